From an optimization exercise on the open Yosys and OpenROAD flow, aimed at small area; shortcuts taken in it are not production practice.
The RTL was checked by simulation tests, not by an equivalence proof against the original design.
Order is by start time. A run may have started before the one above it ended, and the first run may already hold edits.
Some runs may be left out. An edit can pass the tests and still lose a function that they never use.

$ cat flow/config.mk
export PLATFORM = sky130hd
export DESIGN_NAME = tdes_enc
export DESIGN_NICKNAME = tdes_enc
export VERILOG_FILES = /design/flow/design.v
export SDC_FILE = /design/flow/constraint.sdc
export NUM_CORES = 4
export LEC_CHECK = 0
export CAP_MARGIN = 20
export CORE_MARGIN = 2
export CORE_UTILIZATION = 40
export SLEW_MARGIN = 20
$ cat flow/design.v
`default_nettype none
package tdes_types_pkg;
	localparam int HALF_W = 64;
	localparam int CW = 16;
	typedef logic [HALF_W-1:0] half_t;
	typedef struct packed {
		half_t hi;
		half_t lo;
	} block_t;
	typedef struct packed {
		half_t k1;
		half_t k2;
		half_t k3;
	} key_set_t;
	function automatic half_t key_step(input half_t key);
		logic [CW-1:0] t1;
		logic [CW-1:0] t2;
		logic [CW-1:0] t3;
		logic [CW-1:0] t4;
		t1 = key[4*CW-1 -: CW] ^ CW'(key[CW-3:0]);
		t2 = t1 ^ key[3*CW-1 -: CW];
		t3 = t2 ^ key[2*CW-1 -: CW];
		t4 = t3 ^ key[CW-1:0];
		key_step = {t1, t2, t3, t4};
	endfunction
endpackage
`default_nettype wire
`default_nettype none
package tdes_ctrl_pkg;
	typedef enum logic [1:0] {
		PASS_ENC1,
		PASS_DEC2,
		PASS_ENC3
	} pass_t;
	typedef struct packed {
		logic  load;
		logic  run;
		pass_t pass;
		logic  last_round;
	} seq_ctrl_t;
endpackage
`default_nettype wire
`default_nettype none
module tdes_sequencer (
	input  wire                     clk,
	input  wire                     rst,
	output tdes_ctrl_pkg::seq_ctrl_t ctrl
);
	localparam int ROUND_W = $clog2(16);
	localparam logic [ROUND_W-1:0] ROUND_LAST = 16 - 1;
	localparam logic [1:0] PASS_LAST = 3 - 1;
	typedef enum logic [1:0] {
		PH_LOAD,
		PH_RUN,
		PH_DONE
	} phase_t;
	phase_t             phase;
	logic [ROUND_W-1:0] round_cnt;
	tdes_ctrl_pkg::pass_t              pass_q;
	logic               at_last;
	assign at_last = (round_cnt == ROUND_LAST);
	always_ff @(posedge clk) begin
		if (rst) begin
			phase     <= PH_LOAD;
			round_cnt <= '0;
			pass_q    <= tdes_ctrl_pkg::PASS_ENC1;
		end else begin
			case (phase)
				PH_LOAD: begin
					phase     <= PH_RUN;
					round_cnt <= '0;
					pass_q    <= tdes_ctrl_pkg::PASS_ENC1;
				end
				PH_RUN: begin
					if (at_last) begin
						round_cnt <= '0;
						if (pass_q == PASS_LAST)
							phase <= PH_DONE;
						else
							pass_q <= tdes_ctrl_pkg::pass_t'(pass_q + 2'd1);
					end else begin
						round_cnt <= round_cnt + 1'b1;
					end
				end
				default: begin
					phase <= PH_DONE;
				end
			endcase
		end
	end
	always_comb begin
		ctrl.load       = (phase == PH_LOAD);
		ctrl.run        = (phase == PH_RUN);
		ctrl.pass       = pass_q;
		ctrl.last_round = (phase == PH_RUN) && at_last;
	end
endmodule
`default_nettype wire
`default_nettype none
module tdes_key_schedule (
	input  wire                      clk,
	input  wire                      rst,
	input  tdes_ctrl_pkg::seq_ctrl_t ctrl,
	input  tdes_types_pkg::key_set_t keys,
	output tdes_types_pkg::half_t    round_key,
	output tdes_types_pkg::key_set_t ek
);
	tdes_types_pkg::half_t key_q;
	tdes_types_pkg::half_t next_base;
	always_comb begin
		case (ctrl.pass)
			tdes_ctrl_pkg::PASS_ENC1: next_base = keys.k2;
			tdes_ctrl_pkg::PASS_DEC2: next_base = keys.k3;
			default:   next_base = key_q;
		endcase
	end
	always_ff @(posedge clk) begin
		if (ctrl.load) begin
			key_q <= keys.k1;
		end else if (ctrl.run) begin
			if (ctrl.last_round)
				key_q <= next_base;
			else
				key_q <= tdes_types_pkg::key_step(key_q);
		end
	end
	assign round_key = key_q;
	always_ff @(posedge clk) begin
		if (rst) begin
			ek <= '0;
		end else if (ctrl.run && ctrl.last_round) begin
			case (ctrl.pass)
				tdes_ctrl_pkg::PASS_ENC1: ek.k1 <= key_q;
				tdes_ctrl_pkg::PASS_DEC2: ek.k2 <= key_q;
				default:   ek.k3 <= key_q;
			endcase
		end
	end
endmodule
`default_nettype wire
`default_nettype none
module tdes_round_datapath (
	input  wire                      clk,
	input  wire                      rst,
	input  tdes_ctrl_pkg::seq_ctrl_t ctrl,
	input  tdes_types_pkg::block_t   pt,
	input  tdes_types_pkg::half_t    round_key,
	output tdes_types_pkg::block_t   ct
);
	tdes_types_pkg::half_t  l_q;
	tdes_types_pkg::half_t  r_q;
	tdes_types_pkg::half_t  mix;
	tdes_types_pkg::block_t rnd;
	logic   final_round;
	assign mix = l_q ^ r_q ^ round_key;
	assign final_round = ctrl.run && ctrl.last_round && (ctrl.pass == tdes_ctrl_pkg::PASS_ENC3);
	always_comb begin
		if (ctrl.pass == tdes_ctrl_pkg::PASS_DEC2) begin
			rnd.hi = mix;
			rnd.lo = l_q;
		end else begin
			rnd.hi = r_q;
			rnd.lo = mix;
		end
	end
	always_ff @(posedge clk) begin
		if (ctrl.load) begin
			l_q <= pt.hi;
			r_q <= pt.lo;
		end else if (ctrl.run) begin
			l_q <= rnd.hi;
			r_q <= rnd.lo;
		end
	end
	always_ff @(posedge clk) begin
		if (rst)
			ct <= '0;
		else if (final_round)
			ct <= rnd;
	end
endmodule
`default_nettype wire
`default_nettype none
module tdes_enc (
	input  wire                      clk,
	input  wire                      rst,
	input  wire  [127:0]             pt,
	input  wire  [191:0]             keys,
	output logic [127:0]             ct,
	output logic [191:0]             ek
);
	tdes_ctrl_pkg::seq_ctrl_t ctrl;
	tdes_types_pkg::half_t     round_key;
	tdes_types_pkg::block_t    ct_s;
	tdes_types_pkg::key_set_t  ek_s;
	assign ct = ct_s;
	assign ek = ek_s;
	tdes_sequencer sequencer_i (
		.clk  (clk),
		.rst  (rst),
		.ctrl (ctrl)
	);
	tdes_key_schedule key_schedule_i (
		.clk       (clk),
		.rst       (rst),
		.ctrl      (ctrl),
		.keys      (tdes_types_pkg::key_set_t'(keys)),
		.round_key (round_key),
		.ek        (ek_s)
	);
	tdes_round_datapath round_datapath_i (
		.clk       (clk),
		.rst       (rst),
		.ctrl      (ctrl),
		.pt        (tdes_types_pkg::block_t'(pt)),
		.round_key (round_key),
		.ct        (ct_s)
	);
endmodule
`default_nettype wire
$ cat flow/constraint.sdc
create_clock -name core_clock -period 5.0 [get_ports {clk}]
set_input_delay 1.0000 -clock core_clock [delete_from_list [all_inputs] [get_ports {clk}]]
set_output_delay 1.0000 -clock core_clock [all_outputs]
set_load 0.01 [all_outputs]
$ cat flow/run.sh
#!/bin/bash
# synth_recipe.tcl (not shown) runs the flow's synth.tcl, then flattens the netlist and writes it again
# the make line also repeats each setting of config.mk as NAME=value (left out here)
make -C /OpenROAD-flow-scripts/flow DESIGN_CONFIG=/design/flow/config.mk WORK_HOME=/design/flow/orfs CLKGATE_MAP_FILE= SYNTH_SCRIPT=/design/flow/synth_recipe.tcl finish
==> results of run 1 <==
final timing paths:
kind	depth (start not counted)	to	slack, ps	startpoint
setup / recovery	6	key_schedule_i.ek[17]	1860	sequencer_i.pass_q[0]
hold / removal	2	key_schedule_i.ek[151]	470	key_schedule_i.ek[151]
hold reg to reg	2	key_schedule_i.ek[151]	470	key_schedule_i.ek[151]
setup reg to reg	6	key_schedule_i.ek[17]	1860	sequencer_i.pass_q[0]
placed cells by master (no fill, tap or decap), drive strengths merged, types with 39 or more instances in the layout:
| cell | instances |
|---|---|
| o31ai | 218 |
| mux2i | 44 |
| dfxtp | 328 |
| nor2 | 146 |
| buf | 39 |
| edfxtp | 192 |
| xnor2 | 167 |
| o21ai | 140 |
| clkbuf | 90 |
| nand4 | 193 |
| clkdlybuf4s50 | 640 |
| a21oi | 222 |
| or3 | 129 |
| a31oi | 276 |
| a311oi | 128 |
sequential cells by signal, indices dropped and copies added, names as in the netlist:
signal,cells
sequencer_i.phase,2
round_datapath_i.l_q,64
key_schedule_i.ek,192
round_datapath_i.ct,128
sequencer_i.round_cnt,4
round_datapath_i.r_q,64
key_schedule_i.key_q,64
sequencer_i.pass_q,2
tightest hold or removal path: stages, from the launching register on:
cell,delay (ps)
dfxtp_1,310
o31ai_1,60
a21oi_1,60
layout make-up:
class | count | area [sq um]
Fill cell | 5842 | 31100
Multi-Input combinational cell | 1842 | 12600
Sequential cell | 520 | 12300
Timing Repair Buffer | 679 | 6900
Clock buffer | 90 | 1800
Tap cell | 864 | 1080
Clock inverter | 19 | 191
Inverter | 6 | 35.0
Antenna cell | 11 | 27.5
cell usage after synthesis (all sizes together), types with 6 or more instances:
cell type  number  area share [%]
a2111oi        13            0.43
a21oi         222             4.2
a22o            7            0.23
a311oi        128             4.2
a31oi         276             6.5
buf           225             4.7
clkbuf        163             2.3
dfxtp         328              25
edfxtp        192              22
inv             6           0.084
mux2i          44             1.6
nand2          18            0.25
nand3          14            0.26
nand4         193             4.5
nor2          146             2.1
nor2b          17            0.41
o21ai         140             2.6
o221a          12            0.51
o22a           21            0.69
o31ai         218             6.1
or3           129             3.0
xnor2         167             5.5
xnor3          19             1.6
xor2           16            0.52
through the flow:
stage,area [sq um],setup WS [ps],utilization [%],std cells
after floorplan,26700,573,-,2756
after global placement,32800,1840,49.7,3908
after detailed placement,32800,1740,49.7,3908
after CTS,34800,1730,52.8,4017
after global routing,34900,1720,52.9,4028
final,34900,1860,52.9,4031
logic make-up after synthesis:
logic type	synth area share, %
compound gates	26.0
xor+xnor	7.78
mux	1.78
flops	46.2
fa+ha+maj	0.187
buf+inv	7.13
simple gates	11.0
metal layers:
layer / track usage [%] / wire length [um] / up-vias
met5: 0 / 25 / -
met4: 16.3 / 5930 / 4
met3: 5.85 / 10100 / 253
met2: 49.2 / 52000 / 1465
met1: 41.1 / 45600 / 13000
li1: - / - / 11500
==> results by group, run 1 <==
Placed design
  – GPL Wtd Cong: 0.852
  – Input/output buffers: 641
  – DP Wirelength: 73600 um

Yosys
  – Mean Syn Cell Area: 9.69 sq um
  – Mapped Area: 26700 sq um
  – EDFF count, synth: 192
  – Cell count after synthesis: 2756
  – Synth Flop Type: dfxtp_1
  – Async SR Flop Fraction: 0%
  – Post-synth net total: 3082
  – Sequential cell area fraction in the yosys report: 46.2%
  – Yosys warns: 3
  – Yosys cell types: 54
  – Synthesized flop and latch total: 520

Clocking
  – Hold buffer count at cts: 0
  – Clock latency on the worst-skew pair: 630 ps
  – CTS H-tree lvls: 2
  – Clk slew on worst S/H paths: 60 ps
  – Post_cts resized: 0
  – TritonCTS clock tree: built
  – CTS buffer count: 58
  – Root buf cell: clkbuf_16
  – Post-CTS setup buffers: 0
  – Clock tree buffer depth: 3
  – # clock sinks: 520

Detailed routing
  – Starting DRT DRC Count: 3114
  – Post-route antenna net violation count: 0
  – Drt drc: 0
  – Router iterations before antenna repair: 6
  – Routed wire length per instance: 28.2 um
  – Routed vias/inst: 6.50
  – Vias after detailed routing: 26200
  – Routed WL: 114000 um

Global route
  – GRT Overall Usage: 31.3%
  – Largest net degree at the start of global routing: 208
  – Initial antenna violation count: 15
  – Overflow left after global routing: 0
  – Vias in the first global route: 25000
  – First-pass GRT wire length: 165000 um

Critical path
  – Startpoint types: register
  – Crit-path max FO: 68
  – Setup CP Type: register to register
  – CP bufs+invs: 2
  – CP cell instances: inv_1 -> ha_4 -> or2_2 -> buf_4 -> o31ai_1 -> a21oi_1
  – Critical path capture point type: register
  – Max stage delay on crit path: 960 ps
  – Arrival time worst endpoint: 3690 ps
  – Family with the most delay on the worst path: simple AND/OR/NAND/NOR gates
  – Slowest cell on the critical path: or2_2
  – CP required: 5540 ps

STA
  – Max Slew Vio Count: 0
  – Final setup fails: 0
  – Slew HR: 19.7%
  – Worst Tran Pin Value: 1200 ps
  – Fin crit period: 3140 ps
  – Hold Fails Final Rpt: 0
  – Setup Total Neg Slack: 0 ps
  – RSZ-0062 raised after global routing: false
  – Tcrit/Tclk final: 62.9%
  – F_max: 318 MHz
  – Setup Skew: 20.9 ps
  – Final hold slack: 469 ps

Layout
  – P&R area growth vs syn: 30.8%
  – Share of layout cells above drive strength 1: 5.13%
  – Nets: 3433

Floorplanning
  – Initial core utilization: 40.5%
  – Die Ht: 262 um
  – Die width: 262 um
  – Cell Rows: 94
  – Die ar.: 68900 sq um
  – Core ar.: 66000 sq um
  – I/O pin cnt: 642

Min path
  – Min-delay worst type: register to register

Job
  – Max-cap violations: 0

Run status
  – Status: timing/DRC/antenna clean
Power of run 1 is not shown: the default activity estimate is doubtful for this run.
==> run 2: changes to the inputs <==
==> flow/design.v (replaced) <==
`default_nettype none
module tdes_enc (
	input  wire          clk,
	input  wire          rst,
	input  wire  [127:0] pt,
	input  wire  [191:0] keys,
	output logic [127:0] ct,
	output logic [191:0] ek
);
	logic        ld;           
	logic [3:0]  rc;           
	logic        p1, p2, dn;   
	logic [63:0] x_q, y_q, k_q, e1_q, e2_q;
	wire run   = ~ld & ~dn;
	wire lastr = (rc == 4'd15);
	function automatic logic [63:0] key_step(input logic [63:0] k);
		logic [15:0] t1, t2, t3, t4;
		t1 = k[63:48] ^ {2'b00, k[13:0]};
		t2 = t1 ^ k[47:32];
		t3 = t2 ^ k[31:16];
		t4 = t3 ^ k[15:0];
		key_step = {t1, t2, t3, t4};
	endfunction
	always_ff @(posedge clk) begin
		ld <= rst;
		rc <= ld ? 4'd0 : rc + 4'd1;
		if (rst) begin
			p1 <= 1'b0;
			p2 <= 1'b0;
			dn <= 1'b0;
		end else if (~ld && lastr) begin
			p1 <= 1'b1;
			p2 <= p1;
			dn <= p2;
		end
	end
	always_ff @(posedge clk) begin
		if (ld) begin
			x_q <= pt[127:64];
			y_q <= pt[63:0];
		end else if (run) begin
			if (!(rc == 4'd0 && p1))
				x_q <= y_q;
			y_q <= x_q ^ y_q ^ k_q;
		end
	end
	always_ff @(posedge clk) begin
		if (ld)
			k_q <= keys[191:128];
		else if (run) begin
			if (!lastr)
				k_q <= key_step(k_q);
			else if (!p2)
				k_q <= p1 ? keys[63:0] : keys[127:64];
		end
	end
	always_ff @(posedge clk) begin
		if (rst) begin
			e1_q <= '0;
			e2_q <= '0;
		end else if (run && lastr) begin
			if (!p1)
				e1_q <= k_q;
			else if (!p2)
				e2_q <= k_q;
		end
	end
	assign ct = dn ? {x_q, y_q} : 128'd0;
	assign ek = {e1_q, e2_q, dn ? k_q : 64'd0};
endmodule
`default_nettype wire
==> results by group, run 2 <==
Yosys
  – Main area contributors after synthesis: edfxtp_1 33%, dfxtp_1 16%, and2_1 6.9% (was dfxtp_1 25%, edfxtp_1 22%, a31oi_1 6.5%)
  – Synth Flop Type: edfxtp_1 (was dfxtp_1)
  – Yosys warns: 1 (was 3)
  – Mean Syn Cell Area: 10.2 sq um (was 9.69 sq um)
  – Sequential cell area fraction in the yosys report: 48.7% (was 46.2%)
  – Post-synth top cells: 192 x and2_1, 192 x edfxtp_1, 160 x nand3_1 (was 328 x dfxtp_1, 276 x a31oi_1, 222 x a21oi_1)
  – EDFF count, synth: 192 (unchanged)
  – Post-synth net total: 2033 (was 3082)
  – Area leader, netlist: edfxtp_1 (was dfxtp_1)
  – Yosys cell types: 51 (was 54)
  – Mapped Area: 17400 sq um (was 26700 sq um)
  – Synthesized flop and latch total: 328 (was 520)
  – Cell count after synthesis: 1709 (was 2756)
  – Top cell type's share of synthesized area: 33.1% (was 24.6%)
  – Async SR Flop Fraction: 0% (unchanged)

Critical path
  – CP bufs+invs: 2 (unchanged)
  – Cell count along the critical path: 3 (was 6)
  – Arrival time worst endpoint: 2860 ps (was 3690 ps)
  – Startpoint types: register (unchanged)
  – CP cell instances: buf_4 -> and2_1 -> clkdlybuf4s50_1 (was inv_1 -> ha_4 -> or2_2 -> buf_4 -> o31ai_1 -> a21oi_1)
  – Family with the most delay on the worst path: buffers and inverters (was simple AND/OR/NAND/NOR gates)
  – Worst r2r src: rc[0] (was sequencer_i.pass_q[0])
  – Max stage delay on crit path: 990 ps (was 960 ps)
  – Setup CP Type: register to primary output (was register to register)
  – Slowest cell on the critical path: dfxtp_4 (was or2_2)
  – Crit-path max FO: 103 (was 68)
  – CP required: 4000 ps (was 5540 ps)
  – Critical path capture point type: primary output (was register)
  – CP Launch Point: dn (was sequencer_i.pass_q[0])
  – Worst r2r path cells: 4 (was 6)

Detailed routing
  – Drt drc: 0 (unchanged)
  – Post-route antenna net violation count: 0 (unchanged)
  – Routed vias/inst: 5.64 (was 6.50)
  – Starting DRT DRC Count: 1481 (was 3114)
  – Router iterations before antenna repair: 5 (was 6)
  – Routed WL: 81800 um (was 114000 um)
  – Vias after detailed routing: 16100 (was 26200)
  – Routed wire length per instance: 28.7 um (was 28.2 um)

Clocking
  – CTS buffer count: 39 (was 58)
  – Hold buffer count at cts: 0 (unchanged)
  – Root buf cell: clkbuf_16 (unchanged)
  – Clock tree buffer depth: 3 (unchanged)
  – # clock sinks: 328 (was 520)
  – Post-CTS setup buffers: 0 (unchanged)
  – CTS H-tree lvls: 2 (unchanged)
  – Post_cts resized: 0 (unchanged)
  – Clk slew on worst S/H paths: 60 ps (about the same)
  – TritonCTS clock tree: built (unchanged)
  – Clock latency on the worst-skew pair: 560 ps (was 630 ps)

STA
  – Hold Fails Final Rpt: 0 (unchanged)
  – Final hold slack: 453 ps (was 469 ps)
  – Tcrit/Tclk final: 77.3% (was 62.9%)
  – Worst Tran Pin Value: 1120 ps (was 1200 ps)
  – F_max: 259 MHz (was 318 MHz)
  – Fin crit period: 3860 ps (was 3140 ps)
  – Max Slew Vio Count: 0 (unchanged)
  – Slew HR: 25.2% (was 19.7%)
  – RSZ-0062 raised after global routing: false (unchanged)
  – Setup Total Neg Slack: 0 ps (unchanged)
  – Final setup fails: 0 (unchanged)
  – Setup Skew: 17.5 ps (was 20.9 ps)

Floorplanning
  – Die ar.: 45200 sq um (was 68900 sq um)
  – Core ar.: 43100 sq um (was 66000 sq um)
  – Initial core utilization: 40.4% (was 40.5%)
  – I/O pin cnt: 642 (unchanged)
  – Die width: 213 um (was 262 um)
  – Cell Rows: 76 (was 94)
  – Die Ht: 213 um (was 262 um)

Layout
  – P&R area growth vs syn: 44.9% (was 30.8%)
  – Most frequent cells in the layout: 640 x clkdlybuf4s50_1, 192 x and2_1, 192 x edfxtp_1, 159 x nand3_1, 134 x o21ai_0 (was 640 x clkdlybuf4s50_1, 328 x dfxtp_1, 276 x a31oi_1, 221 x a21oi_1, 218 x o31ai_1)
  – Most common cell after layout, fill and taps aside: clkdlybuf4s50_1 (unchanged)
  – Layout Utilization: 58.6% (was 52.9%)
  – Nets: 2548 (was 3433)
  – Share of layout cells above drive strength 1: 7.64% (was 5.13%)

Job
  – Max-cap violations: 0 (unchanged)

Min path
  – Min-delay worst type: register to register (unchanged)
  – Hold Path Origin: rc[0] (was key_schedule_i.ek[151])
  – Worst hold path depth: 1 (was 2)

Global route
  – Vias in the first global route: 15700 (was 25000)
  – Largest net degree at the start of global routing: 229 (was 208)
  – Overflow left after global routing: 0 (unchanged)
  – Initial antenna violation count: 15 (unchanged)
  – First-pass GRT wire length: 113000 um (was 165000 um)
  – GRT Overall Usage: 34.9% (was 31.3%)

Placed design
  – GPL Wtd Cong: 0.869 (was 0.852)
  – DP Wirelength: 58500 um (was 73600 um)
  – Input/output buffers: 641 (unchanged)

Run status
  – Status: timing/DRC/antenna clean (unchanged)
## run 2: cell count changes after synthesis, sizes merged, moves of 91 or more
| cell | change |
|---|---|
| or3 | -128 |
| o31ai | -215 |
| a21oi | -91 |
| a311oi | -128 |
| buf | -132 |
| nand4 | -191 |
| nand3 | +146 |
| dfxtp | -192 |
| a31oi | -275 |
| nor2 | -139 |
| and2 | +192 |
## run 2: path summary, 6_finish.rpt
kind	to	slack (ps)
min	rc[0]	450
min reg2reg	rc[0]	450
max reg2reg	k_q[56]	2160
max	ek[23]	1140
## run 2: metrics by stage
step                      instance area [sq um]  setup slack, ps  instances
after global placement                    23900             1750       2766
after CTS                                 25200             1110       2836
after detailed placement                  24000             1710       2767
after floorplan                           17400              755       1709
final                                     25300             1140       2850
after global routing                      25200              981       2849
## run 2: routing by layer
metal / share of wire [%] / wire length [um] / track usage (%)
met1: 38 / 30800 / 42.0
met2: 50 / 40600 / 60.1
met3: 8.8 / 7160 / 8.21
met4: 3.8 / 3110 / 14.3
met5: 0.054 / 44 / 0
## run 2: cells by family (layout without fill, tap and decap cells)
group / after synthesis / after routing / share of synthesized area, %
fa+ha+maj: 2 / 2 / 0.144
buf+inv: 202 / 745 / 5.33
other cells: 0 / 13 / 0
simple gates: 461 / 461 / 14.4
xor+xnor: 200 / 200 / 11.4
mux: 66 / 66 / 4.25
flops: 328 / 328 / 48.7
compound gates: 450 / 450 / 15.8
## run 2: area by class of cell
cell class | count | area (sq um)
antenna | 13 | 32.5
clock buffer | 60 | 1130
clock inverter | 9 | 81.3
fill | 3755 | 17800
inverter | 10 | 37.5
multi-input combinational | 1179 | 8090
sequential | 328 | 8500
tap | 585 | 732
timing repair buffer | 666 | 6650
Power of run 2 is not shown: the default activity estimate is doubtful for this run.
==> run 3: changes to the inputs <==
==> flow/design.v (replaced) <==
`default_nettype none
module tdes_enc (
	input  wire          clk,
	input  wire          rst,
	input  wire  [127:0] pt,
	input  wire  [191:0] keys,
	output logic [127:0] ct,
	output logic [191:0] ek
);
	logic        ld;           
	logic [3:0]  rc;           
	logic        p1, p2, nd;   
	logic [63:0] x_q, y_q, k_q;   
	logic [63:0] e1_q, e2_q;
	wire run   = ~ld & nd;
	wire lastr = (rc == 4'd15);
	function automatic logic [63:0] key_step(input logic [63:0] k);
		logic [15:0] t1, t2, t3, t4;
		t1 = k[63:48] ^ {2'b00, k[13:0]};
		t2 = t1 ^ k[47:32];
		t3 = t2 ^ k[31:16];
		t4 = t3 ^ k[15:0];
		key_step = {t1, t2, t3, t4};
	endfunction
	always_ff @(posedge clk) begin
		ld <= rst;
		rc <= ld ? 4'd0 : rc + 4'd1;
		if (rst) begin
			p1 <= 1'b0;
			p2 <= 1'b0;
			nd <= 1'b1;
		end else if (~ld && lastr) begin
			p1 <= 1'b1;
			p2 <= p1;
			nd <= ~p2;
		end
	end
	always_ff @(posedge clk) begin
		if (ld) begin
			x_q <= ~pt[127:64];
			y_q <= ~pt[63:0];
		end else if (run) begin
			if (!(rc == 4'd0 && p1))
				x_q <= y_q;
			y_q <= x_q ^ y_q ^ k_q;   
		end
	end
	always_ff @(posedge clk) begin
		if (ld)
			k_q <= ~keys[191:128];
		else if (run) begin
			if (!lastr)
				k_q <= key_step(k_q) ^ 64'h3fff_c000_3fff_c000;   
			else if (!p2)
				k_q <= ~(p1 ? keys[63:0] : keys[127:64]);
		end
	end
	wire e1_en = rst | (run & lastr & ~p1);
	wire e2_en = rst | (run & lastr & p1 & ~p2);
	always_ff @(posedge clk) begin
		if (e1_en)
			e1_q <= ~(k_q | {64{rst}});
		if (e2_en)
			e2_q <= ~(k_q | {64{rst}});
	end
	assign ct = ~({x_q, y_q} | {128{nd}});
	assign ek = {e1_q, e2_q, ~(k_q | {64{nd}})};
endmodule
`default_nettype wire
==> flow/flow/run.sh (new file) <==
#!/bin/bash
# Standard ORFS layout (standard.sh), with smaller port buffers and a
# clock tree of small buffers without dummy loads.
set -euo pipefail
export BUFFER_PORTS_ARGS="-buffer_cell sky130_fd_sc_hd__buf_1"
export CTS_ARGS="-sink_clustering_enable -repair_clock_nets -dont_use_dummy_load -buf_list sky130_fd_sc_hd__clkbuf_4"
bash standard.sh finish > standard_flow.log 2>&1
==> flow/standard.sh (new file) <==
#!/bin/bash
# synth_recipe.tcl (not shown) runs the flow's synth.tcl, then flattens the netlist and writes it again
# the make line also repeats each setting of config.mk as NAME=value (left out here)
make -C /OpenROAD-flow-scripts/flow DESIGN_CONFIG=/design/flow/config.mk WORK_HOME=/design/flow/orfs CLKGATE_MAP_FILE= SYNTH_SCRIPT=/design/flow/synth_recipe.tcl "${@:-finish}"
--- a/flow/config.mk
+++ b/flow/config.mk
@@ -8,4 +8,4 @@
 export CAP_MARGIN = 20
 export CORE_MARGIN = 2
-export CORE_UTILIZATION = 40
+export CORE_UTILIZATION = 60
 export SLEW_MARGIN = 20
removed: flow/run.sh
==> results by group, run 3 <==
Yosys
  – Synthesized flop and latch total: 328 (unchanged)
  – Mean Syn Cell Area: 12.0 sq um (was 10.2 sq um)
  – Mapped Area: 16500 sq um (was 17400 sq um)
  – Post-synth net total: 1706 (was 2033)
  – Top-count cell post-synth: edfxtp_1
  – Cell count after synthesis: 1382 (was 1709)
  – Main area contributors after synthesis: edfxtp_1 58%, mux2i_1 10%, xnor2_1 8.3% (was edfxtp_1 33%, dfxtp_1 16%, and2_1 6.9%)
  – EDFF count, synth: 320 (was 192)
  – Top cell type's share of synthesized area: 58.1% (was 33.1%)
  – Yosys warns: 1 (unchanged)
  – Synth Flop Type: edfxtp_1 (unchanged)
  – Post-synth top cells: 320 x edfxtp_1, 291 x nor2_1, 169 x mux2i_1 (was 192 x and2_1, 192 x edfxtp_1, 160 x nand3_1)
  – Yosys cell types: 32 (was 51)
  – Area leader, netlist: edfxtp_1 (unchanged)
  – Sequential cell area fraction in the yosys report: 59.1% (was 48.7%)
  – Async SR Flop Fraction: 0% (unchanged)

Floorplanning
  – Die width: 170 um (was 213 um)
  – Cell Rows: 60 (was 76)
  – Initial core utilization: 61.2% (was 40.4%)
  – Die Ht: 170 um (was 213 um)

Run status
  – Status: aborted with a tool error (was timing/DRC/antenna clean)
  – Failed at: I/O pin placement (3_2_place_iop)
  – Error: [ERROR PPL-0024] Number of IO pins (642) exceeds maximum number of available positions (608). Increase the die perimeter from 679.92um to 873.12um.
[run 3: cell count changes after synthesis, sizes merged, moves of 61 or more]
| cell | before | now |
|---|---|---|
| nand2 | 78 | 12 |
| and2 | 192 | 0 |
| dfxtp | 136 | 8 |
| edfxtp | 192 | 320 |
| xnor2 | 93 | 156 |
| mux2 | 64 | 3 |
| o21ai | 195 | 9 |
| nor2 | 7 | 291 |
| nand3 | 160 | 4 |
| mux2i | 2 | 169 |
[run 3: kinds of logic after synthesis]
logic type               share of synthesized area, %
XOR/XNOR                                         11.5
AO/OA/AOI/OAI                                    6.37
buffers and inverters                            4.72
flip-flops                                       59.1
AND/OR/NAND/NOR                                  7.71
multiplexers                                     10.4
adder cells (fa/ha/maj)                         0.151
==> run 4: changes to the inputs <==
--- a/flow/config.mk
+++ b/flow/config.mk
@@ -7,5 +7,5 @@
 export LEC_CHECK = 0
 export CAP_MARGIN = 20
-export CORE_MARGIN = 2
-export CORE_UTILIZATION = 60
+export CORE_AREA = 5 5 220 220
+export DIE_AREA = 0 0 225 225
 export SLEW_MARGIN = 20
==> results by group, run 4 <==
Run status
  – Status: timing/DRC/antenna clean (was aborted with a tool error)

Critical path
  – Max stage delay on crit path: 710 ps
  – CP bufs+invs: 2
  – CP cell instances: buf_4 -> nor2_1 -> buf_1
  – Reg-to-reg slack, setup: 2230 ps
  – Crit-path max FO: 90
  – Startpoint types: register
  – Family with the most delay on the worst path: buffers and inverters
  – Setup CP Type: register to primary output
  – Slowest cell on the critical path: buf_4
  – Critical path capture point type: primary output
  – CP required: 4000 ps
  – Arrival time worst endpoint: 2450 ps

STA
  – Slew HR: 25.4%
  – RSZ-0062 raised after global routing: false
  – Final setup fails: 0
  – Tcrit/Tclk final: 68.9%
  – Setup Skew: 62.9 ps
  – Fin crit period: 3450 ps
  – Worst Tran Pin Value: 1120 ps
  – Max Slew Vio Count: 0
  – Worst setup margin: 1550 ps
  – Hold Fails Final Rpt: 0
  – F_max: 290 MHz
  – Setup Total Neg Slack: 0 ps

Yosys
  – Yosys cell types: 32 (unchanged)
  – Mapped Area: 16500 sq um (unchanged)
  – Top-count cell post-synth: edfxtp_1 (unchanged)
  – Simple-gate portion of the synthesized area: 7.71% (unchanged)
  – Yosys warns: 1 (unchanged)
  – Cell count after synthesis: 1382 (unchanged)
  – Post-synth net total: 1706 (unchanged)
  – Sequential cell area fraction in the yosys report: 59.1% (unchanged)
  – Largest family of logic cells by synthesized area: XOR/XNOR gates (unchanged)
  – EDFF count, synth: 320 (unchanged)
  – Async SR Flop Fraction: 0% (unchanged)
  – Main area contributors after synthesis: edfxtp_1 58%, mux2i_1 10%, xnor2_1 8.3% (unchanged)
  – Multiplexer area fraction after synthesis: 10.4% (unchanged)
  – Area leader, netlist: edfxtp_1 (unchanged)
  – Compound-gate portion of the synthesized area: 6.37% (unchanged)
  – Top cell type's share of synthesized area: 58.1% (unchanged)
  – Mean Syn Cell Area: 12.0 sq um (unchanged)
  – Synth Flop Type: edfxtp_1 (unchanged)
  – Synthesized flop and latch total: 328 (unchanged)
  – Adder-cell area share of the yosys netlist: 0.151% (unchanged)
  – Post-synth top cells: 320 x edfxtp_1, 291 x nor2_1, 169 x mux2i_1 (unchanged)
  – Xor/xnor cell area share of the yosys netlist: 11.5% (unchanged)

Floorplanning
  – Die width: 225 um (was 170 um)
  – Initial core utilization: 36.3% (was 61.2%)
  – I/O pin cnt: 642
  – Core ar.: 45600 sq um
  – Die Ht: 225 um (was 170 um)
  – Die ar.: 50600 sq um
  – Cell Rows: 78 (was 60)

Placed design
  – GPL Wtd Cong: 0.908
  – Dpl ws: 2040 ps
  – Placed cell count: 2528
  – Input/output buffers: 641
  – DP Wirelength: 49000 um

Detailed routing
  – Router iterations before antenna repair: 5
  – Vias after detailed routing: 13200
  – Routed WL: 64600 um
  – Post-route antenna net violation count: 0
  – Routed vias/inst: 5.02
  – Routed wire length per instance: 24.6 um
  – Starting DRT DRC Count: 871
  – Drt drc: 0

Layout
  – Filler cells: 4419
  – Final Non-Filler Cells: 2631
  – P&R area growth vs syn: 21.9%
  – Share of layout cells above drive strength 1: 6.48%
  – Most frequent cells in the layout: 640 x buf_1, 320 x edfxtp_1, 291 x nor2_1, 169 x mux2i_1, 156 x xnor2_1
  – Most common cell after layout, fill and taps aside: buf_1
  – Nets: 2349

Job
  – Max-cap violations: 0

Clocking
  – Post-CTS setup buffers: 0
  – Clock latency on the worst-skew pair: 800 ps
  – CTS H-tree lvls: 3
  – Root buf cell: clkbuf_4
  – Clk slew on worst S/H paths: 60 ps
  – Hold buffer count at cts: 0
  – Clock tree buffer depth: 3
  – # clock sinks: 328
  – TritonCTS clock tree: built
  – CTS buffer count: 94
  – Post_cts resized: 0

Global route
  – Largest net degree at the start of global routing: 100
  – GRT Overall Usage: 24.4%
  – Initial antenna violation count: 5
  – First-pass GRT wire length: 90200 um
  – Vias in the first global route: 13500
  – Overflow left after global routing: 0

Min path
  – Min-delay worst type: register to register
-- run 4: cell counts after synthesis --
No cell type changed its count.
-- run 4: worst register-to-register path: cells and delay by family (launching register included) --
family	cells	cell delay, ps
and+or+nand+nor	4	1640
adders and majority gates	1	250
DFF	1	380
-- run 4: metrics by stage --
step	utilization, %	area, sq um	hold slack, ps
floorplan	-	16500	414
global placement	42.5	19400	431
detailed placement	42.5	19400	435
CTS	44.1	20100	378
global route	44.2	20100	396
finish	44.2	20100	454
-- run 4: final timing paths --
kind	startpoint	endpoint	cells after the start
max	nd	ek[10]	3
min	rc[0]	rc[0]	1
max reg2reg	rc[0]	e2_q[52]	5
min reg2reg	rc[0]	rc[0]	1
-- run 4: area by class of cell --
cell class                 instances  area (sq um)  area share (%)
sequential                       328          9780            48.5
multi-input combinational        876          6040            30.0
timing repair buffer             663          2610            12.9
tap                              600           751            3.73
clock buffer                      94           706            3.50
inverter                          62           240            1.19
antenna                            8          20.0          0.0994
-- run 4: logic make-up (layout without fill, tap and decap cells) --
group	after synthesis	after routing
AND/OR/NAND/NOR	324	324
adder cells (fa/ha/maj)	2	2
flip-flops	328	328
XOR/XNOR	206	206
multiplexers	172	172
buffers and inverters	178	819
other	0	8
AO/OA/AOI/OAI	172	172
-- run 4: layer usage --
metal | routed length [um] | track usage, %
met4 | 1740 | 8.11
met3 | 4660 | 6.15
met2 | 32400 | 41.8
met1 | 25800 | 30.3
met5 | 13 | 0
Power of run 4 is not shown: the default activity estimate is doubtful for this run.
==> run 5: changes to the inputs <==
--- a/flow/design.v
+++ b/flow/design.v
@@ -39,20 +39,27 @@
 		if (ld) begin
 			x_q <= ~pt[127:64];
-			y_q <= ~pt[63:0];
 		end else if (run) begin
 			if (!(rc == 4'd0 && p1))
 				x_q <= y_q;
-			y_q <= x_q ^ y_q ^ k_q;   
 		end
 	end
 	always_ff @(posedge clk) begin
 		if (ld)
-			k_q <= ~keys[191:128];
-		else if (run) begin
-			if (!lastr)
-				k_q <= key_step(k_q) ^ 64'h3fff_c000_3fff_c000;   
-			else if (!p2)
-				k_q <= ~(p1 ? keys[63:0] : keys[127:64]);
-		end
+			y_q <= ~pt[63:0];
+		else
+			y_q <= y_q ^ ({64{run}} & (x_q ^ k_q));
+	end
+	wire k_en   = ld | (run & ~(lastr & p2));
+	wire k_s1   = ld;
+	wire k_s2   = ~ld & lastr & ~p1;
+	wire k_s3   = ~ld & lastr & p1;
+	wire k_step = ~ld & ~lastr;
+	wire [63:0] k_nx = ({64{k_s1}} & keys[191:128]) |
+	                   ({64{k_s2}} & keys[127:64]) |
+	                   ({64{k_s3}} & keys[63:0]) |
+	                   ({64{k_step}} & ~(key_step(k_q) ^ 64'h3fff_c000_3fff_c000));
+	always_ff @(posedge clk) begin
+		if (k_en)
+			k_q <= ~k_nx;
 	end
 	wire e1_en = rst | (run & lastr & ~p1);
==> flow/flow/run.sh (replaced) <==
#!/bin/bash
# The standard layout (standard.sh) with three changes:
#  - synthesis maps logic with an area-oriented abc script (flow/my_synth.tcl),
#  - ports are buffered with the smallest buffer,
#  - the clock tree uses small buffers and no dummy loads.
set -euo pipefail
W=$(pwd)
sed "s#SYNTH_SCRIPT=[^ ]*#SYNTH_SCRIPT=$W/flow/my_synth.tcl#" standard.sh > my_standard.sh
export BUFFER_PORTS_ARGS="-buffer_cell sky130_fd_sc_hd__buf_1"
export CTS_ARGS="-sink_clustering_enable -sink_clustering_size 10 -sink_clustering_max_diameter 40 -repair_clock_nets -dont_use_dummy_load -buf_list sky130_fd_sc_hd__clkbuf_4"
bash my_standard.sh finish > standard_flow.log 2>&1
==> flow/flow/area.abc (new file) <==
strash
dc2
dch -f
amap
==> flow/flow/my_synth.tcl (new file) <==
# The standard flow's synthesis (synth_recipe.tcl) with only the abc step's script swapped
# for the area-oriented one beside this file. Registers are mapped before abc,
# so they come out as in the standard synthesis.
set ::my_abc_script [file join [file dirname [file normalize [info script]]] area.abc]
proc abc {args} {
  set i [lsearch -exact $args -script]
  if { $i >= 0 } { lset args [expr {$i + 1}] $::my_abc_script }
  puts "abc with $::my_abc_script"
  yosys abc {*}$args
}
source [file join [file dirname [file dirname [file normalize [info script]]]] synth_recipe.tcl]
==> results by group, run 5 <==
STA
  – Hold Fails Final Rpt: 0 (unchanged)
  – F_max: 299 MHz (was 290 MHz)
  – Worst Tran Pin Value: 1020 ps (was 1120 ps)
  – Setup Total Neg Slack: 0 ps (unchanged)
  – Setup Skew: 89.8 ps (was 62.9 ps)
  – Tcrit/Tclk final: 67.0% (was 68.9%)
  – Fin crit period: 3350 ps (was 3450 ps)
  – RSZ-0062 raised after global routing: false (unchanged)
  – Slew HR: 32.0% (was 25.4%)
  – Max Slew Vio Count: 0 (unchanged)
  – Final setup fails: 0 (unchanged)

Critical path
  – Family with the most delay on the worst path: buffers and inverters (unchanged)
  – Reg-to-reg slack, setup: 1780 ps (was 2230 ps)
  – Setup CP Type: register to primary output (unchanged)
  – Slowest cell on the critical path: buf_12 (was buf_4)
  – CP cell instances: buf_12 -> nor2_1 -> buf_1 (was buf_4 -> nor2_1 -> buf_1)
  – CP required: 4000 ps (about the same)
  – Arrival time worst endpoint: 2350 ps (was 2450 ps)
  – Critical path capture point type: primary output (unchanged)
  – Worst r2r path cells: 9 (was 5)
  – Crit-path max FO: 194 (was 90)
  – Startpoint types: register (unchanged)
  – Worst r2r src: ld (was rc[0])
  – Reg-to-Reg End: k_q[25] (was e2_q[52])
  – Max stage delay on crit path: 570 ps (was 710 ps)
  – CP bufs+invs: 2 (unchanged)

Detailed routing
  – Met3 Wirelength: 5640 um (was 4660 um)
  – Routed WL: 59600 um (was 64600 um)
  – Routed met2 length: 28700 um (was 32400 um)
  – Router iterations before antenna repair: 6 (was 5)
  – Drt drc: 0 (unchanged)
  – Routed length on met1: 22900 um (was 25800 um)
  – Vias after detailed routing: 14200 (was 13200)
  – Routed wire length per instance: 22.3 um (was 24.6 um)
  – Max Used Layer: met4 (was met5)
  – Starting DRT DRC Count: 1099 (was 871)
  – Post-route antenna net violation count: 0 (unchanged)
  – Routed vias/inst: 5.29 (was 5.02)

Floorplanning
  – Cell Rows: 78 (unchanged)
  – Core ar.: 45600 sq um (unchanged)
  – Die width: 225 um (unchanged)
  – I/O pin cnt: 642 (unchanged)
  – Die ar.: 50600 sq um (unchanged)
  – Die Ht: 225 um (unchanged)
  – Initial core utilization: 31.3% (was 36.3%)

Yosys
  – EDFF count, synth: 256 (was 320)
  – Yosys cell types: 23 (was 32)
  – Top-count cell post-synth: nor2_1 (was edfxtp_1)
  – Synthesized flop and latch total: 328 (unchanged)
  – Cell count after synthesis: 1356 (was 1382)
  – Yosys warns: 1 (unchanged)
  – Sequential cell area fraction in the yosys report: 63.9% (was 59.1%)
  – Top cell type's share of synthesized area: 53.8% (was 58.1%)
  – Post-synth net total: 1680 (was 1706)
  – Post-synth top cells: 390 x nor2_1, 256 x edfxtp_1, 168 x a21oi_1 (was 320 x edfxtp_1, 291 x nor2_1, 169 x mux2i_1)
  – Async SR Flop Fraction: 0% (unchanged)
  – Synth Flop Type: edfxtp_1 (unchanged)
  – Mean Syn Cell Area: 10.5 sq um (was 12.0 sq um)
  – Area leader, netlist: edfxtp_1 (unchanged)
  – Main area contributors after synthesis: edfxtp_1 54%, nor2_1 10%, dfxtp_1 10% (was edfxtp_1 58%, mux2i_1 10%, xnor2_1 8.3%)
  – Mapped Area: 14300 sq um (was 16500 sq um)

Global route
  – GRT Overall Usage: 21.9% (was 24.4%)
  – Vias in the first global route: 13800 (was 13500)
  – Initial antenna violation count: 3 (was 5)
  – First-pass GRT wire length: 85000 um (was 90200 um)
  – Largest net degree at the start of global routing: 195 (was 100)
  – Overflow left after global routing: 0 (unchanged)

Clocking
  – CTS H-tree lvls: 2 (was 3)
  – # clock sinks: 328 (unchanged)
  – Hold buffer count at cts: 0 (unchanged)
  – CTS buffer count: 55 (was 94)
  – Root buf cell: clkbuf_4 (unchanged)
  – TritonCTS clock tree: built (unchanged)
  – Post_cts resized: 0 (unchanged)
  – Post-CTS setup buffers: 0 (unchanged)
  – Clk slew on worst S/H paths: 110 ps (was 60 ps)
  – Clock tree buffer depth: 3 (unchanged)
  – Clock latency on the worst-skew pair: 780 ps (was 800 ps)

Placed design
  – DP Wirelength: 41800 um (was 49000 um)
  – GPL Wtd Cong: 0.884 (was 0.908)
  – Input/output buffers: 641 (unchanged)

Min path
  – Min-delay worst type: input port to register (was register to register)
  – WHS Endpoint: y_q[47] (was rc[0])
  – Hold Path Origin: pt[47] (was rc[0])
  – Worst hold path depth: 2 (was 1)

Layout
  – P&R area growth vs syn: 27.0% (was 21.9%)
  – Filler cells: 4688 (was 4419)
  – Nets: 2398 (was 2349)
  – Share of layout cells above drive strength 1: 4.20% (was 6.48%)
  – Most frequent cells in the layout: 640 x buf_1, 387 x nor2_1, 256 x edfxtp_1, 167 x a21oi_1, 115 x o22ai_1 (was 640 x buf_1, 320 x edfxtp_1, 291 x nor2_1, 169 x mux2i_1, 156 x xnor2_1)
  – Most common cell after layout, fill and taps aside: buf_1 (unchanged)

Job
  – Max-cap violations: 0 (unchanged)

Run status
  – Status: timing/DRC/antenna clean (unchanged)
-- run 5: changes by cell type in the layout (fill, tap and decap cells not counted), moves of 43 or more --
cell,change
mux2i_1,-169
xnor2_1,-156
o22ai_1,+115
nor2_1,+96
o21ai_0,+91
a21oi_1,+80
clkinv_1,+67
dfxtp_1,+65
edfxtp_1,-64
inv_1,-61
a221oi_1,+43
a22o_1,+43
xor2_1,-43
-- run 5: per-stage QoR --
stage	setup WS, ps	cell area [sq um]	util (%)	hold WS [ps]	instances
finish	1650	18100	39.8	352	2675
global route	1500	18100	39.8	267	2675
CTS	1590	18100	39.8	238	2672
detailed placement	1820	17700	38.9	466	2617
global placement	1870	17700	38.9	431	2617
floorplan	28.7	14300	-	414	1356
-- run 5: how the worst max path moves through the flow --
stage | startpoint | endpoint | slack [ps] | cells past startpoint
floorplan | ld | e1_q[0] | 30 | 5
global placement | ld | k_q[17] | 1870 | 9
detailed placement | rc[0] | k_q[28] | 1820 | 10
CTS | nd | ct[100] | 1590 | 3
global route | ld | k_q[28] | 1500 | 9
finish | nd | ct[100] | 1650 | 3
-- run 5: area by class of cell --
class | instances | area, sq um | share of cell area (%)
clock buffers | 55 | 413 | 2.28
flip-flops and latches | 328 | 9140 | 50.4
repair buffers | 661 | 2600 | 14.3
multi-input cells | 959 | 4970 | 27.4
well taps | 600 | 751 | 4.14
diodes | 3 | 7.51 | 0.0414
inverters | 69 | 264 | 1.46
-- run 5: metal layers --
layer	up-vias	GRT usage, %
met4	0	9.57
met3	130	4.44
met5	-	0
met2	830	36.5
li1	6571	-
met1	6621	27.5
-- run 5: cell families after synthesis --
| family | Yosys count | synth area share, % |
|---|---|---|
| AND/OR/NAND/NOR | 451 | 12.2 |
| adder cells (fa/ha/maj) | 2 | 0.175 |
| flip-flops | 328 | 63.9 |
| AO/OA/AOI/OAI | 506 | 21.9 |
| buffers and inverters | 69 | 1.81 |
Power of run 5 is not shown: the default activity estimate is doubtful for this run.
==> run 6: changes to the inputs <==
--- a/flow/flow/run.sh
+++ b/flow/flow/run.sh
@@ -8,4 +8,4 @@
 sed "s#SYNTH_SCRIPT=[^ ]*#SYNTH_SCRIPT=$W/flow/my_synth.tcl#" standard.sh > my_standard.sh
 export BUFFER_PORTS_ARGS="-buffer_cell sky130_fd_sc_hd__buf_1"
-export CTS_ARGS="-sink_clustering_enable -sink_clustering_size 10 -sink_clustering_max_diameter 40 -repair_clock_nets -dont_use_dummy_load -buf_list sky130_fd_sc_hd__clkbuf_4"
+export CTS_ARGS="-sink_clustering_enable -sink_clustering_size 16 -sink_clustering_max_diameter 50 -repair_clock_nets -dont_use_dummy_load -buf_list sky130_fd_sc_hd__clkbuf_8"
 bash my_standard.sh finish > standard_flow.log 2>&1
==> results by group, run 6 <==
STA
  – Final setup fails: 0 (unchanged)
  – Fin crit period: 3190 ps (was 3350 ps)
  – RSZ-0062 raised after global routing: false (unchanged)
  – F_max: 314 MHz (was 299 MHz)
  – Setup Skew: 46.3 ps (was 89.8 ps)
  – Hold Fails Final Rpt: 0 (unchanged)
  – Setup Total Neg Slack: 0 ps (unchanged)
  – Tcrit/Tclk final: 63.8% (was 67.0%)
  – Max Slew Vio Count: 0 (unchanged)
  – Final hold slack: 470 ps (was 352 ps)
  – Slew HR: 31.3% (was 32.0%)
  – Worst Tran Pin Value: 1030 ps (was 1020 ps)

Yosys
  – Mapped Area: 14300 sq um (unchanged)
  – Post-synth net total: 1680 (unchanged)
  – Cell count after synthesis: 1356 (unchanged)
  – Top-count cell post-synth: nor2_1 (unchanged)
  – Main area contributors after synthesis: edfxtp_1 54%, nor2_1 10%, dfxtp_1 10% (unchanged)
  – Xor/xnor cell area share of the yosys netlist: 0% (unchanged)
  – Adder-cell area share of the yosys netlist: 0.175% (unchanged)
  – Yosys warns: 1 (unchanged)
  – Synth Flop Type: edfxtp_1 (unchanged)
  – Multiplexer area fraction after synthesis: 0% (unchanged)
  – Yosys cell types: 23 (unchanged)
  – Area leader, netlist: edfxtp_1 (unchanged)
  – Post-synth top cells: 390 x nor2_1, 256 x edfxtp_1, 168 x a21oi_1 (unchanged)
  – Compound-gate portion of the synthesized area: 21.9% (unchanged)
  – Largest family of logic cells by synthesized area: compound AO/OA/AOI/OAI gates (unchanged)
  – Mean Syn Cell Area: 10.5 sq um (unchanged)
  – Simple-gate portion of the synthesized area: 12.2% (unchanged)
  – EDFF count, synth: 256 (unchanged)
  – Synthesized flop and latch total: 328 (unchanged)
  – Async SR Flop Fraction: 0% (unchanged)
  – Top cell type's share of synthesized area: 53.8% (unchanged)
  – Sequential cell area fraction in the yosys report: 63.9% (unchanged)

Detailed routing
  – Vias after detailed routing: 14100 (was 14200)
  – Routed wire length per instance: 22.4 um (was 22.3 um)
  – Routed vias/inst: 5.30 (was 5.29)
  – Drt drc: 0 (unchanged)
  – Post-route antenna net violation count: 0 (unchanged)
  – Routed WL: 59600 um (about the same)
  – Starting DRT DRC Count: 1170 (was 1099)
  – Router iterations before antenna repair: 6 (unchanged)

Layout
  – Most frequent cells in the layout: 640 x buf_1, 387 x nor2_1, 256 x edfxtp_1, 167 x a21oi_1, 115 x o22ai_1 (unchanged)
  – P&R area growth vs syn: 28.1% (was 27.0%)
  – Share of layout cells above drive strength 1: 3.55% (was 4.20%)
  – Most common cell after layout, fill and taps aside: buf_1 (unchanged)
  – Layout Utilization: 40.1% (was 39.8%)
  – Filler cells: 4654 (was 4688)
  – Nets: 2384 (was 2398)

Global route
  – Overflow left after global routing: 0 (unchanged)
  – First-pass GRT wire length: 84900 um (was 85000 um)
  – Largest net degree at the start of global routing: 195 (unchanged)
  – GRT Overall Usage: 21.9% (about the same)
  – Initial antenna violation count: 3 (unchanged)
  – Vias in the first global route: 13700 (was 13800)

Clocking
  – # clock sinks: 328 (unchanged)
  – CTS H-tree lvls: 2 (unchanged)
  – Post-CTS setup buffers: 0 (unchanged)
  – TritonCTS clock tree: built (unchanged)
  – CTS buffer count: 41 (was 55)
  – Clock latency on the worst-skew pair: 590 ps (was 780 ps)
  – Root buf cell: clkbuf_8 (was clkbuf_4)
  – Clock tree buffer depth: 3 (unchanged)
  – Post_cts resized: 0 (unchanged)
  – Hold buffer count at cts: 0 (unchanged)
  – Clk slew on worst S/H paths: 60 ps (was 110 ps)

Critical path
  – Setup CP Type: register to register (was register to primary output)
  – Max stage delay on crit path: 560 ps (was 570 ps)
  – CP required: 5250 ps (was 4000 ps)
  – CP cell instances: ha_1 -> and3_1 -> nand2_1 -> clkinv_1 -> nand2_1 -> buf_4 -> inv_2 -> buf_4 -> a222oi_1 -> a21boi_0 (was buf_12 -> nor2_1 -> buf_1)
  – Slowest cell on the critical path: inv_2 (was buf_12)
  – Arrival time worst endpoint: 3440 ps (was 2350 ps)
  – Critical path capture point type: register (was primary output)
  – Crit-path max FO: 30 (was 194)
  – Startpoint types: register (unchanged)

Floorplanning
  – Initial core utilization: 31.3% (unchanged)
  – Die width: 225 um (unchanged)
  – Cell Rows: 78 (unchanged)
  – I/O pin cnt: 642 (unchanged)
  – Die ar.: 50600 sq um (unchanged)
  – Die Ht: 225 um (unchanged)
  – Core ar.: 45600 sq um (unchanged)

Placed design
  – Input/output buffers: 641 (unchanged)
  – DP Wirelength: 41800 um (unchanged)
  – GPL Wtd Cong: 0.884 (unchanged)

Job
  – Max-cap violations: 0 (unchanged)

Run status
  – Status: timing/DRC/antenna clean (unchanged)

Min path
  – Min-delay worst type: register to register (was input port to register)
run 6: cell counts after synthesis:
Identical to the previous run, type by type.
run 6: cells by family (layout without fill, tap and decap cells):
group	Yosys count	after routing
AO/OA/AOI/OAI	506	506
AND/OR/NAND/NOR	451	451
flip-flops	328	328
buffers and inverters	69	771
adder cells (fa/ha/maj)	2	2
other	0	3
run 6: critical path: cells and delay by family (launching register included):
family,cells,cell delay (ps)
compound gates,2,370
fa+ha+maj,1,200
buf+inv,4,1440
flops,1,380
simple gates,3,440
run 6: metal layers:
layer,track usage (%),routed length [um],vias to the layer above
met1,27.7,23200,6665
met2,36.8,28900,800
met3,4.75,5330,114
li1,-,-,6519
met5,0,0,-
met4,8.35,2170,0
run 6: final timing paths:
check	startpoint	to	slack [ps]	cells after the start
setup / recovery	rc[0]	k_q[28]	1810	10
hold / removal	rc[0]	rc[0]	470	1
hold reg to reg	rc[0]	rc[0]	470	1
setup reg to reg	rc[0]	k_q[28]	1810	10
run 6: final cells by class:
type	count	area (sq um)	share of cell area [%]
Tap cell	600	751	4.10
Inverter	69	264	1.44
Antenna cell	3	7.51	0.0410
Timing Repair Buffer	661	2600	14.2
Clock buffer	41	564	3.09
Sequential cell	328	9140	49.9
Multi-Input combinational cell	959	4970	27.2
run 6: through the flow:
stage | std cells | setup WS, ps | instance area (sq um)
detailed placement | 2617 | 1820 | 17700
floorplan | 1356 | 28.7 | 14300
global placement | 2617 | 1870 | 17700
finish | 2661 | 1810 | 18300
CTS | 2658 | 1780 | 18300
global route | 2661 | 1550 | 18300
Power of run 6 is not shown: the default activity estimate is doubtful for this run.
==> run 7: changes to the inputs <==
--- a/flow/flow/run.sh
+++ b/flow/flow/run.sh
@@ -8,4 +8,6 @@
 sed "s#SYNTH_SCRIPT=[^ ]*#SYNTH_SCRIPT=$W/flow/my_synth.tcl#" standard.sh > my_standard.sh
 export BUFFER_PORTS_ARGS="-buffer_cell sky130_fd_sc_hd__buf_1"
-export CTS_ARGS="-sink_clustering_enable -sink_clustering_size 16 -sink_clustering_max_diameter 50 -repair_clock_nets -dont_use_dummy_load -buf_list sky130_fd_sc_hd__clkbuf_8"
+export REMOVE_ABC_BUFFERS=1
+export RECOVER_POWER=100
+export CTS_ARGS="-sink_clustering_enable -sink_clustering_size 10 -sink_clustering_max_diameter 40 -repair_clock_nets -dont_use_dummy_load -buf_list sky130_fd_sc_hd__clkbuf_4"
 bash my_standard.sh finish > standard_flow.log 2>&1
--- a/flow/config.mk
+++ b/flow/config.mk
@@ -6,6 +6,6 @@
 export NUM_CORES = 4
 export LEC_CHECK = 0
-export CAP_MARGIN = 20
+export CAP_MARGIN = 5
 export CORE_AREA = 5 5 220 220
 export DIE_AREA = 0 0 225 225
-export SLEW_MARGIN = 20
+export SLEW_MARGIN = 5
==> results by group, run 7 <==
Run status
  – Status: finished with violations (was timing/DRC/antenna clean)
  – Layout Check Fail Reasons: max-capacitance violations, max-slew violations

Yosys
  – Post-synth top cells: 390 x nor2_1, 256 x edfxtp_1, 168 x a21oi_1 (unchanged)
  – Synthesized flop and latch total: 328 (unchanged)
  – Compound-gate portion of the synthesized area: 21.9% (unchanged)
  – Xor/xnor cell area share of the yosys netlist: 0% (unchanged)
  – EDFF count, synth: 256 (unchanged)
  – Largest family of logic cells by synthesized area: compound AO/OA/AOI/OAI gates (unchanged)
  – Sequential cell area fraction in the yosys report: 63.9% (unchanged)
  – Mapped Area: 14300 sq um (unchanged)
  – Cell count after synthesis: 1356 (unchanged)
  – Synth Flop Type: edfxtp_1 (unchanged)
  – Yosys warns: 1 (unchanged)
  – Mean Syn Cell Area: 10.5 sq um (unchanged)
  – Adder-cell area share of the yosys netlist: 0.175% (unchanged)
  – Top cell type's share of synthesized area: 53.8% (unchanged)
  – Yosys cell types: 23 (unchanged)
  – Async SR Flop Fraction: 0% (unchanged)
  – Main area contributors after synthesis: edfxtp_1 54%, nor2_1 10%, dfxtp_1 10% (unchanged)
  – Top-count cell post-synth: nor2_1 (unchanged)
  – Multiplexer area fraction after synthesis: 0% (unchanged)
  – Area leader, netlist: edfxtp_1 (unchanged)
  – Simple-gate portion of the synthesized area: 12.2% (unchanged)

Global route
  – Overflow left after global routing: 0 (unchanged)
  – Vias in the first global route: 14000 (was 13700)
  – First-pass GRT wire length: 87100 um (was 84900 um)
  – Largest net degree at the start of global routing: 79 (was 195)
  – GRT Overall Usage: 22.5% (was 21.9%)
  – Initial antenna violation count: 2 (was 3)

Floorplanning
  – Die width: 225 um (unchanged)
  – Core ar.: 45600 sq um (unchanged)
  – Initial core utilization: 31.3% (unchanged)
  – Die Ht: 225 um (unchanged)
  – Cell Rows: 78 (unchanged)
  – I/O pin cnt: 642 (unchanged)
  – Die ar.: 50600 sq um (unchanged)

Critical path
  – Startpoint types: register (unchanged)
  – Arrival time worst endpoint: 3230 ps (was 3440 ps)
  – Reg-to-reg slack, setup: 920 ps (was 1810 ps)
  – Crit-path max FO: 65 (was 30)
  – CP required: 4000 ps (was 5250 ps)
  – Critical path capture point type: primary output (was register)
  – Setup CP Type: register to primary output (was register to register)
  – Worst r2r path cells: 5 (was 10)
  – Reg-to-Reg End: k_q[14] (was k_q[28])
  – Worst r2r src: ld (was rc[0])

Detailed routing
  – Router iterations before antenna repair: 5 (was 6)
  – Routed wire length per instance: 22.8 um (was 22.4 um)
  – Routed vias/inst: 5.33 (was 5.30)
  – Starting DRT DRC Count: 1188 (was 1170)
  – Routed WL: 61000 um (was 59600 um)
  – Post-route antenna net violation count: 0 (unchanged)
  – Drt drc: 0 (unchanged)
  – Vias after detailed routing: 14300 (was 14100)

Clocking
  – # clock sinks: 328 (unchanged)
  – Post-CTS setup buffers: 0 (unchanged)
  – Post_cts resized: 0 (unchanged)
  – Clock latency on the worst-skew pair: 810 ps (was 590 ps)
  – TritonCTS clock tree: built (unchanged)
  – Clock tree buffer depth: 3 (unchanged)
  – CTS buffer count: 57 (was 41)
  – Root buf cell: clkbuf_4 (was clkbuf_8)
  – Hold buffer count at cts: 0 (unchanged)
  – CTS H-tree lvls: 2 (unchanged)
  – Clk slew on worst S/H paths: 100 ps (was 60 ps)

Layout
  – Share of layout cells above drive strength 1: 3.81% (was 3.55%)
  – Final Non-Filler Cells: 2676 (was 2661)
  – Most common cell after layout, fill and taps aside: buf_1 (unchanged)
  – Nets: 2399 (was 2384)
  – Most frequent cells in the layout: 640 x buf_1, 389 x nor2_1, 256 x edfxtp_1, 167 x a21oi_1, 115 x o22ai_1 (was 640 x buf_1, 387 x nor2_1, 256 x edfxtp_1, 167 x a21oi_1, 115 x o22ai_1)
  – Final Cell Area: 18000 sq um (was 18300 sq um)
  – P&R area growth vs syn: 26.2% (was 28.1%)

STA
  – Hold Fails Final Rpt: 0 (unchanged)
  – Worst setup margin: 769 ps (was 1810 ps)
  – RSZ-0062 raised after global routing: false (unchanged)
  – Fin crit period: 4230 ps (was 3190 ps)
  – Tcrit/Tclk final: 84.6% (was 63.8%)
  – Slew HR: -45.9% (was 31.3%)
  – Final setup fails: 0 (unchanged)
  – Worst Tran Pin Value: 2190 ps (was 1030 ps)
  – F_max: 236 MHz (was 314 MHz)
  – Setup Skew: 93.5 ps (was 46.3 ps)
  – Max Slew Vio Count: 296 (was 0)

Placed design
  – Placed cell count: 2616 (was 2617)
  – DP Wirelength: 42300 um (was 41800 um)
  – Input/output buffers: 641 (unchanged)
  – GPL Wtd Cong: 0.914 (was 0.884)
  – Placed inst area: 17700 sq um (about the same)
  – Dpl ws: 1380 ps (was 1820 ps)

Job
  – Max-cap violations: 6 (was 0)

Min path
  – WHS Endpoint: y_q[61] (was rc[0])
  – Min-delay worst type: input port to register (was register to register)
  – Hold Path Origin: pt[61] (was rc[0])
  – Worst hold path depth: 2 (was 1)
==> run 7: cell types whose count changed in the layout (fill, tap and decap cells not counted), sizes merged <==
cell	delta
clkinv	-1
inv	+1
clkbuf	+26
buf	-11
==> run 7: final cells by class <==
type / instances / area, sq um
diodes: 3 / 7.51
clock buffers: 57 / 428
fillers: 4703 / 27500
inverters: 69 / 262
multi-input cells: 959 / 4930
flip-flops and latches: 328 / 9140
well taps: 600 / 751
repair buffers: 660 / 2520
==> run 7: worst max path at each step <==
| stage | start | end | slack (ps) | depth (start not counted) |
|---|---|---|---|---|
| floorplan | ld | e1_q[0] | -7030 | 5 |
| global placement | ld | e2_q[16] | 1450 | 7 |
| finish | nd | ct[110] | 770 | 3 |
| CTS | nd | ct[105] | 1050 | 3 |
| global route | nd | ct[110] | 510 | 3 |
| detailed placement | ld | k_q[17] | 1380 | 8 |
==> run 7: routing by layer <==
metal,routed length (um),up-vias,GRT usage [%]
met1,23900,6731,28.9
met3,5530,142,5.07
met2,29300,816,36.9
li1,-,6583,-
met5,0,-,0
met4,2260,0,9.11
==> run 7: cell families (layout without fill, tap and decap cells) <==
kind of cell             after synthesis  in the layout
AO/OA/AOI/OAI                        506            506
AND/OR/NAND/NOR                      451            451
flip-flops                           328            328
buffers and inverters                 69            786
adder cells (fa/ha/maj)                2              2
other                                  0              3
==> run 7: worst max-delay path, cell delays in order, from the launching register on <==
cell      delay [ps]
dfxtp_4          830
clkbuf_2        1110
nor2_1           310
buf_1            220
==> run 7: stage by stage <==
stage	TNS, ps	hold WS, ps	util, %
2_1_floorplan	-2236450	414	-
3_3_place_gp	0	434	38.8
3_5_place_dp	0	452	38.8
4_1_cts	0	236	39.7
5_1_grt	0	244	39.5
6_report	0	349	39.6
Power of run 7 is not shown: the default activity estimate is doubtful for this run.
==> run 8: changes to the inputs <==
--- a/flow/flow/run.sh
+++ b/flow/flow/run.sh
@@ -9,5 +9,5 @@
 export BUFFER_PORTS_ARGS="-buffer_cell sky130_fd_sc_hd__buf_1"
 export REMOVE_ABC_BUFFERS=1
-export RECOVER_POWER=100
+export PLACE_PINS_ARGS="-min_distance 1 -min_distance_in_tracks"
 export CTS_ARGS="-sink_clustering_enable -sink_clustering_size 10 -sink_clustering_max_diameter 40 -repair_clock_nets -dont_use_dummy_load -buf_list sky130_fd_sc_hd__clkbuf_4"
 bash my_standard.sh finish > standard_flow.log 2>&1
--- a/flow/config.mk
+++ b/flow/config.mk
@@ -6,6 +6,6 @@
 export NUM_CORES = 4
 export LEC_CHECK = 0
-export CAP_MARGIN = 5
-export CORE_AREA = 5 5 220 220
-export DIE_AREA = 0 0 225 225
-export SLEW_MARGIN = 5
+export CAP_MARGIN = 20
+export CORE_AREA = 5 5 155 155
+export DIE_AREA = 0 0 160 160
+export SLEW_MARGIN = 20
==> results by group, run 8 <==
Run status
  – Status: timing/DRC/antenna clean (was finished with violations)

Layout
  – Share of layout cells above drive strength 1: 3.41% (was 3.81%)
  – Area used by multi-input combinational logic: 4970 sq um (was 4930 sq um)
  – Final Non-Filler Cells: 2347 (was 2676)
  – Register area: 9140 sq um (unchanged)
  – Most common cell after layout, fill and taps aside: buf_1 (unchanged)
  – Filler cells: 1525 (was 4703)
  – P&R area growth vs syn: 23.4% (was 26.2%)
  – Nets: 2381 (was 2399)
  – Most frequent cells in the layout: 640 x buf_1, 387 x nor2_1, 256 x edfxtp_1, 167 x a21oi_1, 115 x o22ai_1 (was 640 x buf_1, 389 x nor2_1, 256 x edfxtp_1, 167 x a21oi_1, 115 x o22ai_1)

Critical path
  – CP Launch Point: rc[0] (was nd)
  – Slowest cell on the critical path: clkinv_2 (was clkbuf_2)
  – Max stage delay on crit path: 930 ps (was 1110 ps)
  – CP required: 5480 ps (was 4000 ps)
  – Crit-path max FO: 55 (was 65)
  – Setup CP Type: register to register (was register to primary output)
  – Critical Path End: k_q[28] (was ct[110])
  – Reg-to-Reg End: k_q[28] (was k_q[14])
  – Reg-to-reg slack, setup: 1460 ps (was 920 ps)
  – Critical path capture point type: register (was primary output)
  – CP cell instances: ha_1 -> and3_1 -> nand2_1 -> clkinv_1 -> nand2_1 -> clkinv_2 -> a222oi_1 -> a21boi_0 (was clkbuf_2 -> nor2_1 -> buf_1)
  – Arrival time worst endpoint: 4030 ps (was 3230 ps)
  – Startpoint types: register (unchanged)
  – Worst r2r path cells: 8 (was 5)
  – Most common cell on crit path: nand2_1
  – Worst r2r src: rc[0] (was ld)

STA
  – Max Slew Vio Count: 0 (was 296)
  – Worst setup margin: 1460 ps (was 769 ps)
  – Slew HR: 23.4% (was -45.9%)
  – Fin crit period: 3540 ps (was 4230 ps)
  – Setup Skew: 51.2 ps (was 93.5 ps)
  – Tcrit/Tclk final: 70.8% (was 84.6%)
  – RSZ-0062 raised after global routing: false (unchanged)
  – F_max: 282 MHz (was 236 MHz)
  – Final hold slack: 466 ps (was 349 ps)
  – Worst Tran Pin Value: 1150 ps (was 2190 ps)
  – Final setup fails: 0 (unchanged)
  – Setup Total Neg Slack: 0 ps (unchanged)
  – Hold Fails Final Rpt: 0 (unchanged)

Yosys
  – Area leader, netlist: edfxtp_1 (unchanged)
  – Post-synth top cells: 390 x nor2_1, 256 x edfxtp_1, 168 x a21oi_1 (unchanged)
  – Synth Flop Type: edfxtp_1 (unchanged)
  – Simple-gate portion of the synthesized area: 12.2% (unchanged)
  – Main area contributors after synthesis: edfxtp_1 54%, nor2_1 10%, dfxtp_1 10% (unchanged)
  – Adder-cell area share of the yosys netlist: 0.175% (unchanged)
  – Synthesized flop and latch total: 328 (unchanged)
  – Async SR Flop Fraction: 0% (unchanged)
  – Top cell type's share of synthesized area: 53.8% (unchanged)
  – Largest family of logic cells by synthesized area: compound AO/OA/AOI/OAI gates (unchanged)
  – Multiplexer area fraction after synthesis: 0% (unchanged)
  – Cell count after synthesis: 1356 (unchanged)
  – Top-count cell post-synth: nor2_1 (unchanged)
  – Xor/xnor cell area share of the yosys netlist: 0% (unchanged)
  – Sequential cell area fraction in the yosys report: 63.9% (unchanged)
  – Yosys cell types: 23 (unchanged)
  – EDFF count, synth: 256 (unchanged)
  – Compound-gate portion of the synthesized area: 21.9% (unchanged)
  – Mean Syn Cell Area: 10.5 sq um (unchanged)
  – Yosys warns: 1 (unchanged)
  – Mapped Area: 14300 sq um (unchanged)

Clocking
  – Clk slew on worst S/H paths: 90 ps (was 100 ps)
  – CTS H-tree lvls: 2 (unchanged)
  – Clock tree buffer depth: 3 (unchanged)
  – Post_cts resized: 0 (unchanged)
  – TritonCTS clock tree: built (unchanged)
  – Clock latency on the worst-skew pair: 670 ps (was 810 ps)
  – Post-CTS setup buffers: 0 (unchanged)
  – # clock sinks: 328 (unchanged)
  – Hold buffer count at cts: 0 (unchanged)
  – CTS buffer count: 43 (was 57)
  – Root buf cell: clkbuf_4 (unchanged)

Global route
  – Largest net degree at the start of global routing: 136 (was 79)
  – Vias in the first global route: 14300 (was 14000)
  – Overflow left after global routing: 0 (unchanged)
  – First-pass GRT wire length: 79600 um (was 87100 um)
  – GRT Overall Usage: 39.7% (was 22.5%)
  – Initial antenna violation count: 15 (was 2)

Detailed routing
  – Vias after detailed routing: 14900 (was 14300)
  – Routed wire length per instance: 22.8 um (about the same)
  – Routed vias/inst: 6.33 (was 5.33)
  – Drt drc: 0 (unchanged)
  – Starting DRT DRC Count: 1970 (was 1188)
  – Router iterations before antenna repair: 5 (unchanged)
  – Routed WL: 53600 um (was 61000 um)
  – Post-route antenna net violation count: 0 (unchanged)

Floorplanning
  – Cell Rows: 54 (was 78)
  – I/O pin cnt: 642 (unchanged)
  – Die Ht: 160 um (was 225 um)
  – Die ar.: 25600 sq um (was 50600 sq um)
  – Initial core utilization: 65.0% (was 31.3%)
  – Die width: 160 um (was 225 um)
  – Core ar.: 22000 sq um (was 45600 sq um)

Min path
  – Min-delay worst type: register to register (was input port to register)

Placed design
  – Dpl ws: 1670 ps (was 1380 ps)
  – Placed cell count: 2292 (was 2616)
  – DP Wirelength: 37700 um (was 42300 um)
  – GPL Wtd Cong: 0.974 (was 0.914)
  – Input/output buffers: 641 (unchanged)

Job
  – Max-cap violations: 0 (was 6)
## run 8: cell counts after synthesis
Identical to the previous run, type by type.
## run 8: critical path: cells and delay by family, from the launching register on
kind                       cells  cell delay [ps]
DFF                            1              340
AOI/OAI and AO/OA              2              850
adders and majority gates      1              220
and+or+nand+nor                3              830
buffers and inverters          2             1150
## run 8: through the flow
stage	instance area [sq um]	utilization [%]
after global routing	17600	80.2
after detailed placement	17300	78.6
final	17600	80.2
after global placement	17300	78.6
after floorplan	14300	-
after CTS	17600	80.1
## run 8: logic make-up (layout without fill, tap and decap cells)
family | after synthesis | in the layout
simple gates | 451 | 451
fa+ha+maj | 2 | 2
other cells | 0 | 12
buf+inv | 69 | 768
flops | 328 | 328
compound gates | 506 | 506
## run 8: cell type report
cell class / count / area share, %
Clock buffer: 43 / 1.83
Tap cell: 280 / 1.99
Multi-Input combinational cell: 959 / 28.2
Sequential cell: 328 / 51.9
Timing Repair Buffer: 656 / 14.4
Antenna cell: 12 / 0.170
Inverter: 69 / 1.49
## run 8: layer usage
metal  global-route usage (%)  vias up  part of all wire, %
met5                        0        -                 0.19
met4                     25.9       16                  7.4
met3                     14.8      278                   14
met2                     61.3     1235                   46
met1                     46.9     6761                   33
li1                         -     6561                    -
## run 8: how the worst min path moves through the flow
stage | from | end | depth (start not counted)
after global placement | rc[0] | rc[0] | 1
after detailed placement | rc[0] | rc[0] | 1
after global routing | pt[52] | y_q[52] | 2
final | rc[0] | rc[0] | 1
after floorplan | rc[0] | rc[0] | 1
after CTS | rc[0] | rc[0] | 1
Power of run 8 is not shown: the default activity estimate is doubtful for this run.
==> run 9: changes to the inputs <==
--- a/flow/config.mk
+++ b/flow/config.mk
@@ -7,5 +7,5 @@
 export LEC_CHECK = 0
 export CAP_MARGIN = 20
-export CORE_AREA = 5 5 155 155
-export DIE_AREA = 0 0 160 160
+export CORE_AREA = 5 5 175 175
+export DIE_AREA = 0 0 180 180
 export SLEW_MARGIN = 20
==> results by group, run 9 <==
Clocking
  – Hold buffer count at cts: 0 (unchanged)
  – Clk slew on worst S/H paths: 100 ps (was 90 ps)
  – Clock latency on the worst-skew pair: 670 ps (about the same)
  – # clock sinks: 328 (unchanged)
  – CTS buffer count: 46 (was 43)
  – TritonCTS clock tree: built (unchanged)
  – Clock tree buffer depth: 3 (unchanged)
  – Post_cts resized: 0 (unchanged)
  – Root buf cell: clkbuf_4 (unchanged)
  – Post-CTS setup buffers: 0 (unchanged)
  – CTS H-tree lvls: 2 (unchanged)

Yosys
  – Post-synth top cells: 390 x nor2_1, 256 x edfxtp_1, 168 x a21oi_1 (unchanged)
  – Synthesized flop and latch total: 328 (unchanged)
  – Main area contributors after synthesis: edfxtp_1 54%, nor2_1 10%, dfxtp_1 10% (unchanged)
  – Yosys cell types: 23 (unchanged)
  – Mapped Area: 14300 sq um (unchanged)
  – Top cell type's share of synthesized area: 53.8% (unchanged)
  – Cell count after synthesis: 1356 (unchanged)
  – Sequential cell area fraction in the yosys report: 63.9% (unchanged)
  – Area leader, netlist: edfxtp_1 (unchanged)
  – Mean Syn Cell Area: 10.5 sq um (unchanged)
  – Async SR Flop Fraction: 0% (unchanged)
  – Top-count cell post-synth: nor2_1 (unchanged)
  – Synth Flop Type: edfxtp_1 (unchanged)
  – EDFF count, synth: 256 (unchanged)
  – Yosys warns: 1 (unchanged)

Detailed routing
  – Routed wire length per instance: 21.8 um (was 22.8 um)
  – Vias after detailed routing: 14100 (was 14900)
  – Routed vias/inst: 5.69 (was 6.33)
  – Starting DRT DRC Count: 1325 (was 1970)
  – Routed WL: 53900 um (was 53600 um)
  – Post-route antenna net violation count: 0 (unchanged)
  – Router iterations before antenna repair: 5 (unchanged)
  – Drt drc: 0 (unchanged)

Layout
  – Most common cell after layout, fill and taps aside: buf_1 (unchanged)
  – Nets: 2387 (was 2381)
  – Filler cells: 2576 (was 1525)
  – Share of layout cells above drive strength 1: 3.69% (was 3.41%)
  – Most frequent cells in the layout: 640 x buf_1, 387 x nor2_1, 256 x edfxtp_1, 167 x a21oi_1, 115 x o22ai_1 (unchanged)
  – P&R area growth vs syn: 24.9% (was 23.4%)

Critical path
  – Worst r2r src: ld (was rc[0])
  – CP required: 4000 ps (was 5480 ps)
  – Reg-to-Reg End: k_q[16] (was k_q[28])
  – Critical path capture point type: primary output (was register)
  – Startpoint types: register (unchanged)
  – Setup CP Type: register to primary output (was register to register)
  – Critical Path End: ct[97] (was k_q[28])
  – Arrival time worst endpoint: 2570 ps (was 4030 ps)
  – Worst r2r path cells: 4 (was 8)
  – CP Launch Point: nd (was rc[0])
  – Reg-to-reg slack, setup: 1940 ps (was 1460 ps)
  – Crit-path max FO: 75 (was 55)

Floorplanning
  – Initial core utilization: 49.9% (was 65.0%)
  – Cell Rows: 62 (was 54)
  – I/O pin cnt: 642 (unchanged)
  – Die Ht: 180 um (was 160 um)
  – Core ar.: 28600 sq um (was 22000 sq um)
  – Die width: 180 um (was 160 um)
  – Die ar.: 32400 sq um (was 25600 sq um)

Global route
  – Overflow left after global routing: 0 (unchanged)
  – Initial antenna violation count: 35 (was 15)
  – GRT Overall Usage: 31.5% (was 39.7%)
  – Largest net degree at the start of global routing: 90 (was 136)
  – Vias in the first global route: 13700 (was 14300)
  – First-pass GRT wire length: 79900 um (was 79600 um)

Placed design
  – Dpl ws: 1720 ps (was 1670 ps)
  – DP Wirelength: 38400 um (was 37700 um)
  – GPL Wtd Cong: 0.953 (was 0.974)
  – Input/output buffers: 641 (unchanged)

STA
  – Slew HR: 33.4% (was 23.4%)
  – Final setup fails: 0 (unchanged)
  – Worst setup margin: 1430 ps (was 1460 ps)
  – Hold Fails Final Rpt: 0 (unchanged)
  – F_max: 280 MHz (was 282 MHz)
  – Fin crit period: 3570 ps (was 3540 ps)
  – Tcrit/Tclk final: 71.5% (was 70.8%)
  – Setup Skew: 42.8 ps (was 51.2 ps)
  – RSZ-0062 raised after global routing: false (unchanged)
  – Max Slew Vio Count: 0 (unchanged)
  – Worst Tran Pin Value: 993 ps (was 1150 ps)

Run status
  – Status: timing/DRC/antenna clean (unchanged)

Min path
  – Min-delay worst type: register to register (unchanged)

Job
  – Max-cap violations: 0 (unchanged)
-- run 9: cell counts after synthesis --
Identical to the previous run, type by type.
-- run 9: per-stage QoR --
step / std cells / hold WS, ps / setup TNS, ps / util (%) / area, sq um
2_1_floorplan: 1356 / 414 / -2236450 / - / 14300
5_1_grt: 2466 / 446 / 0 / 62.3 / 17800
3_5_place_dp: 2398 / 440 / 0 / 60.8 / 17400
6_report: 2470 / 459 / 0 / 62.3 / 17800
3_3_place_gp: 2398 / 431 / 0 / 60.8 / 17400
4_1_cts: 2444 / 448 / 0 / 62.0 / 17700
-- run 9: cell type report --
| cell class | instances | area [sq um] | area share [%] |
|---|---|---|---|
| Antenna cell | 25 | 62.6 | 0.351 |
| Clock buffer | 46 | 345 | 1.94 |
| Inverter | 69 | 264 | 1.48 |
| Multi-Input combinational cell | 959 | 4970 | 27.9 |
| Sequential cell | 328 | 9140 | 51.2 |
| Tap cell | 384 | 480 | 2.69 |
| Timing Repair Buffer | 659 | 2570 | 14.4 |
-- run 9: worst min-delay path by stage --
stage,to,slack (ps),from,cells after the start
2_1_floorplan,rc[0],410,rc[0],1
3_3_place_gp,rc[0],430,rc[0],1
3_5_place_dp,rc[0],440,rc[0],1
4_1_cts,y_q[61],450,pt[61],2
5_1_grt,y_q[59],450,pt[59],2
6_report,rc[0],460,rc[0],1
-- run 9: metal layers --
metal  global-route usage, %  vias to the layer above  part of all wire, %  routed length [um]
met3                    12.4                      186                   12                6500
li1                        -                     6595                    -                   -
met5                    1.33                        -                 0.23                 125
met1                    37.1                     6450                   36               19400
met2                    49.6                      799                   46               24900
met4                    16.8                       22                  5.6                3000
-- run 9: critical path, cell delays in order, from the launching register on --
cell	delay, ps
dfxtp_4	700
buf_4	760
nor2_1	200
buf_1	190
-- run 9: cells by family (layout without fill, tap and decap cells) --
group	count (synthesis)	after routing	synth area share (%)
adder cells (fa/ha/maj)	2	2	0.175
other	0	25	0
flip-flops	328	328	63.9
buffers and inverters	69	774	1.81
AND/OR/NAND/NOR	451	451	12.2
AO/OA/AOI/OAI	506	506	21.9
Power of run 9 is not shown: the default activity estimate is doubtful for this run.
==> run 10: changes to the inputs <==
--- a/flow/design.v
+++ b/flow/design.v
@@ -36,11 +36,8 @@
 		end
 	end
+	wire x_take = ~ld & run & ~(rc == 4'd0 && p1);
+	wire x_hold = ~ld & ~(run & ~(rc == 4'd0 && p1));
 	always_ff @(posedge clk) begin
-		if (ld) begin
-			x_q <= ~pt[127:64];
-		end else if (run) begin
-			if (!(rc == 4'd0 && p1))
-				x_q <= y_q;
-		end
+		x_q <= ~(({64{ld}} & pt[127:64]) | ({64{x_take}} & ~y_q) | ({64{x_hold}} & ~x_q));
 	end
 	always_ff @(posedge clk) begin
@@ -50,24 +47,23 @@
 			y_q <= y_q ^ ({64{run}} & (x_q ^ k_q));
 	end
-	wire k_en   = ld | (run & ~(lastr & p2));
 	wire k_s1   = ld;
-	wire k_s2   = ~ld & lastr & ~p1;
-	wire k_s3   = ~ld & lastr & p1;
-	wire k_step = ~ld & ~lastr;
+	wire k_s2   = ~ld & lastr & ~p1 & nd;
+	wire k_s3   = ~ld & lastr & p1 & ~p2;
+	wire k_step = ~ld & ~lastr & nd;
+	wire k_hold = ~ld & ((lastr & p2) | ~nd);
 	wire [63:0] k_nx = ({64{k_s1}} & keys[191:128]) |
 	                   ({64{k_s2}} & keys[127:64]) |
 	                   ({64{k_s3}} & keys[63:0]) |
-	                   ({64{k_step}} & ~(key_step(k_q) ^ 64'h3fff_c000_3fff_c000));
+	                   ({64{k_step}} & ~(key_step(k_q) ^ 64'h3fff_c000_3fff_c000)) |
+	                   ({64{k_hold}} & ~k_q);
+	always_ff @(posedge clk)
+		k_q <= ~k_nx;
+	wire e1_ld = ~rst & run & lastr & ~p1;
+	wire e2_ld = ~rst & run & lastr & p1 & ~p2;
+	wire e1_hd = ~rst & ~e1_ld;
+	wire e2_hd = ~rst & ~e2_ld;
 	always_ff @(posedge clk) begin
-		if (k_en)
-			k_q <= ~k_nx;
-	end
-	wire e1_en = rst | (run & lastr & ~p1);
-	wire e2_en = rst | (run & lastr & p1 & ~p2);
-	always_ff @(posedge clk) begin
-		if (e1_en)
-			e1_q <= ~(k_q | {64{rst}});
-		if (e2_en)
-			e2_q <= ~(k_q | {64{rst}});
+		e1_q <= ({64{e1_ld}} & ~k_q) | ({64{e1_hd}} & e1_q);
+		e2_q <= ({64{e2_ld}} & ~k_q) | ({64{e2_hd}} & e2_q);
 	end
 	assign ct = ~({x_q, y_q} | {128{nd}});
==> flow/flow/area.abc (replaced) <==
&get -n
&st
&dch
&nf -R 1000 -p -E 100
&put
==> results by group, run 10 <==
STA
  – F_max: 262 MHz (was 280 MHz)
  – Final setup fails: 0 (unchanged)
  – Final hold slack: 452 ps (was 459 ps)
  – Hold Fails Final Rpt: 0 (unchanged)
  – Setup Skew: 65.3 ps (was 42.8 ps)
  – Max Slew Vio Count: 0 (unchanged)
  – Tcrit/Tclk final: 76.3% (was 71.5%)
  – Setup Total Neg Slack: 0 ps (unchanged)
  – Fin crit period: 3820 ps (was 3570 ps)
  – Worst Tran Pin Value: 1100 ps (was 993 ps)
  – RSZ-0062 raised after global routing: false (unchanged)
  – Slew HR: 26.7% (was 33.4%)

Run status
  – Status: timing/DRC/antenna clean (unchanged)

Clocking
  – Root buf cell: clkbuf_4 (unchanged)
  – Clock tree buffer depth: 3 (unchanged)
  – CTS buffer count: 48 (was 46)
  – Clock latency on the worst-skew pair: 690 ps (was 670 ps)
  – Clk slew on worst S/H paths: 90 ps (was 100 ps)
  – Post-CTS setup buffers: 0 (unchanged)
  – Post_cts resized: 0 (unchanged)
  – Hold buffer count at cts: 0 (unchanged)
  – # clock sinks: 328 (unchanged)
  – TritonCTS clock tree: built (unchanged)
  – CTS H-tree lvls: 2 (unchanged)

Placed design
  – DP Wirelength: 36100 um (was 38400 um)
  – Input/output buffers: 641 (unchanged)
  – GPL Wtd Cong: 0.959 (was 0.953)

Yosys
  – Cell count after synthesis: 1407 (was 1356)
  – Synth Flop Type: dfxtp_1 (was edfxtp_1)
  – Mean Syn Cell Area: 9.46 sq um (was 10.5 sq um)
  – Post-synth top cells: 328 x dfxtp_1, 204 x o21ai_0, 203 x nor2_1 (was 390 x nor2_1, 256 x edfxtp_1, 168 x a21oi_1)
  – Area leader, netlist: dfxtp_1 (was edfxtp_1)
  – Mapped Area: 13300 sq um (was 14300 sq um)
  – Sequential cell area fraction in the yosys report: 49.3% (was 63.9%)
  – Yosys cell types: 26 (was 23)
  – EDFF count, synth: 0 (was 256)
  – Top cell type's share of synthesized area: 49.3% (was 53.8%)
  – Async SR Flop Fraction: 0% (unchanged)
  – Top-count cell post-synth: dfxtp_1 (was nor2_1)
  – Main area contributors after synthesis: dfxtp_1 49%, o221a_1 9.1%, o21ai_0 7.7% (was edfxtp_1 54%, nor2_1 10%, dfxtp_1 10%)
  – Synthesized flop and latch total: 328 (unchanged)
  – Yosys warns: 1 (unchanged)

Floorplanning
  – Die Ht: 180 um (unchanged)
  – Die ar.: 32400 sq um (unchanged)
  – Initial core utilization: 46.5% (was 49.9%)
  – Die width: 180 um (unchanged)
  – Cell Rows: 62 (unchanged)
  – I/O pin cnt: 642 (unchanged)
  – Core ar.: 28600 sq um (unchanged)

Min path
  – Min-delay worst type: register to register (unchanged)
  – WHS Endpoint: e2_q[4] (was rc[0])
  – Hold Path Origin: e2_q[4] (was rc[0])
  – Worst hold path depth: 2 (was 1)

Critical path
  – Worst r2r src: nd (was ld)
  – Setup CP Type: register to register (was register to primary output)
  – CP required: 5580 ps (was 4000 ps)
  – Reg-to-Reg End: x_q[63] (was k_q[16])
  – Arrival time worst endpoint: 4390 ps (was 2570 ps)
  – Crit-path max FO: 65 (was 75)
  – Worst r2r path cells: 4 (unchanged)
  – Slowest cell on the critical path: nand2b_4 (was buf_4)
  – Startpoint types: register (unchanged)
  – CP cell instances: nor2b_4 -> nand2_4 -> nand2b_4 -> o221a_1 (was buf_4 -> nor2_1 -> buf_1)
  – Critical path capture point type: register (was primary output)
  – Reg-to-reg slack, setup: 1180 ps (was 1940 ps)
  – Max stage delay on crit path: 1010 ps (was 760 ps)

Layout
  – Most common cell after layout, fill and taps aside: buf_1 (unchanged)
  – P&R area growth vs syn: 26.2% (was 24.9%)
  – Share of layout cells above drive strength 1: 3.55% (was 3.69%)
  – Filler cells: 2785 (was 2576)
  – Most frequent cells in the layout: 641 x buf_1, 326 x dfxtp_1, 204 x o21ai_0, 200 x nor2_1, 200 x nand2_1 (was 640 x buf_1, 387 x nor2_1, 256 x edfxtp_1, 167 x a21oi_1, 115 x o22ai_1)
  – Nets: 2436 (was 2387)
  – Layout Utilization: 58.7% (was 62.3%)

Global route
  – Vias in the first global route: 13300 (was 13700)
  – Initial antenna violation count: 13 (was 35)
  – Largest net degree at the start of global routing: 200 (was 90)
  – Overflow left after global routing: 0 (unchanged)
  – First-pass GRT wire length: 77800 um (was 79900 um)
  – GRT Overall Usage: 29.8% (was 31.5%)

Detailed routing
  – Router iterations before antenna repair: 9 (was 5)
  – Starting DRT DRC Count: 1159 (was 1325)
  – Routed WL: 51900 um (was 53900 um)
  – Drt drc: 0 (unchanged)
  – Post-route antenna net violation count: 0 (unchanged)
  – Routed wire length per instance: 20.7 um (was 21.8 um)
  – Vias after detailed routing: 14100 (about the same)
  – Routed vias/inst: 5.62 (was 5.69)

Job
  – Max-cap violations: 0 (unchanged)
-- run 10: changes by cell type after synthesis, sizes merged, moves of 67 or more --
| cell | change |
|---|---|
| o22ai | -115 |
| a21oi | -86 |
| o21ai | +104 |
| o221a | +108 |
| nor2 | -187 |
| clkinv | -67 |
| dfxtp | +256 |
| nand2 | +164 |
| xnor2 | +96 |
| edfxtp | -256 |
-- run 10: per-layer routing --
layer | global-route usage (%) | share of wire, % | vias up
li1 | - | - | 6655
met1 | 37.5 | 40 | 6508
met2 | 46.7 | 45 | 749
met3 | 9.92 | 11 | 145
met4 | 13.0 | 4.2 | 10
met5 | 0 | 0.13 | -
-- run 10: layout make-up --
class	count	area, sq um	share of cell area [%]
inverter	2	7.51	0.0447
multi-input combinational	1077	6810	40.5
timing repair buffer	655	2560	15.2
antenna	9	22.5	0.134
sequential	328	6570	39.1
tap	384	480	2.86
clock buffer	48	360	2.14
-- run 10: logic make-up after synthesis --
family,synth area share (%)
AO/OA/AOI/OAI,25.2
AND/OR/NAND/NOR,12.0
flip-flops,49.3
XOR/XNOR,8.42
multiplexers,4.81
buffers and inverters,0.0564
adder cells (fa/ha/maj),0.188
-- run 10: worst max-delay path: cells and delay by family (launching register included) --
family             cells  cell delay (ps)
DFF                    1              700
and+or+nand+nor        3             2610
AOI/OAI and AO/OA      1              340
-- run 10: through the flow --
step           setup slack (ps)  cell area (sq um)  cells
4_1_cts                    1120              16800   2494
2_1_floorplan             -5700              13300   1407
3_5_place_dp               1190              16400   2446
5_1_grt                     974              16800   2502
6_report                   1180              16800   2503
3_3_place_gp               1300              16400   2445
-- run 10: worst max-delay path by stage --
stage | end | depth (start not counted) | slack [ps] | from
floorplan | e2_q[0] | 6 | -5700 | ld
global placement | x_q[58] | 4 | 1300 | nd
detailed placement | x_q[26] | 4 | 1190 | nd
CTS | x_q[63] | 4 | 1120 | nd
global route | x_q[14] | 4 | 970 | nd
finish | x_q[63] | 4 | 1180 | nd
Power of run 10 is not shown: the default activity estimate is doubtful for this run.
==> run 11: changes to the inputs <==
==> flow/flow/area.abc (replaced) <==
&get -n
&st
&dch -f
&nf -R 1000 -p -E 100
&st
&dch -f
&nf -R 1000 -p -E 100
&put
==> results by group, run 11 <==
Run status
  – Status: timing/DRC/antenna clean (unchanged)

Layout
  – Layout Utilization: 57.7% (was 58.7%)
  – Nets: 2543 (was 2436)
  – Most common cell after layout, fill and taps aside: buf_1 (unchanged)
  – Area used by multi-input combinational logic: 6520 sq um (was 6810 sq um)
  – Share of layout cells above drive strength 1: 3.38% (was 3.55%)
  – Filler cells: 2885 (was 2785)
  – P&R area growth vs syn: 26.6% (was 26.2%)
  – Register area: 6570 sq um (unchanged)
  – Most frequent cells in the layout: 641 x buf_1, 326 x dfxtp_1, 274 x nor2_1, 238 x o21ai_0, 196 x a21oi_1 (was 641 x buf_1, 326 x dfxtp_1, 204 x o21ai_0, 200 x nor2_1, 200 x nand2_1)

Clocking
  – Root buf cell: clkbuf_4 (unchanged)
  – Clock tree buffer depth: 3 (unchanged)
  – Clk slew on worst S/H paths: 80 ps (was 90 ps)
  – CTS buffer count: 48 (unchanged)
  – Post-CTS setup buffers: 0 (unchanged)
  – TritonCTS clock tree: built (unchanged)
  – Hold buffer count at cts: 0 (unchanged)
  – Post_cts resized: 0 (unchanged)
  – CTS H-tree lvls: 2 (unchanged)
  – # clock sinks: 328 (unchanged)
  – Clock latency on the worst-skew pair: 700 ps (was 690 ps)

Yosys
  – Sequential cell area fraction in the yosys report: 50.3% (was 49.3%)
  – Top cell type's share of synthesized area: 50.3% (was 49.3%)
  – Synthesized flop and latch total: 328 (unchanged)
  – Main area contributors after synthesis: dfxtp_1 50%, o21ai_0 9.1%, nor2_1 7.9% (was dfxtp_1 49%, o221a_1 9.1%, o21ai_0 7.7%)
  – Post-synth top cells: 328 x dfxtp_1, 275 x nor2_1, 238 x o21ai_0 (was 328 x dfxtp_1, 204 x o21ai_0, 203 x nor2_1)
  – Synth Flop Type: dfxtp_1 (unchanged)
  – Async SR Flop Fraction: 0% (unchanged)
  – Cell count after synthesis: 1513 (was 1407)
  – EDFF count, synth: 0 (unchanged)
  – Mapped Area: 13000 sq um (was 13300 sq um)
  – Yosys cell types: 29 (was 26)
  – Yosys warns: 1 (unchanged)
  – Area leader, netlist: dfxtp_1 (unchanged)
  – Mean Syn Cell Area: 8.62 sq um (was 9.46 sq um)
  – Top-count cell post-synth: dfxtp_1 (unchanged)

Global route
  – Vias in the first global route: 13800 (was 13300)
  – GRT Overall Usage: 30.3% (was 29.8%)
  – Largest net degree at the start of global routing: 203 (was 200)
  – First-pass GRT wire length: 79300 um (was 77800 um)
  – Overflow left after global routing: 0 (unchanged)
  – Initial antenna violation count: 8 (was 13)

Placed design
  – DP Wirelength: 37000 um (was 36100 um)
  – Input/output buffers: 641 (unchanged)
  – Dpl ws: 2010 ps (was 1190 ps)
  – GPL Wtd Cong: 0.953 (was 0.959)

Detailed routing
  – Vias after detailed routing: 14600 (was 14100)
  – Routed WL: 53000 um (was 51900 um)
  – Routed wire length per instance: 20.3 um (was 20.7 um)
  – Drt drc: 0 (unchanged)
  – Post-route antenna net violation count: 0 (unchanged)
  – Router iterations before antenna repair: 7 (was 9)
  – Starting DRT DRC Count: 1169 (was 1159)
  – Routed vias/inst: 5.59 (was 5.62)

Critical path
  – Worst r2r path cells: 4 (unchanged)
  – Worst r2r src: ld (was nd)
  – CP Launch Point: nd (unchanged)
  – Setup CP Type: register to primary output (was register to register)
  – Crit-path max FO: 95 (was 65)
  – CP required: 4000 ps (was 5580 ps)
  – Startpoint types: register (unchanged)
  – Critical path capture point type: primary output (was register)
  – Arrival time worst endpoint: 2610 ps (was 4390 ps)

Floorplanning
  – Initial core utilization: 45.6% (was 46.5%)
  – I/O pin cnt: 642 (unchanged)
  – Cell Rows: 62 (unchanged)
  – Die Ht: 180 um (unchanged)
  – Die width: 180 um (unchanged)
  – Core ar.: 28600 sq um (unchanged)
  – Die ar.: 32400 sq um (unchanged)

STA
  – F_max: 277 MHz (was 262 MHz)
  – Final hold slack: 452 ps (about the same)
  – Final setup fails: 0 (unchanged)
  – Worst setup margin: 1390 ps (was 1180 ps)
  – Max Slew Vio Count: 0 (unchanged)
  – Worst Tran Pin Value: 981 ps (was 1100 ps)
  – Slew HR: 34.6% (was 26.7%)
  – RSZ-0062 raised after global routing: false (unchanged)
  – Fin crit period: 3610 ps (was 3820 ps)
  – Setup Skew: 73.7 ps (was 65.3 ps)
  – Hold Fails Final Rpt: 0 (unchanged)
  – Tcrit/Tclk final: 72.2% (was 76.3%)

Job
  – Max-cap violations: 0 (unchanged)

Min path
  – Min-delay worst type: register to register (unchanged)
  – Worst hold path depth: 2 (unchanged)
  – Hold Path Origin: e1_q[14] (was e2_q[4])
==> run 11: cell types whose count changed after synthesis, moves of 43 or more <==
cell,before,now
xnor2_1,96,26
a21oi_1,82,198
mux2i_1,64,0
o22ai_1,0,54
xor2_1,32,99
o221a_1,108,16
nand2_1,202,145
nor2_1,203,275
a221oi_1,0,43
a222oi_1,61,16
==> run 11: metrics by stage <==
stage               instances  cell area, sq um  setup TNS [ps]
finish                   2609             16500               0
floorplan                1513             13000        -1250660
detailed placement       2553             16100               0
global placement         2553             16100               0
global route             2608             16500               0
CTS                      2601             16500               0
==> run 11: cell type report <==
class / instances / area share [%]
Antenna cell: 8 / 0.121
Clock buffer: 48 / 2.18
Inverter: 3 / 0.0682
Multi-Input combinational cell: 1182 / 39.5
Sequential cell: 328 / 39.8
Tap cell: 384 / 2.91
Timing Repair Buffer: 656 / 15.4
==> run 11: worst paths after layout <==
path / to / slack, ps
min reg2reg: e1_q[14] / 450
min: e1_q[14] / 450
max: ct[126] / 1390
max reg2reg: x_q[42] / 1950
==> run 11: metal layers <==
layer	share of wire [%]	vias to the layer above	global-route usage, %
met5	0	-	0
met4	6.0	0	16.5
met3	9.9	175	8.23
met2	46	755	48.0
met1	39	6721	37.7
li1	-	6937	-
==> run 11: cells by family (layout without fill, tap and decap cells) <==
family                   after synthesis  count (layout)  synth area share [%]
AO/OA/AOI/OAI                        621             621                  28.2
XOR/XNOR                             125             125                  8.39
buffers and inverters                  3             707                0.0863
adder cells (fa/ha/maj)                2               2                 0.192
AND/OR/NAND/NOR                      434             434                  12.7
other                                  0               8                     0
flip-flops                           328             328                  50.3
==> run 11: critical path: stages, from the launching register on <==
cell,delay [ps]
dfxtp_4,700
buf_4,830
nor2_1,140
buf_1,170
Power of run 11 is not shown: the default activity estimate is doubtful for this run.
==> run 12: changes to the inputs <==
--- a/flow/flow/run.sh
+++ b/flow/flow/run.sh
@@ -10,4 +10,4 @@
 export REMOVE_ABC_BUFFERS=1
 export PLACE_PINS_ARGS="-min_distance 1 -min_distance_in_tracks"
-export CTS_ARGS="-sink_clustering_enable -sink_clustering_size 10 -sink_clustering_max_diameter 40 -repair_clock_nets -dont_use_dummy_load -buf_list sky130_fd_sc_hd__clkbuf_4"
+export CTS_ARGS="-sink_clustering_enable -sink_clustering_size 10 -sink_clustering_max_diameter 30 -repair_clock_nets -dont_use_dummy_load -buf_list sky130_fd_sc_hd__clkbuf_4"
 bash my_standard.sh finish > standard_flow.log 2>&1
--- a/flow/config.mk
+++ b/flow/config.mk
@@ -7,5 +7,5 @@
 export LEC_CHECK = 0
 export CAP_MARGIN = 20
-export CORE_AREA = 5 5 175 175
-export DIE_AREA = 0 0 180 180
+export CORE_AREA = 5 5 165 165
+export DIE_AREA = 0 0 170 170
 export SLEW_MARGIN = 20
==> results by group, run 12 <==
Run status
  – Status: timing/DRC/antenna clean (unchanged)

STA
  – Tcrit/Tclk final: 71.8% (was 72.2%)
  – Worst Tran Pin Value: 955 ps (was 981 ps)
  – Hold Fails Final Rpt: 0 (unchanged)
  – RSZ-0062 raised after global routing: false (unchanged)
  – F_max: 278 MHz (was 277 MHz)
  – Worst setup margin: 1410 ps (was 1390 ps)
  – Slew HR: 36.3% (was 34.6%)
  – Fin crit period: 3590 ps (was 3610 ps)
  – Max Slew Vio Count: 0 (unchanged)
  – Final setup fails: 0 (unchanged)
  – Setup Skew: 105 ps (was 73.7 ps)

Floorplanning
  – Die width: 170 um (was 180 um)
  – Cell Rows: 58 (was 62)
  – Die Ht: 170 um (was 180 um)
  – I/O pin cnt: 642 (unchanged)
  – Initial core utilization: 51.8% (was 45.6%)
  – Die ar.: 28900 sq um (was 32400 sq um)
  – Core ar.: 25200 sq um (was 28600 sq um)

Layout
  – Filler cells: 2371 (was 2885)
  – Most common cell after layout, fill and taps aside: buf_1 (unchanged)
  – Most frequent cells in the layout: 641 x buf_1, 326 x dfxtp_1, 274 x nor2_1, 238 x o21ai_0, 196 x a21oi_1 (unchanged)
  – Nets: 2565 (was 2543)
  – Area used by multi-input combinational logic: 6520 sq um (about the same)
  – Final Cell Area: 16600 sq um (was 16500 sq um)
  – P&R area growth vs syn: 27.3% (was 26.6%)
  – Register area: 6570 sq um (unchanged)
  – Share of layout cells above drive strength 1: 4.33% (was 3.38%)

Clocking
  – Hold buffer count at cts: 0 (unchanged)
  – TritonCTS clock tree: built (unchanged)
  – Clk slew on worst S/H paths: 60 ps (was 80 ps)
  – # clock sinks: 328 (unchanged)
  – Root buf cell: clkbuf_4 (unchanged)
  – Clock latency on the worst-skew pair: 690 ps (was 700 ps)
  – CTS buffer count: 67 (was 48)
  – Post-CTS setup buffers: 0 (unchanged)
  – CTS H-tree lvls: 3 (was 2)
  – Clock tree buffer depth: 3 (unchanged)
  – Post_cts resized: 0 (unchanged)

Global route
  – Vias in the first global route: 14500 (was 13800)
  – Initial antenna violation count: 12 (was 8)
  – Overflow left after global routing: 0 (unchanged)
  – Largest net degree at the start of global routing: 82 (was 203)
  – GRT Overall Usage: 34.3% (was 30.3%)
  – First-pass GRT wire length: 78900 um (was 79300 um)

Yosys
  – Main area contributors after synthesis: dfxtp_1 50%, o21ai_0 9.1%, nor2_1 7.9% (unchanged)
  – Mapped Area: 13000 sq um (unchanged)
  – EDFF count, synth: 0 (unchanged)
  – Area leader, netlist: dfxtp_1 (unchanged)
  – Post-synth top cells: 328 x dfxtp_1, 275 x nor2_1, 238 x o21ai_0 (unchanged)
  – Sequential cell area fraction in the yosys report: 50.3% (unchanged)
  – Mean Syn Cell Area: 8.62 sq um (unchanged)
  – Top cell type's share of synthesized area: 50.3% (unchanged)
  – Cell count after synthesis: 1513 (unchanged)
  – Yosys cell types: 29 (unchanged)
  – Async SR Flop Fraction: 0% (unchanged)
  – Yosys warns: 1 (unchanged)
  – Synthesized flop and latch total: 328 (unchanged)
  – Top-count cell post-synth: dfxtp_1 (unchanged)
  – Synth Flop Type: dfxtp_1 (unchanged)

Min path
  – Min-delay worst type: register to register (unchanged)
  – Hold Path Origin: e1_q[11] (was e1_q[14])

Placed design
  – Input/output buffers: 641 (unchanged)
  – Dpl ws: 1480 ps (was 2010 ps)
  – Placed inst area: 16100 sq um (about the same)
  – DP Wirelength: 37400 um (was 37000 um)
  – GPL Wtd Cong: 0.975 (was 0.953)

Critical path
  – Setup CP Type: register to primary output (unchanged)
  – CP required: 4000 ps (about the same)
  – Arrival time worst endpoint: 2590 ps (was 2610 ps)
  – CP Launch Point: nd (unchanged)
  – Startpoint types: register (unchanged)
  – Worst r2r src: rc[0] (was ld)
  – Crit-path max FO: 81 (was 95)
  – Critical path capture point type: primary output (unchanged)

Detailed routing
  – Routed wire length per instance: 20.4 um (was 20.3 um)
  – Routed WL: 52600 um (was 53000 um)
  – Post-route antenna net violation count: 0 (unchanged)
  – Drt drc: 0 (unchanged)
  – Router iterations before antenna repair: 6 (was 7)
  – Routed vias/inst: 5.76 (was 5.59)
  – Starting DRT DRC Count: 1232 (was 1169)
  – Vias after detailed routing: 14900 (was 14600)

Job
  – Max-cap violations: 0 (unchanged)
## run 12: cell counts after synthesis
No cell type changed its count.
## run 12: layer usage
layer  vias up  share of wire [%]  global-route usage, %  wire [um]
met3       212                 12                   13.3       6410
li1       6985                  -                      -          -
met2       820                 44                   53.0      23400
met1      6836                 36                   39.6      19200
met5         -              0.044                      0         23
met4         4                6.9                   22.5       3610
## run 12: cells by family (layout without fill, tap and decap cells)
kind of cell | Yosys count | after routing | synth area share, %
other cells | 0 | 11 | 0
simple gates | 434 | 434 | 12.7
flops | 328 | 328 | 50.3
fa+ha+maj | 2 | 2 | 0.192
xor+xnor | 125 | 125 | 8.39
buf+inv | 3 | 729 | 0.0863
compound gates | 621 | 621 | 28.2
## run 12: area by class of cell
class / count / share of cell area, %
Antenna cell: 11 / 0.166
Clock buffer: 67 / 3.03
Inverter: 3 / 0.0678
Multi-Input combinational cell: 1182 / 39.3
Sequential cell: 328 / 39.6
Tap cell: 330 / 2.49
Timing Repair Buffer: 659 / 15.4
## run 12: through the flow
| step | util [%] | TNS (ps) | cells | hold slack (ps) |
|---|---|---|---|---|
| after detailed placement | 63.8 | 0 | 2502 | 440 |
| after CTS | 65.8 | 0 | 2569 | 424 |
| after global routing | 65.9 | 0 | 2578 | 441 |
| after global placement | 63.8 | 0 | 2502 | 433 |
| after floorplan | - | -1250660 | 1513 | 426 |
| final | 65.9 | 0 | 2580 | 451 |
## run 12: worst paths after layout
kind                            endpoint  slack (ps)  cells past startpoint
worst min register to register  e1_q[11]         450                      2
worst min-delay path            e1_q[11]         450                      2
worst max register to register  e1_q[22]        1890                      8
worst max-delay path             ct[104]        1410                      3
## run 12: worst max-delay path, stage by stage, from the launching register on
cell     delay (ps)
dfxtp_4         800
buf_4           750
nor2_1          170
buf_1           170
Power of run 12 is not shown: the default activity estimate is doubtful for this run.
==> run 13: changes to the inputs <==
--- a/flow/config.mk
+++ b/flow/config.mk
@@ -7,5 +7,5 @@
 export LEC_CHECK = 0
 export CAP_MARGIN = 20
-export CORE_AREA = 5 5 165 165
-export DIE_AREA = 0 0 170 170
+export CORE_AREA = 5 5 175 175
+export DIE_AREA = 0 0 180 180
 export SLEW_MARGIN = 20
==> results by group, run 13 <==
Run status
  – Status: timing/DRC/antenna clean (unchanged)

Clocking
  – TritonCTS clock tree: built (unchanged)
  – CTS buffer count: 79 (was 67)
  – Clock latency on the worst-skew pair: 700 ps (was 690 ps)
  – # clock sinks: 328 (unchanged)
  – Post_cts resized: 0 (unchanged)
  – Hold buffer count at cts: 0 (unchanged)
  – Clk slew on worst S/H paths: 60 ps (about the same)
  – Post-CTS setup buffers: 0 (unchanged)
  – CTS H-tree lvls: 3 (unchanged)
  – Clock tree buffer depth: 3 (unchanged)
  – Root buf cell: clkbuf_4 (unchanged)

Detailed routing
  – Post-route antenna net violation count: 0 (unchanged)
  – Routed WL: 53500 um (was 52600 um)
  – Vias after detailed routing: 14700 (was 14900)
  – Routed vias/inst: 5.58 (was 5.76)
  – Drt drc: 0 (unchanged)
  – Routed wire length per instance: 20.3 um (was 20.4 um)
  – Router iterations before antenna repair: 9 (was 6)
  – Starting DRT DRC Count: 1100 (was 1232)

Critical path
  – Arrival time worst endpoint: 2600 ps (was 2590 ps)
  – Slowest cell on the critical path: buf_4 (was dfxtp_4)
  – CP required: 4000 ps (about the same)
  – Family with the most delay on the worst path: buffers and inverters (unchanged)
  – CP bufs+invs: 2 (unchanged)
  – Setup CP Type: register to primary output (unchanged)
  – Critical path capture point type: primary output (unchanged)
  – Crit-path max FO: 95 (was 81)
  – Startpoint types: register (unchanged)
  – CP cell instances: buf_4 -> nor2_1 -> buf_1 (unchanged)
  – Max stage delay on crit path: 830 ps (was 800 ps)

STA
  – Setup Total Neg Slack: 0 ps (unchanged)
  – Tcrit/Tclk final: 72.1% (was 71.8%)
  – Setup Skew: 79.0 ps (was 105 ps)
  – Fin crit period: 3600 ps (was 3590 ps)
  – Final setup fails: 0 (unchanged)
  – Slew HR: 34.2% (was 36.3%)
  – Hold Fails Final Rpt: 0 (unchanged)
  – Final hold slack: 448 ps (was 451 ps)
  – Worst Tran Pin Value: 987 ps (was 955 ps)
  – RSZ-0062 raised after global routing: false (unchanged)
  – F_max: 277 MHz (was 278 MHz)
  – Max Slew Vio Count: 0 (unchanged)

Global route
  – GRT Overall Usage: 30.7% (was 34.3%)
  – Initial antenna violation count: 11 (was 12)
  – Overflow left after global routing: 0 (unchanged)
  – Vias in the first global route: 14100 (was 14500)
  – First-pass GRT wire length: 79800 um (was 78900 um)
  – Largest net degree at the start of global routing: 203 (was 82)

Yosys
  – Main area contributors after synthesis: dfxtp_1 50%, o21ai_0 9.1%, nor2_1 7.9% (unchanged)
  – Sequential cell area fraction in the yosys report: 50.3% (unchanged)
  – Cell count after synthesis: 1513 (unchanged)
  – Yosys warns: 1 (unchanged)
  – Simple-gate portion of the synthesized area: 12.7% (unchanged)
  – Compound-gate portion of the synthesized area: 28.2% (unchanged)
  – Async SR Flop Fraction: 0% (unchanged)
  – EDFF count, synth: 0 (unchanged)
  – Adder-cell area share of the yosys netlist: 0.192% (unchanged)
  – Post-synth top cells: 328 x dfxtp_1, 275 x nor2_1, 238 x o21ai_0 (unchanged)
  – Synthesized flop and latch total: 328 (unchanged)
  – Top cell type's share of synthesized area: 50.3% (unchanged)
  – Mean Syn Cell Area: 8.62 sq um (unchanged)
  – Multiplexer area fraction after synthesis: 0% (unchanged)
  – Largest family of logic cells by synthesized area: compound AO/OA/AOI/OAI gates (unchanged)
  – Top-count cell post-synth: dfxtp_1 (unchanged)
  – Synth Flop Type: dfxtp_1 (unchanged)
  – Xor/xnor cell area share of the yosys netlist: 8.39% (unchanged)
  – Mapped Area: 13000 sq um (unchanged)
  – Area leader, netlist: dfxtp_1 (unchanged)
  – Yosys cell types: 29 (unchanged)

Floorplanning
  – Core ar.: 28600 sq um (was 25200 sq um)
  – I/O pin cnt: 642 (unchanged)
  – Die ar.: 32400 sq um (was 28900 sq um)
  – Die Ht: 180 um (was 170 um)
  – Cell Rows: 62 (was 58)
  – Die width: 180 um (was 170 um)
  – Initial core utilization: 45.6% (was 51.8%)

Placed design
  – GPL Wtd Cong: 0.953 (was 0.975)
  – DP Wirelength: 37000 um (was 37400 um)
  – Input/output buffers: 641 (unchanged)

Layout
  – Area used by multi-input combinational logic: 6520 sq um (about the same)
  – Register area: 6570 sq um (unchanged)
  – Most common cell after layout, fill and taps aside: buf_1 (unchanged)
  – Most frequent cells in the layout: 641 x buf_1, 326 x dfxtp_1, 274 x nor2_1, 238 x o21ai_0, 196 x a21oi_1 (unchanged)
  – Filler cells: 2876 (was 2371)
  – Share of layout cells above drive strength 1: 4.72% (was 4.33%)
  – P&R area growth vs syn: 28.4% (was 27.3%)
  – Nets: 2574 (was 2565)

Job
  – Max-cap violations: 0 (unchanged)

Min path
  – Min-delay worst type: register to register (unchanged)
run 13: cell counts after synthesis:
No cell type changed its count.
run 13: cells by family after synthesis:
group / count (synthesis)
DFF: 328
adders and majority gates: 2
buffers and inverters: 3
and+or+nand+nor: 434
AOI/OAI and AO/OA: 621
xor gates and xnor gates: 125
run 13: metal layers:
layer / routed length, um / track usage (%) / part of all wire, %
met2: 24500 / 48.2 / 46
met4: 3170 / 18.0 / 5.9
met3: 4980 / 9.92 / 9.3
met5: 13 / 0 / 0.024
met1: 20800 / 36.9 / 39
run 13: worst reg2reg max path, delay by kind of cell, from the launching register on:
kind / cells / cell delay, ps
and+or+nand+nor: 5 / 1260
DFF: 1 / 810
buffers and inverters: 2 / 770
AOI/OAI and AO/OA: 1 / 70
run 13: layout make-up:
cell class                 count  share of cell area, %
multi-input combinational   1182                   38.9
clock buffer                  79                   3.54
inverter                       3                 0.0672
sequential                   328                   39.3
antenna                       10                  0.149
tap                          384                   2.87
timing repair buffer         656                   15.2
run 13: path summary, 6_finish.rpt:
path,start,endpoint,slack (ps),cells after the start
hold / removal,e1_q[40],e1_q[40],450,2
setup / recovery,nd,ct[12],1400,3
hold reg to reg,e1_q[40],e1_q[40],450,2
setup reg to reg,ld,e1_q[26],1970,8
run 13: stage by stage:
stage / setup slack (ps) / area, sq um / utilization (%) / std cells
2_1_floorplan: -5720 / 13000 / - / 1513
3_3_place_gp: 2050 / 16100 / 56.3 / 2553
3_5_place_dp: 2010 / 16100 / 56.3 / 2553
4_1_cts: 1390 / 16700 / 58.4 / 2632
5_1_grt: 1230 / 16700 / 58.5 / 2641
6_report: 1400 / 16700 / 58.5 / 2642
Power of run 13 is not shown: the default activity estimate is doubtful for this run.
==> run 14: changes to the inputs <==
--- a/flow/flow/run.sh
+++ b/flow/flow/run.sh
@@ -10,4 +10,4 @@
 export REMOVE_ABC_BUFFERS=1
 export PLACE_PINS_ARGS="-min_distance 1 -min_distance_in_tracks"
-export CTS_ARGS="-sink_clustering_enable -sink_clustering_size 10 -sink_clustering_max_diameter 30 -repair_clock_nets -dont_use_dummy_load -buf_list sky130_fd_sc_hd__clkbuf_4"
+export CTS_ARGS="-sink_clustering_enable -sink_clustering_size 10 -sink_clustering_max_diameter 40 -repair_clock_nets -dont_use_dummy_load -buf_list sky130_fd_sc_hd__clkbuf_4"
 bash my_standard.sh finish > standard_flow.log 2>&1
--- a/flow/config.mk
+++ b/flow/config.mk
@@ -7,5 +7,5 @@
 export LEC_CHECK = 0
 export CAP_MARGIN = 20
-export CORE_AREA = 5 5 175 175
-export DIE_AREA = 0 0 180 180
+export CORE_AREA = 5 5 155 155
+export DIE_AREA = 0 0 160 160
 export SLEW_MARGIN = 20
==> results by group, run 14 <==
STA
  – Fin crit period: 3530 ps (was 3600 ps)
  – Hold Fails Final Rpt: 0 (unchanged)
  – Tcrit/Tclk final: 70.7% (was 72.1%)
  – Setup Total Neg Slack: 0 ps (unchanged)
  – RSZ-0062 raised after global routing: false (unchanged)
  – Final setup fails: 0 (unchanged)
  – Worst setup margin: 1470 ps (was 1400 ps)
  – Max Slew Vio Count: 0 (unchanged)
  – Setup Skew: 60.9 ps (was 79.0 ps)
  – Slew HR: 28.9% (was 34.2%)
  – F_max: 283 MHz (was 277 MHz)
  – Worst Tran Pin Value: 1060 ps (was 987 ps)

Layout
  – Area used by multi-input combinational logic: 6520 sq um (about the same)
  – Filler cells: 1847 (was 2876)
  – Most frequent cells in the layout: 641 x buf_1, 326 x dfxtp_1, 274 x nor2_1, 238 x o21ai_0, 196 x a21oi_1 (unchanged)
  – Register area: 6570 sq um (unchanged)
  – Most common cell after layout, fill and taps aside: buf_1 (unchanged)
  – Share of layout cells above drive strength 1: 3.21% (was 4.72%)
  – Layout Utilization: 74.4% (was 58.5%)
  – Nets: 2539 (was 2574)
  – P&R area growth vs syn: 25.2% (was 28.4%)

Critical path
  – Crit-path max FO: 74 (was 95)
  – Setup CP Type: register to primary output (unchanged)
  – Slowest cell on the critical path: dfxtp_4 (was buf_4)
  – CP required: 4000 ps (about the same)
  – Reg-to-reg slack, setup: 1710 ps (was 1970 ps)
  – Max stage delay on crit path: 750 ps (was 830 ps)
  – CP bufs+invs: 2 (unchanged)
  – Critical path capture point type: primary output (unchanged)
  – Startpoint types: register (unchanged)
  – Family with the most delay on the worst path: buffers and inverters (unchanged)
  – CP cell instances: buf_4 -> nor2_1 -> buf_1 (unchanged)
  – Arrival time worst endpoint: 2530 ps (was 2600 ps)

Yosys
  – Top-count cell post-synth: dfxtp_1 (unchanged)
  – Mean Syn Cell Area: 8.62 sq um (unchanged)
  – Adder-cell area share of the yosys netlist: 0.192% (unchanged)
  – Synth Flop Type: dfxtp_1 (unchanged)
  – Main area contributors after synthesis: dfxtp_1 50%, o21ai_0 9.1%, nor2_1 7.9% (unchanged)
  – Top cell type's share of synthesized area: 50.3% (unchanged)
  – Sequential cell area fraction in the yosys report: 50.3% (unchanged)
  – Async SR Flop Fraction: 0% (unchanged)
  – Cell count after synthesis: 1513 (unchanged)
  – Area leader, netlist: dfxtp_1 (unchanged)
  – Xor/xnor cell area share of the yosys netlist: 8.39% (unchanged)
  – Post-synth top cells: 328 x dfxtp_1, 275 x nor2_1, 238 x o21ai_0 (unchanged)
  – Mapped Area: 13000 sq um (unchanged)
  – Synthesized flop and latch total: 328 (unchanged)
  – Yosys warns: 1 (unchanged)
  – Yosys cell types: 29 (unchanged)
  – EDFF count, synth: 0 (unchanged)
  – Compound-gate portion of the synthesized area: 28.2% (unchanged)
  – Largest family of logic cells by synthesized area: compound AO/OA/AOI/OAI gates (unchanged)
  – Multiplexer area fraction after synthesis: 0% (unchanged)
  – Simple-gate portion of the synthesized area: 12.7% (unchanged)

Detailed routing
  – Routed vias/inst: 6.04 (was 5.58)
  – Routed WL: 51300 um (was 53500 um)
  – Starting DRT DRC Count: 1697 (was 1100)
  – Routed wire length per instance: 20.5 um (was 20.3 um)
  – Vias after detailed routing: 15100 (was 14700)
  – Drt drc: 0 (unchanged)
  – Router iterations before antenna repair: 6 (was 9)
  – Post-route antenna net violation count: 0 (unchanged)

Clocking
  – Clk slew on worst S/H paths: 100 ps (was 60 ps)
  – Clock latency on the worst-skew pair: 670 ps (was 700 ps)
  – Root buf cell: clkbuf_4 (unchanged)
  – CTS buffer count: 44 (was 79)
  – Post_cts resized: 0 (unchanged)
  – # clock sinks: 328 (unchanged)
  – Post-CTS setup buffers: 0 (unchanged)
  – TritonCTS clock tree: built (unchanged)
  – Clock tree buffer depth: 3 (unchanged)
  – Hold buffer count at cts: 0 (unchanged)
  – CTS H-tree lvls: 2 (was 3)

Global route
  – Largest net degree at the start of global routing: 99 (was 203)
  – First-pass GRT wire length: 78800 um (was 79800 um)
  – GRT Overall Usage: 37.6% (was 30.7%)
  – Initial antenna violation count: 6 (was 11)
  – Vias in the first global route: 14300 (was 14100)
  – Overflow left after global routing: 0 (unchanged)

Min path
  – Min-delay worst type: register to register (unchanged)

Floorplanning
  – I/O pin cnt: 642 (unchanged)
  – Initial core utilization: 59.4% (was 45.6%)
  – Die Ht: 160 um (was 180 um)
  – Die ar.: 25600 sq um (was 32400 sq um)
  – Die width: 160 um (was 180 um)
  – Core ar.: 22000 sq um (was 28600 sq um)
  – Cell Rows: 54 (was 62)

Placed design
  – DP Wirelength: 35600 um (was 37000 um)
  – Dpl ws: 1800 ps (was 2010 ps)
  – GPL Wtd Cong: 0.976 (was 0.953)
  – Input/output buffers: 641 (unchanged)

Run status
  – Status: timing/DRC/antenna clean (unchanged)

Job
  – Max-cap violations: 0 (unchanged)
[run 14: changes by cell type in the layout (fill, tap and decap cells not counted), sizes merged]
cell / previous run / this run
diode: 10 / 5
clkbuf: 79 / 44
[run 14: logic make-up (layout without fill, tap and decap cells)]
kind of cell / Yosys count / count (layout)
AO/OA/AOI/OAI: 621 / 621
XOR/XNOR: 125 / 125
adder cells (fa/ha/maj): 2 / 2
buffers and inverters: 3 / 703
flip-flops: 328 / 328
other: 0 / 5
AND/OR/NAND/NOR: 434 / 434
[run 14: routing by layer]
metal  GRT usage (%)  vias to the layer above  wire length [um]
li1                -                     6921                 -
met1            44.2                     6981             18600
met2            59.1                      960             23200
met3            12.9                      231              6000
met4            23.7                        4              3410
met5               0                        -                27
[run 14: worst reg2reg max path, stage by stage (launching register included)]
cell	delay [ps]
dfxtp_4	920
buf_4	910
nand2b_4	920
o22ai_1	250
a21oi_1	170
[run 14: final timing paths]
path / to / depth (start not counted) / from
min reg2reg: e2_q[9] / 2 / e2_q[9]
min: e2_q[9] / 2 / e2_q[9]
max: ek[8] / 3 / nd
max reg2reg: x_q[49] / 4 / ld
[run 14: final cells by class]
class	count	area share, %
multi-input combinational	1182	39.9
sequential	328	40.3
inverter	3	0.0690
clock buffer	44	2.02
tap	280	2.15
antenna	5	0.0766
timing repair buffer	656	15.5
[run 14: stage by stage]
step / hold slack [ps] / instance area [sq um] / std cells
after floorplan: 426 / 13000 / 1513
after global placement: 432 / 16000 / 2449
after detailed placement: 440 / 16000 / 2449
after CTS: 459 / 16300 / 2493
after global routing: 477 / 16300 / 2497
final: 456 / 16300 / 2498
Power of run 14 is not shown: the default activity estimate is doubtful for this run.
==> run 15: changes to the inputs <==
--- a/flow/config.mk
+++ b/flow/config.mk
@@ -7,5 +7,5 @@
 export LEC_CHECK = 0
 export CAP_MARGIN = 20
-export CORE_AREA = 5 5 155 155
-export DIE_AREA = 0 0 160 160
+export CORE_AREA = 5 5 165 165
+export DIE_AREA = 0 0 170 170
 export SLEW_MARGIN = 20
==> results by group, run 15 <==
Yosys
  – Cell count after synthesis: 1513 (unchanged)
  – Post-synth top cells: 328 x dfxtp_1, 275 x nor2_1, 238 x o21ai_0 (unchanged)
  – Mean Syn Cell Area: 8.62 sq um (unchanged)
  – Largest family of logic cells by synthesized area: compound AO/OA/AOI/OAI gates (unchanged)
  – Synthesized flop and latch total: 328 (unchanged)
  – Yosys cell types: 29 (unchanged)
  – Simple-gate portion of the synthesized area: 12.7% (unchanged)
  – Main area contributors after synthesis: dfxtp_1 50%, o21ai_0 9.1%, nor2_1 7.9% (unchanged)
  – EDFF count, synth: 0 (unchanged)
  – Multiplexer area fraction after synthesis: 0% (unchanged)
  – Async SR Flop Fraction: 0% (unchanged)
  – Adder-cell area share of the yosys netlist: 0.192% (unchanged)
  – Top cell type's share of synthesized area: 50.3% (unchanged)
  – Xor/xnor cell area share of the yosys netlist: 8.39% (unchanged)
  – Yosys warns: 1 (unchanged)
  – Area leader, netlist: dfxtp_1 (unchanged)
  – Top-count cell post-synth: dfxtp_1 (unchanged)
  – Mapped Area: 13000 sq um (unchanged)
  – Synth Flop Type: dfxtp_1 (unchanged)
  – Compound-gate portion of the synthesized area: 28.2% (unchanged)
  – Sequential cell area fraction in the yosys report: 50.3% (unchanged)

Placed design
  – GPL Wtd Cong: 0.975 (was 0.976)
  – Input/output buffers: 641 (unchanged)
  – Placed inst area: 16100 sq um (was 16000 sq um)
  – DP Wirelength: 37400 um (was 35600 um)
  – Dpl ws: 1480 ps (was 1800 ps)
  – Placed cell count: 2502 (was 2449)

Clocking
  – # clock sinks: 328 (unchanged)
  – Clock latency on the worst-skew pair: 680 ps (was 670 ps)
  – Clk slew on worst S/H paths: 90 ps (was 100 ps)
  – CTS H-tree lvls: 2 (unchanged)
  – Root buf cell: clkbuf_4 (unchanged)
  – Post-CTS setup buffers: 0 (unchanged)
  – TritonCTS clock tree: built (unchanged)
  – Post_cts resized: 0 (unchanged)
  – CTS buffer count: 45 (was 44)
  – Hold buffer count at cts: 0 (unchanged)
  – Clock tree buffer depth: 3 (unchanged)

Detailed routing
  – Routed wire length per instance: 20.6 um (was 20.5 um)
  – Vias after detailed routing: 14800 (was 15100)
  – Starting DRT DRC Count: 1185 (was 1697)
  – Post-route antenna net violation count: 0 (unchanged)
  – Routed vias/inst: 5.80 (was 6.04)
  – Router iterations before antenna repair: 7 (was 6)
  – Routed WL: 52500 um (was 51300 um)
  – Drt drc: 0 (unchanged)

Min path
  – Min-delay worst type: register to register (unchanged)
  – Hold Path Origin: e1_q[50] (was e2_q[9])
  – Worst hold path depth: 2 (unchanged)
  – WHS Endpoint: e1_q[50] (was e2_q[9])

Layout
  – Most common cell after layout, fill and taps aside: buf_1 (unchanged)
  – Final Cell Area: 16400 sq um (was 16300 sq um)
  – Share of layout cells above drive strength 1: 3.38% (was 3.21%)
  – Nets: 2543 (was 2539)
  – P&R area growth vs syn: 25.9% (was 25.2%)
  – Most frequent cells in the layout: 641 x buf_1, 326 x dfxtp_1, 274 x nor2_1, 238 x o21ai_0, 196 x a21oi_1 (unchanged)
  – Final Non-Filler Cells: 2554 (was 2498)

Floorplanning
  – Die ar.: 28900 sq um (was 25600 sq um)
  – Cell Rows: 58 (was 54)
  – Die width: 170 um (was 160 um)
  – Core ar.: 25200 sq um (was 22000 sq um)
  – Initial core utilization: 51.8% (was 59.4%)
  – Die Ht: 170 um (was 160 um)
  – I/O pin cnt: 642 (unchanged)

Critical path
  – Worst r2r path cells: 8 (was 4)
  – Setup CP Type: register to primary output (unchanged)
  – Arrival time worst endpoint: 2670 ps (was 2530 ps)
  – Worst r2r src: rc[0] (was ld)
  – Startpoint types: register (unchanged)
  – Critical path capture point type: primary output (unchanged)
  – Reg-to-Reg End: e2_q[9] (was x_q[49])
  – Crit-path max FO: 81 (was 74)
  – CP required: 4000 ps (about the same)
  – Reg-to-reg slack, setup: 1830 ps (was 1710 ps)

Global route
  – Overflow left after global routing: 0 (unchanged)
  – Vias in the first global route: 14200 (was 14300)
  – Largest net degree at the start of global routing: 82 (was 99)
  – First-pass GRT wire length: 78500 um (was 78800 um)
  – GRT Overall Usage: 34.0% (was 37.6%)
  – Initial antenna violation count: 10 (was 6)

STA
  – Tcrit/Tclk final: 73.4% (was 70.7%)
  – Setup Skew: 51.3 ps (was 60.9 ps)
  – Slew HR: 35.8% (was 28.9%)
  – Setup Total Neg Slack: 0 ps (unchanged)
  – Final setup fails: 0 (unchanged)
  – Worst setup margin: 1330 ps (was 1470 ps)
  – Max Slew Vio Count: 0 (unchanged)
  – Fin crit period: 3670 ps (was 3530 ps)
  – Worst Tran Pin Value: 963 ps (was 1060 ps)
  – F_max: 273 MHz (was 283 MHz)
  – Hold Fails Final Rpt: 0 (unchanged)
  – RSZ-0062 raised after global routing: false (unchanged)

Run status
  – Status: timing/DRC/antenna clean (unchanged)

Job
  – Max-cap violations: 0 (unchanged)
## run 15: cell counts after synthesis
Identical to the previous run, type by type.
## run 15: kinds of logic after synthesis
group	after synthesis
AOI/OAI and AO/OA	621
xor gates and xnor gates	125
adders and majority gates	2
buffers and inverters	3
DFF	328
and+or+nand+nor	434
## run 15: metal layers
layer / global-route usage (%) / up-vias / share of wire, %
li1: - / 6947 / -
met1: 39.7 / 6819 / 36
met2: 52.5 / 854 / 44
met3: 13.5 / 189 / 13
met4: 20.7 / 6 / 6.7
met5: 0 / - / 0.070
## run 15: cell type report
| type | count | area (sq um) |
|---|---|---|
| multi-input cells | 1182 | 6520 |
| fillers | 2394 | 8760 |
| clock buffers | 45 | 338 |
| repair buffers | 659 | 2550 |
| well taps | 330 | 413 |
| diodes | 7 | 17.5 |
| inverters | 3 | 11.3 |
| flip-flops and latches | 328 | 6570 |
## run 15: worst max path at each step
stage	start	end	slack (ps)
after floorplan	ld	x_q[10]	-5720
after global placement	rc[0]	e2_q[34]	1640
after detailed placement	rc[0]	e2_q[9]	1480
after CTS	nd	ct[31]	1330
after global routing	nd	ct[104]	1150
final	nd	ct[113]	1330
## run 15: worst max-delay path, cell delays in order (launching register included)
cell and delay (ps):
dfxtp_4 820, buf_4 760, nor2_1 180, buf_1 180
## run 15: through the flow
step                      utilization (%)  hold WS, ps
after floorplan                         -          426
after global placement               63.8          433
after detailed placement             63.8          440
after CTS                            65.1          436
after global routing                 65.2          420
final                                65.2          453
Power of run 15 is not shown: the default activity estimate is doubtful for this run.
==> run 16: changes to the inputs <==
--- a/flow/flow/run.sh
+++ b/flow/flow/run.sh
@@ -10,4 +10,4 @@
 export REMOVE_ABC_BUFFERS=1
 export PLACE_PINS_ARGS="-min_distance 1 -min_distance_in_tracks"
-export CTS_ARGS="-sink_clustering_enable -sink_clustering_size 10 -sink_clustering_max_diameter 40 -repair_clock_nets -dont_use_dummy_load -buf_list sky130_fd_sc_hd__clkbuf_4"
+export CTS_ARGS="-sink_clustering_enable -sink_clustering_size 8 -sink_clustering_max_diameter 50 -repair_clock_nets -dont_use_dummy_load -buf_list sky130_fd_sc_hd__clkbuf_4"
 bash my_standard.sh finish > standard_flow.log 2>&1
--- a/flow/config.mk
+++ b/flow/config.mk
@@ -7,5 +7,5 @@
 export LEC_CHECK = 0
 export CAP_MARGIN = 20
-export CORE_AREA = 5 5 165 165
-export DIE_AREA = 0 0 170 170
+export CORE_AREA = 5 5 145 145
+export DIE_AREA = 0 0 150 150
 export SLEW_MARGIN = 20
==> results by group, run 16 <==
Yosys
  – Area leader, netlist: dfxtp_1 (unchanged)
  – Sequential cell area fraction in the yosys report: 50.3% (unchanged)
  – Top cell type's share of synthesized area: 50.3% (unchanged)
  – Yosys warns: 1 (unchanged)
  – Cell count after synthesis: 1513 (unchanged)
  – Synthesized flop and latch total: 328 (unchanged)
  – Main area contributors after synthesis: dfxtp_1 50%, o21ai_0 9.1%, nor2_1 7.9% (unchanged)
  – Yosys cell types: 29 (unchanged)
  – Async SR Flop Fraction: 0% (unchanged)
  – Mapped Area: 13000 sq um (unchanged)
  – Mean Syn Cell Area: 8.62 sq um (unchanged)
  – Top-count cell post-synth: dfxtp_1 (unchanged)
  – Post-synth top cells: 328 x dfxtp_1, 275 x nor2_1, 238 x o21ai_0 (unchanged)
  – Synth Flop Type: dfxtp_1 (unchanged)
  – EDFF count, synth: 0 (unchanged)

Critical path
  – CP Launch Point: nd (unchanged)
  – CP required: 4000 ps (about the same)
  – Slowest cell on the critical path: dfxtp_4 (unchanged)
  – Crit-path max FO: 88 (was 81)
  – Startpoint types: register (unchanged)
  – Worst r2r src: ld (was rc[0])
  – Max stage delay on crit path: 990 ps (was 820 ps)
  – Setup CP Type: register to primary output (unchanged)
  – Cell count along the critical path: 3 (unchanged)
  – Critical path capture point type: primary output (unchanged)
  – Worst r2r path cells: 5 (was 8)
  – Reg-to-reg slack, setup: 1780 ps (was 1830 ps)
  – Reg-to-Reg End: x_q[18] (was e2_q[9])
  – Family with the most delay on the worst path: flip-flops (was buffers and inverters)
  – CP cell instances: buf_4 -> nor2_1 -> buf_1 (unchanged)
  – Arrival time worst endpoint: 2660 ps (was 2670 ps)
  – Critical Path End: ct[104] (was ct[113])
  – CP bufs+invs: 2 (unchanged)

STA
  – Slew HR: 36.0% (was 35.8%)
  – Fin crit period: 3660 ps (was 3670 ps)
  – F_max: 273 MHz (about the same)
  – Setup Total Neg Slack: 0 ps (unchanged)
  – Worst Tran Pin Value: 960 ps (was 963 ps)
  – Final hold slack: 459 ps (was 453 ps)
  – Final setup fails: 0 (unchanged)
  – Worst setup margin: 1340 ps (was 1330 ps)
  – Hold Fails Final Rpt: 0 (unchanged)
  – Max Slew Vio Count: 0 (unchanged)
  – Tcrit/Tclk final: 73.3% (was 73.4%)
  – Setup Skew: 48.7 ps (was 51.3 ps)
  – RSZ-0062 raised after global routing: false (unchanged)

Placed design
  – Dpl ws: 1930 ps (was 1480 ps)
  – Input/output buffers: 641 (unchanged)
  – GPL Wtd Cong: 0.983 (was 0.975)
  – DP Wirelength: 36500 um (was 37400 um)

Clocking
  – Hold buffer count at cts: 0 (unchanged)
  – TritonCTS clock tree: built (unchanged)
  – Root buf cell: clkbuf_4 (unchanged)
  – Clk slew on worst S/H paths: 90 ps (about the same)
  – CTS H-tree lvls: 2 (unchanged)
  – Clock latency on the worst-skew pair: 670 ps (was 680 ps)
  – CTS buffer count: 47 (was 45)
  – Clock tree buffer depth: 3 (unchanged)
  – Post_cts resized: 0 (unchanged)
  – Post-CTS setup buffers: 0 (unchanged)
  – # clock sinks: 328 (unchanged)

Detailed routing
  – Routed met2 length: 23300 um (was 23200 um)
  – Routed wire length per instance: 20.9 um (was 20.6 um)
  – Starting DRT DRC Count: 1524 (was 1185)
  – Routed WL: 51900 um (was 52500 um)
  – Post-route antenna net violation count: 0 (unchanged)
  – Max Used Layer: met4 (was met5)
  – Router iterations before antenna repair: 7 (unchanged)
  – Routed vias/inst: 6.26 (was 5.80)
  – Met3 Wirelength: 7170 um (was 6700 um)
  – Routed length on met1: 17400 um (was 19100 um)
  – Vias after detailed routing: 15600 (was 14800)
  – Drt drc: 0 (unchanged)

Layout
  – Nets: 2545 (was 2543)
  – Filler cells: 1348 (was 2394)
  – Most frequent cells in the layout: 641 x buf_1, 326 x dfxtp_1, 274 x nor2_1, 238 x o21ai_0, 196 x a21oi_1 (unchanged)
  – P&R area growth vs syn: 25.4% (was 25.9%)
  – Most common cell after layout, fill and taps aside: buf_1 (unchanged)
  – Share of layout cells above drive strength 1: 3.47% (was 3.38%)

Floorplanning
  – I/O pin cnt: 642 (unchanged)
  – Die width: 150 um (was 170 um)
  – Die ar.: 22500 sq um (was 28900 sq um)
  – Die Ht: 150 um (was 170 um)
  – Cell Rows: 51 (was 58)
  – Initial core utilization: 67.2% (was 51.8%)
  – Core ar.: 19400 sq um (was 25200 sq um)

Global route
  – Vias in the first global route: 14600 (was 14200)
  – Largest net degree at the start of global routing: 91 (was 82)
  – First-pass GRT wire length: 76700 um (was 78500 um)
  – GRT Overall Usage: 43.0% (was 34.0%)
  – Overflow left after global routing: 0 (unchanged)
  – Initial antenna violation count: 2 (was 10)

Min path
  – Min-delay worst type: register to register (unchanged)

Job
  – Max-cap violations: 0 (unchanged)

Run status
  – Status: timing/DRC/antenna clean (unchanged)
==> run 16: how the worst min path moves through the flow <==
stage,from,endpoint,slack [ps],depth (start not counted)
detailed placement,e1_q[6],e1_q[6],440,2
finish,e1_q[21],e1_q[21],460,2
CTS,e1_q[6],e1_q[6],460,2
global route,pt[68],x_q[4],470,2
floorplan,rc[0],rc[0],430,1
global placement,e1_q[23],e1_q[23],430,2
==> run 16: layout make-up <==
cell class	instances	area, sq um	share of cell area (%)
Antenna cell	4	10.0	0.0612
Sequential cell	328	6570	40.2
Timing Repair Buffer	659	2550	15.6
Clock buffer	47	353	2.16
Inverter	3	11.3	0.0689
Multi-Input combinational cell	1182	6520	39.9
Tap cell	265	332	2.03
==> run 16: stage by stage <==
| stage | util, % | area [sq um] | cells |
|---|---|---|---|
| finish | 84.3 | 16400 | 2488 |
| detailed placement | 82.4 | 16000 | 2437 |
| global route | 84.3 | 16300 | 2485 |
| global placement | 82.4 | 16000 | 2437 |
| floorplan | - | 13000 | 1513 |
| CTS | 84.2 | 16300 | 2484 |
==> run 16: tightest hold or removal path, delay by kind of cell (launching register included) <==
kind	cells	cell delay, ps
flip-flops	1	330
AND/OR/NAND/NOR	1	40
AO/OA/AOI/OAI	1	50
==> run 16: cells by family after synthesis <==
family / Yosys count / synth area share [%]
AOI/OAI and AO/OA: 621 / 28.2
and+or+nand+nor: 434 / 12.7
DFF: 328 / 50.3
xor gates and xnor gates: 125 / 8.39
buffers and inverters: 3 / 0.0863
adders and majority gates: 2 / 0.192
==> run 16: layer usage <==
metal,up-vias,global-route usage [%]
met1,7024,49.5
li1,6934,-
met2,1302,66.9
met5,-,0
met3,324,15.3
met4,0,29.8
Power of run 16 is not shown: the default activity estimate is doubtful for this run.
==> run 17: changes to the inputs <==
--- a/flow/config.mk
+++ b/flow/config.mk
@@ -7,5 +7,5 @@
 export LEC_CHECK = 0
 export CAP_MARGIN = 20
-export CORE_AREA = 5 5 145 145
-export DIE_AREA = 0 0 150 150
+export CORE_AREA = 5 5 155 155
+export DIE_AREA = 0 0 160 160
 export SLEW_MARGIN = 20
==> results by group, run 17 <==
Critical path
  – Crit-path max FO: 74 (was 88)
  – Arrival time worst endpoint: 2580 ps (was 2660 ps)
  – Setup CP Type: register to primary output (unchanged)
  – Startpoint types: register (unchanged)
  – Critical path capture point type: primary output (unchanged)
  – Worst r2r path cells: 4 (was 5)
  – Reg-to-Reg End: x_q[61] (was x_q[18])
  – Reg-to-reg slack, setup: 1760 ps (was 1780 ps)
  – Worst r2r src: ld (unchanged)
  – CP required: 4000 ps (about the same)

Detailed routing
  – Routed WL: 51300 um (was 51900 um)
  – Routed vias/inst: 6.00 (was 6.26)
  – Vias after detailed routing: 15000 (was 15600)
  – Router iterations before antenna repair: 7 (unchanged)
  – Post-route antenna net violation count: 0 (unchanged)
  – Drt drc: 0 (unchanged)
  – Starting DRT DRC Count: 1652 (was 1524)
  – Routed wire length per instance: 20.5 um (was 20.9 um)

Yosys
  – Main area contributors after synthesis: dfxtp_1 50%, o21ai_0 9.1%, nor2_1 7.9% (unchanged)
  – Cell count after synthesis: 1513 (unchanged)
  – Synthesized flop and latch total: 328 (unchanged)
  – EDFF count, synth: 0 (unchanged)
  – Top-count cell post-synth: dfxtp_1 (unchanged)
  – Post-synth top cells: 328 x dfxtp_1, 275 x nor2_1, 238 x o21ai_0 (unchanged)
  – Yosys warns: 1 (unchanged)
  – Async SR Flop Fraction: 0% (unchanged)
  – Yosys cell types: 29 (unchanged)
  – Mapped Area: 13000 sq um (unchanged)
  – Sequential cell area fraction in the yosys report: 50.3% (unchanged)
  – Top cell type's share of synthesized area: 50.3% (unchanged)
  – Area leader, netlist: dfxtp_1 (unchanged)
  – Mean Syn Cell Area: 8.62 sq um (unchanged)
  – Synth Flop Type: dfxtp_1 (unchanged)

STA
  – Setup Total Neg Slack: 0 ps (unchanged)
  – Hold Fails Final Rpt: 0 (unchanged)
  – F_max: 279 MHz (was 273 MHz)
  – Final setup fails: 0 (unchanged)
  – Fin crit period: 3580 ps (was 3660 ps)
  – Slew HR: 27.5% (was 36.0%)
  – Worst Tran Pin Value: 1080 ps (was 960 ps)
  – Setup Skew: 50.3 ps (was 48.7 ps)
  – RSZ-0062 raised after global routing: false (unchanged)
  – Final hold slack: 456 ps (was 459 ps)
  – Tcrit/Tclk final: 71.7% (was 73.3%)
  – Max Slew Vio Count: 0 (unchanged)

Clocking
  – Post-CTS setup buffers: 0 (unchanged)
  – # clock sinks: 328 (unchanged)
  – Clock tree buffer depth: 3 (unchanged)
  – Root buf cell: clkbuf_4 (unchanged)
  – CTS buffer count: 47 (unchanged)
  – Hold buffer count at cts: 0 (unchanged)
  – Clock latency on the worst-skew pair: 690 ps (was 670 ps)
  – Clk slew on worst S/H paths: 90 ps (about the same)
  – Post_cts resized: 0 (unchanged)
  – CTS H-tree lvls: 2 (unchanged)
  – TritonCTS clock tree: built (unchanged)

Floorplanning
  – Die ar.: 25600 sq um (was 22500 sq um)
  – Die width: 160 um (was 150 um)
  – Die Ht: 160 um (was 150 um)
  – I/O pin cnt: 642 (unchanged)
  – Cell Rows: 54 (was 51)
  – Core ar.: 22000 sq um (was 19400 sq um)
  – Initial core utilization: 59.4% (was 67.2%)

Placed design
  – DP Wirelength: 35600 um (was 36500 um)
  – GPL Wtd Cong: 0.976 (was 0.983)
  – Placed cell count: 2449 (was 2437)
  – Input/output buffers: 641 (unchanged)

Global route
  – GRT Overall Usage: 37.6% (was 43.0%)
  – Overflow left after global routing: 0 (unchanged)
  – Vias in the first global route: 14300 (was 14600)
  – Largest net degree at the start of global routing: 99 (was 91)
  – First-pass GRT wire length: 78500 um (was 76700 um)
  – Initial antenna violation count: 6 (was 2)

Layout
  – Nets: 2542 (was 2545)
  – Most frequent cells in the layout: 641 x buf_1, 326 x dfxtp_1, 274 x nor2_1, 238 x o21ai_0, 196 x a21oi_1 (unchanged)
  – Share of layout cells above drive strength 1: 3.34% (was 3.47%)
  – P&R area growth vs syn: 25.4% (about the same)
  – Most common cell after layout, fill and taps aside: buf_1 (unchanged)
  – Final Non-Filler Cells: 2502 (was 2488)

Min path
  – Worst hold path depth: 2 (unchanged)
  – WHS Endpoint: e2_q[56] (was e1_q[21])
  – Hold Path Origin: e2_q[56] (was e1_q[21])
  – Min-delay worst type: register to register (unchanged)

Run status
  – Status: timing/DRC/antenna clean (unchanged)

Job
  – Max-cap violations: 0 (unchanged)
run 17: cell count changes in the layout (fill, tap and decap cells not counted):
| cell | delta |
|---|---|
| diode_2 | +2 |
| buf_4 | -3 |
| and2_2 | -1 |
| and2_4 | +1 |
run 17: worst max-delay path by stage:
stage,cells past startpoint,end,from
2_1_floorplan,5,x_q[10],ld
3_3_place_gp,4,x_q[55],ld
3_5_place_dp,4,x_q[61],ld
4_1_cts,3,ek[62],nd
5_1_grt,3,ct[104],nd
6_report,3,ct[104],nd
run 17: worst max-delay path: stages (launching register included):
cell and delay [ps]:
dfxtp_4 750, buf_4 730, nor2_1 190, buf_1 180
run 17: cell families after synthesis:
group	count (synthesis)	synth area share, %
AO/OA/AOI/OAI	621	28.2
AND/OR/NAND/NOR	434	12.7
flip-flops	328	50.3
XOR/XNOR	125	8.39
buffers and inverters	3	0.0863
adder cells (fa/ha/maj)	2	0.192
run 17: per-layer routing:
metal  global-route usage (%)  part of all wire, %  wire, um  vias to the layer above
met4                     23.4                  6.6      3370                        4
met5                        0                0.051        26                        -
li1                         -                    -         -                     6935
met2                     58.8                   45     23100                      944
met3                     14.0                   12      6180                      222
met1                     43.7                   36     18600                     6906
run 17: final cells by class:
type / instances / area (sq um)
fill: 1847 / 5600
tap: 280 / 350
clock buffer: 47 / 353
timing repair buffer: 656 / 2530
inverter: 3 / 11.3
sequential: 328 / 6570
multi-input combinational: 1182 / 6520
antenna: 6 / 15.0
run 17: metrics by stage:
stage	util, %	area [sq um]	worst slack [ps]
2_1_floorplan	-	13000	-5720
3_3_place_gp	72.8	16000	1890
3_5_place_dp	72.8	16000	1800
4_1_cts	74.4	16300	1430
5_1_grt	74.5	16300	1270
6_report	74.5	16400	1420
Power of run 17 is not shown: the default activity estimate is doubtful for this run.
==> run 18: changes to the inputs <==
--- a/flow/flow/run.sh
+++ b/flow/flow/run.sh
@@ -10,4 +10,4 @@
 export REMOVE_ABC_BUFFERS=1
 export PLACE_PINS_ARGS="-min_distance 1 -min_distance_in_tracks"
-export CTS_ARGS="-sink_clustering_enable -sink_clustering_size 8 -sink_clustering_max_diameter 50 -repair_clock_nets -dont_use_dummy_load -buf_list sky130_fd_sc_hd__clkbuf_4"
+export CTS_ARGS="-sink_clustering_enable -sink_clustering_size 10 -sink_clustering_max_diameter 40 -repair_clock_nets -dont_use_dummy_load -buf_list sky130_fd_sc_hd__clkbuf_4"
 bash my_standard.sh finish > standard_flow.log 2>&1
--- a/flow/config.mk
+++ b/flow/config.mk
@@ -9,3 +9,4 @@
 export CORE_AREA = 5 5 155 155
 export DIE_AREA = 0 0 160 160
+export GPL_TIMING_DRIVEN = 0
 export SLEW_MARGIN = 20
==> results by group, run 18 <==
Run status
  – Status: timing/DRC/antenna clean (unchanged)

Yosys
  – Async SR Flop Fraction: 0% (unchanged)
  – Mapped Area: 13000 sq um (unchanged)
  – Multiplexer area fraction after synthesis: 0% (unchanged)
  – Synthesized flop and latch total: 328 (unchanged)
  – Xor/xnor cell area share of the yosys netlist: 8.39% (unchanged)
  – Mean Syn Cell Area: 8.62 sq um (unchanged)
  – Main area contributors after synthesis: dfxtp_1 50%, o21ai_0 9.1%, nor2_1 7.9% (unchanged)
  – Compound-gate portion of the synthesized area: 28.2% (unchanged)
  – Post-synth top cells: 328 x dfxtp_1, 275 x nor2_1, 238 x o21ai_0 (unchanged)
  – Top cell type's share of synthesized area: 50.3% (unchanged)
  – Simple-gate portion of the synthesized area: 12.7% (unchanged)
  – Yosys warns: 1 (unchanged)
  – Top-count cell post-synth: dfxtp_1 (unchanged)
  – EDFF count, synth: 0 (unchanged)
  – Cell count after synthesis: 1513 (unchanged)
  – Yosys cell types: 29 (unchanged)
  – Sequential cell area fraction in the yosys report: 50.3% (unchanged)
  – Area leader, netlist: dfxtp_1 (unchanged)
  – Adder-cell area share of the yosys netlist: 0.192% (unchanged)
  – Synth Flop Type: dfxtp_1 (unchanged)
  – Largest family of logic cells by synthesized area: compound AO/OA/AOI/OAI gates (unchanged)

STA
  – Fin crit period: 3890 ps (was 3580 ps)
  – Worst Tran Pin Value: 914 ps (was 1080 ps)
  – Final setup fails: 0 (unchanged)
  – Slew HR: 38.9% (was 27.5%)
  – Tcrit/Tclk final: 77.8% (was 71.7%)
  – F_max: 257 MHz (was 279 MHz)
  – RSZ-0062 raised after global routing: false (unchanged)
  – Setup Skew: 55.5 ps (was 50.3 ps)
  – Hold Fails Final Rpt: 0 (unchanged)
  – Max Slew Vio Count: 0 (unchanged)

Global route
  – GRT Overall Usage: 38.7% (was 37.6%)
  – Initial antenna violation count: 12 (was 6)
  – Largest net degree at the start of global routing: 69 (was 99)
  – Overflow left after global routing: 0 (unchanged)
  – First-pass GRT wire length: 80200 um (was 78500 um)
  – Vias in the first global route: 14400 (was 14300)

Detailed routing
  – Starting DRT DRC Count: 1692 (was 1652)
  – Routed WL: 53000 um (was 51300 um)
  – Routed wire length per instance: 21.1 um (was 20.5 um)
  – Post-route antenna net violation count: 0 (unchanged)
  – Router iterations before antenna repair: 10 (was 7)
  – Routed vias/inst: 6.08 (was 6.00)
  – Drt drc: 0 (unchanged)
  – Vias after detailed routing: 15300 (was 15000)

Critical path
  – Max stage delay on crit path: 890 ps (was 750 ps)
  – CP cell instances: buf_16 -> nor2b_4 -> buf_16 -> nand2_4 -> buf_12 -> nand2b_4 -> buf_12 -> o22ai_1 -> a21oi_1 (was buf_4 -> nor2_1 -> buf_1)
  – Worst r2r src: nd (was ld)
  – Setup CP Type: register to register (was register to primary output)
  – Startpoint types: register (unchanged)
  – CP required: 5580 ps (was 4000 ps)
  – Crit-path max FO: 68 (was 74)
  – Critical path capture point type: register (was primary output)
  – Reg-to-reg slack, setup: 1110 ps (was 1760 ps)
  – CP Launch Point: nd (unchanged)
  – Slowest cell on the critical path: dfxtp_4 (unchanged)
  – Arrival time worst endpoint: 4470 ps (was 2580 ps)

Min path
  – Hold Path Origin: e1_q[23] (was e2_q[56])
  – Min-delay worst type: register to register (unchanged)

Clocking
  – Clk slew on worst S/H paths: 100 ps (was 90 ps)
  – CTS buffer count: 43 (was 47)
  – TritonCTS clock tree: built (unchanged)
  – Post-CTS setup buffers: 0 (unchanged)
  – Clock latency on the worst-skew pair: 670 ps (was 690 ps)
  – Post_cts resized: 0 (unchanged)
  – CTS H-tree lvls: 2 (unchanged)
  – Clock tree buffer depth: 3 (unchanged)
  – Hold buffer count at cts: 0 (unchanged)
  – Root buf cell: clkbuf_4 (unchanged)
  – # clock sinks: 328 (unchanged)

Placed design
  – GPL Wtd Cong: 0.931 (was 0.976)
  – Placed inst area: 16400 sq um (was 16000 sq um)
  – Input/output buffers: 641 (unchanged)
  – DP Wirelength: 37500 um (was 35600 um)

Floorplanning
  – Cell Rows: 54 (unchanged)
  – I/O pin cnt: 642 (unchanged)
  – Die ar.: 25600 sq um (unchanged)
  – Initial core utilization: 59.4% (unchanged)
  – Core ar.: 22000 sq um (unchanged)
  – Die Ht: 160 um (unchanged)
  – Die width: 160 um (unchanged)

Layout
  – Final Cell Area: 16800 sq um (was 16400 sq um)
  – P&R area growth vs syn: 28.5% (was 25.4%)
  – Nets: 2546 (was 2542)
  – Share of layout cells above drive strength 1: 3.51% (was 3.34%)
  – Most common cell after layout, fill and taps aside: buf_1 (unchanged)
  – Most frequent cells in the layout: 641 x buf_1, 326 x dfxtp_1, 274 x nor2_1, 238 x o21ai_0, 196 x a21oi_1 (unchanged)

Job
  – Max-cap violations: 0 (unchanged)
run 18: cell counts after synthesis:
Identical to the previous run, type by type.
run 18: worst paths after layout:
check | end | cells past startpoint
setup reg to reg | x_q[58] | 9
hold reg to reg | e1_q[23] | 2
hold / removal | e1_q[23] | 2
setup / recovery | x_q[58] | 9
run 18: cell families (layout without fill, tap and decap cells):
logic type	Yosys count	count (layout)
AO/OA/AOI/OAI	621	621
AND/OR/NAND/NOR	434	434
flip-flops	328	328
XOR/XNOR	125	125
buffers and inverters	3	710
adder cells (fa/ha/maj)	2	2
other	0	10
run 18: area by class of cell:
type                       instances  area (sq um)
sequential                       328          6570
fill                            1811          5190
inverter                           3          11.3
tap                              280           350
multi-input combinational       1182          6530
clock buffer                      43           323
timing repair buffer             664          2950
antenna                           10          25.0
run 18: critical path: cells and delay by family, from the launching register on:
family	cells	cell delay, ps
DFF	1	890
buffers and inverters	4	1210
AOI/OAI and AO/OA	2	280
and+or+nand+nor	3	1360
run 18: layer usage:
| layer | global-route usage, % | share of wire [%] | vias to the layer above |
|---|---|---|---|
| li1 | - | - | 6961 |
| met3 | 13.9 | 13 | 241 |
| met5 | 0 | 0.15 | - |
| met4 | 25.1 | 6.9 | 12 |
| met2 | 60.9 | 45 | 1013 |
| met1 | 44.7 | 35 | 7037 |
run 18: stage by stage:
stage | utilization (%) | TNS, ps | hold slack, ps | worst slack (ps) | instances
2_1_floorplan | - | -1250660 | 426 | -5720 | 1513
3_3_place_gp | 71.9 | -4347960 | 433 | -18980 | 2434
3_5_place_dp | 74.8 | 0 | 440 | 1150 | 2457
4_1_cts | 76.2 | 0 | 461 | 1140 | 2500
5_1_grt | 76.3 | 0 | 467 | 912 | 2506
6_report | 76.3 | 0 | 456 | 1110 | 2510
Power of run 18 is not shown: the default activity estimate is doubtful for this run.
==> run 19: changes to the inputs <==
--- a/flow/config.mk
+++ b/flow/config.mk
@@ -6,7 +6,6 @@
 export NUM_CORES = 4
 export LEC_CHECK = 0
-export CAP_MARGIN = 20
+export CAP_MARGIN = 10
 export CORE_AREA = 5 5 155 155
 export DIE_AREA = 0 0 160 160
-export GPL_TIMING_DRIVEN = 0
-export SLEW_MARGIN = 20
+export SLEW_MARGIN = 10
==> results by group, run 19 <==
Clocking
  – Root buf cell: clkbuf_4 (unchanged)
  – TritonCTS clock tree: built (unchanged)
  – Post_cts resized: 0 (unchanged)
  – # clock sinks: 328 (unchanged)
  – Hold buffer count at cts: 0 (unchanged)
  – Clock tree buffer depth: 3 (unchanged)
  – CTS buffer count: 45 (was 43)
  – Clk slew on worst S/H paths: 120 ps (was 100 ps)
  – CTS H-tree lvls: 2 (unchanged)
  – Clock latency on the worst-skew pair: 680 ps (was 670 ps)
  – Post-CTS setup buffers: 0 (unchanged)

Min path
  – Worst hold path depth: 2 (unchanged)
  – Min-delay worst type: register to register (unchanged)
  – Hold Path Origin: e1_q[59] (was e1_q[23])

Yosys
  – Cell count after synthesis: 1513 (unchanged)
  – Top cell type's share of synthesized area: 50.3% (unchanged)
  – Largest family of logic cells by synthesized area: compound AO/OA/AOI/OAI gates (unchanged)
  – Multiplexer area fraction after synthesis: 0% (unchanged)
  – Top-count cell post-synth: dfxtp_1 (unchanged)
  – Synthesized flop and latch total: 328 (unchanged)
  – Simple-gate portion of the synthesized area: 12.7% (unchanged)
  – Post-synth top cells: 328 x dfxtp_1, 275 x nor2_1, 238 x o21ai_0 (unchanged)
  – Xor/xnor cell area share of the yosys netlist: 8.39% (unchanged)
  – Area leader, netlist: dfxtp_1 (unchanged)
  – Yosys cell types: 29 (unchanged)
  – Mapped Area: 13000 sq um (unchanged)
  – Async SR Flop Fraction: 0% (unchanged)
  – Main area contributors after synthesis: dfxtp_1 50%, o21ai_0 9.1%, nor2_1 7.9% (unchanged)
  – Adder-cell area share of the yosys netlist: 0.192% (unchanged)
  – Mean Syn Cell Area: 8.62 sq um (unchanged)
  – Compound-gate portion of the synthesized area: 28.2% (unchanged)
  – Synth Flop Type: dfxtp_1 (unchanged)
  – Yosys warns: 1 (unchanged)
  – EDFF count, synth: 0 (unchanged)
  – Sequential cell area fraction in the yosys report: 50.3% (unchanged)

Critical path
  – Slowest cell on the critical path: dfxtp_4 (unchanged)
  – Setup CP Type: register to primary output (was register to register)
  – Crit-path max FO: 74 (was 68)
  – CP cell instances: buf_4 -> nor2_1 -> buf_1 (was buf_16 -> nor2b_4 -> buf_16 -> nand2_4 -> buf_12 -> nand2b_4 -> buf_12 -> o22ai_1 -> a21oi_1)
  – Max stage delay on crit path: 760 ps (was 890 ps)
  – Worst r2r src: ld (was nd)
  – Worst r2r path cells: 4 (was 9)
  – Reg-to-reg slack, setup: 1690 ps (was 1110 ps)
  – CP required: 4000 ps (was 5580 ps)
  – CP Launch Point: nd (unchanged)
  – Arrival time worst endpoint: 2580 ps (was 4470 ps)
  – Startpoint types: register (unchanged)
  – Critical path capture point type: primary output (was register)

Layout
  – P&R area growth vs syn: 25.2% (was 28.5%)
  – Final Non-Filler Cells: 2499 (was 2510)
  – Share of layout cells above drive strength 1: 3.25% (was 3.51%)
  – Most common cell after layout, fill and taps aside: buf_1 (unchanged)
  – Most frequent cells in the layout: 641 x buf_1, 326 x dfxtp_1, 274 x nor2_1, 238 x o21ai_0, 196 x a21oi_1 (unchanged)
  – Nets: 2540 (was 2546)
  – Filler cells: 1841 (was 1811)
  – Final Cell Area: 16300 sq um (was 16800 sq um)

Floorplanning
  – I/O pin cnt: 642 (unchanged)
  – Die width: 160 um (unchanged)
  – Core ar.: 22000 sq um (unchanged)
  – Die Ht: 160 um (unchanged)
  – Initial core utilization: 59.4% (unchanged)
  – Die ar.: 25600 sq um (unchanged)
  – Cell Rows: 54 (unchanged)

STA
  – Tcrit/Tclk final: 71.7% (was 77.8%)
  – RSZ-0062 raised after global routing: false (unchanged)
  – Worst Tran Pin Value: 1290 ps (was 914 ps)
  – Fin crit period: 3580 ps (was 3890 ps)
  – Setup Total Neg Slack: 0 ps (unchanged)
  – Hold Fails Final Rpt: 0 (unchanged)
  – Final setup fails: 0 (unchanged)
  – Slew HR: 14.2% (was 38.9%)
  – Setup Skew: 51.5 ps (was 55.5 ps)
  – Max Slew Vio Count: 0 (unchanged)
  – F_max: 279 MHz (was 257 MHz)

Placed design
  – Placed inst area: 16000 sq um (was 16400 sq um)
  – Input/output buffers: 641 (unchanged)
  – Placed cell count: 2449 (was 2457)
  – DP Wirelength: 35600 um (was 37500 um)
  – GPL Wtd Cong: 0.976 (was 0.931)

Detailed routing
  – Post-route antenna net violation count: 0 (unchanged)
  – Routed WL: 51400 um (was 53000 um)
  – Drt drc: 0 (unchanged)
  – Routed wire length per instance: 20.6 um (was 21.1 um)
  – Starting DRT DRC Count: 1652 (was 1692)
  – Vias after detailed routing: 15200 (was 15300)
  – Router iterations before antenna repair: 9 (was 10)
  – Routed vias/inst: 6.08 (about the same)

Global route
  – Vias in the first global route: 14500 (was 14400)
  – GRT Overall Usage: 37.7% (was 38.7%)
  – First-pass GRT wire length: 79000 um (was 80200 um)
  – Initial antenna violation count: 7 (was 12)
  – Largest net degree at the start of global routing: 99 (was 69)
  – Overflow left after global routing: 0 (unchanged)

Run status
  – Status: timing/DRC/antenna clean (unchanged)

Job
  – Max-cap violations: 0 (unchanged)
[run 19: area by class of cell]
| type | instances | area (sq um) | area share [%] |
|---|---|---|---|
| antenna | 5 | 12.5 | 0.0766 |
| multi-input combinational | 1182 | 6520 | 39.9 |
| tap | 280 | 350 | 2.14 |
| inverter | 3 | 11.3 | 0.0689 |
| sequential | 328 | 6570 | 40.2 |
| clock buffer | 45 | 338 | 2.07 |
| timing repair buffer | 656 | 2530 | 15.5 |
[run 19: routing by layer]
| metal | global-route usage (%) | routed length [um] | vias up |
|---|---|---|---|
| li1 | - | - | 6931 |
| met1 | 44.6 | 18500 | 6968 |
| met2 | 58.4 | 23000 | 1046 |
| met3 | 13.9 | 6460 | 236 |
| met4 | 23.6 | 3460 | 2 |
| met5 | 0 | 13 | - |
[run 19: cell families after synthesis]
kind of cell | Yosys count
buf+inv | 3
compound gates | 621
flops | 328
simple gates | 434
fa+ha+maj | 2
xor+xnor | 125
[run 19: path summary, 6_finish.rpt]
kind              end
max            ek[62]
min          e1_q[59]
max reg2reg   x_q[37]
min reg2reg  e1_q[59]
[run 19: worst max-delay path: cells and delay by family (launching register included)]
family                 cells  cell delay [ps]
AND/OR/NAND/NOR            1              180
buffers and inverters      2              930
flip-flops                 1              760
[run 19: metrics by stage]
stage	utilization (%)	setup WS, ps	hold WS [ps]
floorplan	-	-5720	426
global placement	72.8	1890	432
detailed placement	72.8	1790	440
CTS	74.3	1410	433
global route	74.4	1250	457
finish	74.4	1420	453
Power of run 19 is not shown: the default activity estimate is doubtful for this run.

-- static timing again, ports no longer ideal --
In the flow no input, the clock included, has a driving cell. The finished layouts below were timed again as built, in two steps. Step 1 assumes that a clkbuf_16 drives the clock port and a buf_2 every other input. Step 2 moves the port delays by t, midway between the first and last clock arrival at a register: inputs arrive t later, outputs are due t later. That takes back most of the time a late clock gives input paths. Slacks: ideal ports / drivers / drivers and shift; pairs: ideal ports / drivers.
| run | t (ns) | setup slack, ns | worst setup path at the end | worst register clock-pin slew, ns | cell pins on the clock port's net |
|---|---|---|---|---|---|
| run 1 | 0.688 | 1.857 / 1.857 / 1.857 | register to register | 0.07 / 0.07 | 1 |
| run 2 | 0.611 | 1.136 / 1.075 / 1.685 | register to output | 0.06 / 0.06 | 1 |
| run 4 | 0.822 | 1.553 / 1.501 / 2.018 | input to register | 0.07 / 0.07 | 1 |
| run 5 | 0.801 | 1.651 / 1.608 / 1.778 | register to register | 0.11 / 0.11 | 1 |
| run 6 | 0.627 | 1.812 / 1.810 / 1.812 | register to register | 0.09 / 0.09 | 1 |
| run 7 | 0.815 | 0.769 / 0.723 / 0.920 | register to register | 0.11 / 0.11 | 1 |
| run 8 | 0.689 | 1.459 / 1.459 / 1.459 | register to register | 0.12 / 0.12 | 1 |
| run 9 | 0.702 | 1.427 / 1.380 / 1.941 | register to register | 0.11 / 0.11 | 1 |
| run 10 | 0.702 | 1.183 / 1.183 / 1.183 | register to register | 0.12 / 0.12 | 1 |
| run 11 | 0.707 | 1.390 / 1.344 / 1.952 | register to register | 0.11 / 0.11 | 1 |
| run 12 | 0.684 | 1.409 / 1.362 / 1.892 | register to register | 0.11 / 0.11 | 1 |
| run 13 | 0.691 | 1.396 / 1.350 / 1.973 | register to register | 0.10 / 0.10 | 1 |
| run 14 | 0.680 | 1.466 / 1.422 / 1.708 | register to register | 0.11 / 0.11 | 1 |
| run 15 | 0.706 | 1.331 / 1.285 / 1.830 | register to register | 0.11 / 0.11 | 1 |
| run 16 | 0.693 | 1.337 / 1.292 / 1.777 | register to register | 0.10 / 0.10 | 1 |
| run 17 | 0.714 | 1.417 / 1.372 / 1.756 | register to register | 0.10 / 0.10 | 1 |
| run 18 | 0.686 | 1.112 / 1.112 / 1.112 | register to register | 0.11 / 0.11 | 1 |
| run 19 | 0.697 | 1.415 / 1.371 / 1.687 | register to register | 0.12 / 0.12 | 1 |
